From an optimization exercise on the open Yosys and OpenROAD flow, aimed at small area, a short achievable clock period and few clock cycles per item; shortcuts taken in it are not production practice. RTL that was checked went through simulation tests only; none was proved equivalent to the original. Order is by start time. A run may have started before the one above it ended, and the first run may already hold edits. The series may have gaps, and a smaller design here may also do less where the tests do not look. Function not checked in runs 1 to 4, 7, 8 and 11: the RTL went through the layout flow alone. Power figures rest on the tool's default switching activity, not on a simulated workload.

**design.v**
```verilog
package lbmm_pkg;
  localparam int CFG_W     = 13;
  localparam int CFG_IDX_W = 1;
  localparam int PIX_W     = 8;
  localparam int MEAN_W    = 8;
  localparam int COORD_W   = 9;
  localparam int SUM_W     = 14;    
  localparam int BC_W      = 7;     
  localparam int BR_W      = 9;     
  localparam int MAX_WIDTH  = 1024;
  localparam int MAX_HEIGHT = 4096;
  localparam logic [CFG_W-1:0] RST_FRAME_WIDTH  = 13'd640;
  localparam logic [CFG_W-1:0] RST_FRAME_HEIGHT = 13'd480;
endpackage
module lbmm_ram (
  input  logic       clk,
  input  logic [9:0] len,        
  input  logic [1:0] wdigit,
  output logic [1:0] rdigit
);
  logic [9:0] segsel;
  always_ff @(posedge clk) begin
    if (len >= 10'd505) begin
      segsel <= {1'b1, 9'(len - 10'd505)};
    end else begin
      segsel <= {1'b0, len[8:0]};
    end
  end
  logic [1:0] s505 [505];
  logic [1:0] s256 [256];
  logic [1:0] s128 [128];
  logic [1:0] s64  [64];
  logic [1:0] s32  [32];
  logic [1:0] s16  [16];
  logic [1:0] s8   [8];
  logic [1:0] s4   [4];
  logic [1:0] s2   [2];
  logic [1:0] s1;
  logic [1:0] c505, c256, c128, c64, c32, c16, c8, c4, c2, c1;
  assign c505 = segsel[9] ? s505[504] : wdigit;
  assign c256 = segsel[8] ? s256[255] : c505;
  assign c128 = segsel[7] ? s128[127] : c256;
  assign c64  = segsel[6] ? s64[63]   : c128;
  assign c32  = segsel[5] ? s32[31]   : c64;
  assign c16  = segsel[4] ? s16[15]   : c32;
  assign c8   = segsel[3] ? s8[7]     : c16;
  assign c4   = segsel[2] ? s4[3]     : c8;
  assign c2   = segsel[1] ? s2[1]     : c4;
  assign c1   = segsel[0] ? s1        : c2;
  always_ff @(posedge clk) begin
    s505[0] <= wdigit;
    for (int i = 1; i < 505; i++) s505[i] <= s505[i-1];
    s256[0] <= c505;
    for (int i = 1; i < 256; i++) s256[i] <= s256[i-1];
    s128[0] <= c256;
    for (int i = 1; i < 128; i++) s128[i] <= s128[i-1];
    s64[0] <= c128;
    for (int i = 1; i < 64; i++) s64[i] <= s64[i-1];
    s32[0] <= c64;
    for (int i = 1; i < 32; i++) s32[i] <= s32[i-1];
    s16[0] <= c32;
    for (int i = 1; i < 16; i++) s16[i] <= s16[i-1];
    s8[0] <= c16;
    for (int i = 1; i < 8; i++) s8[i] <= s8[i-1];
    s4[0] <= c8;
    for (int i = 1; i < 4; i++) s4[i] <= s4[i-1];
    s2[0] <= c4;
    s2[1] <= s2[0];
    s1 <= c2;
  end
  assign rdigit = c1;
endmodule
module lbmm_div (
  input  logic        clk,
  input  logic        rst_n,
  input  logic        load,
  input  logic [13:0] dividend,
  input  logic [6:0]  divisor,      
  input  logic [6:0]  bc,
  input  logic [8:0]  br,
  input  logic        last,
  output logic        free,
  input  logic        out_ready,
  output logic        out_valid,
  output logic [8:0]  out_block_column,
  output logic [8:0]  out_block_row,
  output logic [7:0]  out_mean_luma,
  output logic        out_frame_last
);
  logic [5:0] rem_r;
  logic [7:0] q_r;
  logic [6:0] d_r;
  logic [7:0] d3_r;
  logic [2:0] cnt_r;
  logic       busy_r, valid_r;
  logic [6:0] bc_r;
  logic [8:0] br_r;
  logic       last_r;
  logic [7:0] t;
  logic [8:0] s1, s2, s3;
  logic [5:0] rnx;
  logic [1:0] qd;
  always_comb begin
    t  = {rem_r, q_r[7:6]};
    s1 = {1'b0, t} - {2'b00, d_r};
    s2 = {1'b0, t} - {1'b0, d_r, 1'b0};
    s3 = {1'b0, t} - {1'b0, d3_r};
    if (!s3[8]) begin
      qd  = 2'd3;
      rnx = s3[5:0];
    end else if (!s2[8]) begin
      qd  = 2'd2;
      rnx = s2[5:0];
    end else if (!s1[8]) begin
      qd  = 2'd1;
      rnx = s1[5:0];
    end else begin
      qd  = 2'd0;
      rnx = t[5:0];
    end
  end
  always_ff @(posedge clk) begin
    if (!rst_n) begin
      busy_r  <= 1'b0;
      valid_r <= 1'b0;
      cnt_r   <= '0;
    end else if (load) begin
      busy_r  <= 1'b1;
      cnt_r   <= '0;
    end else if (busy_r) begin
      cnt_r <= cnt_r + 3'd1;
      if (cnt_r == 3'd4) begin
        busy_r  <= 1'b0;
        valid_r <= 1'b1;
      end
    end else if (out_ready) begin
      valid_r <= 1'b0;
    end
  end
  always_ff @(posedge clk) begin
    if (!rst_n) begin
      q_r    <= '0;
      bc_r   <= '0;
      br_r   <= '0;
      last_r <= 1'b0;
    end else if (load) begin
      q_r    <= dividend[7:0];
      bc_r   <= bc;
      br_r   <= br;
      last_r <= last;
    end else if (busy_r && (cnt_r != '0)) begin
      q_r    <= {q_r[5:0], qd};
    end
  end
  always_ff @(posedge clk) begin
    if (load) begin
      rem_r <= dividend[13:8];
      d_r   <= divisor;
    end else if (busy_r) begin
      if (cnt_r == '0) begin
        d3_r <= 8'({1'b0, d_r} + {d_r, 1'b0});
      end else begin
        rem_r <= rnx;
      end
    end
  end
  assign free             = ~busy_r & ~valid_r;
  assign out_valid        = valid_r;
  assign out_block_column = {2'b00, bc_r};
  assign out_block_row    = br_r;
  assign out_mean_luma    = q_r;
  assign out_frame_last   = last_r;
endmodule
module lbmm_ctrl (
  input  logic       clk,
  input  logic       rst_n,
  input  logic       hold,          
  input  logic       in_valid,
  output logic       in_ready,
  output logic       cfg_ready,     
  input  logic [7:0] in_pixel,
  input  logic       in_frame_start,
  input  logic       consume,       
  output logic       a_valid,
  output logic [7:0] a_pixel,
  output logic       a_first
);
  logic       a_v_r, s_v_r, rdy_r, crdy_r;
  logic [7:0] a_pix_r, s_pix_r;
  logic       a_fs_r, s_fs_r;
  logic       take, a_free;
  logic       a_v_nxt, s_v_nxt;
  assign take   = in_valid & rdy_r;
  assign a_free = ~a_v_r | consume;
  always_comb begin
    if (a_free) begin
      a_v_nxt = s_v_r | take;
      s_v_nxt = s_v_r & take;
    end else begin
      a_v_nxt = 1'b1;
      s_v_nxt = s_v_r | take;
    end
  end
  always_ff @(posedge clk) begin
    if (!rst_n) begin
      a_v_r    <= 1'b0;
      s_v_r    <= 1'b0;
      rdy_r    <= 1'b0;
      crdy_r   <= 1'b0;
    end else begin
      a_v_r    <= a_v_nxt;
      s_v_r    <= s_v_nxt;
      rdy_r    <= ~(a_v_nxt & s_v_nxt) & ~hold;
      crdy_r   <= ~(a_v_nxt | s_v_nxt);
    end
  end
  always_ff @(posedge clk) begin
    if (a_free) begin
      if (s_v_r) begin
        a_pix_r <= s_pix_r;
        a_fs_r  <= s_fs_r;
      end else begin
        a_pix_r <= in_pixel;
        a_fs_r  <= in_frame_start;
      end
    end
    if ((a_free & s_v_r) | (~a_free & ~s_v_r)) begin
      s_pix_r <= in_pixel;
      s_fs_r  <= in_frame_start;
    end
  end
  assign in_ready  = rdy_r;
  assign cfg_ready = crdy_r;
  assign a_valid  = a_v_r;
  assign a_pixel  = a_pix_r;
  assign a_first  = a_fs_r;
endmodule
module lbmm_dp (
  input  logic        clk,
  input  logic        rst_n,
  input  logic        cfg_valid,
  input  logic        cfg_index,
  input  logic [12:0] cfg_data,
  output logic        cfg_busy,
  input  logic        a_valid,
  input  logic [7:0]  a_pixel,
  input  logic        a_first,
  output logic        consume,
  input  logic        out_ready,
  output logic        out_valid,
  output logic [8:0]  out_block_column,
  output logic [8:0]  out_block_row,
  output logic [7:0]  out_mean_luma,
  output logic        out_frame_last
);
  logic        cfg_v_r, cfg_i_r;
  logic [12:0] cfg_d_r;
  logic [9:0]  wm1;
  logic [11:0] hm1;
  always_ff @(posedge clk) begin
    cfg_v_r <= cfg_valid;
    cfg_i_r <= cfg_index;
    cfg_d_r <= cfg_data;
  end
  always_comb begin
    if (cfg_d_r == '0)                    wm1 = '0;
    else if (cfg_d_r > 13'd1024)          wm1 = 10'd1023;
    else                                  wm1 = 10'(cfg_d_r - 13'd1);
    if (cfg_d_r == '0)                    hm1 = '0;
    else if (cfg_d_r > 13'd4096)          hm1 = 12'd4095;
    else                                  hm1 = 12'(cfg_d_r - 13'd1);
  end
  logic [6:0] last_bc_r;
  logic [2:0] last_rx_r;
  logic [8:0] last_br_r;
  logic [2:0] last_ry_r;
  logic       l0, b0, w1, h1;
  always_ff @(posedge clk) begin
    if (!rst_n) begin
      last_bc_r <= 7'd79;
      last_rx_r <= 3'd7;
      last_br_r <= 9'd59;
      last_ry_r <= 3'd7;
    end else if (cfg_v_r) begin
      if (cfg_i_r == 1'b0) begin
        last_bc_r <= wm1[9:3];
        last_rx_r <= wm1[2:0];
      end else begin
        last_br_r <= hm1[11:3];
        last_ry_r <= hm1[2:0];
      end
    end
  end
  logic [6:0] dll_r;
  always_ff @(posedge clk) begin
    dll_r <= 7'((4'(last_rx_r) + 4'd1) * (4'(last_ry_r) + 4'd1));
  end
  assign l0 = (last_bc_r == '0);
  assign b0 = (last_br_r == '0);
  assign w1 = l0 & (last_rx_r == '0);
  assign h1 = b0 & (last_ry_r == '0);
  assign cfg_busy = cfg_v_r;
  logic [6:0] ph_t_r;
  logic [2:0] ph_p_r;
  logic       run_r;
  logic       proc;
  logic [6:0] ph_t_n;
  logic [2:0] ph_p_n;
  always_ff @(posedge clk) begin
    if (!rst_n || cfg_v_r) begin
      run_r <= 1'b0;
    end else if (proc) begin
      run_r <= 1'b1;
    end
  end
  always_comb begin
    if (!(run_r || proc)) begin
      ph_t_n = '0;
      ph_p_n = '0;
    end else if ((ph_t_r == last_bc_r) && (ph_p_r == last_rx_r)) begin
      ph_t_n = '0;
      ph_p_n = '0;
    end else if (ph_p_r == 3'd7) begin
      ph_t_n = ph_t_r + 7'd1;
      ph_p_n = '0;
    end else begin
      ph_t_n = ph_t_r;
      ph_p_n = ph_p_r + 3'd1;
    end
  end
  always_ff @(posedge clk) begin
    ph_t_r <= ph_t_n;
    ph_p_r <= ph_p_n;
  end
  logic [2:0] rx_r, ry_r;
  logic [6:0] bc_r;
  logic [8:0] br_r;
  logic       lt_r, lb_r;      
  logic       re_r, ce_r;      
  logic       le_r, be_r;      
  logic       z_r;             
  logic       pv_r;            
  logic       eq_r, ge_r, eq1_r, ph0_r, ph1_r;
  logic [2:0] rx, ry;
  logic [6:0] bc;
  logic [8:0] br;
  logic       lt, lb, re, ce, le, be, z;
  logic       inw, late, emit, p_ok, short_r;
  logic       defer_r, div_free;
  logic [6:0] divisor;
  logic [2:0] rx_n, ry_n;
  logic [6:0] bc_n;
  logic [8:0] br_n;
  logic       lt_n, lb_n, re_n, ce_n, le_n, be_n;
  always_comb begin
    if (a_first || !pv_r) begin
      rx = '0; ry = '0; bc = '0; br = '0;
      lt = l0; lb = b0;
      re = w1; ce = w1;
      le = h1; be = h1;
      z  = 1'b1;
    end else begin
      rx = rx_r; ry = ry_r; bc = bc_r; br = br_r;
      lt = lt_r; lb = lb_r;
      re = re_r; ce = ce_r;
      le = le_r; be = be_r;
      z  = z_r;
    end
    if (a_first || !pv_r) begin
      inw  = ph0_r;
      late = ~short_r & ph1_r;
    end else begin
      inw  = eq_r & ge_r;
      late = ~short_r & eq1_r;
    end
    emit    = ce & be;
    proc    = a_valid & (lt | inw | late) & p_ok;
    case ({lt, lb})
      2'b00:   divisor = 7'd64;
      2'b10:   divisor = {(4'(last_rx_r) + 4'd1), 3'b000};
      2'b01:   divisor = {(4'(last_ry_r) + 4'd1), 3'b000};
      default: divisor = dll_r;
    endcase
  end
  always_comb begin
    rx_n = rx; ry_n = ry; bc_n = bc; br_n = br;
    lt_n = lt; lb_n = lb;
    re_n = re; ce_n = ce; le_n = le; be_n = be;
    if (re) begin
      rx_n = '0;
      bc_n = '0;
      lt_n = l0;
      re_n = w1;
      ce_n = w1;
      if (le) begin
        ry_n = '0;
        br_n = '0;
        lb_n = b0;
        le_n = h1;
        be_n = h1;
      end else if (ry == 3'd7) begin
        ry_n = '0;
        br_n = br + 9'd1;
        lb_n = (br_n == last_br_r);
        le_n = lb_n & (last_ry_r == '0);
        be_n = le_n;
      end else begin
        ry_n = ry + 3'd1;
        le_n = lb & (ry_n == last_ry_r);
        be_n = (ry_n == 3'd7) | le_n;
      end
    end else if (rx == 3'd7) begin
      rx_n = '0;
      bc_n = bc + 7'd1;
      lt_n = (bc_n == last_bc_r);
      re_n = lt_n & (last_rx_r == '0);
      ce_n = re_n;
    end else begin
      rx_n = rx + 3'd1;
      re_n = lt & (rx_n == last_rx_r);
      ce_n = (rx_n == 3'd7) | re_n;
    end
  end
  always_ff @(posedge clk) begin
    if (!rst_n) begin
      pv_r <= 1'b0;
    end else if (proc) begin
      pv_r <= 1'b1;
    end
  end
  logic [6:0] bc_d;
  logic [2:0] rx_d;
  assign bc_d = proc ? bc_n : bc_r;
  assign rx_d = proc ? rx_n : rx_r;
  always_ff @(posedge clk) begin
    eq_r  <= (ph_t_n == bc_d);
    ge_r  <= (ph_p_n >= rx_d);
    eq1_r <= (ph_t_n == (bc_d + 7'd1));
    ph0_r <= (ph_t_n == 7'd0);
    ph1_r <= (ph_t_n == 7'd1);
  end
  always_ff @(posedge clk) begin
    if (proc) begin
      rx_r <= rx_n; ry_r <= ry_n; bc_r <= bc_n; br_r <= br_n;
      lt_r <= lt_n; lb_r <= lb_n;
      re_r <= re_n; ce_r <= ce_n; le_r <= le_n; be_r <= be_n;
      z_r  <= (rx_n == '0) & (ry_n == '0);
    end
  end
  assign consume = proc;
  logic [1:0]  rdigit;
  logic [13:0] dser_r, wb_r, sr_r, rlast_r;
  logic [10:0] acc_r, acc_n;
  logic        ignw_r, ignw_n;
  logic [13:0] base, padd, total, fin;
  logic        p_in, p_late, wb_load, sr_load;
  logic [7:0]  wb_dly_r;
  always_ff @(posedge clk) begin
    short_r <= (last_bc_r == 7'd1);
  end
  assign p_in    = proc & ~lt & inw;
  assign p_late  = proc & ~lt & ~inw;
  assign wb_load = (ph_p_r == 3'd7) && (ph_t_r != last_bc_r);
  assign sr_load = short_r ? wb_load : wb_dly_r[7];
  always_comb begin
    if (lt)       base = rlast_r;
    else if (inw) base = 14'(acc_r);
    else          base = wb_r;
    padd   = (z ? 14'd0 : base) + 14'(a_pixel);
    acc_n  = p_in ? padd[10:0] : acc_r;
    ignw_n = ignw_r | (p_in & z);
    total  = (ignw_n ? 14'd0 : dser_r) + ((p_in & z) ? 14'd0 : 14'(acc_r))
           + (p_in ? 14'(a_pixel) : 14'd0);
    fin    = p_late ? padd : wb_r;
  end
  always_ff @(posedge clk) begin
    dser_r   <= {rdigit, dser_r[13:2]};
    wb_dly_r <= {wb_dly_r[6:0], wb_load};
    acc_r    <= wb_load ? 11'd0 : acc_n;
    ignw_r   <= wb_load ? 1'b0 : ignw_n;
    if (wb_load) begin
      wb_r <= total;
    end else if (p_late) begin
      wb_r <= padd;
    end
    if (sr_load) begin
      sr_r <= short_r ? total : fin;
    end else begin
      sr_r <= {2'b00, sr_r[13:2]};
    end
    if (proc & lt) begin
      rlast_r <= padd;
    end
  end
  lbmm_ram u_ring (
    .clk    (clk),
    .len    ({last_bc_r, last_rx_r} - (short_r ? 10'd7 : 10'd15)),
    .wdigit (sr_r[1:0]),
    .rdigit (rdigit)
  );
  logic        div_load;
  logic [8:0]  d_br_r;
  logic        d_last_r, d_lb_r;
  logic [13:0] ld_sum;
  logic [6:0]  ld_div, ld_bc;
  logic [8:0]  ld_br;
  logic        ld_last;
  assign p_ok     = lt ? ~defer_r : (~emit | (div_free & ~defer_r));
  assign div_load = (defer_r | (proc & emit)) & div_free;
  always_ff @(posedge clk) begin
    if (!rst_n) begin
      defer_r <= 1'b0;
    end else if (defer_r) begin
      defer_r <= ~div_free;
    end else begin
      defer_r <= proc & emit & lt & ~div_free;
    end
  end
  always_ff @(posedge clk) begin
    if (~defer_r) begin
      d_br_r   <= br;
      d_last_r <= re & le;
      d_lb_r   <= lb;
    end
  end
  always_comb begin
    if (defer_r) begin
      ld_sum  = rlast_r;
      ld_div  = d_lb_r ? dll_r : {(4'(last_rx_r) + 4'd1), 3'b000};
      ld_bc   = last_bc_r;
      ld_br   = d_br_r;
      ld_last = d_last_r;
    end else begin
      ld_sum  = (~lt & inw) ? total : padd;
      ld_div  = divisor;
      ld_bc   = bc;
      ld_br   = br;
      ld_last = re & le;
    end
  end
  lbmm_div u_div (
    .clk              (clk),
    .rst_n            (rst_n),
    .load             (div_load),
    .dividend         (ld_sum),
    .divisor          (ld_div),
    .bc               (ld_bc),
    .br               (ld_br),
    .last             (ld_last),
    .free             (div_free),
    .out_ready        (out_ready),
    .out_valid        (out_valid),
    .out_block_column (out_block_column),
    .out_block_row    (out_block_row),
    .out_mean_luma    (out_mean_luma),
    .out_frame_last   (out_frame_last)
  );
endmodule
module luma_block_mean_mosaic (
  input  logic                           clk,
  input  logic                           rst_n,
  input  logic                           in_valid,
  output logic                           in_ready,
  input  logic [lbmm_pkg::PIX_W-1:0]     in_pixel,
  input  logic                           in_frame_start,
  output logic                           out_valid,
  input  logic                           out_ready,
  output logic [lbmm_pkg::COORD_W-1:0]   out_block_column,
  output logic [lbmm_pkg::COORD_W-1:0]   out_block_row,
  output logic [lbmm_pkg::MEAN_W-1:0]    out_mean_luma,
  output logic                           out_frame_last,
  input  logic                           cfg_valid,
  output logic                           cfg_ready,
  input  logic [lbmm_pkg::CFG_IDX_W-1:0] cfg_index,
  input  logic [lbmm_pkg::CFG_W-1:0]     cfg_data
);
  logic       consume, cfg_busy, a_valid, a_first;
  logic [7:0] a_pixel;
  lbmm_ctrl u_ctrl (
    .clk            (clk),
    .rst_n          (rst_n),
    .hold           (cfg_busy),
    .in_valid       (in_valid),
    .in_ready       (in_ready),
    .cfg_ready      (cfg_ready),
    .in_pixel       (in_pixel),
    .in_frame_start (in_frame_start),
    .consume        (consume),
    .a_valid        (a_valid),
    .a_pixel        (a_pixel),
    .a_first        (a_first)
  );
  lbmm_dp u_dp (
    .clk              (clk),
    .rst_n            (rst_n),
    .cfg_valid        (cfg_valid & cfg_ready),
    .cfg_index        (cfg_index),
    .cfg_data         (cfg_data),
    .cfg_busy         (cfg_busy),
    .a_valid          (a_valid),
    .a_pixel          (a_pixel),
    .a_first          (a_first),
    .consume          (consume),
    .out_ready        (out_ready),
    .out_valid        (out_valid),
    .out_block_column (out_block_column),
    .out_block_row    (out_block_row),
    .out_mean_luma    (out_mean_luma),
    .out_frame_last   (out_frame_last)
  );
endmodule
```
**flow/run.sh**
```bash
#!/bin/bash
# Standard ORFS layout, with repair_timing asked for extra setup margin so
# that it keeps improving paths well below the design's clock period.
set -euo pipefail
bash standard.sh SETUP_SLACK_MARGIN=8.6 finish > standard_flow.log 2>&1
```
**standard.sh**
```bash
#!/bin/bash
# synth_recipe.tcl (not shown) runs the flow's synth.tcl, then flattens the netlist and writes it again
# the make line also repeats each setting of config.mk as NAME=value (left out here)
make -C /OpenROAD-flow-scripts/flow DESIGN_CONFIG=/design/flow/config.mk WORK_HOME=/design/flow/orfs CLKGATE_MAP_FILE= SYNTH_SCRIPT=/design/flow/synth_recipe.tcl "${@:-finish}"
```
**config.mk**
```make
export PLATFORM = sky130hd
export DESIGN_NAME = luma_block_mean_mosaic
export DESIGN_NICKNAME = luma_block_mean_mosaic
export VERILOG_FILES = /design/flow/design.v
export SDC_FILE = /design/flow/constraint.sdc
export NUM_CORES = 4
export LEC_CHECK = 0
export CAP_MARGIN = 20
export CORE_MARGIN = 2
export CORE_UTILIZATION = 35
export CTS_CLUSTER_DIAMETER = 100
export CTS_CLUSTER_SIZE = 25
export PLACE_DENSITY = 0.5
export SLEW_MARGIN = 20
export SYNTH_MEMORY_MAX_BITS = 4096
```
**constraint.sdc**
```tcl
create_clock -name core_clock -period 12.0 [get_ports {clk}]
set_input_delay 2.4000 -clock core_clock [delete_from_list [all_inputs] [get_ports {clk}]]
set_output_delay 2.4000 -clock core_clock [all_outputs]
set_load 0.01 [all_outputs]
```
==> metrics.yaml, run 1 <==
routing:
  drt_iter0_markers: 1473
  avgViaCountPerCell: 4.14
  drc: 0
  totalWireLength_microns: 87700
  wire_per_inst_microns: 14.6
  dr.pass1.iters: 6
  ant_nets: 0
  vias: 25000
power:
  power.share.clock_pct: 30.6
  p_int_uw: 9750
  p_comb_share_pct: 5.8
  swShare_pct: 21.8
  power_density_nw_per_um2: 196
  p_seq_share_pct: 63.5
  p_leak_uw: 0.0251
  vdd_drop_max_mv: 0.0987
  power.net_switching_uw: 2720
sta:
  finalCritPeriodShare_pct: 43.9
  hold_violations: 0
  setup_violations: 0
  max_freq_ghz: 0.190
  min_period_ps: 5270
  rsz0062_at_grt: "yes"
  fin_skew_ps: 59.6
  setup_tns_ps: 0
  slew_headroom_pct: 20.3
  drv_slew: 0
  hold-worst-slack_ps: 290
  worst_slew_pin_slew_ps: 1190
  fin_ws_ps: 6730
place:
  port_buffers: 55
  gp_congestion: 0.807
  place_hpwl_microns: 50700
  dp_slack_ps: 5710
clocking:
  cts_tree: "done"
  clock_path_buffers: 3
  ctsHoldBuffers: 0
  clock_sinks: 2294
  cts_buffers: 103
  insertion_delay_ps: 740
  htree_num_levels: 3
  root_buffer: "clkbuf_16"
  path_clk_slew_ps: 100
final_layout:
  layout_common_cells: "dfxtp_1, nand2_1, nor2_1"
  utilization_pct: 40.2
  area_growth_pct: 13.8
  n_antenna_cell: 0
  final_common_cell: "dfxtp_1"
  fin_nets: 4069
  drive_gt1_share_pct: 12.0
grt:
  grt_pass1_wl_microns: 139000
  track_usage_pct: 10.7
  overflow: 0
  antenna_found_initial: 0
  grt_pass1_vias: 24600
  grt_max_degree: 61
logic_synthesis:
  synthCells: 3747
  ys_async_sr_fraction_pct: 0
  synth_comb_area_leader: "simple AND/OR/NAND/NOR gates"
  synth_compound_area_share_pct: 4.62
  synth-edff-count: 73
  synth-seq-cells: 2294
  synth_ff_type: "dfxtp_1"
  synth_cell_types: 85
  synth-simple-area-share_pct: 4.74
  syn_avg_cell_area_sq_um: 14.9
  synthAdderAreaFrac_pct: 2.54
  yosys_warnings: 13
  yosys.area_share.xor_xnor_pct: 2.03
  netlist_area_sq_um: 56000
  synth.area.mux_share_pct: 1.32
  ys_seq_area_share_pct: 83.3
setup_path:
  arrival_ps: 5730
  cpMostUsedCell: "or4_4"
  crit_type: "reg2reg"
  crit_chain: "or4_4, or4_4, and3_4, o31a_1, buf_12, a21oi_4, buf_6, nand2_2, fa_1, inv_1, ha_1, a21o_1, a21oi_2, o21ai_2, a31o_2, a41o_1, o41a_1, xnor2_2, a2111oi_2, a311oi_1"
  reg2reg_to: "u_dp.u_div.rem_r[4]"
  crit_fanout: 3
  r2r_slack_ps: 6730
  crit_required_ps: 12460
  cp_slowest_cell: "or4_4"
  cpPeakStageDelay_ps: 540
  crit_path_end_kind: "flip-flop"
  critPathLaunchType: "flip-flop"
  rr_worst_depth: 20
  r2r_start: "u_dp.last_bc_r[2]"
die:
  die_x_microns: 404
  die_area_sq_um: 163000
  fp.dieH_microns: 404
  initial_core_util_pct: 35.3
  io_pins: 58
  rows: 146
  core_area_sq_um: 159000
worst_hold_path:
  holdPathStages: 0
  hold_class: "reg2reg"
  hold_start: "u_dp.u_ring.s505[497][1]"
  holdPathEnd: "u_dp.u_ring.s505[498][1]"
flow_run:
  drv_cap: 0
run_status:
  status: "finished clean"
-- worst max-delay path by stage --
| stage | startpoint | to | cells after the start |
|---|---|---|---|
| floorplan | u_dp.last_bc_r[1] | u_dp.u_div.rem_r[4] | 20 |
| global placement | u_dp.last_bc_r[1] | u_dp.u_div.rem_r[5] | 21 |
| detailed placement | u_dp.last_bc_r[1] | u_dp.u_div.rem_r[4] | 19 |
| CTS | u_dp.last_bc_r[2] | u_dp.u_div.rem_r[4] | 20 |
| global route | u_dp.last_bc_r[2] | u_dp.u_div.rem_r[4] | 20 |
| finish | u_dp.last_bc_r[2] | u_dp.u_div.rem_r[4] | 20 |
-- metrics by stage --
step | power [uW] | std cells | instance area (sq um)
5_1_grt | 13000 | 6027 | 63800
3_5_place_dp | 8650 | 5806 | 59000
6_report | 12500 | 6027 | 63800
4_1_cts | 12600 | 5998 | 63100
2_1_floorplan | 8460 | 3748 | 56200
3_3_place_gp | 8650 | 5806 | 59000
-- Yosys cell counts, types with 30 or more instances --
cell | n | area (sq um)
a211oi_1 | 37 | 278
clkbuf_1 | 70 | 263
nor3_1 | 30 | 150
ha_1 | 85 | 1060
edfxtp_1 | 73 | 2190
xnor2_1 | 91 | 797
nand2_1 | 226 | 848
dfxtp_1 | 2221 | 44500
inv_1 | 108 | 405
mux2i_1 | 43 | 430
o21ai_0 | 69 | 345
nor2_1 | 125 | 469
a21oi_1 | 100 | 500
xor2_1 | 39 | 342
-- area by class of cell --
class | instances | area, sq um
Inverter | 112 | 465
Multi-Input combinational cell | 1258 | 9480
Clock buffer | 110 | 2660
Sequential cell | 2294 | 46700
Timing Repair inverter | 2 | 17.5
Timing Repair Buffer | 167 | 1650
Tap cell | 2072 | 2590
Clock inverter | 12 | 163
Fill cell | 14600 | 94800
-- logic make-up after synthesis --
logic type	after synthesis
flip-flops	2294
AND/OR/NAND/NOR	564
AO/OA/AOI/OAI	387
buffers and inverters	198
XOR/XNOR	130
adder cells (fa/ha/maj)	103
multiplexers	70
other	1
-- flip-flops by register name (all words and copies together), names as in the netlist, 14 cells and up --
name	cells
u_dp.u_ring.s256	512
u_dp.wb_r	14
u_dp.u_ring.s32	64
u_dp.u_ring.s505	1010
u_dp.sr_r	14
u_dp.dser_r	14
u_dp.u_ring.s16	32
u_dp.u_ring.s8	16
u_dp.u_ring.s128	256
u_dp.u_ring.s64	128
u_dp.rlast_r	14
-- power groups by stage --
stage / logic (uW) / clock network (uW) / registers [uW]
after floorplan: 416 / 0 / 8050
final: 728 / 3820 / 7930
after global routing: 793 / 4300 / 7950
after global placement: 541 / 0 / 8110
after CTS: 657 / 4030 / 7930
after detailed placement: 542 / 0 / 8110
-- repair_timing --
item                       4_1_cts  5_1_grt
setup endpoints to repair      178      129
gates resized for setup        305       80
setup buffers                   67       25
pin swaps                       49       39
gates cloned                     3        4
-- routing by layer --
| metal | vias up | GRT usage, % | wire length, microns |
|---|---|---|---|
| li1 | 12500 | - | - |
| met1 | 11900 | 15.9 | 45400 |
| met2 | 398 | 14.9 | 34800 |
| met3 | 162 | 2.51 | 4180 |
| met4 | 0 | 4.13 | 3310 |
| met5 | - | 0 | 0 |
-- worst max-delay path: cells and delay by family (launching register included) --
family / cells / cell delay, ps
AND/OR/NAND/NOR: 4 / 1310
flip-flops: 1 / 360
buffers and inverters: 3 / 330
XOR/XNOR: 1 / 180
AO/OA/AOI/OAI: 10 / 2020
adder cells (fa/ha/maj): 2 / 780
==> run 2, diff against run 1 <==
--- a/config.mk
+++ b/config.mk
@@ -9,6 +9,6 @@
 export CORE_MARGIN = 2
 export CORE_UTILIZATION = 35
-export CTS_CLUSTER_DIAMETER = 100
-export CTS_CLUSTER_SIZE = 25
+export CTS_CLUSTER_DIAMETER = 80
+export CTS_CLUSTER_SIZE = 20
 export PLACE_DENSITY = 0.5
 export SLEW_MARGIN = 20
==> metrics.yaml, run 2 <==
routing:
  totalWireLength_microns: 87500  # -0.31%
  drt_iter0_markers: 1387  # -5.8%
  dr.pass1.iters: 5  # -1
  avgViaCountPerCell: 4.15  # +0.26%
  ant_nets: 0  # unchanged
  wire_per_inst_microns: 14.4  # -0.98%
  vias: 25200  # +0.94%
  drc: 0  # unchanged
clocking:
  cts_buffers: 139  # +35%
  htree_num_levels: 4  # +1
  cts_tree: "done"
  path_clk_slew_ps: 90  # about the same
  insertion_delay_ps: 790  # +50 ps
  clock_path_buffers: 3  # unchanged
  ctsHoldBuffers: 0  # unchanged
  clock_sinks: 2294  # unchanged
  root_buffer: "clkbuf_16"
power:
  swShare_pct: 21.8  # -0.038 points
  power.share.clock_pct: 35.0  # +4.4 points
  p_int_uw: 10400  # +6.7%
  power.net_switching_uw: 2900  # +6.4%
  p_seq_share_pct: 59.6  # -3.9 points
  p_comb_share_pct: 5.4  # -0.4 points
  power_density_nw_per_um2: 205  # +4.8%
  p_leak_uw: 0.0256  # +2.2%
  vdd_drop_max_mv: 0.141  # +43%
  finalPower_uw: 13300  # +6.6%
sta:
  drv_slew: 0  # unchanged
  rsz0062_at_grt: "yes"
  worst_slew_pin_slew_ps: 1070  # -118 ps
  hold_violations: 0  # unchanged
  setup_violations: 0  # unchanged
  setup_tns_ps: 0  # unchanged
  slew_headroom_pct: 28.0  # +7.8 points
  hold-worst-slack_ps: 309  # +19.0 ps
  min_period_ps: 5200  # -68.2 ps
  fin_skew_ps: 52.6  # -7.06 ps
  fin_ws_ps: 6800  # +68.2 ps
  max_freq_ghz: 0.192  # +1.3%
  finalCritPeriodShare_pct: 43.4  # -0.57 points
setup_path:
  crit_required_ps: 12500  # +40 ps
  r2r_start: "u_dp.last_bc_r[3]"
  crit_fanout: 11  # +8
  arrival_ps: 5700  # -30 ps
  rr_worst_depth: 19  # -5.0%
  crit_start: "u_dp.last_bc_r[3]"
  crit_path_end_kind: "flip-flop"
  critPathLaunchType: "flip-flop"
  crit_type: "reg2reg"
  r2r_slack_ps: 6800  # +70 ps
  reg2reg_to: "u_dp.u_div.rem_r[4]"
logic_synthesis:
  netlist_area_sq_um: 56000  # unchanged
  synth_ff_type: "dfxtp_1"
  yosys_warnings: 13  # unchanged
  synth_area_leaders: "dfxtp_1, edfxtp_1, ha_1, nand2_1, xnor2_1"
  yosysMostFrequentCell: "dfxtp_1"
  syn_avg_cell_area_sq_um: 14.9  # unchanged
  ys_async_sr_fraction_pct: 0  # unchanged
  ys_seq_area_share_pct: 83.3  # unchanged
  yosysTopAreaCellShare_pct: 79.4  # unchanged
  synth-edff-count: 73  # unchanged
  synthTopCellsByCount: "dfxtp_1, nand2_1, nor2_1"
  synth_area_leader_cell: "dfxtp_1"
  synthCells: 3747  # unchanged
  synth_cell_types: 85  # unchanged
  synth-seq-cells: 2294  # unchanged
grt:
  antenna_found_initial: 0  # unchanged
  grt_pass1_vias: 25100  # +2.2%
  grt_max_degree: 61  # unchanged
  grt_pass1_wl_microns: 141000  # +1.4%
  track_usage_pct: 10.9  # +0.23 points
  overflow: 0  # unchanged
die:
  die_x_microns: 404  # unchanged
  fp.dieH_microns: 404  # unchanged
  core_area_sq_um: 159000  # unchanged
  initial_core_util_pct: 35.3  # unchanged
  rows: 146  # unchanged
  die_area_sq_um: 163000  # unchanged
  io_pins: 58  # unchanged
final_layout:
  final_common_cell: "dfxtp_1"
  fillCellCount: 14500  # -0.72%
  utilization_pct: 40.9  # +0.69 points
  n_antenna_cell: 0  # unchanged
  drive_gt1_share_pct: 12.8  # +0.75 points
  reg.largest.list: "u_dp.u_ring.s505 x1010, u_dp.u_ring.s256 x512, u_dp.u_ring.s128 x256"
  largest_reg_flops: 1010  # unchanged
  largest-register: "u_dp.u_ring.s505"
  fin_nets: 4092  # +0.57%
  area_growth_pct: 15.8
  layout_common_cells: "dfxtp_1, nand2_1, clkbuf_16"
place:
  dp_slack_ps: 5710  # unchanged
  port_buffers: 55  # unchanged
  gp_congestion: 0.807  # unchanged
  place_hpwl_microns: 50700  # unchanged
flow_run:
  drv_cap: 0  # unchanged
run_status:
  status: "finished clean"
worst_hold_path:
  holdPathStages: 0  # unchanged
  hold_start: "u_dp.u_ring.s128[8][0]"
  hold_class: "reg2reg"
  holdPathEnd: "u_dp.u_ring.s128[9][0]"
-- run 2: cell types whose count changed in the layout (fill, tap and decap cells not counted), moves of 4 or more --
cell        change
clkbuf_16      +38
buf_4          -14
buf_12          +5
clkinvlp_4      -5
inv_6           +5
clkinv_4        +4
-- run 2: power by group through the flow --
stage | sequential, uW | clock [uW] | combinational, uW
final | 7920 | 4650 | 721
after detailed placement | 8110 | 0 | 542
after CTS | 7930 | 4890 | 677
after floorplan | 8050 | 0 | 416
after global placement | 8110 | 0 | 541
after global routing | 7940 | 5170 | 788
-- run 2: layout make-up --
type / instances / area [sq um] / area share [%]
well taps: 2072 / 2590 / 4.00
repair buffers: 157 / 1630 / 2.51
flip-flops and latches: 2294 / 46700 / 72.1
clock buffers: 150 / 3660 / 5.64
multi-input cells: 1256 / 9410 / 14.5
repair inverters: 1 / 8.76 / 0.0135
clock inverters: 26 / 358 / 0.552
inverters: 112 / 465 / 0.718
-- run 2: per-stage QoR --
step / cell area [sq um] / instances
after floorplan: 56200 / 3748
after global placement: 59000 / 5806
after detailed placement: 59000 / 5806
after CTS: 64400 / 6051
after global routing: 64800 / 6068
final: 64800 / 6068
-- run 2: logic make-up (layout without fill, tap and decap cells) --
| kind of cell | Yosys count | count (layout) | share of synthesized area, % |
|---|---|---|---|
| AOI/OAI and AO/OA | 387 | 387 | 4.62 |
| xor gates and xnor gates | 130 | 130 | 2.03 |
| adders and majority gates | 103 | 103 | 2.54 |
| buffers and inverters | 198 | 446 | 1.43 |
| DFF | 2294 | 2294 | 83.3 |
| muxes | 70 | 70 | 1.32 |
| other | 1 | 2 | 0.00670 |
| and+or+nand+nor | 564 | 564 | 4.74 |
-- run 2: how the worst max path moves through the flow --
stage,to,slack (ps)
floorplan,u_dp.u_div.rem_r[4],6800
detailed placement,u_dp.u_div.rem_r[4],5710
global route,u_dp.u_div.rem_r[4],6580
CTS,u_dp.u_div.rem_r[4],6690
global placement,u_dp.u_div.rem_r[5],5750
finish,u_dp.u_div.rem_r[4],6800
-- run 2: per-layer routing --
metal  vias to the layer above  global-route usage, %  routed length, microns
met2                       452                   15.0                   34600
met4                         0                   5.03                    3250
met1                     11900                   15.9                   45100
met3                       199                   2.85                    4570
met5                         -                      0                       0
li1                      12600                      -                       -
-- run 2: repair_timing --
item                                   in CTS  in global routing
endpoints found under the hold margin       0                  0
setup endpoints to repair                 177                107
pin swaps                                  41                 28
resized for setup                         310                 68
cloned                                      3                  0
setup buffers                              66                 17
-- run 2: worst max-delay path: stages, from the launching register on --
cell	delay [ps]
dfxtp_4	400
or3_4	420
or4_4	530
and3_4	200
o31a_1	280
buf_12	150
a21oi_4	230
nand2_2	80
fa_1	510
inv_1	50
ha_1	270
a21o_1	170
a21oi_2	170
o21ai_2	90
a31o_2	230
a41o_1	200
o41a_1	350
xnor2_2	190
a2111oi_2	300
a311oi_1	80
==> run 3, diff against run 2 <==
--- a/design.v
+++ b/design.v
@@ -189,4 +189,5 @@
   logic [7:0] a_pix_r, s_pix_r;
   logic       a_fs_r, s_fs_r;
+  logic       nfs_r, in_first;    
   logic       take, a_free;
   logic       a_v_nxt, s_v_nxt;
@@ -202,4 +203,12 @@
     end
   end
+  assign in_first = in_frame_start | nfs_r;
+  always_ff @(posedge clk) begin
+    if (!rst_n) begin
+      nfs_r <= 1'b1;
+    end else if (take) begin
+      nfs_r <= 1'b0;
+    end
+  end
   always_ff @(posedge clk) begin
     if (!rst_n) begin
@@ -222,10 +231,10 @@
       end else begin
         a_pix_r <= in_pixel;
-        a_fs_r  <= in_frame_start;
+        a_fs_r  <= in_first;
       end
     end
     if ((a_free & s_v_r) | (~a_free & ~s_v_r)) begin
       s_pix_r <= in_pixel;
-      s_fs_r  <= in_frame_start;
+      s_fs_r  <= in_first;
     end
   end
@@ -296,8 +305,10 @@
     dll_r <= 7'((4'(last_rx_r) + 4'd1) * (4'(last_ry_r) + 4'd1));
   end
-  assign l0 = (last_bc_r == '0);
-  assign b0 = (last_br_r == '0);
-  assign w1 = l0 & (last_rx_r == '0);
-  assign h1 = b0 & (last_ry_r == '0);
+  always_ff @(posedge clk) begin
+    l0 <= (last_bc_r == '0);
+    b0 <= (last_br_r == '0);
+    w1 <= (last_bc_r == '0) & (last_rx_r == '0);
+    h1 <= (last_br_r == '0) & (last_ry_r == '0);
+  end
   assign cfg_busy = cfg_v_r;
   logic [6:0] ph_t_r;
@@ -340,5 +351,4 @@
   logic       le_r, be_r;      
   logic       z_r;             
-  logic       pv_r;            
   logic       eq_r, ge_r, eq1_r, ph0_r, ph1_r;
   logic [2:0] rx, ry;
@@ -354,5 +364,5 @@
   logic       lt_n, lb_n, re_n, ce_n, le_n, be_n;
   always_comb begin
-    if (a_first || !pv_r) begin
+    if (a_first) begin
       rx = '0; ry = '0; bc = '0; br = '0;
       lt = l0; lb = b0;
@@ -367,5 +377,5 @@
       z  = z_r;
     end
-    if (a_first || !pv_r) begin
+    if (a_first) begin
       inw  = ph0_r;
       late = ~short_r & ph1_r;
@@ -422,11 +432,4 @@
     end
   end
-  always_ff @(posedge clk) begin
-    if (!rst_n) begin
-      pv_r <= 1'b0;
-    end else if (proc) begin
-      pv_r <= 1'b1;
-    end
-  end
   logic [6:0] bc_d;
   logic [2:0] rx_d;
@@ -464,12 +467,13 @@
   assign sr_load = short_r ? wb_load : wb_dly_r[7];
   always_comb begin
-    if (lt)       base = rlast_r;
-    else if (inw) base = 14'(acc_r);
-    else          base = wb_r;
+    if (lt_r)              base = rlast_r;
+    else if (eq_r & ge_r)  base = 14'(acc_r);
+    else                   base = wb_r;
     padd   = (z ? 14'd0 : base) + 14'(a_pixel);
     acc_n  = p_in ? padd[10:0] : acc_r;
     ignw_n = ignw_r | (p_in & z);
-    total  = (ignw_n ? 14'd0 : dser_r) + ((p_in & z) ? 14'd0 : 14'(acc_r))
-           + (p_in ? 14'(a_pixel) : 14'd0);
+    total  = p_in ? (((ignw_r | z) ? 14'd0 : dser_r) + (z ? 14'd0 : 14'(acc_r))
+                     + 14'(a_pixel))
+                  : ((ignw_r ? 14'd0 : dser_r) + 14'(acc_r));
     fin    = p_late ? padd : wb_r;
   end
--- a/config.mk
+++ b/config.mk
@@ -9,6 +9,6 @@
 export CORE_MARGIN = 2
 export CORE_UTILIZATION = 35
-export CTS_CLUSTER_DIAMETER = 80
-export CTS_CLUSTER_SIZE = 20
+export CTS_CLUSTER_DIAMETER = 100
+export CTS_CLUSTER_SIZE = 25
 export PLACE_DENSITY = 0.5
 export SLEW_MARGIN = 20
==> metrics.yaml, run 3 <==
setup_path:
  r2r_start: "u_ctrl.a_fs_r"
  cpPeakStageDelay_ps: 540  # about the same
  path_depth: 16  # -3
  crit_chain: "buf_12, nor2_4, buf_12, and2_4, fa_1, ha_4, inv_2, fa_2, nor2b_4, o31a_1, o21bai_2, a21oi_2, a41oi_2, mux2i_2, a211o_1, a221oi_2"
  cp_slowest_cell: "fa_1"
  cp_num_buf_inv: 3  # +1
  crit_fanout: 8  # -3
  critPathLaunchType: "flip-flop"
  rr_worst_depth: 16  # -3
  cp-endpoint: "u_dp.u_div.rem_r[5]"
  r2r_slack_ps: 8320  # +1520 ps
  cpMostUsedCell: "buf_12"
  crit_start: "u_ctrl.a_fs_r"
  crit_path_end_kind: "flip-flop"
  arrival_ps: 4240  # -1460 ps
  cp_top_family: "compound AO/OA/AOI/OAI gates"
  crit_required_ps: 12550  # +50 ps
  crit_type: "reg2reg"
  reg2reg_to: "u_dp.u_div.rem_r[5]"
die:
  io_pins: 58  # unchanged
  fp.dieH_microns: 408  # +1.0%
  die_area_sq_um: 167000  # +2.0%
  initial_core_util_pct: 35.2  # -0.13 points
  die_x_microns: 408  # +1.0%
  rows: 148  # +1.4%
  core_area_sq_um: 162000  # +2.4%
routing:
  drt_iter0_markers: 1448  # +4.4%
  dr.pass1.iters: 5  # unchanged
  vias: 25700  # +2.0%
  ant_nets: 0  # unchanged
  totalWireLength_microns: 87900  # +0.52%
  avgViaCountPerCell: 4.14  # -0.38%
  wire_per_inst_microns: 14.1  # -1.9%
  drc: 0  # unchanged
sta:
  drv_slew: 0  # unchanged
  finalCritPeriodShare_pct: 30.7  # -13 points
  setup_tns_ps: 0  # unchanged
  min_period_ps: 3680  # -1520 ps
  slew_headroom_pct: 42.1  # +14 points
  setup_violations: 0  # unchanged
  hold_violations: 0  # unchanged
  worst_slew_pin_slew_ps: 869  # -201 ps
  max_freq_ghz: 0.272  # +41%
  rsz0062_at_grt: "yes"
  fin_skew_ps: 38.6  # -13.9 ps
grt:
  antenna_found_initial: 0  # unchanged
  overflow: 0  # unchanged
  grt_pass1_vias: 25000  # -0.58%
  grt_pass1_wl_microns: 141000  # -0.23%
  track_usage_pct: 10.4  # -0.51 points
  grt_max_degree: 60  # -1.6%
  gr-max-usage-layer: "met2"
  gr-usage-met3_pct: 1.91  # -0.94 points
  global_route.usage.met2_pct: 15.2  # +0.21 points
  grt_use_met1_pct: 15.2  # -0.71 points
clocking:
  root_buffer: "clkbuf_16"
  insertion_delay_ps: 740  # -50 ps
  clock_path_buffers: 3  # unchanged
  clock_sinks: 2298  # +0.17%
  htree_num_levels: 3  # -1
  cts_tree: "done"
  path_clk_slew_ps: 90  # about the same
  cts_buffers: 103  # -26%
  ctsHoldBuffers: 0  # unchanged
run_status:
  status: "finished clean"
logic_synthesis:
  synthCells: 3877  # +3.5%
  synth-seq-cells: 2298  # +0.17%
  ys_seq_area_share_pct: 81.8  # -1.5 points
  yosys_warnings: 13  # unchanged
  synth_ff_type: "dfxtp_1"
  synth-edff-count: 73  # unchanged
  synth_area_leaders: "dfxtp_1, edfxtp_1, ha_1, nand2_1, xnor2_1"
  yosysMostFrequentCell: "dfxtp_1"
  yosysTopAreaCellShare_pct: 77.9  # -1.4 points
  syn_avg_cell_area_sq_um: 14.7  # -1.4%
  netlist_area_sq_um: 57100  # +2.0%
  synth_cell_types: 94  # +11%
  synth_area_leader_cell: "dfxtp_1"
  synthTopCellsByCount: "dfxtp_1, nand2_1, nor2_1"
  ys_async_sr_fraction_pct: 0  # unchanged
final_layout:
  largest_reg_flops: 1010  # unchanged
  largest-register: "u_dp.u_ring.s505"
  reg.largest.list: "u_dp.u_ring.s505 x1010, u_dp.u_ring.s256 x512, u_dp.u_ring.s128 x256"
  fin_cells: 6215  # +2.4%
  fin_nets: 4164  # +1.8%
  area_growth_pct: 12.6
  fin_area_sq_um: 64400  # -0.74%
  layout_common_cells: "dfxtp_1, nand2_1, nor2_1"
  final_common_cell: "dfxtp_1"
  drive_gt1_share_pct: 10.7  # -2.1 points
power:
  vdd_drop_max_mv: 0.110  # -22%
  finalPower_uw: 12200  # -8.4%
  p_leak_uw: 0.0251  # -2.1%
  power_density_nw_per_um2: 189  # -7.7%
worst_hold_path:
  hold_class: "reg2reg"
  holdPathStages: 0  # unchanged
flow_run:
  drv_cap: 0  # unchanged
place:
  dp_cells: 6033  # +3.9%
  dpl-instance-area_sq_um: 60200  # +1.9%
  gp_congestion: 0.823  # +2.0%
  place_hpwl_microns: 52000  # +2.5%
  port_buffers: 55  # unchanged
[run 3: cell types whose count changed after synthesis, moves of 14 or more]
cell / delta
inv_1: -28
a21oi_1: +24
nor2b_1: +23
nor2_1: +22
xor2_1: +18
xnor2_1: -17
a21boi_0: +14
nand3_1: +14
[run 3: worst min path at each step]
stage | from | end | slack, ps
floorplan | u_dp.u_ring.s128[99][0] | u_dp.u_ring.s128[100][0] | 310
global placement | u_dp.u_ring.s32[13][0] | u_dp.u_ring.s32[14][0] | 310
detailed placement | u_dp.u_ring.s128[118][0] | u_dp.u_ring.s128[119][0] | 310
CTS | u_dp.u_ring.s505[61][0] | u_dp.u_ring.s505[62][0] | 300
global route | u_dp.u_ring.s505[61][0] | u_dp.u_ring.s505[62][0] | 320
finish | u_dp.u_ring.s32[3][0] | u_dp.u_ring.s32[4][0] | 310
[run 3: metal layers]
layer | wire [microns] | part of all wire, %
met4 | 3140 | 3.6
met5 | 0 | 0
met3 | 3140 | 3.6
met1 | 45400 | 52
met2 | 36200 | 41
[run 3: cells by family (layout without fill, tap and decap cells)]
family / Yosys count / after routing / synth area share [%]
simple gates: 627 / 628 / 5.32
fa+ha+maj: 115 / 115 / 2.77
mux: 72 / 72 / 1.40
compound gates: 451 / 451 / 5.27
flops: 2298 / 2298 / 81.8
other cells: 1 / 3 / 0.00656
buf+inv: 179 / 339 / 1.36
xor+xnor: 134 / 134 / 2.10
[run 3: power breakdown]
group	internal, uW	leakage (uW)	switching (uW)
clock network	1620	0.00139	2220
registers	7780	0.0187	107
logic	197	0.00507	254
total	9600	0.0251	2580
[run 3: what timing repair did]
item / in CTS / in global routing
setup endpoints to repair: 160 / 78
cloned: 3 / 0
setup buffers: 35 / 20
pin swaps: 22 / 45
resized for setup: 273 / 71
[run 3: final cells by class]
cell class                 count  area (sq um)
antenna                        1          2.50
clock buffer                 114          2700
clock inverter                 9           139
fill                       15000         98000
inverter                      84           340
multi-input combinational   1402         10300
sequential                  2298         46800
tap                         2175          2720
timing repair buffer         132          1290
[run 3: through the flow]
stage	worst slack, ps	hold WS (ps)	utilization, %
after floorplan	8310	310	-
after global placement	7560	310	37.0
after detailed placement	7430	312	37.1
after CTS	8260	297	39.3
after global routing	8190	322	39.6
final	8320	311	39.6
==> run 4, diff against run 3 <==
--- a/design.v
+++ b/design.v
@@ -74,10 +74,11 @@
   input  logic        clk,
   input  logic        rst_n,
-  input  logic        load,
-  input  logic [13:0] dividend,
+  input  logic        load_hdr,
   input  logic [6:0]  divisor,      
   input  logic [6:0]  bc,
   input  logic [8:0]  br,
   input  logic        last,
+  input  logic        load_sum,
+  input  logic [13:0] dividend,
   output logic        free,
   input  logic        out_ready,
@@ -125,5 +126,5 @@
       valid_r <= 1'b0;
       cnt_r   <= '0;
-    end else if (load) begin
+    end else if (load_sum) begin
       busy_r  <= 1'b1;
       cnt_r   <= '0;
@@ -144,17 +145,23 @@
       br_r   <= '0;
       last_r <= 1'b0;
-    end else if (load) begin
-      q_r    <= dividend[7:0];
-      bc_r   <= bc;
-      br_r   <= br;
-      last_r <= last;
-    end else if (busy_r && (cnt_r != '0)) begin
-      q_r    <= {q_r[5:0], qd};
+    end else begin
+      if (load_hdr) begin
+        bc_r   <= bc;
+        br_r   <= br;
+        last_r <= last;
+      end
+      if (load_sum) begin
+        q_r <= dividend[7:0];
+      end else if (busy_r && (cnt_r != '0)) begin
+        q_r <= {q_r[5:0], qd};
+      end
     end
   end
   always_ff @(posedge clk) begin
-    if (load) begin
+    if (load_hdr) begin
+      d_r <= divisor;
+    end
+    if (load_sum) begin
       rem_r <= dividend[13:8];
-      d_r   <= divisor;
     end else if (busy_r) begin
       if (cnt_r == '0) begin
@@ -452,46 +459,67 @@
   end
   assign consume = proc;
-  logic [1:0]  rdigit;
-  logic [13:0] dser_r, wb_r, sr_r, rlast_r;
-  logic [10:0] acc_r, acc_n;
-  logic        ignw_r, ignw_n;
-  logic [13:0] base, padd, total, fin;
-  logic        p_in, p_late, wb_load, sr_load;
+  logic        wb_load, sr_load;
   logic [7:0]  wb_dly_r;
+  logic        b_v_r, b_lt_r, b_in_r, b_late_r, b_z_r, b_emit_r;
+  logic        b_wbl_r, b_srl_r;
+  logic [7:0]  b_pix_r;
+  logic        hdr_load, dfr_load;
   always_ff @(posedge clk) begin
     short_r <= (last_bc_r == 7'd1);
   end
-  assign p_in    = proc & ~lt & inw;
-  assign p_late  = proc & ~lt & ~inw;
   assign wb_load = (ph_p_r == 3'd7) && (ph_t_r != last_bc_r);
   assign sr_load = short_r ? wb_load : wb_dly_r[7];
+  always_ff @(posedge clk) begin
+    wb_dly_r <= {wb_dly_r[6:0], wb_load};
+    b_wbl_r  <= wb_load;
+    b_srl_r  <= sr_load;
+    b_lt_r   <= lt;
+    b_in_r   <= ~lt & inw;
+    b_late_r <= ~lt & ~inw;
+    b_z_r    <= z;
+    b_pix_r  <= a_pixel;
+    if (!rst_n) begin
+      b_v_r    <= 1'b0;
+      b_emit_r <= 1'b0;
+    end else begin
+      b_v_r    <= proc;
+      b_emit_r <= hdr_load & ~dfr_load;
+    end
+  end
+  logic [1:0]  rdigit;
+  logic [13:0] dser_r, wb_r, sr_r, rlast_r;
+  logic [10:0] acc_r, acc_n;
+  logic        ignw_r, ignw_n;
+  logic [13:0] base, padd, total, fin;
+  logic        b_in, b_late;
+  assign b_in   = b_v_r & b_in_r;
+  assign b_late = b_v_r & b_late_r;
   always_comb begin
-    if (lt_r)              base = rlast_r;
-    else if (eq_r & ge_r)  base = 14'(acc_r);
-    else                   base = wb_r;
-    padd   = (z ? 14'd0 : base) + 14'(a_pixel);
-    acc_n  = p_in ? padd[10:0] : acc_r;
-    ignw_n = ignw_r | (p_in & z);
-    total  = p_in ? (((ignw_r | z) ? 14'd0 : dser_r) + (z ? 14'd0 : 14'(acc_r))
-                     + 14'(a_pixel))
+    if (b_lt_r)      base = rlast_r;
+    else if (b_in_r) base = 14'(acc_r);
+    else             base = wb_r;
+    padd   = (b_z_r ? 14'd0 : base) + 14'(b_pix_r);
+    acc_n  = b_in ? padd[10:0] : acc_r;
+    ignw_n = ignw_r | (b_in & b_z_r);
+    total  = b_in ? (((ignw_r | b_z_r) ? 14'd0 : dser_r) + (b_z_r ? 14'd0 : 14'(acc_r))
+                     + 14'(b_pix_r))
                   : ((ignw_r ? 14'd0 : dser_r) + 14'(acc_r));
-    fin    = p_late ? padd : wb_r;
+    fin    = b_late ? padd : wb_r;
   end
   always_ff @(posedge clk) begin
-    dser_r   <= {rdigit, dser_r[13:2]};
-    wb_dly_r <= {wb_dly_r[6:0], wb_load};
-    acc_r    <= wb_load ? 11'd0 : acc_n;
-    ignw_r   <= wb_load ? 1'b0 : ignw_n;
-    if (wb_load) begin
+    dser_r <= {rdigit, dser_r[13:2]};
+    acc_r  <= b_wbl_r ? 11'd0 : acc_n;
+    ignw_r <= b_wbl_r ? 1'b0 : ignw_n;
+    if (b_wbl_r) begin
       wb_r <= total;
-    end else if (p_late) begin
+    end else if (b_late) begin
       wb_r <= padd;
     end
-    if (sr_load) begin
+    if (b_srl_r) begin
       sr_r <= short_r ? total : fin;
     end else begin
       sr_r <= {2'b00, sr_r[13:2]};
     end
-    if (proc & lt) begin
+    if (b_v_r & b_lt_r) begin
       rlast_r <= padd;
     end
@@ -503,20 +531,21 @@
     .rdigit (rdigit)
   );
-  logic        div_load;
+  logic        can_emit;
   logic [8:0]  d_br_r;
   logic        d_last_r, d_lb_r;
-  logic [13:0] ld_sum;
   logic [6:0]  ld_div, ld_bc;
   logic [8:0]  ld_br;
   logic        ld_last;
-  assign p_ok     = lt ? ~defer_r : (~emit | (div_free & ~defer_r));
-  assign div_load = (defer_r | (proc & emit)) & div_free;
+  assign can_emit = div_free & ~b_emit_r;
+  assign p_ok     = lt ? ~defer_r : (~emit | (can_emit & ~defer_r));
+  assign dfr_load = defer_r & can_emit & ~(b_v_r & b_lt_r);
+  assign hdr_load = dfr_load | (proc & emit & can_emit);
   always_ff @(posedge clk) begin
     if (!rst_n) begin
       defer_r <= 1'b0;
     end else if (defer_r) begin
-      defer_r <= ~div_free;
+      defer_r <= ~dfr_load;
     end else begin
-      defer_r <= proc & emit & lt & ~div_free;
+      defer_r <= proc & emit & lt & ~can_emit;
     end
   end
@@ -529,6 +558,5 @@
   end
   always_comb begin
-    if (defer_r) begin
-      ld_sum  = rlast_r;
+    if (dfr_load) begin
       ld_div  = d_lb_r ? dll_r : {(4'(last_rx_r) + 4'd1), 3'b000};
       ld_bc   = last_bc_r;
@@ -536,5 +564,4 @@
       ld_last = d_last_r;
     end else begin
-      ld_sum  = (~lt & inw) ? total : padd;
       ld_div  = divisor;
       ld_bc   = bc;
@@ -546,10 +573,11 @@
     .clk              (clk),
     .rst_n            (rst_n),
-    .load             (div_load),
-    .dividend         (ld_sum),
+    .load_hdr         (hdr_load),
     .divisor          (ld_div),
     .bc               (ld_bc),
     .br               (ld_br),
     .last             (ld_last),
+    .load_sum         (b_emit_r | dfr_load),
+    .dividend         (dfr_load ? rlast_r : (b_in_r ? total : padd)),
     .free             (div_free),
     .out_ready        (out_ready),
==> metrics.yaml, run 4 <==
run_status:
  status: "finished clean"
sta:
  min_period_ps: 3690  # +2.46 ps
  slew_headroom_pct: 28.3  # -14 points
  max_freq_ghz: 0.271  # about the same
  hold_violations: 0  # unchanged
  finalCritPeriodShare_pct: 30.7  # about the same
  fin_skew_ps: 52.4  # +13.8 ps
  setup_tns_ps: 0  # unchanged
  setup_violations: 0  # unchanged
  rsz0062_at_grt: "yes"
  drv_slew: 0  # unchanged
  worst_slew_pin_slew_ps: 1060  # +194 ps
logic_synthesis:
  synth_ff_type: "dfxtp_1"
  synthTopCellsByCount: "dfxtp_1, nand2_1, nor2_1"
  yosysTopAreaCellShare_pct: 78.5  # +0.54 points
  yosys_warnings: 13  # unchanged
  yosysMostFrequentCell: "dfxtp_1"
  synthCells: 3784  # -2.4%
  ys_seq_area_share_pct: 82.9  # +1.1 points
  synth-edff-count: 83  # +14%
  synth-seq-cells: 2313  # +0.65%
  synth_area_leaders: "dfxtp_1, edfxtp_1, ha_1, xnor2_1, mux2i_1"
  netlist_area_sq_um: 56900  # -0.46%
  synth_area_leader_cell: "dfxtp_1"
  ys_async_sr_fraction_pct: 0  # unchanged
  syn_avg_cell_area_sq_um: 15.0  # +2.0%
  synth_cell_types: 81  # -14%
final_layout:
  fin_nets: 4062  # -2.4%
  area_growth_pct: 12.3
  final_common_cell: "dfxtp_1"
  drive_gt1_share_pct: 9.83  # -0.87 points
  largest_reg_flops: 1010  # unchanged
  fin_area_sq_um: 63900  # -0.78%
  reg.largest.list: "u_dp.u_ring.s505 x1010, u_dp.u_ring.s256 x512, u_dp.u_ring.s128 x256"
  largest-register: "u_dp.u_ring.s505"
  n_antenna_cell: 0  # -1
  layout_common_cells: "dfxtp_1, nand2_1, nor2_1"
  fillCellCount: 14800  # -1.5%
die:
  rows: 147  # -0.68%
  io_pins: 58  # unchanged
  fp.dieH_microns: 407  # -0.23%
  core_area_sq_um: 161000  # -0.90%
  die_area_sq_um: 166000  # -0.46%
  die_x_microns: 407  # -0.23%
  initial_core_util_pct: 35.3  # +0.16 points
power:
  power_density_nw_per_um2: 190  # +0.53%
  finalPower_uw: 12100  # -0.25%
  p_leak_uw: 0.0252  # +0.22%
  vdd_drop_max_mv: 0.111  # +0.84%
setup_path:
  cp_num_buf_inv: 1  # -2
  cpPeakStageDelay_ps: 420  # -120 ps
  crit_fanout: 3  # -5
  crit_path_end_kind: "output port"
  crit_required_ps: 9600  # -2950 ps
  crit_type: "reg2out"
  critPathLaunchType: "flip-flop"
  cp_slowest_cell: "dfxtp_4"
  crit_chain: "buf_6"
  cp_top_family: "flip-flops"
  r2r_slack_ps: 8500  # +180 ps
  arrival_ps: 1290  # -2950 ps
flow_run:
  drv_cap: 0  # unchanged
place:
  port_buffers: 55  # unchanged
  dpl-instance-area_sq_um: 59900  # -0.43%
  gp_congestion: 0.809  # -1.8%
  place_hpwl_microns: 52700  # +1.4%
routing:
  vias: 25100  # -2.5%
  ant_nets: 0  # unchanged
  wire_per_inst_microns: 14.3  # +0.83%
  drc: 0  # unchanged
  totalWireLength_microns: 87100  # -0.92%
  dr.pass1.iters: 5  # unchanged
  avgViaCountPerCell: 4.10  # -0.80%
  drt_iter0_markers: 1351  # -6.7%
clocking:
  cts_tree: "done"
  path_clk_slew_ps: 100  # about the same
  ctsHoldBuffers: 0  # unchanged
  insertion_delay_ps: 750  # about the same
  cts_buffers: 105  # +1.9%
  clock_path_buffers: 3  # unchanged
  root_buffer: "clkbuf_16"
  htree_num_levels: 3  # unchanged
  clock_sinks: 2313  # +0.65%
grt:
  track_usage_pct: 10.5  # +0.046 points
  grt_pass1_vias: 24300  # -2.6%
  grt_max_degree: 47  # -22%
  antenna_found_initial: 6  # +6
  overflow: 0  # unchanged
  grt_pass1_wl_microns: 139000  # -1.4%
worst_hold_path:
  hold_class: "reg2reg"
==> run 4: cell count changes in the layout (fill, tap and decap cells not counted), sizes merged, moves of 14 or more <==
cell,before,now
o211ai,31,11
a211oi,36,18
o21ai,84,66
nor2,149,132
mux2i,44,62
a221o,1,18
and2,37,16
nand2,215,154
a21boi,24,10
inv,84,122
nand2b,22,40
buf,104,90
==> run 4: final timing paths <==
| check | startpoint | end | cells after the start |
|---|---|---|---|
| max | u_dp.u_div.q_r[4] | out_mean_luma[4] | 1 |
| max reg2reg | u_dp.b_z_r | u_dp.u_div.rem_r[5] | 17 |
| min | u_dp.u_ring.s256[79][0] | u_dp.u_ring.s256[80][0] | 0 |
| min reg2reg | u_dp.u_ring.s256[79][0] | u_dp.u_ring.s256[80][0] | 0 |
==> run 4: layout make-up <==
type | instances | area, sq um | share of cell area [%]
clock buffer | 119 | 2680 | 4.20
timing repair buffer | 120 | 1180 | 1.85
sequential | 2313 | 47200 | 73.9
clock inverter | 16 | 258 | 0.404
multi-input combinational | 1264 | 9370 | 14.7
tap | 2160 | 2700 | 4.23
inverter | 115 | 443 | 0.694
==> run 4: kinds of logic after synthesis <==
group,Yosys count,share of synthesized area [%]
flip-flops,2313,82.9
AND/OR/NAND/NOR,530,4.53
AO/OA/AOI/OAI,383,4.47
buffers and inverters,208,1.42
XOR/XNOR,135,2.08
adder cells (fa/ha/maj),115,2.78
multiplexers,99,1.85
other,1,0.00659
==> run 4: what timing repair did <==
item / in CTS / in global routing
hold endpoints to repair: 0 / 0
setup endpoints to repair: 72 / 102
cloned: 2 / 1
pin swaps: 14 / 21
resized for setup: 266 / 59
setup buffers: 28 / 16
==> run 4: through the flow <==
| step | std cells | setup slack (ps) | util [%] | hold WS [ps] |
|---|---|---|---|---|
| finish | 6107 | 8310 | 39.7 | 292 |
| global route | 6107 | 8260 | 39.7 | 288 |
| CTS | 6090 | 8250 | 39.4 | 277 |
| detailed placement | 5925 | 7780 | 37.2 | 312 |
| global placement | 5925 | 7810 | 37.2 | 310 |
| floorplan | 3785 | 8590 | - | 310 |
==> run 4: layer usage <==
layer,track usage [%],share of wire [%],up-vias
li1,-,-,12600
met1,16.0,53,12000
met2,14.3,39,406
met3,2.21,5.4,123
met4,3.70,2.3,0
met5,0,0,-
==> run 4: power breakdown <==
| part | switching (uW) | internal, uW |
|---|---|---|
| clock network | 2260 | 1620 |
| registers | 79.8 | 7820 |
| logic | 205 | 155 |
==> run 5, diff against run 4 <==
--- a/design.v
+++ b/design.v
@@ -21,11 +21,11 @@
   logic [9:0] segsel;
   always_ff @(posedge clk) begin
-    if (len >= 10'd505) begin
-      segsel <= {1'b1, 9'(len - 10'd505)};
+    if (len >= 10'd497) begin
+      segsel <= {1'b1, 9'(len - 10'd497)};
     end else begin
       segsel <= {1'b0, len[8:0]};
     end
   end
-  logic [1:0] s505 [505];
+  logic [1:0] s497 [497];
   logic [1:0] s256 [256];
   logic [1:0] s128 [128];
@@ -37,7 +37,7 @@
   logic [1:0] s2   [2];
   logic [1:0] s1;
-  logic [1:0] c505, c256, c128, c64, c32, c16, c8, c4, c2, c1;
-  assign c505 = segsel[9] ? s505[504] : wdigit;
-  assign c256 = segsel[8] ? s256[255] : c505;
+  logic [1:0] c497, c256, c128, c64, c32, c16, c8, c4, c2, c1;
+  assign c497 = segsel[9] ? s497[496] : wdigit;
+  assign c256 = segsel[8] ? s256[255] : c497;
   assign c128 = segsel[7] ? s128[127] : c256;
   assign c64  = segsel[6] ? s64[63]   : c128;
@@ -49,7 +49,7 @@
   assign c1   = segsel[0] ? s1        : c2;
   always_ff @(posedge clk) begin
-    s505[0] <= wdigit;
-    for (int i = 1; i < 505; i++) s505[i] <= s505[i-1];
-    s256[0] <= c505;
+    s497[0] <= wdigit;
+    for (int i = 1; i < 497; i++) s497[i] <= s497[i-1];
+    s256[0] <= c497;
     for (int i = 1; i < 256; i++) s256[i] <= s256[i-1];
     s128[0] <= c256;
--- a/config.mk
+++ b/config.mk
@@ -8,8 +8,8 @@
 export CAP_MARGIN = 20
 export CORE_MARGIN = 2
-export CORE_UTILIZATION = 35
+export CORE_UTILIZATION = 55
 export CTS_CLUSTER_DIAMETER = 100
 export CTS_CLUSTER_SIZE = 25
-export PLACE_DENSITY = 0.5
+export PLACE_DENSITY = 0.65
 export SLEW_MARGIN = 20
 export SYNTH_MEMORY_MAX_BITS = 4096
==> metrics.yaml, run 5 <==
sta:
  finalCritPeriodShare_pct: 30.4  # -0.31 points
  max_freq_ghz: 0.274  # +1.0%
  setup_tns_ps: 0  # unchanged
  worst_slew_pin_slew_ps: 913  # -150 ps
  slew_headroom_pct: 39.0  # +11 points
  rsz0062_at_grt: "yes"
  hold_violations: 0  # unchanged
  fin_skew_ps: 43.1  # -9.34 ps
  drv_slew: 0  # unchanged
  min_period_ps: 3650  # -36.7 ps
  hold-worst-slack_ps: 311  # +19.7 ps
  setup_violations: 0  # unchanged
setup_path:
  crit_fanout: 3  # unchanged
  rr_worst_depth: 13  # -4
  cp_num_buf_inv: 1  # unchanged
  cpPeakStageDelay_ps: 370  # -50 ps
  path_depth: 1  # unchanged
  cp-endpoint: "out_mean_luma[5]"
  cp_slowest_cell: "dfxtp_2"
  reg2reg_to: "u_dp.u_div.rem_r[5]"
  r2r_slack_ps: 8440  # -60 ps
  crit_required_ps: 9600  # about the same
  crit_start: "u_dp.u_div.q_r[5]"
  cp_top_family: "flip-flops"
  crit_chain: "buf_8"
  arrival_ps: 1250  # -40 ps
  crit_path_end_kind: "output port"
  crit_type: "reg2out"
  r2r_start: "u_dp.b_z_r"
  critPathLaunchType: "flip-flop"
place:
  gp_congestion: 0.854  # +5.6%
  port_buffers: 55  # unchanged
  place_hpwl_microns: 47500  # -10%
clocking:
  insertion_delay_ps: 710  # -40 ps
  root_buffer: "clkbuf_16"
  clock_path_buffers: 3  # unchanged
  path_clk_slew_ps: 110  # about the same
  htree_num_levels: 3  # unchanged
  cts_buffers: 101  # -3.8%
  ctsHoldBuffers: 0  # unchanged
  clock_sinks: 2297  # -0.69%
  cts_tree: "done"
power:
  power.share.clock_pct: 30.3  # -1.7 points
  power_density_nw_per_um2: 193  # +1.5%
  p_comb_share_pct: 3.4  # +0.4 points
  p_int_uw: 9610  # about the same
  swShare_pct: 20.5  # -0.47 points
  p_leak_uw: 0.0251  # -0.29%
  power.net_switching_uw: 2480  # -2.8%
  vdd_drop_max_mv: 0.150  # +35%
  p_seq_share_pct: 66.2  # +1.2 points
die:
  die_x_microns: 326  # -20%
  rows: 118  # -20%
  io_pins: 58  # unchanged
  initial_core_util_pct: 55.2  # +20 points
  die_area_sq_um: 106000  # -36%
  fp.dieH_microns: 326  # -20%
  core_area_sq_um: 103000  # -36%
logic_synthesis:
  synthCells: 3819  # +0.92%
  synth_area_leader_cell: "dfxtp_1"
  yosysTopAreaCellShare_pct: 77.8  # -0.71 points
  syn_avg_cell_area_sq_um: 14.9  # -0.73%
  yosys_warnings: 13  # unchanged
  synth-edff-count: 83  # unchanged
  synth-seq-cells: 2297  # -0.69%
  synth_cell_types: 96  # +19%
  synth_ff_type: "dfxtp_1"
  synthTopCellsByCount: "dfxtp_1, nand2_1, nor2_1"
  netlist_area_sq_um: 57000  # +0.19%
  yosysMostFrequentCell: "dfxtp_1"
  synth_area_leaders: "dfxtp_1, edfxtp_1, ha_1, xnor2_1, mux2i_1"
  ys_async_sr_fraction_pct: 0  # unchanged
  ys_seq_area_share_pct: 82.1  # -0.72 points
routing:
  wire_per_inst_microns: 14.9  # +4.4%
  totalWireLength_microns: 79500  # -8.8%
  ant_nets: 0  # unchanged
  drc: 0  # unchanged
  dr.pass1.iters: 5  # unchanged
  avgViaCountPerCell: 4.68  # +14%
  drt_iter0_markers: 1397  # +3.4%
  vias: 25000  # -0.37%
final_layout:
  area_growth_pct: 9.85
  final_common_cell: "dfxtp_1"
  fin_nets: 4086  # +0.59%
  fillCellCount: 7880  # -47%
  n_antenna_cell: 0  # unchanged
  reg.largest.list: "u_dp.u_ring.s497 x994, u_dp.u_ring.s256 x512, u_dp.u_ring.s128 x256"
  largest-register: "u_dp.u_ring.s497"
  largest_reg_flops: 994  # -1.6%
  drive_gt1_share_pct: 8.74  # -1.1 points
  layout_common_cells: "dfxtp_1, nand2_1, nor2_1"
flow_run:
  drv_cap: 0  # unchanged
worst_hold_path:
  hold_class: "reg2reg"
grt:
  grt_max_degree: 53  # +13%
  overflow: 0  # unchanged
  grt_pass1_wl_microns: 128000  # -8.0%
  antenna_found_initial: 1  # -5
  grt_pass1_vias: 24100  # -1.1%
  track_usage_pct: 14.8  # +4.4 points
run_status:
  status: "finished clean"
-- run 5: changes by cell type in the layout (fill, tap and decap cells not counted), moves of 6 or more --
cell,delta
o21ai_0,+9
a22oi_1,-6
o22ai_1,-9
nor2_1,+19
a31oi_1,+6
buf_4,-12
a21o_1,-7
mux2_2,-6
a211oi_1,+17
o21a_1,+6
a21oi_1,-6
nor2b_1,+6
dfxtp_1,-13
-- run 5: kinds of logic (layout without fill, tap and decap cells) --
| family | count (synthesis) | after routing | synth area share, % |
|---|---|---|---|
| DFF | 2297 | 2297 | 82.1 |
| and+or+nand+nor | 556 | 556 | 4.73 |
| AOI/OAI and AO/OA | 409 | 409 | 4.96 |
| buffers and inverters | 210 | 347 | 1.49 |
| xor gates and xnor gates | 137 | 137 | 2.14 |
| adders and majority gates | 115 | 115 | 2.78 |
| muxes | 94 | 94 | 1.75 |
| other | 1 | 2 | 0.00658 |
-- run 5: power groups by stage --
stage          registers [uW]  clock network, uW  logic [uW]
2_1_floorplan            8130                  0         304
3_3_place_gp             8180                  0         380
3_5_place_dp             8180                  0         387
4_1_cts                  8010               3810         398
5_1_grt                  8030               4070         461
6_report                 8000               3670         414
-- run 5: per-layer routing --
metal,track usage [%],vias to the layer above,routed length [microns]
met3,3.09,147,3390
met5,0,-,0
li1,-,12700,-
met2,21.2,353,32600
met1,22.4,11700,41100
met4,5.16,0,2360
-- run 5: worst min-delay path by stage --
stage                        startpoint                  endpoint  slack (ps)  cells past startpoint
4_1_cts           u_dp.u_ring.s16[8][0]     u_dp.u_ring.s16[9][0]         300                      0
3_3_place_gp       u_dp.u_ring.s4[0][0]      u_dp.u_ring.s4[1][0]         310                      0
6_report          u_dp.u_ring.s64[2][0]     u_dp.u_ring.s64[3][0]         310                      0
2_1_floorplan   u_dp.u_ring.s128[99][0]  u_dp.u_ring.s128[100][0]         310                      0
5_1_grt           u_dp.u_ring.s16[8][0]     u_dp.u_ring.s16[9][0]         310                      0
3_5_place_dp   u_dp.u_ring.s128[119][1]  u_dp.u_ring.s128[120][1]         310                      0
-- run 5: timing repair --
item                                    CTS  global route
setup buffers                            21            17
endpoints found under the setup margin   85            80
hold endpoints to repair                  0             0
cloned                                    1             4
resized for setup                       226            49
pin swaps                                10            15
-- run 5: layout make-up --
cell class | instances | area, sq um | share of cell area, %
Sequential cell | 2297 | 46900 | 74.9
Multi-Input combinational cell | 1313 | 9670 | 15.4
Clock buffer | 111 | 2560 | 4.10
Tap cell | 1380 | 1730 | 2.76
Inverter | 118 | 445 | 0.712
Clock inverter | 6 | 103 | 0.164
Timing Repair Buffer | 112 | 1200 | 1.91
-- run 5: metrics by stage --
step	total power [uW]	setup WS [ps]	instances	area, sq um	utilization (%)
floorplan	8430	8570	3820	57100	-
global placement	8560	7890	5177	59100	57.2
detailed placement	8570	7860	5177	59100	57.2
CTS	12200	8300	5316	62200	60.2
global route	12600	8290	5337	62600	60.7
finish	12100	8350	5337	62600	60.7
Testbench counts for the RTL of run 5, summed over its fixed seeds: cycles 130,123, pixels 130,066.
==> run 6, diff against run 5 <==
--- a/config.mk
+++ b/config.mk
@@ -8,8 +8,8 @@
 export CAP_MARGIN = 20
 export CORE_MARGIN = 2
-export CORE_UTILIZATION = 55
+export CORE_UTILIZATION = 35
 export CTS_CLUSTER_DIAMETER = 100
 export CTS_CLUSTER_SIZE = 25
-export PLACE_DENSITY = 0.65
+export PLACE_DENSITY = 0.5
 export SLEW_MARGIN = 20
 export SYNTH_MEMORY_MAX_BITS = 4096
==> metrics.yaml, run 6 <==
run_status:
  status: "finished clean"
clocking:
  insertion_delay_ps: 740  # +30 ps
  clock_sinks: 2297  # unchanged
  clock_path_buffers: 3  # unchanged
  cts_buffers: 102  # +0.99%
  cts_tree: "done"
  ctsHoldBuffers: 0  # unchanged
  root_buffer: "clkbuf_16"
  path_clk_slew_ps: 100  # about the same
  htree_num_levels: 3  # unchanged
sta:
  setup_violations: 0  # unchanged
  max_freq_ghz: 0.275  # +0.28%
  slew_headroom_pct: 27.0  # -12 points
  rsz0062_at_grt: "yes"
  setup_tns_ps: 0  # unchanged
  finalCritPeriodShare_pct: 30.3  # -0.085 points
  worst_slew_pin_slew_ps: 1070  # +154 ps
  drv_slew: 0  # unchanged
  hold_violations: 0  # unchanged
  fin_skew_ps: 66.3  # +23.2 ps
  min_period_ps: 3640  # -10.2 ps
power:
  power_density_nw_per_um2: 192  # -0.69%
  p_leak_uw: 0.0252  # +0.37%
  vdd_drop_max_mv: 0.110  # -27%
place:
  place_hpwl_microns: 50200  # +5.8%
  dpl-instance-area_sq_um: 60100  # +1.7%
  gp_congestion: 0.815  # -4.6%
  port_buffers: 55  # unchanged
grt:
  track_usage_pct: 10.1  # -4.8 points
  grt_pass1_vias: 24400  # +1.3%
  antenna_found_initial: 0  # -1
  overflow: 0  # unchanged
  grt_pass1_wl_microns: 136000  # +6.1%
  grt_max_degree: 53  # unchanged
setup_path:
  critPathLaunchType: "flip-flop"
  cp_num_buf_inv: 1  # unchanged
  crit_path_end_kind: "output port"
  crit_required_ps: 9600  # about the same
  crit_type: "reg2out"
  cp_slowest_cell: "dfxtp_4"
  arrival_ps: 1240  # about the same
  crit_chain: "buf_8"
  crit_fanout: 2  # -1
  cpPeakStageDelay_ps: 370  # about the same
  cp_top_family: "flip-flops"
die:
  die_x_microns: 408  # +25%
  initial_core_util_pct: 35.1  # -20 points
  io_pins: 58  # unchanged
  core_area_sq_um: 162000  # +57%
  rows: 148  # +25%
  die_area_sq_um: 166000  # +56%
  fp.dieH_microns: 408  # +25%
final_layout:
  largest-register: "u_dp.u_ring.s497"
  reg.largest.list: "u_dp.u_ring.s497 x994, u_dp.u_ring.s256 x512, u_dp.u_ring.s128 x256"
  area_growth_pct: 12.2
  n_antenna_cell: 0  # unchanged
  final_common_cell: "dfxtp_1"
  fin_nets: 4096  # +0.24%
  layout_common_cells: "dfxtp_1, nand2_1, nor2_1"
  fin_area_sq_um: 63900  # +2.1%
  drive_gt1_share_pct: 9.38  # +0.64 points
  largest_reg_flops: 994  # unchanged
routing:
  totalWireLength_microns: 84500  # +6.3%
  dr.pass1.iters: 5  # unchanged
  avgViaCountPerCell: 4.09  # -13%
  wire_per_inst_microns: 13.7  # -7.8%
  ant_nets: 0  # unchanged
  vias: 25100  # +0.63%
  drt_iter0_markers: 1461  # +4.6%
  drc: 0  # unchanged
logic_synthesis:
  synthTopCellsByCount: "dfxtp_1, nand2_1, nor2_1"
  synth_cell_types: 96  # unchanged
  ys_async_sr_fraction_pct: 0  # unchanged
  yosysMostFrequentCell: "dfxtp_1"
  synth-seq-cells: 2297  # unchanged
  syn_avg_cell_area_sq_um: 14.9  # unchanged
  synth_area_leader_cell: "dfxtp_1"
  synth_area_leaders: "dfxtp_1, edfxtp_1, ha_1, xnor2_1, mux2i_1"
  ys_seq_area_share_pct: 82.1  # unchanged
  synth-edff-count: 83  # unchanged
  yosysTopAreaCellShare_pct: 77.8  # unchanged
  yosys_warnings: 13  # unchanged
  netlist_area_sq_um: 57000  # unchanged
  synthCells: 3819  # unchanged
  synth_ff_type: "dfxtp_1"
worst_hold_path:
  hold_class: "reg2reg"
flow_run:
  drv_cap: 0  # unchanged
-- run 6: worst paths after layout --
kind	startpoint	end	slack, ps	cells after the start
max	u_dp.u_div.q_r[7]	out_mean_luma[7]	8360	1
min	u_dp.u_ring.s32[2][0]	u_dp.u_ring.s32[3][0]	280	0
max reg2reg	u_dp.b_z_r	u_dp.u_div.rem_r[5]	8580	15
min reg2reg	u_dp.u_ring.s32[2][0]	u_dp.u_ring.s32[3][0]	280	0
-- run 6: layout make-up --
cell class	count	area, sq um
clock buffers	116	2630
fillers	15100	98300
multi-input cells	1313	9770
well taps	2175	2720
repair buffers	121	1260
clock inverters	10	210
flip-flops and latches	2297	46900
inverters	118	452
-- run 6: cell families after synthesis --
kind of cell | after synthesis | share of synthesized area, %
buf+inv | 210 | 1.49
fa+ha+maj | 115 | 2.78
flops | 2297 | 82.1
mux | 94 | 1.75
other cells | 1 | 0.00658
xor+xnor | 137 | 2.14
compound gates | 409 | 4.96
simple gates | 556 | 4.73
-- run 6: stage by stage --
step                      hold slack [ps]  setup WS, ps  utilization, %  cells  total power, uW
after global placement                310          7590            37.0   5975             8570
after CTS                             264          8250            39.1   6127            12400
final                                 279          8360            39.4   6150            12300
after global routing                  267          8240            39.4   6150            12800
after floorplan                       310          8570               -   3820             8430
after detailed placement              312          7560            37.0   5975             8580
-- run 6: timing repair --
| action | CTS | global route |
|---|---|---|
| gates cloned | 1 | 4 |
| gates resized for setup | 235 | 64 |
| pin swaps | 11 | 22 |
| setup buffers | 25 | 19 |
| hold endpoints to repair | 0 | 0 |
| setup endpoints to repair | 121 | 83 |
-- run 6: metal layers --
layer,up-vias,GRT usage [%],part of all wire [%]
met5,-,0,0
met4,0,3.63,3.3
met3,156,2.19,4.5
met2,365,13.7,39
met1,11800,15.5,54
li1,12800,-,-
-- run 6: power breakdown --
part	switching, uW	total, uW	internal (uW)
registers	117	8010	7890
logic	242	431	188
clock network	2220	3820	1600
total	2580	12300	9670
==> run 7, diff against run 6 <==
--- a/design.v
+++ b/design.v
@@ -139,7 +139,8 @@
     end
   end
+  logic [7:0] mean_r;
   always_ff @(posedge clk) begin
     if (!rst_n) begin
-      q_r    <= '0;
+      mean_r <= '0;
       bc_r   <= '0;
       br_r   <= '0;
@@ -151,12 +152,17 @@
         last_r <= last;
       end
-      if (load_sum) begin
-        q_r <= dividend[7:0];
-      end else if (busy_r && (cnt_r != '0)) begin
-        q_r <= {q_r[5:0], qd};
+      if (busy_r && (cnt_r == 3'd4)) begin
+        mean_r <= {q_r[5:0], qd};
       end
     end
   end
   always_ff @(posedge clk) begin
+    if (load_sum) begin
+      q_r <= dividend[7:0];
+    end else if (busy_r && (cnt_r != '0)) begin
+      q_r <= {q_r[5:0], qd};
+    end
+  end
+  always_ff @(posedge clk) begin
     if (load_hdr) begin
       d_r <= divisor;
@@ -176,5 +182,5 @@
   assign out_block_column = {2'b00, bc_r};
   assign out_block_row    = br_r;
-  assign out_mean_luma    = q_r;
+  assign out_mean_luma    = mean_r;
   assign out_frame_last   = last_r;
 endmodule
--- a/config.mk
+++ b/config.mk
@@ -8,8 +8,8 @@
 export CAP_MARGIN = 20
 export CORE_MARGIN = 2
-export CORE_UTILIZATION = 35
+export CORE_UTILIZATION = 55
 export CTS_CLUSTER_DIAMETER = 100
 export CTS_CLUSTER_SIZE = 25
-export PLACE_DENSITY = 0.5
+export PLACE_DENSITY = 0.65
 export SLEW_MARGIN = 20
 export SYNTH_MEMORY_MAX_BITS = 4096
==> metrics.yaml, run 7 <==
final_layout:
  fin_cells: 5311  # -14%
  largest-register: "u_dp.u_ring.s497"
  utilization_pct: 61.3  # +22 points
  multi_input_area_sq_um: 9390  # -3.9%
  fin_nets: 4067  # -0.71%
  layout_common_cells: "dfxtp_1, nand2_1, nor2_1"
  drive_gt1_share_pct: 9.54  # +0.15 points
  seq_area_sq_um: 47100  # +0.50%
  final_common_cell: "dfxtp_1"
  fillCellCount: 7832  # -48%
  area_growth_pct: 10.2
  reg.largest.list: "u_dp.u_ring.s497 x994, u_dp.u_ring.s256 x512, u_dp.u_ring.s128 x256"
  largest_reg_flops: 994  # unchanged
setup_path:
  crit_path_end_kind: "flip-flop"
  crit_fanout: 8  # +6
  critPathLaunchType: "flip-flop"
  crit_required_ps: 12540  # +2940 ps
  arrival_ps: 4180  # +2940 ps
  crit_type: "reg2reg"
logic_synthesis:
  synth-seq-cells: 2305  # +0.35%
  synthTopCellsByCount: "dfxtp_1, nand2_1, nor2_1"
  synth_cell_types: 81  # -16%
  yosysTopAreaCellShare_pct: 78.0  # +0.24 points
  yosys_warnings: 13  # unchanged
  synthCells: 3782  # -0.97%
  ys_async_sr_fraction_pct: 0  # unchanged
  syn_avg_cell_area_sq_um: 15.0  # +0.66%
  synth_area_leaders: "dfxtp_1, edfxtp_1, ha_1, xnor2_1, a21oi_1"
  yosysMostFrequentCell: "dfxtp_1"
  netlist_area_sq_um: 56800  # -0.31%
  synth_area_leader_cell: "dfxtp_1"
  synth_ff_type: "dfxtp_1"
  synth-edff-count: 91  # +9.6%
  ys_seq_area_share_pct: 82.8  # +0.68 points
sta:
  slew_headroom_pct: 29.4  # +2.4 points
  fin_skew_ps: 43.6  # -22.7 ps
  rsz0062_at_grt: "yes"
  max_freq_ghz: 0.274  # -0.29%
  fin_ws_ps: 8350  # -10.7 ps
  setup_violations: 0  # unchanged
  hold_violations: 0  # unchanged
  worst_slew_pin_slew_ps: 1050  # -14.9 ps
  finalCritPeriodShare_pct: 30.4  # +0.089 points
  setup_tns_ps: 0  # unchanged
  drv_slew: 0  # unchanged
  min_period_ps: 3650  # +10.7 ps
flow_run:
  drv_cap: 0  # unchanged
clocking:
  ctsHoldBuffers: 0  # unchanged
  insertion_delay_ps: 710  # -30 ps
  cts_tree: "done"
  cts_buffers: 102  # unchanged
  htree_num_levels: 3  # unchanged
  clock_sinks: 2305  # +0.35%
  clock_path_buffers: 3  # unchanged
  root_buffer: "clkbuf_16"
  path_clk_slew_ps: 100  # about the same
routing:
  top_layer: "met4"
  dr.pass1.iters: 6  # +1
  wire_per_inst_microns: 15.3  # +12%
  wl_met2_microns: 32500  # about the same
  drt_iter0_markers: 1457  # -0.27%
  totalWireLength_microns: 81400  # -3.6%
  met3WireLength_microns: 4190  # +10%
  avgViaCountPerCell: 4.69  # +15%
  vias: 24900  # -0.94%
  wl_met1_microns: 42600  # -6.2%
  ant_nets: 0  # unchanged
  drc: 0  # unchanged
die:
  die_x_microns: 325  # -20%
  io_pins: 58  # unchanged
  core_area_sq_um: 102000  # -37%
  fp.dieH_microns: 325  # -20%
  rows: 117  # -21%
  die_area_sq_um: 106000  # -36%
  initial_core_util_pct: 55.6  # +20 points
grt:
  grt_max_degree: 55  # +3.8%
  antenna_found_initial: 0  # unchanged
  overflow: 0  # unchanged
  grt_pass1_wl_microns: 131000  # -3.1%
  track_usage_pct: 15.4  # +5.4 points
  grt_pass1_vias: 24200  # -0.78%
power:
  p_leak_uw: 0.0251  # -0.37%
  vdd_drop_max_mv: 0.191  # +74%
  power_density_nw_per_um2: 194  # +1.2%
run_status:
  status: "finished clean"
place:
  dp_slack_ps: 7760  # +195 ps
  port_buffers: 55  # unchanged
  gp_congestion: 0.822  # +0.87%
  place_hpwl_microns: 48400  # -3.6%
  dp_cells: 5131  # -14%
worst_hold_path:
  hold_class: "reg2reg"
[run 7: cell types whose count changed after synthesis, sizes merged, moves of 7 or more]
cell and delta:
o211ai -7, a21oi +18, nand2 -9, nor2 -13
a31oi -7, nor3 +9, nand4 -12, edfxtp +8
[run 7: final cells by class]
| class | count | area share [%] |
|---|---|---|
| sequential | 2305 | 75.3 |
| multi-input combinational | 1278 | 15.0 |
| clock buffer | 115 | 4.22 |
| tap | 1368 | 2.73 |
| timing repair buffer | 126 | 2.00 |
| inverter | 111 | 0.673 |
| clock inverter | 7 | 0.110 |
| antenna | 1 | 0.00400 |
[run 7: what timing repair did]
item	in CTS	in global routing
gates cloned	3	0
setup buffers	29	25
gates resized for setup	239	52
setup endpoints to repair	95	58
pin swaps	18	28
[run 7: logic make-up after synthesis]
logic type	Yosys count	share of synthesized area [%]
fa+ha+maj	115	2.78
compound gates	388	4.53
mux	95	1.79
buf+inv	200	1.35
flops	2305	82.8
xor+xnor	137	2.11
simple gates	541	4.61
other cells	1	0.00660
[run 7: power by group]
| group | switching [uW] | internal [uW] | total, uW |
|---|---|---|---|
| sequential | 117 | 7920 | 8040 |
| clock | 2130 | 1570 | 3710 |
| combinational | 220 | 186 | 406 |
[run 7: worst paths after layout]
check / slack [ps] / from / endpoint / cells after the start
worst max register to register: 8350 / u_dp.b_z_r / u_dp.u_div.rem_r[1] / 16
worst min-delay path: 310 / u_dp.u_ring.s256[15][1] / u_dp.u_ring.s256[16][1] / 0
worst min register to register: 310 / u_dp.u_ring.s256[15][1] / u_dp.u_ring.s256[16][1] / 0
worst max-delay path: 8350 / u_dp.b_z_r / u_dp.u_div.rem_r[1] / 16
[run 7: worst max-delay path, cell delays in order, from the launching register on]
cell and delay, ps:
dfxtp_4 380, buf_12 140, buf_4 130, nand2b_1 160, fa_1 510, inv_1 40, ha_1 360, o21ai_2 110
a21boi_2 90, o311a_1 340, buf_4 150, buf_6 110, o31ai_4 260, xnor2_2 150, o21ai_2 100, and2_4 170
o311ai_4 270
[run 7: per-stage QoR]
| step | hold slack [ps] | cell area [sq um] | total power, uW |
|---|---|---|---|
| 6_report | 310 | 62600 | 12100 |
| 3_3_place_gp | 310 | 58900 | 8570 |
| 2_1_floorplan | 310 | 57000 | 8440 |
| 4_1_cts | 313 | 62200 | 12300 |
| 3_5_place_dp | 312 | 58900 | 8580 |
| 5_1_grt | 325 | 62600 | 12600 |
[run 7: routing by layer]
metal	GRT usage, %	up-vias
li1	-	12600
met1	23.5	11700
met2	22.0	466
met3	3.25	136
met4	4.86	0
met5	0	-
==> run 8, diff against run 7 <==
==> flow/run.sh (replaced) <==
#!/bin/bash
# Standard ORFS layout, with repair_timing asked for extra setup margin so
# that it keeps improving paths well below the design's clock period.
set -euo pipefail
bash standard.sh SETUP_SLACK_MARGIN=8.45 finish > standard_flow.log 2>&1
==> metrics.yaml, run 8 <==
logic_synthesis:
  synth-seq-cells: 2305  # unchanged
  yosys_warnings: 13  # unchanged
  ys_async_sr_fraction_pct: 0  # unchanged
  yosysTopAreaCellShare_pct: 78.0  # unchanged
  synthTopCellsByCount: "dfxtp_1, nand2_1, nor2_1"
  netlist_area_sq_um: 56800  # unchanged
  syn_avg_cell_area_sq_um: 15.0  # unchanged
  ys_seq_area_share_pct: 82.8  # unchanged
  synth_cell_types: 81  # unchanged
  synthCells: 3782  # unchanged
  synth-edff-count: 91  # unchanged
  synth_area_leader_cell: "dfxtp_1"
  synth_ff_type: "dfxtp_1"
  yosysMostFrequentCell: "dfxtp_1"
  synth_area_leaders: "dfxtp_1, edfxtp_1, ha_1, xnor2_1, a21oi_1"
sta:
  min_period_ps: 3630  # -23.6 ps
  worst_slew_pin_slew_ps: 1030  # -26.3 ps
  slew_headroom_pct: 31.0  # +1.6 points
  hold-worst-slack_ps: 314  # +3.65 ps
  rsz0062_at_grt: "yes"
  drv_slew: 0  # unchanged
  setup_tns_ps: 0  # unchanged
  hold_violations: 0  # unchanged
  finalCritPeriodShare_pct: 30.2  # -0.20 points
  fin_skew_ps: 38.7  # -4.97 ps
  setup_violations: 0  # unchanged
  max_freq_ghz: 0.276  # +0.65%
clocking:
  ctsHoldBuffers: 0  # unchanged
  root_buffer: "clkbuf_16"
  clock_sinks: 2305  # unchanged
  path_clk_slew_ps: 120  # +20 ps
  clock_path_buffers: 3  # unchanged
  htree_num_levels: 3  # unchanged
  cts_tree: "done"
  cts_buffers: 102  # unchanged
  insertion_delay_ps: 720  # about the same
power:
  power_density_nw_per_um2: 195  # +0.59%
  p_leak_uw: 0.0250  # -0.41%
  vdd_drop_max_mv: 0.156  # -18%
flow_run:
  drv_cap: 0  # unchanged
die:
  die_x_microns: 325  # unchanged
  rows: 117  # unchanged
  die_area_sq_um: 106000  # unchanged
  initial_core_util_pct: 55.6  # unchanged
  fp.dieH_microns: 325  # unchanged
  core_area_sq_um: 102000  # unchanged
  io_pins: 58  # unchanged
place:
  port_buffers: 55  # unchanged
  gp_congestion: 0.849  # +3.2%
  place_hpwl_microns: 46300  # -4.3%
grt:
  grt_use_met1_pct: 22.6  # -0.89 points
  grt_max_degree: 55  # unchanged
  grt_pass1_vias: 24000  # -0.53%
  antenna_found_initial: 0  # unchanged
  gr-usage-met3_pct: 2.53  # -0.72 points
  track_usage_pct: 14.8  # -0.62 points
  overflow: 0  # unchanged
  gr-max-usage-layer: "met1"
  grt_pass1_wl_microns: 127000  # -3.1%
  global_route.usage.met2_pct: 21.1  # -0.88 points
routing:
  avgViaCountPerCell: 4.69  # about the same
  wire_per_inst_microns: 14.9  # -3.0%
  vias: 24800  # -0.55%
  drt_iter0_markers: 1327  # -8.9%
  ant_nets: 0  # unchanged
  drc: 0  # unchanged
  totalWireLength_microns: 78500  # -3.5%
  dr.pass1.iters: 6  # unchanged
setup_path:
  cp_num_buf_inv: 1  # -4
  reg2reg_to: "u_dp.u_div.rem_r[5]"
  crit_chain: "buf_6"
  cp_top_family: "flip-flops"
  path_depth: 1  # -15
  crit_type: "reg2out"
  arrival_ps: 1230  # -2950 ps
  crit_start: "u_dp.u_div.bc_r[3]"
  cp-endpoint: "out_block_column[3]"
  critPathLaunchType: "flip-flop"
  cp_slowest_cell: "dfxtp_4"
  crit_fanout: 2  # -6
  rr_worst_depth: 16  # unchanged
  r2r_slack_ps: 8390  # +40 ps
  crit_required_ps: 9600  # -2940 ps
  cpPeakStageDelay_ps: 380  # -130 ps
  crit_path_end_kind: "output port"
  r2r_start: "u_dp.b_z_r"
final_layout:
  drive_gt1_share_pct: 8.28  # -1.3 points
  reg.largest.list: "u_dp.u_ring.s497 x994, u_dp.u_ring.s256 x512, u_dp.u_ring.s128 x256"
  largest_reg_flops: 994  # unchanged
  layout_common_cells: "dfxtp_1, nand2_1, nor2_1"
  n_antenna_cell: 0  # -1
  final_common_cell: "dfxtp_1"
  largest-register: "u_dp.u_ring.s497"
  utilization_pct: 61.0  # -0.24 points
  area_growth_pct: 9.76
  fin_nets: 4039  # -0.69%
  fillCellCount: 7772  # -0.77%
run_status:
  status: "finished clean"
worst_hold_path:
  hold_class: "reg2reg"
==> run 8: cell counts after synthesis <==
Identical to the previous run, type by type.
==> run 8: routing by layer <==
layer  up-vias  wire (microns)  share of wire [%]
li1      12600               -                  -
met1     11600           41500                 53
met2       443           31400                 40
met3       147            3350                4.3
met4         0            2350                3.0
met5         -               0                  0
==> run 8: cells by family (layout without fill, tap and decap cells) <==
family / count (synthesis) / count (layout) / synth area share [%]
buf+inv: 200 / 332 / 1.35
other cells: 1 / 2 / 0.00660
flops: 2305 / 2305 / 82.8
simple gates: 541 / 541 / 4.61
compound gates: 388 / 388 / 4.53
xor+xnor: 137 / 137 / 2.11
mux: 95 / 95 / 1.79
fa+ha+maj: 115 / 115 / 2.78
==> run 8: worst min-delay path by stage <==
stage / end / depth (start not counted) / start / slack [ps]
after detailed placement: u_dp.u_ring.s128[115][0] / 0 / u_dp.u_ring.s128[114][0] / 310
after CTS: u_dp.u_ring.s128[43][0] / 0 / u_dp.u_ring.s128[42][0] / 320
after global placement: u_dp.u_ring.s256[1][1] / 0 / u_dp.u_ring.s256[0][1] / 310
final: u_dp.u_ring.s128[4][1] / 0 / u_dp.u_ring.s128[3][1] / 310
after floorplan: u_dp.u_ring.s128[100][0] / 0 / u_dp.u_ring.s128[99][0] / 310
after global routing: u_dp.u_ring.s497[489][0] / 0 / u_dp.u_ring.s497[488][0] / 330
==> run 8: layout make-up <==
cell class / instances / area, sq um / share of cell area (%)
clock buffer: 118 / 2680 / 4.29
clock inverter: 5 / 98.8 / 0.159
inverter: 111 / 419 / 0.672
multi-input combinational: 1278 / 9290 / 14.9
sequential: 2305 / 47100 / 75.6
tap: 1368 / 1710 / 2.74
timing repair buffer: 98 / 1040 / 1.66
==> run 8: power by group <==
part | internal (uW) | total, uW | switching, uW | leakage (uW)
clock | 1590 | 3750 | 2160 | 0.00135
sequential | 7920 | 8030 | 115 | 0.0188
combinational | 177 | 385 | 208 | 0.00486
==> run 8: per-stage QoR <==
step                worst slack [ps]  instance area, sq um  power, uW  instances
global route                    8240                 62400      12700       5283
detailed placement              7840                 58900       8570       5131
CTS                             8210                 62000      12300       5268
global placement                7920                 58900       8560       5131
floorplan                       8420                 56800       8440       3783
finish                          8370                 62400      12200       5283
==> run 8: what timing repair did <==
item	4_1_cts	5_1_grt
setup endpoints to repair	72	60
gates cloned	3	1
gates resized for setup	224	44
pin swaps	14	27
setup buffers	11	14
==> run 9, diff against run 8 <==
--- a/design.v
+++ b/design.v
@@ -12,4 +12,16 @@
   localparam logic [CFG_W-1:0] RST_FRAME_WIDTH  = 13'd640;
   localparam logic [CFG_W-1:0] RST_FRAME_HEIGHT = 13'd480;
+  typedef struct packed {
+    logic [2:0] rx;    
+    logic [2:0] ry;    
+    logic [6:0] bc;    
+    logic [8:0] br;    
+    logic       lt;    
+    logic       lb;    
+    logic       re;    
+    logic       ce;    
+    logic       le;    
+    logic       be;    
+  } pos_t;
 endpackage
 module lbmm_ram (
@@ -79,5 +91,5 @@
   input  logic [8:0]  br,
   input  logic        last,
-  input  logic        load_sum,
+  input  logic        load_sum,     
   input  logic [13:0] dividend,
   output logic        free,
@@ -158,8 +170,10 @@
   end
   always_ff @(posedge clk) begin
-    if (load_sum) begin
-      q_r <= dividend[7:0];
-    end else if (busy_r && (cnt_r != '0)) begin
-      q_r <= {q_r[5:0], qd};
+    if (busy_r) begin
+      if (cnt_r == '0) begin
+        q_r <= dividend[7:0];
+      end else begin
+        q_r <= {q_r[5:0], qd};
+      end
     end
   end
@@ -168,9 +182,8 @@
       d_r <= divisor;
     end
-    if (load_sum) begin
-      rem_r <= dividend[13:8];
-    end else if (busy_r) begin
+    if (busy_r) begin
       if (cnt_r == '0) begin
-        d3_r <= 8'({1'b0, d_r} + {d_r, 1'b0});
+        rem_r <= dividend[13:8];
+        d3_r  <= 8'({1'b0, d_r} + {d_r, 1'b0});
       end else begin
         rem_r <= rnx;
@@ -338,18 +351,19 @@
     end
   end
+  logic [6:0] adv_t;
+  logic [2:0] adv_p;
   always_comb begin
-    if (!(run_r || proc)) begin
-      ph_t_n = '0;
-      ph_p_n = '0;
-    end else if ((ph_t_r == last_bc_r) && (ph_p_r == last_rx_r)) begin
-      ph_t_n = '0;
-      ph_p_n = '0;
+    if ((ph_t_r == last_bc_r) && (ph_p_r == last_rx_r)) begin
+      adv_t = '0;
+      adv_p = '0;
     end else if (ph_p_r == 3'd7) begin
-      ph_t_n = ph_t_r + 7'd1;
-      ph_p_n = '0;
+      adv_t = ph_t_r + 7'd1;
+      adv_p = '0;
     end else begin
-      ph_t_n = ph_t_r;
-      ph_p_n = ph_p_r + 3'd1;
+      adv_t = ph_t_r;
+      adv_p = ph_p_r + 3'd1;
     end
+    ph_t_n = run_r ? adv_t : 7'd0;
+    ph_p_n = (run_r || proc) ? adv_p : 3'd0;
   end
   always_ff @(posedge clk) begin
@@ -365,29 +379,65 @@
   logic       z_r;             
   logic       eq_r, ge_r, eq1_r, ph0_r, ph1_r;
-  logic [2:0] rx, ry;
-  logic [6:0] bc;
-  logic [8:0] br;
-  logic       lt, lb, re, ce, le, be, z;
+  lbmm_pkg::pos_t pr, pf, pc, nr, nf, pn;
+  logic       lt, lb, re, le, z;
   logic       inw, late, emit, p_ok, short_r;
   logic       defer_r, div_free;
+  logic [6:0] bc;
+  logic [8:0] br;
   logic [6:0] divisor;
-  logic [2:0] rx_n, ry_n;
-  logic [6:0] bc_n;
-  logic [8:0] br_n;
-  logic       lt_n, lb_n, re_n, ce_n, le_n, be_n;
+  function automatic lbmm_pkg::pos_t pos_next(
+    input lbmm_pkg::pos_t p,
+    input logic [6:0] lbc, input logic [2:0] lrx,
+    input logic [8:0] lbr, input logic [2:0] lry,
+    input logic sl0, input logic sb0, input logic sw1, input logic sh1
+  );
+    lbmm_pkg::pos_t n;
+    n = p;
+    if (p.re) begin
+      n.rx = '0;
+      n.bc = '0;
+      n.lt = sl0;
+      n.re = sw1;
+      n.ce = sw1;
+      if (p.le) begin
+        n.ry = '0;
+        n.br = '0;
+        n.lb = sb0;
+        n.le = sh1;
+        n.be = sh1;
+      end else if (p.ry == 3'd7) begin
+        n.ry = '0;
+        n.br = p.br + 9'd1;
+        n.lb = (n.br == lbr);
+        n.le = n.lb & (lry == '0);
+        n.be = n.le;
+      end else begin
+        n.ry = p.ry + 3'd1;
+        n.le = p.lb & (n.ry == lry);
+        n.be = (n.ry == 3'd7) | n.le;
+      end
+    end else if (p.rx == 3'd7) begin
+      n.rx = '0;
+      n.bc = p.bc + 7'd1;
+      n.lt = (n.bc == lbc);
+      n.re = n.lt & (lrx == '0);
+      n.ce = n.re;
+    end else begin
+      n.rx = p.rx + 3'd1;
+      n.re = p.lt & (n.rx == lrx);
+      n.ce = (n.rx == 3'd7) | n.re;
+    end
+    pos_next = n;
+  endfunction
+  assign pr = {rx_r, ry_r, bc_r, br_r, lt_r, lb_r, re_r, ce_r, le_r, be_r};
+  assign pf = {3'd0, 3'd0, 7'd0, 9'd0, l0, b0, w1, w1, h1, h1};
+  assign nr = pos_next(pr, last_bc_r, last_rx_r, last_br_r, last_ry_r, l0, b0, w1, h1);
+  assign nf = pos_next(pf, last_bc_r, last_rx_r, last_br_r, last_ry_r, l0, b0, w1, h1);
+  assign pc = a_first ? pf : pr;
+  assign pn = a_first ? nf : nr;
   always_comb begin
-    if (a_first) begin
-      rx = '0; ry = '0; bc = '0; br = '0;
-      lt = l0; lb = b0;
-      re = w1; ce = w1;
-      le = h1; be = h1;
-      z  = 1'b1;
-    end else begin
-      rx = rx_r; ry = ry_r; bc = bc_r; br = br_r;
-      lt = lt_r; lb = lb_r;
-      re = re_r; ce = ce_r;
-      le = le_r; be = be_r;
-      z  = z_r;
-    end
+    lt = pc.lt; lb = pc.lb; re = pc.re; le = pc.le;
+    bc = pc.bc; br = pc.br;
+    z  = a_first | z_r;
     if (a_first) begin
       inw  = ph0_r;
@@ -397,5 +447,5 @@
       late = ~short_r & eq1_r;
     end
-    emit    = ce & be;
+    emit    = pc.ce & pc.be;
     proc    = a_valid & (lt | inw | late) & p_ok;
     case ({lt, lb})
@@ -406,60 +456,45 @@
     endcase
   end
+  logic c0, c1, c2, cb0, cb1, cb2, rx7;
+  logic eq_nx, eq1_nx, ge_nx;
   always_comb begin
-    rx_n = rx; ry_n = ry; bc_n = bc; br_n = br;
-    lt_n = lt; lb_n = lb;
-    re_n = re; ce_n = ce; le_n = le; be_n = be;
-    if (re) begin
-      rx_n = '0;
-      bc_n = '0;
-      lt_n = l0;
-      re_n = w1;
-      ce_n = w1;
-      if (le) begin
-        ry_n = '0;
-        br_n = '0;
-        lb_n = b0;
-        le_n = h1;
-        be_n = h1;
-      end else if (ry == 3'd7) begin
-        ry_n = '0;
-        br_n = br + 9'd1;
-        lb_n = (br_n == last_br_r);
-        le_n = lb_n & (last_ry_r == '0);
-        be_n = le_n;
-      end else begin
-        ry_n = ry + 3'd1;
-        le_n = lb & (ry_n == last_ry_r);
-        be_n = (ry_n == 3'd7) | le_n;
-      end
-    end else if (rx == 3'd7) begin
-      rx_n = '0;
-      bc_n = bc + 7'd1;
-      lt_n = (bc_n == last_bc_r);
-      re_n = lt_n & (last_rx_r == '0);
-      ce_n = re_n;
-    end else begin
-      rx_n = rx + 3'd1;
-      re_n = lt & (rx_n == last_rx_r);
-      ce_n = (rx_n == 3'd7) | re_n;
-    end
-  end
-  logic [6:0] bc_d;
-  logic [2:0] rx_d;
-  assign bc_d = proc ? bc_n : bc_r;
-  assign rx_d = proc ? rx_n : rx_r;
-  always_ff @(posedge clk) begin
-    eq_r  <= (ph_t_n == bc_d);
-    ge_r  <= (ph_p_n >= rx_d);
-    eq1_r <= (ph_t_n == (bc_d + 7'd1));
-    ph0_r <= (ph_t_n == 7'd0);
-    ph1_r <= (ph_t_n == 7'd1);
+    c0  = (ph_t_n == 7'd0);
+    c1  = (ph_t_n == 7'd1);
+    c2  = (ph_t_n == 7'd2);
+    cb0 = (ph_t_n == bc_r);
+    cb1 = (ph_t_n == (bc_r + 7'd1));
+    cb2 = (ph_t_n == (bc_r + 7'd2));
+    rx7 = ~a_first & (rx_r == 3'd7);
+    if (!proc) begin
+      eq_nx  = cb0;
+      eq1_nx = cb1;
+      ge_nx  = run_r ? (adv_p >= rx_r) : (rx_r == '0);
+    end else if (re) begin
+      eq_nx  = c0;
+      eq1_nx = c1;
+      ge_nx  = 1'b1;
+    end else if (rx7) begin
+      eq_nx  = a_first ? c1 : cb1;
+      eq1_nx = a_first ? c2 : cb2;
+      ge_nx  = 1'b1;
+    end else begin
+      eq_nx  = a_first ? c0 : cb0;
+      eq1_nx = a_first ? c1 : cb1;
+      ge_nx  = a_first ? (adv_p != '0) : (adv_p > rx_r);
+    end
+  end
+  always_ff @(posedge clk) begin
+    eq_r  <= eq_nx;
+    ge_r  <= ge_nx;
+    eq1_r <= eq1_nx;
+    ph0_r <= c0;
+    ph1_r <= c1;
   end
   always_ff @(posedge clk) begin
     if (proc) begin
-      rx_r <= rx_n; ry_r <= ry_n; bc_r <= bc_n; br_r <= br_n;
-      lt_r <= lt_n; lb_r <= lb_n;
-      re_r <= re_n; ce_r <= ce_n; le_r <= le_n; be_r <= be_n;
-      z_r  <= (rx_n == '0) & (ry_n == '0);
+      rx_r <= pn.rx; ry_r <= pn.ry; bc_r <= pn.bc; br_r <= pn.br;
+      lt_r <= pn.lt; lb_r <= pn.lb;
+      re_r <= pn.re; ce_r <= pn.ce; le_r <= pn.le; be_r <= pn.be;
+      z_r  <= (pn.rx == '0) & (pn.ry == '0);
     end
   end
@@ -468,4 +503,5 @@
   logic [7:0]  wb_dly_r;
   logic        b_v_r, b_lt_r, b_in_r, b_late_r, b_z_r, b_emit_r;
+  logic        b_pin_r, b_pinz_r;    
   logic        b_wbl_r, b_srl_r;
   logic [7:0]  b_pix_r;
@@ -485,4 +521,6 @@
     b_z_r    <= z;
     b_pix_r  <= a_pixel;
+    b_pin_r  <= proc & ~lt & inw;
+    b_pinz_r <= proc & ~lt & inw & z;
     if (!rst_n) begin
       b_v_r    <= 1'b0;
@@ -499,5 +537,5 @@
   logic [13:0] base, padd, total, fin;
   logic        b_in, b_late;
-  assign b_in   = b_v_r & b_in_r;
+  assign b_in   = b_pin_r;
   assign b_late = b_v_r & b_late_r;
   always_comb begin
@@ -507,8 +545,7 @@
     padd   = (b_z_r ? 14'd0 : base) + 14'(b_pix_r);
     acc_n  = b_in ? padd[10:0] : acc_r;
-    ignw_n = ignw_r | (b_in & b_z_r);
-    total  = b_in ? (((ignw_r | b_z_r) ? 14'd0 : dser_r) + (b_z_r ? 14'd0 : 14'(acc_r))
-                     + 14'(b_pix_r))
-                  : ((ignw_r ? 14'd0 : dser_r) + 14'(acc_r));
+    ignw_n = ignw_r | b_pinz_r;
+    total  = (ignw_n ? 14'd0 : dser_r) + (b_pinz_r ? 14'd0 : 14'(acc_r))
+           + (b_pin_r ? 14'(b_pix_r) : 14'd0);
     fin    = b_late ? padd : wb_r;
   end
@@ -556,4 +593,9 @@
     end
   end
+  logic src_rl_r, src_sr_r;
+  always_ff @(posedge clk) begin
+    src_rl_r <= dfr_load | b_lt_r;
+    src_sr_r <= b_late_r & b_wbl_r;
+  end
   always_ff @(posedge clk) begin
     if (~defer_r) begin
@@ -585,5 +627,5 @@
     .last             (ld_last),
     .load_sum         (b_emit_r | dfr_load),
-    .dividend         (dfr_load ? rlast_r : (b_in_r ? total : padd)),
+    .dividend         (src_rl_r ? rlast_r : (src_sr_r ? sr_r : wb_r)),
     .free             (div_free),
     .out_ready        (out_ready),
==> flow/run.sh (replaced) <==
#!/bin/bash
# Standard ORFS layout, with repair_timing asked for extra setup margin so
# that it keeps improving paths well below the design's clock period.
set -euo pipefail
bash standard.sh SETUP_SLACK_MARGIN=8.6 finish > standard_flow.log 2>&1
--- a/config.mk
+++ b/config.mk
@@ -8,8 +8,8 @@
 export CAP_MARGIN = 20
 export CORE_MARGIN = 2
-export CORE_UTILIZATION = 55
+export CORE_UTILIZATION = 35
 export CTS_CLUSTER_DIAMETER = 100
 export CTS_CLUSTER_SIZE = 25
-export PLACE_DENSITY = 0.65
+export PLACE_DENSITY = 0.5
 export SLEW_MARGIN = 20
 export SYNTH_MEMORY_MAX_BITS = 4096
==> metrics.yaml, run 9 <==
run_status:
  status: "finished clean"
power:
  power.share.clock_pct: 30.9  # about the same
  swShare_pct: 20.8  # +0.37 points
  vdd_drop_max_mv: 0.130  # -17%
  p_comb_share_pct: 3.1  # about the same
  power_density_nw_per_um2: 197  # +1.1%
  p_leak_uw: 0.0245  # -1.8%
  p_seq_share_pct: 65.9  # about the same
  p_int_uw: 9760  # +0.72%
  power.net_switching_uw: 2560  # +3.0%
setup_path:
  cpPeakStageDelay_ps: 370  # about the same
  cp_num_buf_inv: 1  # unchanged
  crit_path_end_kind: "output port"
  r2r_slack_ps: 8760  # +370 ps
  cp_top_family: "flip-flops"
  cp_slowest_cell: "dfxtp_2"
  crit_type: "reg2out"
  arrival_ps: 1250  # +20 ps
  crit_fanout: 2  # unchanged
  crit_required_ps: 9600  # about the same
  crit_chain: "buf_8"
  critPathLaunchType: "flip-flop"
place:
  port_buffers: 55  # unchanged
  place_hpwl_microns: 48500  # +4.9%
  gp_congestion: 0.797  # -6.1%
  dp_slack_ps: 7530  # -310 ps
sta:
  finalCritPeriodShare_pct: 30.4  # +0.20 points
  setup_tns_ps: 0  # unchanged
  rsz0062_at_grt: "yes"
  min_period_ps: 3650  # +23.7 ps
  worst_slew_pin_slew_ps: 1080  # +59.3 ps
  max_freq_ghz: 0.274  # -0.65%
  drv_slew: 0  # unchanged
  hold_violations: 0  # unchanged
  fin_ws_ps: 8350  # -23.7 ps
  fin_skew_ps: 60.2  # +21.5 ps
  setup_violations: 0  # unchanged
  slew_headroom_pct: 27.6  # -3.5 points
final_layout:
  drive_gt1_share_pct: 8.12  # -0.16 points
  layout_common_cells: "dfxtp_1, nor2_1, nand2_1"
  largest-register: "u_dp.u_ring.s497"
  fin_nets: 3909  # -3.2%
  final_common_cell: "dfxtp_1"
  fillCellCount: 14900  # +91%
  largest_reg_flops: 994  # unchanged
  n_antenna_cell: 0  # unchanged
  reg.largest.list: "u_dp.u_ring.s497 x994, u_dp.u_ring.s256 x512, u_dp.u_ring.s128 x256"
  area_growth_pct: 11.2
logic_synthesis:
  synth_area_leaders: "dfxtp_1, edfxtp_1, ha_1, nor2_1, xnor2_1"
  yosysTopAreaCellShare_pct: 78.7  # +0.70 points
  synthTopCellsByCount: "dfxtp_1, nor2_1, nand2_1"
  syn_avg_cell_area_sq_um: 15.4  # +2.3%
  yosys_warnings: 13  # unchanged
  synth_area_leader_cell: "dfxtp_1"
  synth-edff-count: 101  # +11%
  synth_cell_types: 74  # -8.6%
  synth_ff_type: "dfxtp_1"
  synthCells: 3655  # -3.4%
  yosysMostFrequentCell: "dfxtp_1"
  netlist_area_sq_um: 56200  # -1.2%
  ys_seq_area_share_pct: 84.1  # +1.3 points
  synth-seq-cells: 2309  # +0.17%
  ys_async_sr_fraction_pct: 0  # unchanged
routing:
  drt_iter0_markers: 1416  # +6.7%
  dr.pass1.iters: 5  # -1
  ant_nets: 0  # unchanged
  vias: 23700  # -4.2%
  avgViaCountPerCell: 4.04  # -14%
  wire_per_inst_microns: 13.8  # -7.1%
  totalWireLength_microns: 81200  # +3.4%
  drc: 0  # unchanged
die:
  core_area_sq_um: 160000  # +57%
  fp.dieH_microns: 405  # +24%
  io_pins: 58  # unchanged
  die_area_sq_um: 164000  # +55%
  initial_core_util_pct: 35.1  # -21 points
  rows: 147  # +26%
  die_x_microns: 405  # +24%
clocking:
  ctsHoldBuffers: 0  # unchanged
  cts_buffers: 103  # +0.98%
  htree_num_levels: 3  # unchanged
  clock_sinks: 2309  # +0.17%
  path_clk_slew_ps: 100  # -20 ps
  cts_tree: "done"
  insertion_delay_ps: 750  # +30 ps
  root_buffer: "clkbuf_16"
  clock_path_buffers: 3  # unchanged
grt:
  track_usage_pct: 10.0  # -4.8 points
  grt_max_degree: 54  # -1.8%
  grt_pass1_vias: 23400  # -2.6%
  antenna_found_initial: 2  # +2
  overflow: 0  # unchanged
  grt_pass1_wl_microns: 132000  # +3.4%
worst_hold_path:
  hold_class: "reg2reg"
flow_run:
  drv_cap: 0  # unchanged
==> run 9: cell count changes in the layout (fill, tap and decap cells not counted), moves of 9 or more <==
cell,before,now
nor3_1,46,29
o21ai_1,20,2
a22oi_1,21,6
nor2_1,139,187
xnor2_1,85,76
inv_1,102,82
a21oi_1,121,89
and2_1,13,25
nand2_1,146,125
edfxtp_1,91,101
nor2b_1,47,27
==> run 9: final cells by class <==
type / count / area (sq um) / share of cell area [%]
inverter: 87 / 335 / 0.537
multi-input combinational: 1182 / 8420 / 13.5
timing repair buffer: 92 / 931 / 1.49
sequential: 2309 / 47300 / 75.8
clock inverter: 13 / 208 / 0.333
clock buffer: 111 / 2630 / 4.21
tap: 2086 / 2610 / 4.18
==> run 9: path summary, 6_finish.rpt <==
check | startpoint | to | cells after the start
setup / recovery | u_dp.u_div.last_r | out_frame_last | 1
hold / removal | u_dp.u_ring.s128[0][0] | u_dp.u_ring.s128[1][0] | 0
setup reg to reg | u_dp.b_pinz_r | u_dp.sr_r[9] | 16
hold reg to reg | u_dp.u_ring.s128[0][0] | u_dp.u_ring.s128[1][0] | 0
==> run 9: cell families (layout without fill, tap and decap cells) <==
group | count (synthesis) | after routing | share of synthesized area, %
muxes | 99 | 99 | 1.89
other | 1 | 2 | 0.00668
buffers and inverters | 165 | 303 | 1.16
DFF | 2309 | 2309 | 84.1
xor gates and xnor gates | 132 | 132 | 2.06
AOI/OAI and AO/OA | 308 | 308 | 3.69
and+or+nand+nor | 535 | 535 | 4.48
adders and majority gates | 106 | 106 | 2.60
==> run 9: power by group through the flow <==
stage / clock (uW) / sequential, uW / combinational (uW)
after CTS: 4010 / 8130 / 383
after detailed placement: 0 / 8300 / 378
after floorplan: 0 / 8240 / 291
after global placement: 0 / 8300 / 375
after global routing: 4280 / 8150 / 436
final: 3810 / 8120 / 386
==> run 9: per-layer routing <==
| layer | global-route usage, % | vias to the layer above | part of all wire [%] |
|---|---|---|---|
| li1 | - | 12100 | - |
| met2 | 13.9 | 279 | 39 |
| met4 | 3.72 | 0 | 3.0 |
| met3 | 2.32 | 141 | 4.5 |
| met1 | 15.1 | 11200 | 54 |
| met5 | 0 | - | 0 |
==> run 9: per-stage QoR <==
stage | total power [uW] | cell area [sq um] | instances | hold slack [ps] | util, %
after floorplan | 8530 | 56200 | 3656 | 310 | -
after global placement | 8680 | 59100 | 5731 | 310 | 36.9
after detailed placement | 8680 | 59100 | 5731 | 312 | 36.9
after CTS | 12500 | 62200 | 5862 | 286 | 38.8
after global routing | 12900 | 62400 | 5880 | 293 | 39.0
final | 12300 | 62400 | 5880 | 299 | 39.0
==> run 9: what timing repair did <==
action                                  in CTS  in global routing
endpoints found under the setup margin     123                 78
pin swaps                                    3                 10
setup buffers                                7                 17
gates resized for setup                    233                 34
cloned                                       0                  1
Testbench counts for the RTL of run 9, summed over its fixed seeds: cycles 130,123, pixels 130,066.
==> run 10, diff against run 9 <==
--- a/config.mk
+++ b/config.mk
@@ -8,8 +8,8 @@
 export CAP_MARGIN = 20
 export CORE_MARGIN = 2
-export CORE_UTILIZATION = 35
+export CORE_UTILIZATION = 55
 export CTS_CLUSTER_DIAMETER = 100
 export CTS_CLUSTER_SIZE = 25
-export PLACE_DENSITY = 0.5
+export PLACE_DENSITY = 0.65
 export SLEW_MARGIN = 20
 export SYNTH_MEMORY_MAX_BITS = 4096
==> metrics.yaml, run 10 <==
sta:
  drv_slew: 0  # unchanged
  setup_violations: 0  # unchanged
  finalCritPeriodShare_pct: 30.1  # -0.34 points
  hold_violations: 0  # unchanged
  fin_ws_ps: 8390  # +41.0 ps
  worst_slew_pin_slew_ps: 1000  # -81.3 ps
  setup_tns_ps: 0  # unchanged
  fin_skew_ps: 29.7  # -30.5 ps
  rsz0062_at_grt: "yes"
  min_period_ps: 3610  # -41.0 ps
  max_freq_ghz: 0.277  # +1.1%
  slew_headroom_pct: 33.0  # +5.4 points
logic_synthesis:
  yosysMostFrequentCell: "dfxtp_1"
  yosys_warnings: 13  # unchanged
  syn_avg_cell_area_sq_um: 15.4  # unchanged
  synth_ff_type: "dfxtp_1"
  synth-seq-cells: 2309  # unchanged
  synth_area_leader_cell: "dfxtp_1"
  synthCells: 3655  # unchanged
  synth_cell_types: 74  # unchanged
  yosysTopAreaCellShare_pct: 78.7  # unchanged
  synthTopCellsByCount: "dfxtp_1, nor2_1, nand2_1"
  ys_async_sr_fraction_pct: 0  # unchanged
  netlist_area_sq_um: 56200  # unchanged
  synth_area_leaders: "dfxtp_1, edfxtp_1, ha_1, nor2_1, xnor2_1"
  synth-edff-count: 101  # unchanged
  ys_seq_area_share_pct: 84.1  # unchanged
setup_path:
  cp-endpoint: "out_valid"
  cpPeakStageDelay_ps: 350  # -20 ps
  r2r_start: "u_dp.last_ry_r[1]"
  cp_top_family: "flip-flops"
  crit_type: "reg2out"
  cp_num_buf_inv: 1  # unchanged
  rr_worst_depth: 10  # -6
  r2r_slack_ps: 8750  # about the same
  crit_start: "u_dp.u_div.valid_r"
  reg2reg_to: "u_dp.dll_r[6]"
  crit_chain: "buf_6"
  crit_path_end_kind: "output port"
  crit_required_ps: 9600  # about the same
  critPathLaunchType: "flip-flop"
  path_depth: 1  # unchanged
  cp_slowest_cell: "dfxtp_2"
  arrival_ps: 1210  # -40 ps
  crit_fanout: 2  # unchanged
final_layout:
  area_growth_pct: 9.38
  n_antenna_cell: 0  # unchanged
  fin_nets: 3912  # +0.077%
  reg.largest.list: "u_dp.u_ring.s497 x994, u_dp.u_ring.s256 x512, u_dp.u_ring.s128 x256"
  final_common_cell: "dfxtp_1"
  largest-register: "u_dp.u_ring.s497"
  utilization_pct: 60.5  # +21 points
  layout_common_cells: "dfxtp_1, nor2_1, nand2_1"
  drive_gt1_share_pct: 7.68  # -0.44 points
  fillCellCount: 7745  # -48%
  largest_reg_flops: 994  # unchanged
place:
  place_hpwl_microns: 46200  # -4.8%
  gp_congestion: 0.889  # +12%
  port_buffers: 55  # unchanged
  dp_slack_ps: 7560  # +33.5 ps
grt:
  gr-usage-met3_pct: 3.13  # +0.81 points
  antenna_found_initial: 1  # -1
  grt_max_degree: 54  # unchanged
  gr-max-usage-layer: "met1"
  grt_use_met1_pct: 22.6  # +7.4 points
  overflow: 0  # unchanged
  track_usage_pct: 14.7  # +4.7 points
  grt_pass1_wl_microns: 123000  # -7.0%
  grt_pass1_vias: 22800  # -2.6%
  global_route.usage.met2_pct: 20.6  # +6.7 points
worst_hold_path:
  hold_class: "reg2reg"
  hold_start: "u_dp.u_ring.s128[21][1]"
  holdPathStages: 0  # unchanged
clocking:
  clock_path_buffers: 3  # unchanged
  path_clk_slew_ps: 110  # about the same
  clock_sinks: 2309  # unchanged
  cts_tree: "done"
  root_buffer: "clkbuf_16"
  htree_num_levels: 3  # unchanged
  cts_buffers: 102  # -0.97%
  insertion_delay_ps: 710  # -40 ps
die:
  rows: 117  # -20%
  initial_core_util_pct: 55.3  # +20 points
  core_area_sq_um: 102000  # -37%
  io_pins: 58  # unchanged
  fp.dieH_microns: 324  # -20%
  die_area_sq_um: 105000  # -36%
  die_x_microns: 324  # -20%
routing:
  totalWireLength_microns: 76300  # -6.1%
  dr.pass1.iters: 6  # +1
  wire_per_inst_microns: 14.7  # +6.8%
  drc: 0  # unchanged
  ant_nets: 0  # unchanged
  vias: 23700  # -0.30%
  drt_iter0_markers: 1438  # +1.6%
  avgViaCountPerCell: 4.57  # +13%
flow_run:
  drv_cap: 0  # unchanged
power:
  vdd_drop_max_mv: 0.134  # +3.2%
  power_density_nw_per_um2: 199  # +0.78%
  p_leak_uw: 0.0245  # -0.22%
run_status:
  status: "finished clean"
run 10: cell counts after synthesis:
Identical to the previous run, type by type.
run 10: metal layers:
metal  vias up  share of wire [%]  wire (microns)
met3       133                4.6            3510
met5         -                  0               0
li1      12100                  -               -
met1     11000                 53           40500
met4         0                3.1            2340
met2       368                 39           30000
run 10: per-stage QoR:
step | instances | total power (uW) | hold WS [ps] | cell area [sq um]
after floorplan | 3656 | 8530 | 310 | 56200
after CTS | 5160 | 12400 | 314 | 61200
after global routing | 5172 | 12700 | 318 | 61400
final | 5172 | 12200 | 319 | 61400
after global placement | 5015 | 8660 | 310 | 58200
after detailed placement | 5015 | 8670 | 312 | 58200
run 10: repair_timing:
action / CTS / global route
pin swaps: 3 / 5
setup buffers: 15 / 11
hold buffers: 0 / 0
hold endpoints to repair: 0 / 0
endpoints found under the setup margin: 122 / 74
gates resized for setup: 208 / 22
gates cloned: 0 / 1
run 10: worst min path at each step:
stage | endpoint | slack (ps)
after global placement | u_dp.u_ring.s8[1][1] | 310
after detailed placement | u_dp.u_ring.s128[114][0] | 310
after floorplan | u_dp.u_ring.s128[100][0] | 310
after CTS | u_dp.u_ring.s497[41][1] | 310
after global routing | u_dp.u_ring.s256[82][1] | 320
final | u_dp.u_ring.s128[22][1] | 320
run 10: cell type report:
class	count	area [sq um]	area share (%)
repair buffers	96	938	1.53
multi-input cells	1182	8380	13.6
clock buffers	123	2650	4.32
flip-flops and latches	2309	47300	77.0
well taps	1368	1710	2.79
clock inverters	7	118	0.191
inverters	87	332	0.540
run 10: report_power, final:
| group | switching, uW | internal, uW | total [uW] |
|---|---|---|---|
| combinational | 208 | 173 | 381 |
| clock | 2130 | 1580 | 3710 |
| sequential | 121 | 8000 | 8120 |
run 10: logic make-up (layout without fill, tap and decap cells):
kind of cell	after synthesis	count (layout)	synth area share, %
adders and majority gates	106	106	2.60
xor gates and xnor gates	132	132	2.06
buffers and inverters	165	313	1.16
and+or+nand+nor	535	535	4.48
DFF	2309	2309	84.1
AOI/OAI and AO/OA	308	308	3.69
muxes	99	99	1.89
other	1	2	0.00668
==> run 11, diff against run 10 <==
--- a/design.v
+++ b/design.v
@@ -501,5 +501,4 @@
   assign consume = proc;
   logic        wb_load, sr_load;
-  logic [7:0]  wb_dly_r;
   logic        b_v_r, b_lt_r, b_in_r, b_late_r, b_z_r, b_emit_r;
   logic        b_pin_r, b_pinz_r;    
@@ -510,8 +509,11 @@
     short_r <= (last_bc_r == 7'd1);
   end
+  logic sr_mid, sr_wrap;
   assign wb_load = (ph_p_r == 3'd7) && (ph_t_r != last_bc_r);
-  assign sr_load = short_r ? wb_load : wb_dly_r[7];
+  assign sr_mid  = (ph_p_r == 3'd7) && (ph_t_r != 7'd0) && (ph_t_r != last_bc_r);
+  assign sr_wrap = (last_rx_r == 3'd7) ? ((ph_t_r == last_bc_r) && (ph_p_r == 3'd7))
+                                       : ((ph_t_r == 7'd0) && (ph_p_r == (3'd6 - last_rx_r)));
+  assign sr_load = short_r ? wb_load : (sr_mid | sr_wrap);
   always_ff @(posedge clk) begin
-    wb_dly_r <= {wb_dly_r[6:0], wb_load};
     b_wbl_r  <= wb_load;
     b_srl_r  <= sr_load;
==> metrics.yaml, run 11 <==
run_status:
  status: "finished clean"
power:
  vdd_drop_max_mv: 0.137  # +2.2%
  power_density_nw_per_um2: 200  # +0.83%
  p_leak_uw: 0.0245  # about the same
final_layout:
  largest-register: "u_dp.u_ring.s497"
  drive_gt1_share_pct: 7.43  # -0.24 points
  area_growth_pct: 9.32  # about the same
  fillCellCount: 7711  # -0.44%
  n_antenna_cell: 0  # unchanged
  reg.largest.list: "u_dp.u_ring.s497 x994, u_dp.u_ring.s256 x512, u_dp.u_ring.s128 x256"
  final_common_cell: "dfxtp_1"
  fin_nets: 3914  # +0.051%
  seq_area_sq_um: 47200  # -0.28%
  fin_cells: 5162  # -0.19%
  layout_common_cells: "dfxtp_1, nor2_1, nand2_1"
  largest_reg_flops: 994  # unchanged
  multi_input_area_sq_um: 8470  # +1.1%
sta:
  hold_violations: 0  # unchanged
  worst_slew_pin_slew_ps: 1200  # +193 ps
  min_period_ps: 3630  # +24.5 ps
  setup_tns_ps: 0  # unchanged
  hold-worst-slack_ps: 311  # -7.36 ps
  rsz0062_at_grt: "yes"
  setup_violations: 0  # unchanged
  max_freq_ghz: 0.275  # -0.67%
  fin_skew_ps: 31.5  # +1.82 ps
  drv_slew: 0  # unchanged
  finalCritPeriodShare_pct: 30.3  # +0.20 points
  slew_headroom_pct: 19.9  # -13 points
  fin_ws_ps: 8370  # -24.5 ps
logic_synthesis:
  synth_comb_area_leader: "simple AND/OR/NAND/NOR gates"
  netlist_area_sq_um: 56100  # about the same
  synth-seq-cells: 2302  # -0.30%
  synth_area_leaders: "dfxtp_1, edfxtp_1, ha_1, xnor2_1, mux2i_1"
  synth_cell_types: 78  # +5.4%
  synth_ff_type: "dfxtp_1"
  yosysMostFrequentCell: "dfxtp_1"
  ys_async_sr_fraction_pct: 0  # unchanged
  synth_compound_area_share_pct: 3.75  # +0.064 points
  yosys_warnings: 13  # unchanged
  synthAdderAreaFrac_pct: 2.67  # +0.069 points
  ys_seq_area_share_pct: 83.9  # -0.17 points
  synth-simple-area-share_pct: 4.54  # +0.055 points
  synthTopCellsByCount: "dfxtp_1, nor2_1, nand2_1"
  yosys.area_share.xor_xnor_pct: 2.06  # about the same
  synthCells: 3665  # +0.27%
  yosysTopAreaCellShare_pct: 78.5  # -0.18 points
  synth_area_leader_cell: "dfxtp_1"
  synth-edff-count: 101  # unchanged
  syn_avg_cell_area_sq_um: 15.3  # -0.36%
  synth.area.mux_share_pct: 1.86  # -0.034 points
setup_path:
  cp_top_family: "flip-flops"
  arrival_ps: 1230  # +20 ps
  cp_num_buf_inv: 1  # unchanged
  path_depth: 1  # unchanged
  rr_worst_depth: 10  # unchanged
  critPathLaunchType: "flip-flop"
  crit_fanout: 2  # unchanged
  cpPeakStageDelay_ps: 410  # +60 ps
  cp_slowest_cell: "dfxtp_4"
  crit_path_end_kind: "output port"
  crit_required_ps: 9600  # about the same
  crit_chain: "buf_6"
  crit_type: "reg2out"
grt:
  track_usage_pct: 14.7  # about the same
  grt_pass1_vias: 23100  # +1.2%
  grt_pass1_wl_microns: 123000  # +0.28%
  grt_max_degree: 50  # -7.4%
  antenna_found_initial: 0  # -1
  overflow: 0  # unchanged
clocking:
  insertion_delay_ps: 710  # about the same
  ctsHoldBuffers: 0  # unchanged
  cts_tree: "done"
  path_clk_slew_ps: 100  # about the same
  clock_path_buffers: 3  # unchanged
  clock_sinks: 2302  # -0.30%
  cts_buffers: 103  # +0.98%
  htree_num_levels: 3  # unchanged
  root_buffer: "clkbuf_16"
place:
  gp_congestion: 0.856  # -3.7%
  place_hpwl_microns: 45400  # -1.8%
  port_buffers: 55  # unchanged
  dp_slack_ps: 7700  # +144 ps
  dp_cells: 5023  # +0.16%
routing:
  ant_nets: 0  # unchanged
  vias: 23700  # +0.030%
  totalWireLength_microns: 76500  # +0.26%
  dr.pass1.iters: 5  # -1
  avgViaCountPerCell: 4.58  # +0.22%
  wire_per_inst_microns: 14.8  # +0.45%
  drc: 0  # unchanged
  drt_iter0_markers: 1205  # -16%
flow_run:
  drv_cap: 0  # unchanged
die:
  die_area_sq_um: 105000  # about the same
  initial_core_util_pct: 55.3  # about the same
  core_area_sq_um: 101000  # -0.14%
  die_x_microns: 323  # about the same
  io_pins: 58  # unchanged
  fp.dieH_microns: 323  # about the same
  rows: 117  # unchanged
worst_hold_path:
  hold_class: "reg2reg"
  holdPathStages: 0  # unchanged
==> run 11: cell count changes after synthesis, moves of 9 or more <==
cell      previous run  this run
a22oi_1              6        15
nand2_1            127       156
o21ai_1              2        16
a222oi_1            12         0
nor2_1             189       159
==> run 11: final cells by class <==
class / count / area share [%]
Clock buffer: 112 / 4.33
Clock inverter: 10 / 0.241
Inverter: 92 / 0.567
Multi-Input combinational cell: 1193 / 13.8
Sequential cell: 2302 / 76.9
Tap cell: 1368 / 2.79
Timing Repair Buffer: 85 / 1.38
==> run 11: per-stage QoR <==
stage	instance area (sq um)	utilization (%)	power (uW)
finish	61300	60.5	12300
global route	61300	60.5	12800
CTS	61100	60.3	12400
detailed placement	58200	57.3	8710
global placement	58200	57.3	8700
floorplan	56100	-	8560
==> run 11: power by group <==
group	leakage, uW	switching (uW)	internal (uW)
Sequential	0.0188	132	8000
Combinational	0.00434	222	185
Clock	0.00137	2160	1600
==> run 11: path summary, 6_finish.rpt <==
path / start / endpoint / slack, ps
setup / recovery: u_dp.u_div.bc_r[3] / out_block_column[3] / 8370
hold / removal: u_dp.u_ring.s32[7][1] / u_dp.u_ring.s32[8][1] / 310
setup reg to reg: u_dp.last_rx_r[1] / u_dp.dll_r[6] / 8730
hold reg to reg: u_dp.u_ring.s32[7][1] / u_dp.u_ring.s32[8][1] / 310
==> run 11: kinds of logic after synthesis <==
logic type	Yosys count
flops	2302
simple gates	535
compound gates	317
buf+inv	171
xor+xnor	132
fa+ha+maj	109
mux	98
other cells	1
==> run 11: per-layer routing <==
| layer | GRT usage, % | vias up | wire (microns) |
|---|---|---|---|
| met2 | 21.1 | 307 | 30600 |
| li1 | - | 12100 | - |
| met4 | 4.93 | 0 | 2250 |
| met1 | 22.2 | 11100 | 40700 |
| met5 | 0 | - | 0 |
| met3 | 2.87 | 152 | 2930 |
==> run 11: repair_timing <==
item,4_1_cts,5_1_grt
gates cloned,0,1
resized for setup,193,30
setup endpoints to repair,82,72
setup buffers,7,9
endpoints found under the hold margin,0,0
pin swaps,1,5
==> run 12, diff against run 11 <==
--- a/design.v
+++ b/design.v
@@ -501,4 +501,5 @@
   assign consume = proc;
   logic        wb_load, sr_load;
+  logic [7:0]  wb_dly_r;
   logic        b_v_r, b_lt_r, b_in_r, b_late_r, b_z_r, b_emit_r;
   logic        b_pin_r, b_pinz_r;    
@@ -509,11 +510,8 @@
     short_r <= (last_bc_r == 7'd1);
   end
-  logic sr_mid, sr_wrap;
   assign wb_load = (ph_p_r == 3'd7) && (ph_t_r != last_bc_r);
-  assign sr_mid  = (ph_p_r == 3'd7) && (ph_t_r != 7'd0) && (ph_t_r != last_bc_r);
-  assign sr_wrap = (last_rx_r == 3'd7) ? ((ph_t_r == last_bc_r) && (ph_p_r == 3'd7))
-                                       : ((ph_t_r == 7'd0) && (ph_p_r == (3'd6 - last_rx_r)));
-  assign sr_load = short_r ? wb_load : (sr_mid | sr_wrap);
+  assign sr_load = short_r ? wb_load : wb_dly_r[7];
   always_ff @(posedge clk) begin
+    wb_dly_r <= {wb_dly_r[6:0], wb_load};
     b_wbl_r  <= wb_load;
     b_srl_r  <= sr_load;
--- a/config.mk
+++ b/config.mk
@@ -8,8 +8,8 @@
 export CAP_MARGIN = 20
 export CORE_MARGIN = 2
-export CORE_UTILIZATION = 55
+export CORE_UTILIZATION = 70
 export CTS_CLUSTER_DIAMETER = 100
 export CTS_CLUSTER_SIZE = 25
-export PLACE_DENSITY = 0.65
+export PLACE_DENSITY = 0.8
 export SLEW_MARGIN = 20
 export SYNTH_MEMORY_MAX_BITS = 4096
==> metrics.yaml, run 12 <==
die:
  rows: 103  # -12%
  initial_core_util_pct: 70.9  # +16 points
  die_x_microns: 287  # -11%
  die_area_sq_um: 82500  # -21%
  fp.dieH_microns: 287  # -11%
  core_area_sq_um: 79300  # -22%
  io_pins: 58  # unchanged
logic_synthesis:
  synthTopCellsByCount: "dfxtp_1, nor2_1, nand2_1"
  synth_area_leaders: "dfxtp_1, edfxtp_1, ha_1, nor2_1, xnor2_1"
  synth-edff-count: 101  # unchanged
  yosysTopAreaCellShare_pct: 78.7  # +0.18 points
  synth_cell_types: 74  # -5.1%
  synth-seq-cells: 2309  # +0.30%
  ys_seq_area_share_pct: 84.1  # +0.17 points
  ys_async_sr_fraction_pct: 0  # unchanged
  syn_avg_cell_area_sq_um: 15.4  # +0.37%
  synth_area_leader_cell: "dfxtp_1"
  netlist_area_sq_um: 56200  # about the same
  yosysMostFrequentCell: "dfxtp_1"
  yosys_warnings: 13  # unchanged
  synth_ff_type: "dfxtp_1"
  synthCells: 3655  # -0.27%
setup_path:
  crit_chain: "buf_6"
  cp_slowest_cell: "dfxtp_2"
  arrival_ps: 1190  # -40 ps
  r2r_start: "u_ctrl.a_fs_r"
  cpPeakStageDelay_ps: 380  # -30 ps
  cp_top_family: "flip-flops"
  cp_num_buf_inv: 1  # unchanged
  crit_path_end_kind: "output port"
  crit_required_ps: 9600  # about the same
  reg2reg_to: "u_dp.u_div.last_r"
  rr_worst_depth: 11  # +1
  r2r_slack_ps: 8660  # -70 ps
  critPathLaunchType: "flip-flop"
  crit_fanout: 2  # unchanged
  crit_type: "reg2out"
flow_run:
  drv_cap: 0  # unchanged
power:
  power.share.clock_pct: 30.7  # +0.2 points
  p_leak_uw: 0.0244  # -0.23%
  power.net_switching_uw: 2560  # +1.6%
  p_comb_share_pct: 3.1  # -0.2 points
  p_seq_share_pct: 66.2  # about the same
  power_density_nw_per_um2: 202  # +0.66%
  p_int_uw: 9740  # -0.39%
  vdd_drop_max_mv: 0.153  # +12%
  swShare_pct: 20.8  # +0.33 points
grt:
  grt_pass1_vias: 25000  # +8.5%
  grt_pass1_wl_microns: 139000  # +13%
  track_usage_pct: 21.6  # +6.9 points
  antenna_found_initial: 2  # +2
  overflow: 0  # unchanged
  grt_max_degree: 53  # +6.0%
routing:
  drt_iter0_markers: 1810  # +50%
  wire_per_inst_microns: 18.1  # +22%
  drc: 0  # unchanged
  dr.pass1.iters: 8  # +3
  avgViaCountPerCell: 5.06  # +10%
  ant_nets: 0  # unchanged
  vias: 24500  # +3.7%
  totalWireLength_microns: 87500  # +14%
clocking:
  clock_path_buffers: 3  # unchanged
  root_buffer: "clkbuf_16"
  insertion_delay_ps: 690  # -20 ps
  cts_tree: "done"
  htree_num_levels: 3  # unchanged
  clock_sinks: 2309  # +0.30%
  path_clk_slew_ps: 100  # about the same
  cts_buffers: 102  # -0.97%
run_status:
  status: "finished clean"
sta:
  max_freq_ghz: 0.279  # +1.3%
  hold_violations: 0  # unchanged
  finalCritPeriodShare_pct: 29.9  # -0.40 points
  min_period_ps: 3590  # -47.5 ps
  setup_violations: 0  # unchanged
  fin_ws_ps: 8410  # +47.5 ps
  rsz0062_at_grt: "yes"
  drv_slew: 0  # unchanged
  fin_skew_ps: 40.6  # +9.05 ps
  slew_headroom_pct: 35.4  # +15 points
  worst_slew_pin_slew_ps: 968  # -228 ps
  setup_tns_ps: 0  # unchanged
final_layout:
  multi_input_area_sq_um: 8370  # -1.2%
  reg.largest.list: "u_dp.u_ring.s497 x994, u_dp.u_ring.s256 x512, u_dp.u_ring.s128 x256"
  layout_common_cells: "dfxtp_1, nor2_1, nand2_1"
  n_antenna_cell: 0  # unchanged
  seq_area_sq_um: 47300  # +0.31%
  fin_cells: 4847  # -6.1%
  largest-register: "u_dp.u_ring.s497"
  drive_gt1_share_pct: 7.53  # +0.099 points
  final_common_cell: "dfxtp_1"
  largest_reg_flops: 994  # unchanged
  fillCellCount: 4325  # -44%
  fin_nets: 3904  # -0.26%
  area_growth_pct: 8.54
  fin_area_sq_um: 61000  # -0.63%
place:
  dp_cells: 4695  # -6.5%
  place_hpwl_microns: 50000  # +10%
  dp_slack_ps: 7910  # +210 ps
  port_buffers: 55  # unchanged
  dpl-instance-area_sq_um: 57800  # -0.61%
  gp_congestion: 0.873  # +2.0%
worst_hold_path:
  holdPathStages: 0  # unchanged
  hold_start: "u_dp.u_ring.s497[42][1]"
  holdPathEnd: "u_dp.u_ring.s497[43][1]"
  hold_class: "reg2reg"
==> run 12: logic make-up after synthesis <==
kind of cell,after synthesis,share of synthesized area [%]
flip-flops,2309,84.1
AND/OR/NAND/NOR,535,4.48
AO/OA/AOI/OAI,308,3.69
buffers and inverters,165,1.16
XOR/XNOR,132,2.06
adder cells (fa/ha/maj),106,2.60
multiplexers,99,1.89
other,1,0.00668
==> run 12: timing repair <==
item                       CTS  global route
hold buffers                 0             0
setup endpoints to repair   79            71
cloned                       0             0
setup buffers                9            12
gates resized for setup    213            24
pin swaps                    2             3
==> run 12: worst max path at each step <==
stage               cells after the start  slack (ps)               start                   to
detailed placement                      4        7910               rst_n    u_dp.last_bc_r[6]
floorplan                              16        8630       u_dp.b_pinz_r         u_dp.sr_r[9]
finish                                  1        8410  u_dp.u_div.br_r[0]     out_block_row[0]
CTS                                     1        8370  u_dp.u_div.bc_r[1]  out_block_column[1]
global route                            1        8370  u_dp.u_div.br_r[0]     out_block_row[0]
global placement                        4        7950               rst_n    u_dp.last_bc_r[3]
==> run 12: stage by stage <==
step                total power (uW)  util, %  hold slack [ps]
finish                         12300     76.9              314
CTS                            12400     76.7              312
detailed placement              8670     72.9              312
floorplan                       8530        -              310
global route                   12700     76.9              319
global placement                8650     72.9              310
==> run 12: cell type report <==
class	instances	share of cell area (%)
clock inverters	9	0.246
flip-flops and latches	2309	77.6
multi-input cells	1182	13.7
clock buffers	122	4.31
repair buffers	88	1.40
well taps	1050	2.16
inverters	87	0.536
==> run 12: power by group through the flow <==
stage	clock [uW]	combinational [uW]	sequential, uW
floorplan	0	291	8240
global placement	0	354	8300
detailed placement	0	366	8310
CTS	3860	374	8140
global route	4120	429	8170
finish	3780	386	8140
==> run 12: routing by layer <==
metal / vias to the layer above / GRT usage, % / wire length, microns
met3: 121 / 3.20 / 4290
met1: 11800 / 31.0 / 40600
met4: 0 / 5.63 / 1810
met5: - / 0 / 0
met2: 569 / 34.8 / 40800
li1: 12100 / - / -
Testbench counts for the RTL of run 12, summed over its fixed seeds: cycles 130,123, pixels 130,066.
==> run 13, diff against run 12 <==
--- a/config.mk
+++ b/config.mk
@@ -8,8 +8,8 @@
 export CAP_MARGIN = 20
 export CORE_MARGIN = 2
-export CORE_UTILIZATION = 70
-export CTS_CLUSTER_DIAMETER = 100
-export CTS_CLUSTER_SIZE = 25
-export PLACE_DENSITY = 0.8
+export CORE_UTILIZATION = 55
+export CTS_CLUSTER_DIAMETER = 80
+export CTS_CLUSTER_SIZE = 30
+export PLACE_DENSITY = 0.65
 export SLEW_MARGIN = 20
 export SYNTH_MEMORY_MAX_BITS = 4096
==> metrics.yaml, run 13 <==
setup_path:
  cp_slowest_cell: "dfxtp_2"
  critPathLaunchType: "flip-flop"
  cp_top_family: "flip-flops"
  cpPeakStageDelay_ps: 360  # -20 ps
  crit_required_ps: 9600  # about the same
  crit_path_end_kind: "output port"
  crit_chain: "buf_6"
  cp_num_buf_inv: 1  # unchanged
  crit_type: "reg2out"
  crit_fanout: 2  # unchanged
  arrival_ps: 1190  # about the same
die:
  die_area_sq_um: 105000  # +27%
  io_pins: 58  # unchanged
  initial_core_util_pct: 55.3  # -16 points
  rows: 117  # +14%
  core_area_sq_um: 102000  # +28%
  die_x_microns: 324  # +13%
  fp.dieH_microns: 324  # +13%
final_layout:
  fin_cells: 5158  # +6.4%
  largest_reg_flops: 994  # unchanged
  fin_area_sq_um: 61100  # +0.22%
  final_common_cell: "dfxtp_1"
  fin_nets: 3899  # -0.13%
  reg.largest.list: "u_dp.u_ring.s497 x994, u_dp.u_ring.s256 x512, u_dp.u_ring.s128 x256"
  layout_common_cells: "dfxtp_1, nor2_1, nand2_1"
  largest-register: "u_dp.u_ring.s497"
  fillCellCount: 7758  # +79%
  drive_gt1_share_pct: 7.57  # +0.042 points
  area_growth_pct: 8.77
  utilization_pct: 60.1  # -17 points
clocking:
  clock_path_buffers: 3  # unchanged
  path_clk_slew_ps: 110  # about the same
  cts_buffers: 88  # -14%
  root_buffer: "clkbuf_16"
  insertion_delay_ps: 690  # about the same
  cts_tree: "done"
  clock_sinks: 2309  # unchanged
  htree_num_levels: 3  # unchanged
  ctsHoldBuffers: 0  # unchanged
logic_synthesis:
  synthCells: 3655  # unchanged
  ys_async_sr_fraction_pct: 0  # unchanged
  synthTopCellsByCount: "dfxtp_1, nor2_1, nand2_1"
  yosys_warnings: 13  # unchanged
  synth_area_leader_cell: "dfxtp_1"
  synth_cell_types: 74  # unchanged
  yosysMostFrequentCell: "dfxtp_1"
  yosysTopAreaCellShare_pct: 78.7  # unchanged
  synth-edff-count: 101  # unchanged
  synth-seq-cells: 2309  # unchanged
  netlist_area_sq_um: 56200  # unchanged
  synth_area_leaders: "dfxtp_1, edfxtp_1, ha_1, nor2_1, xnor2_1"
  ys_seq_area_share_pct: 84.1  # unchanged
  synth_ff_type: "dfxtp_1"
  syn_avg_cell_area_sq_um: 15.4  # unchanged
sta:
  min_period_ps: 3590  # +2.84 ps
  setup_violations: 0  # unchanged
  setup_tns_ps: 0  # unchanged
  rsz0062_at_grt: "yes"
  max_freq_ghz: 0.279  # about the same
  slew_headroom_pct: 32.6  # -2.7 points
  worst_slew_pin_slew_ps: 1010  # +40.7 ps
  fin_ws_ps: 8410  # -2.84 ps
  fin_skew_ps: 20.1  # -20.5 ps
  hold_violations: 0  # unchanged
  drv_slew: 0  # unchanged
  finalCritPeriodShare_pct: 29.9  # about the same
grt:
  grt_max_degree: 54  # +1.9%
  antenna_found_initial: 1  # -1
  grt_pass1_wl_microns: 122000  # -12%
  overflow: 0  # unchanged
  track_usage_pct: 14.7  # -6.9 points
  grt_pass1_vias: 22700  # -9.2%
place:
  dp_slack_ps: 7560  # -354 ps
  dp_cells: 5015  # +6.8%
  place_hpwl_microns: 46200  # -7.5%
  port_buffers: 55  # unchanged
  dpl-instance-area_sq_um: 58200  # +0.73%
  gp_congestion: 0.889  # +1.8%
routing:
  vias: 23600  # -3.8%
  avgViaCountPerCell: 4.58  # -9.6%
  drt_iter0_markers: 1366  # -25%
  dr.pass1.iters: 5  # -3
  drc: 0  # unchanged
  ant_nets: 0  # unchanged
  wire_per_inst_microns: 14.9  # -18%
  totalWireLength_microns: 76700  # -12%
run_status:
  status: "finished clean"
worst_hold_path:
  hold_class: "reg2reg"
power:
  vdd_drop_max_mv: 0.144  # -6.3%
  p_leak_uw: 0.0243  # -0.50%
  power_density_nw_per_um2: 196  # -2.6%
flow_run:
  drv_cap: 0  # unchanged
-- run 13: cell count changes in the layout (fill, tap and decap cells not counted), moves of 3 or more --
cell | before | now
clkbuf_16 | 102 | 89
buf_4 | 30 | 37
dfxtp_4 | 9 | 5
clkbuf_1 | 20 | 11
dfxtp_1 | 2170 | 2173
clkinv_4 | 0 | 3
-- run 13: path summary, 6_finish.rpt --
kind | cells after the start | slack, ps | end | startpoint
max | 1 | 8410 | out_frame_last | u_dp.u_div.last_r
min | 0 | 320 | u_dp.u_ring.s128[48][0] | u_dp.u_ring.s128[47][0]
max reg2reg | 10 | 8750 | u_dp.dll_r[6] | u_dp.last_ry_r[1]
min reg2reg | 0 | 320 | u_dp.u_ring.s128[48][0] | u_dp.u_ring.s128[47][0]
-- run 13: repair_timing --
action	CTS	global route
gates resized for setup	209	21
pin swaps	3	5
gates cloned	0	1
setup buffers	16	11
setup endpoints to repair	126	74
-- run 13: per-stage QoR --
| step | power (uW) | hold slack [ps] |
|---|---|---|
| finish | 12000 | 318 |
| global route | 12500 | 319 |
| CTS | 12100 | 311 |
| detailed placement | 8670 | 312 |
| global placement | 8660 | 310 |
| floorplan | 8530 | 310 |
-- run 13: power breakdown --
part | total, uW | leakage, uW | internal (uW) | switching [uW]
clock network | 3500 | 0.00118 | 1380 | 2120
registers | 8120 | 0.0188 | 8000 | 122
logic | 384 | 0.00430 | 174 | 210
-- run 13: final cells by class --
| type | instances | area (sq um) | area share (%) |
|---|---|---|---|
| sequential | 2309 | 47300 | 77.4 |
| multi-input combinational | 1182 | 8380 | 13.7 |
| inverter | 87 | 332 | 0.543 |
| timing repair buffer | 97 | 943 | 1.54 |
| clock inverter | 14 | 164 | 0.268 |
| clock buffer | 100 | 2260 | 3.70 |
| antenna | 1 | 2.50 | 0.00410 |
| tap | 1368 | 1710 | 2.80 |
-- run 13: layer usage --
| layer | global-route usage [%] | routed length, microns | up-vias |
|---|---|---|---|
| met4 | 5.03 | 2570 | 0 |
| met5 | 0 | 0 | - |
| met2 | 20.8 | 30000 | 371 |
| met3 | 2.88 | 3450 | 141 |
| met1 | 22.4 | 40700 | 11000 |
| li1 | - | - | 12100 |
-- run 13: kinds of logic after synthesis --
logic type / synth area share (%)
xor+xnor: 2.06
compound gates: 3.69
other cells: 0.00668
mux: 1.89
simple gates: 4.48
flops: 84.1
buf+inv: 1.16
fa+ha+maj: 2.60
==> run 14, diff against run 13 <==
--- a/design.v
+++ b/design.v
@@ -104,5 +104,5 @@
   logic [7:0] q_r;
   logic [6:0] d_r;
-  logic [7:0] d3_r;
+  logic [7:0] d3;
   logic [2:0] cnt_r;
   logic       busy_r, valid_r;
@@ -118,5 +118,6 @@
     s1 = {1'b0, t} - {2'b00, d_r};
     s2 = {1'b0, t} - {1'b0, d_r, 1'b0};
-    s3 = {1'b0, t} - {1'b0, d3_r};
+    d3 = 8'({1'b0, d_r} + {d_r, 1'b0});
+    s3 = {1'b0, t} - {1'b0, d3};
     if (!s3[8]) begin
       qd  = 2'd3;
@@ -185,5 +186,4 @@
       if (cnt_r == '0) begin
         rem_r <= dividend[13:8];
-        d3_r  <= 8'({1'b0, d_r} + {d_r, 1'b0});
       end else begin
         rem_r <= rnx;
--- a/config.mk
+++ b/config.mk
@@ -8,8 +8,8 @@
 export CAP_MARGIN = 20
 export CORE_MARGIN = 2
-export CORE_UTILIZATION = 55
+export CORE_UTILIZATION = 70
 export CTS_CLUSTER_DIAMETER = 80
 export CTS_CLUSTER_SIZE = 30
-export PLACE_DENSITY = 0.65
+export PLACE_DENSITY = 0.8
 export SLEW_MARGIN = 20
 export SYNTH_MEMORY_MAX_BITS = 4096
==> metrics.yaml, run 14 <==
setup_path:
  cp-endpoint: "out_block_row[2]"
  rr_worst_depth: 16  # +6
  arrival_ps: 1160  # -30 ps
  crit_fanout: 2  # unchanged
  cpPeakStageDelay_ps: 380  # +20 ps
  r2r_slack_ps: 8710  # -40 ps
  cp_num_buf_inv: 1  # unchanged
  cp_top_family: "flip-flops"
  crit_required_ps: 9600  # about the same
  crit_path_end_kind: "output port"
  r2r_start: "u_dp.b_pinz_r"
  reg2reg_to: "u_dp.sr_r[9]"
  crit_chain: "buf_6"
  path_depth: 1  # unchanged
  cp_slowest_cell: "dfxtp_2"
  crit_type: "reg2out"
  critPathLaunchType: "flip-flop"
  crit_start: "u_dp.u_div.br_r[2]"
grt:
  grt_pass1_wl_microns: 139000  # +14%
  antenna_found_initial: 3  # +2
  overflow: 0  # unchanged
  track_usage_pct: 21.7  # +7.1 points
  grt_max_degree: 50  # -7.4%
  grt_pass1_vias: 25000  # +9.7%
die:
  initial_core_util_pct: 70.8  # +16 points
  fp.dieH_microns: 287  # -11%
  io_pins: 58  # unchanged
  die_x_microns: 287  # -11%
  die_area_sq_um: 82200  # -21%
  rows: 103  # -12%
  core_area_sq_um: 79000  # -22%
sta:
  fin_ws_ps: 8440  # +23.8 ps
  rsz0062_at_grt: "yes"
  hold_violations: 0  # unchanged
  setup_violations: 0  # unchanged
  max_freq_ghz: 0.281  # +0.67%
  fin_skew_ps: 39.6  # +19.5 ps
  hold-worst-slack_ps: 310  # -7.59 ps
  min_period_ps: 3560  # -23.8 ps
  worst_slew_pin_slew_ps: 1080  # +66.6 ps
  drv_slew: 0  # unchanged
  finalCritPeriodShare_pct: 29.7  # -0.20 points
  slew_headroom_pct: 28.2  # -4.4 points
  setup_tns_ps: 0  # unchanged
power:
  vdd_drop_max_mv: 0.129  # -10%
  p_leak_uw: 0.0243  # about the same
  power_density_nw_per_um2: 200  # +1.6%
logic_synthesis:
  synth_area_leaders: "dfxtp_1, edfxtp_1, ha_1, mux2i_1, nor2_1"
  yosysTopAreaCellShare_pct: 79.0  # +0.32 points
  netlist_area_sq_um: 55900  # -0.41%
  ys_seq_area_share_pct: 84.0  # -0.087 points
  synth-seq-cells: 2301  # -0.35%
  synthCells: 3632  # -0.63%
  synth_area_leader_cell: "dfxtp_1"
  synth_ff_type: "dfxtp_1"
  ys_async_sr_fraction_pct: 0  # unchanged
  synth-edff-count: 93  # -7.9%
  yosysMostFrequentCell: "dfxtp_1"
  syn_avg_cell_area_sq_um: 15.4  # +0.23%
  yosys_warnings: 13  # unchanged
  synthTopCellsByCount: "dfxtp_1, nor2_1, nand2_1"
  synth_cell_types: 82  # +11%
run_status:
  status: "finished clean"
final_layout:
  layout_common_cells: "dfxtp_1, nor2_1, nand2_1"
  area_growth_pct: 7.93
  fin_nets: 3865  # -0.87%
  final_common_cell: "dfxtp_1"
  largest_reg_flops: 994  # unchanged
  largest-register: "u_dp.u_ring.s497"
  reg.largest.list: "u_dp.u_ring.s497 x994, u_dp.u_ring.s256 x512, u_dp.u_ring.s128 x256"
  fillCellCount: 4362  # -44%
  fin_area_sq_um: 60400  # -1.2%
  drive_gt1_share_pct: 7.20  # -0.37 points
routing:
  totalWireLength_microns: 87700  # +14%
  vias: 24200  # +2.4%
  dr.pass1.iters: 5  # unchanged
  wire_per_inst_microns: 18.3  # +23%
  ant_nets: 0  # unchanged
  drt_iter0_markers: 1512  # +11%
  avgViaCountPerCell: 5.03  # +10%
  drc: 0  # unchanged
clocking:
  root_buffer: "clkbuf_16"
  insertion_delay_ps: 690  # about the same
  cts_tree: "done"
  htree_num_levels: 3  # unchanged
  clock_path_buffers: 3  # unchanged
  cts_buffers: 87  # -1.1%
  path_clk_slew_ps: 110  # about the same
  clock_sinks: 2301  # -0.35%
place:
  dp_slack_ps: 8120  # +558 ps
  port_buffers: 55  # unchanged
  dpl-instance-area_sq_um: 57600  # -1.1%
  gp_congestion: 0.915  # +2.9%
  place_hpwl_microns: 46000  # -0.51%
flow_run:
  drv_cap: 0  # unchanged
worst_hold_path:
  hold_class: "reg2reg"
## run 14: changes by cell type in the layout (fill, tap and decap cells not counted), sizes merged, moves of 9 or more
cell   before  now
mux2i      61   72
xor2       51   66
nand2     127  136
nor2      190  181
buf        69   54
xnor2      81   69
## run 14: layout make-up
class	count	area, sq um	area share [%]
clock buffers	96	2210	3.66
diodes	2	5.00	0.00829
inverters	83	312	0.516
multi-input cells	1177	8460	14.0
clock inverters	11	181	0.301
well taps	1050	1310	2.18
repair buffers	82	832	1.38
flip-flops and latches	2301	47100	77.9
## run 14: worst min path at each step
stage	from	end	slack (ps)	depth (start not counted)
after floorplan	u_dp.u_ring.s128[99][0]	u_dp.u_ring.s128[100][0]	310	0
after global placement	u_dp.u_ring.s4[0][1]	u_dp.u_ring.s4[1][1]	310	0
after detailed placement	u_dp.u_ring.s128[117][0]	u_dp.u_ring.s128[118][0]	310	0
after CTS	u_dp.u_ring.s497[1][1]	u_dp.u_ring.s497[2][1]	310	0
after global routing	u_dp.u_ring.s497[453][0]	u_dp.u_ring.s497[454][0]	320	0
final	u_dp.u_ring.s497[1][1]	u_dp.u_ring.s497[2][1]	310	0
## run 14: logic make-up (layout without fill, tap and decap cells)
group | Yosys count | count (layout) | synth area share [%]
AND/OR/NAND/NOR | 538 | 538 | 4.62
other | 1 | 4 | 0.00670
multiplexers | 103 | 103 | 1.95
AO/OA/AOI/OAI | 294 | 294 | 3.58
adder cells (fa/ha/maj) | 105 | 105 | 2.59
buffers and inverters | 155 | 272 | 1.11
flip-flops | 2301 | 2301 | 84.0
XOR/XNOR | 135 | 135 | 2.11
## run 14: repair_timing
| action | 4_1_cts | 5_1_grt |
|---|---|---|
| hold buffers | 0 | 0 |
| pin swaps | 3 | 6 |
| hold endpoints to repair | 0 | 0 |
| resized for setup | 186 | 32 |
| setup buffers | 9 | 6 |
| gates cloned | 0 | 2 |
| setup endpoints to repair | 81 | 70 |
## run 14: metrics by stage
step / cells / power (uW) / util [%]
2_1_floorplan: 3633 / 8520 / -
3_3_place_gp: 4676 / 8630 / 72.9
3_5_place_dp: 4676 / 8650 / 72.9
4_1_cts: 4792 / 12100 / 76.2
5_1_grt: 4800 / 12500 / 76.4
6_report: 4802 / 12000 / 76.4
## run 14: where the power goes
part	leakage (uW)	switching (uW)	internal, uW
sequential	0.0188	139	7970
combinational	0.00436	216	179
clock	0.00116	2180	1360
## run 14: layer usage
| layer | share of wire, % | GRT usage, % |
|---|---|---|
| met4 | 2.4 | 6.14 |
| met2 | 47 | 35.7 |
| met3 | 3.4 | 2.54 |
| met1 | 47 | 30.9 |
| met5 | 0 | 0 |
Testbench counts for the RTL of run 14, summed over its fixed seeds: cycles 130,123, pixels 130,066.
==> run 15, diff against run 14 <==
--- a/config.mk
+++ b/config.mk
@@ -8,8 +8,8 @@
 export CAP_MARGIN = 20
 export CORE_MARGIN = 2
-export CORE_UTILIZATION = 70
+export CORE_UTILIZATION = 55
 export CTS_CLUSTER_DIAMETER = 80
 export CTS_CLUSTER_SIZE = 30
-export PLACE_DENSITY = 0.8
+export PLACE_DENSITY = 0.65
 export SLEW_MARGIN = 20
 export SYNTH_MEMORY_MAX_BITS = 4096
==> metrics.yaml, run 15 <==
routing:
  ant_nets: 0  # unchanged
  drc: 0  # unchanged
  totalWireLength_microns: 73900  # -16%
  dr.pass1.iters: 5  # unchanged
  drt_iter0_markers: 1387  # -8.3%
  wire_per_inst_microns: 14.5  # -21%
  vias: 23500  # -2.8%
  avgViaCountPerCell: 4.60  # -8.7%
logic_synthesis:
  netlist_area_sq_um: 55900  # unchanged
  synthTopCellsByCount: "dfxtp_1, nor2_1, nand2_1"
  ys_seq_area_share_pct: 84.0  # unchanged
  synth_comb_area_leader: "simple AND/OR/NAND/NOR gates"
  synth.area.mux_share_pct: 1.95  # unchanged
  synth-edff-count: 93  # unchanged
  yosysTopAreaCellShare_pct: 79.0  # unchanged
  yosys.area_share.xor_xnor_pct: 2.11  # unchanged
  synth_cell_types: 82  # unchanged
  synth_area_leaders: "dfxtp_1, edfxtp_1, ha_1, mux2i_1, nor2_1"
  synthAdderAreaFrac_pct: 2.59  # unchanged
  synth_area_leader_cell: "dfxtp_1"
  synth-seq-cells: 2301  # unchanged
  synth_compound_area_share_pct: 3.58  # unchanged
  syn_avg_cell_area_sq_um: 15.4  # unchanged
  synthCells: 3632  # unchanged
  synth-simple-area-share_pct: 4.62  # unchanged
  yosys_warnings: 13  # unchanged
  synth_ff_type: "dfxtp_1"
  yosysMostFrequentCell: "dfxtp_1"
  ys_async_sr_fraction_pct: 0  # unchanged
final_layout:
  drive_gt1_share_pct: 7.46  # +0.26 points
  fin_nets: 3868  # +0.078%
  largest_reg_flops: 994  # unchanged
  n_antenna_cell: 0  # -2
  largest-register: "u_dp.u_ring.s497"
  layout_common_cells: "dfxtp_1, nor2_1, nand2_1"
  reg.largest.list: "u_dp.u_ring.s497 x994, u_dp.u_ring.s256 x512, u_dp.u_ring.s128 x256"
  utilization_pct: 60.6  # -16 points
  area_growth_pct: 8.83
  final_common_cell: "dfxtp_1"
clocking:
  cts_buffers: 88  # +1.1%
  path_clk_slew_ps: 110  # about the same
  htree_num_levels: 3  # unchanged
  insertion_delay_ps: 700  # about the same
  ctsHoldBuffers: 0  # unchanged
  root_buffer: "clkbuf_16"
  clock_sinks: 2301  # unchanged
  cts_tree: "done"
  clock_path_buffers: 3  # unchanged
die:
  die_x_microns: 323  # +13%
  initial_core_util_pct: 55.7  # -15 points
  io_pins: 58  # unchanged
  die_area_sq_um: 104000  # +27%
  fp.dieH_microns: 323  # +13%
  core_area_sq_um: 100000  # +27%
  rows: 116  # +13%
sta:
  slew_headroom_pct: 21.6  # -6.6 points
  worst_slew_pin_slew_ps: 1170  # +98.8 ps
  setup_tns_ps: 0  # unchanged
  finalCritPeriodShare_pct: 29.9  # +0.20 points
  hold-worst-slack_ps: 318  # +7.56 ps
  rsz0062_at_grt: "yes"
  drv_slew: 0  # unchanged
  hold_violations: 0  # unchanged
  max_freq_ghz: 0.279  # -0.66%
  fin_skew_ps: 28.5  # -11.2 ps
  min_period_ps: 3590  # +23.8 ps
  setup_violations: 0  # unchanged
setup_path:
  cp_slowest_cell: "dfxtp_2"
  crit_path_end_kind: "output port"
  cpPeakStageDelay_ps: 380  # about the same
  cp_num_buf_inv: 1  # unchanged
  crit_required_ps: 9600  # about the same
  arrival_ps: 1190  # +30 ps
  crit_fanout: 2  # unchanged
  crit_chain: "buf_6"
  crit_type: "reg2out"
  cp_top_family: "flip-flops"
  critPathLaunchType: "flip-flop"
grt:
  track_usage_pct: 14.2  # -7.5 points
  grt_pass1_wl_microns: 119000  # -14%
  antenna_found_initial: 0  # -3
  overflow: 0  # unchanged
  grt_pass1_vias: 22700  # -9.0%
  grt_max_degree: 43  # -14%
place:
  port_buffers: 55  # unchanged
  place_hpwl_microns: 43700  # -5.1%
  gp_congestion: 0.838  # -8.4%
worst_hold_path:
  hold_class: "reg2reg"
power:
  power_density_nw_per_um2: 197  # -1.1%
  vdd_drop_max_mv: 0.128  # -0.21%
  p_leak_uw: 0.0243  # +0.19%
flow_run:
  drv_cap: 0  # unchanged
run_status:
  status: "finished clean"
==> run 15: worst register-to-register path: cells and delay by family (launching register included) <==
kind	cells	cell delay, ps
flip-flops	1	390
AO/OA/AOI/OAI	3	760
XOR/XNOR	1	170
adder cells (fa/ha/maj)	3	930
buffers and inverters	3	280
AND/OR/NAND/NOR	5	610
==> run 15: cells by family (layout without fill, tap and decap cells) <==
group / after synthesis / after routing
buf+inv: 155 / 276
compound gates: 294 / 294
simple gates: 538 / 538
xor+xnor: 135 / 135
mux: 103 / 103
flops: 2301 / 2301
fa+ha+maj: 105 / 105
other cells: 1 / 2
==> run 15: worst paths after layout <==
| check | slack (ps) | start | cells past startpoint | endpoint |
|---|---|---|---|---|
| setup / recovery | 8410 | u_dp.u_div.mean_r[0] | 1 | out_mean_luma[0] |
| hold / removal | 320 | u_dp.u_ring.s497[389][1] | 0 | u_dp.u_ring.s497[390][1] |
| setup reg to reg | 8750 | u_dp.b_pinz_r | 15 | u_dp.sr_r[9] |
| hold reg to reg | 320 | u_dp.u_ring.s497[389][1] | 0 | u_dp.u_ring.s497[390][1] |
==> run 15: area by class of cell <==
| type | instances | area [sq um] |
|---|---|---|
| Timing Repair Buffer | 84 | 840 |
| Clock inverter | 14 | 218 |
| Multi-Input combinational cell | 1177 | 8490 |
| Inverter | 83 | 319 |
| Sequential cell | 2301 | 47100 |
| Fill cell | 7772 | 39600 |
| Tap cell | 1357 | 1700 |
| Clock buffer | 95 | 2250 |
==> run 15: report_power, final <==
group | switching [uW] | internal [uW]
clock | 2130 | 1380
sequential | 122 | 7970
combinational | 223 | 183
total | 2480 | 9540
==> run 15: through the flow <==
| step | power, uW | setup WS (ps) | instances | cell area [sq um] |
|---|---|---|---|---|
| 2_1_floorplan | 8520 | 8670 | 3633 | 55900 |
| 3_3_place_gp | 8640 | 7620 | 4987 | 58000 |
| 3_5_place_dp | 8650 | 7630 | 4987 | 58000 |
| 4_1_cts | 12100 | 8340 | 5104 | 60700 |
| 5_1_grt | 12500 | 8340 | 5111 | 60900 |
| 6_report | 12000 | 8410 | 5111 | 60900 |
==> run 15: metal layers <==
metal / GRT usage, % / vias up / wire [microns]
li1: - / 12000 / -
met1: 21.8 / 11100 / 39600
met2: 20.2 / 313 / 29500
met3: 2.77 / 129 / 2800
met4: 4.65 / 0 / 1910
met5: 0 / - / 0
==> run 15: timing repair <==
action	CTS	global route
setup buffers	8	6
setup endpoints to repair	82	63
gates resized for setup	191	37
pin swaps	2	6
cloned	0	1
==> run 16, diff against run 15 <==
--- a/config.mk
+++ b/config.mk
@@ -8,8 +8,8 @@
 export CAP_MARGIN = 20
 export CORE_MARGIN = 2
-export CORE_UTILIZATION = 55
-export CTS_CLUSTER_DIAMETER = 80
-export CTS_CLUSTER_SIZE = 30
-export PLACE_DENSITY = 0.65
+export CORE_UTILIZATION = 70
+export CTS_CLUSTER_DIAMETER = 100
+export CTS_CLUSTER_SIZE = 25
+export PLACE_DENSITY = 0.8
 export SLEW_MARGIN = 20
 export SYNTH_MEMORY_MAX_BITS = 4096
==> metrics.yaml, run 16 <==
run_status:
  status: "finished clean"
routing:
  wire_per_inst_microns: 18.5  # +28%
  vias: 24300  # +3.6%
  ant_nets: 0  # unchanged
  avgViaCountPerCell: 5.05  # +9.9%
  drt_iter0_markers: 1421  # +2.5%
  drc: 0  # unchanged
  dr.pass1.iters: 6  # +1
  totalWireLength_microns: 89200  # +21%
clocking:
  ctsHoldBuffers: 0  # unchanged
  clock_path_buffers: 3  # unchanged
  path_clk_slew_ps: 100  # about the same
  cts_tree: "done"
  cts_buffers: 102  # +16%
  insertion_delay_ps: 690  # about the same
  htree_num_levels: 3  # unchanged
  clock_sinks: 2301  # unchanged
  root_buffer: "clkbuf_16"
logic_synthesis:
  synth_area_leaders: "dfxtp_1, edfxtp_1, ha_1, mux2i_1, nor2_1"
  synthCells: 3632  # unchanged
  synth_area_leader_cell: "dfxtp_1"
  yosys_warnings: 13  # unchanged
  yosysMostFrequentCell: "dfxtp_1"
  syn_avg_cell_area_sq_um: 15.4  # unchanged
  yosysTopAreaCellShare_pct: 79.0  # unchanged
  synthTopCellsByCount: "dfxtp_1, nor2_1, nand2_1"
  synth_cell_types: 82  # unchanged
  ys_seq_area_share_pct: 84.0  # unchanged
  synth_ff_type: "dfxtp_1"
  netlist_area_sq_um: 55900  # unchanged
  synth-seq-cells: 2301  # unchanged
  synth-edff-count: 93  # unchanged
  ys_async_sr_fraction_pct: 0  # unchanged
setup_path:
  critPathLaunchType: "flip-flop"
  cp_num_buf_inv: 1  # unchanged
  crit_path_end_kind: "output port"
  arrival_ps: 1160  # -30 ps
  cp_top_family: "flip-flops"
  crit_required_ps: 9600  # about the same
  crit_chain: "buf_6"
  crit_fanout: 2  # unchanged
  crit_type: "reg2out"
  cpPeakStageDelay_ps: 370  # about the same
  cp_slowest_cell: "dfxtp_4"
grt:
  grt_max_degree: 50  # +16%
  overflow: 0  # unchanged
  gr-max-usage-layer: "met2"
  gr-usage-met3_pct: 2.68  # -0.088 points
  global_route.usage.met2_pct: 36.3  # +16 points
  antenna_found_initial: 1  # +1
  grt_pass1_wl_microns: 142000  # +19%
  track_usage_pct: 22.1  # +7.9 points
  grt_use_met1_pct: 31.4  # +9.6 points
  grt_pass1_vias: 25400  # +12%
sta:
  setup_violations: 0  # unchanged
  fin_skew_ps: 37.2  # +8.71 ps
  finalCritPeriodShare_pct: 29.7  # -0.22 points
  slew_headroom_pct: 28.5  # +6.9 points
  setup_tns_ps: 0  # unchanged
  hold_violations: 0  # unchanged
  worst_slew_pin_slew_ps: 1070  # -105 ps
  rsz0062_at_grt: "yes"
  max_freq_ghz: 0.281  # +0.74%
  drv_slew: 0  # unchanged
  min_period_ps: 3560  # -26.5 ps
  fin_ws_ps: 8440  # +26.5 ps
final_layout:
  largest-register: "u_dp.u_ring.s497"
  layout_common_cells: "dfxtp_1, nor2_1, nand2_1"
  fillCellCount: 4304  # -45%
  drive_gt1_share_pct: 7.51  # +0.052 points
  reg.largest.list: "u_dp.u_ring.s497 x994, u_dp.u_ring.s256 x512, u_dp.u_ring.s128 x256"
  utilization_pct: 76.9  # +16 points
  fin_nets: 3882  # +0.36%
  final_common_cell: "dfxtp_1"
  area_growth_pct: 8.59
  largest_reg_flops: 994  # unchanged
power:
  power_density_nw_per_um2: 203  # +2.8%
  vdd_drop_max_mv: 0.147  # +14%
  p_leak_uw: 0.0245  # +0.53%
die:
  fp.dieH_microns: 287  # -11%
  initial_core_util_pct: 70.8  # +15 points
  rows: 103  # -11%
  die_area_sq_um: 82200  # -21%
  core_area_sq_um: 79000  # -21%
  die_x_microns: 287  # -11%
  io_pins: 58  # unchanged
worst_hold_path:
  hold_class: "reg2reg"
place:
  gp_congestion: 0.915  # +9.2%
  dp_slack_ps: 8120  # +488 ps
  port_buffers: 55  # unchanged
  place_hpwl_microns: 46000  # +5.4%
flow_run:
  drv_cap: 0  # unchanged
-- run 16: cell counts after synthesis --
No cell type changed its count.
-- run 16: cells by family (layout without fill, tap and decap cells) --
kind of cell	after synthesis	after routing	synth area share (%)
other cells	1	3	0.00670
mux	103	103	1.95
xor+xnor	135	135	2.11
simple gates	538	538	4.62
flops	2301	2301	84.0
fa+ha+maj	105	105	2.59
buf+inv	155	290	1.11
compound gates	294	294	3.58
-- run 16: per-layer routing --
metal	wire [microns]	up-vias
met4	2120	0
met3	3140	139
met1	41500	11700
met2	42400	456
met5	0	-
li1	-	12000
-- run 16: final cells by class --
type	count	area, sq um	area share (%)
sequential	2301	47100	77.5
multi-input combinational	1177	8460	13.9
antenna	1	2.50	0.00412
inverter	83	312	0.513
clock buffer	115	2600	4.28
clock inverter	8	158	0.260
timing repair buffer	84	832	1.37
tap	1050	1310	2.16
-- run 16: metrics by stage --
stage / cell area [sq um] / hold slack [ps] / power [uW] / instances
2_1_floorplan: 55900 / 310 / 8520 / 3633
3_3_place_gp: 57600 / 310 / 8630 / 4676
3_5_place_dp: 57600 / 312 / 8650 / 4676
4_1_cts: 60500 / 302 / 12400 / 4807
5_1_grt: 60700 / 304 / 12700 / 4818
6_report: 60700 / 303 / 12300 / 4819
-- run 16: worst paths after layout --
kind	from	end	slack [ps]	cells past startpoint
max	u_dp.u_div.br_r[2]	out_block_row[2]	8440	1
min reg2reg	u_dp.u_ring.s497[3][0]	u_dp.u_ring.s497[4][0]	300	0
max reg2reg	u_dp.b_pinz_r	u_dp.sr_r[9]	8710	16
min	u_dp.u_ring.s497[3][0]	u_dp.u_ring.s497[4][0]	300	0
-- run 16: report_power, final --
part / total, uW / internal [uW] / switching, uW
clock: 3810 / 1560 / 2250
combinational: 397 / 179 / 218
sequential: 8110 / 7970 / 139
-- run 16: what timing repair did --
item	4_1_cts	5_1_grt
pin swaps	3	3
hold endpoints to repair	0	0
resized for setup	189	29
setup buffers	8	9
gates cloned	0	2
setup endpoints to repair	81	62
==> run 17, diff against run 16 <==
==> flow/run.sh (replaced) <==
#!/bin/bash
# Standard ORFS layout, with repair_timing asked for extra setup margin so
# that it keeps improving paths well below the design's clock period.
set -euo pipefail
bash standard.sh SETUP_SLACK_MARGIN=8.45 finish > standard_flow.log 2>&1
--- a/config.mk
+++ b/config.mk
@@ -8,8 +8,8 @@
 export CAP_MARGIN = 20
 export CORE_MARGIN = 2
-export CORE_UTILIZATION = 70
-export CTS_CLUSTER_DIAMETER = 100
-export CTS_CLUSTER_SIZE = 25
-export PLACE_DENSITY = 0.8
+export CORE_UTILIZATION = 55
+export CTS_CLUSTER_DIAMETER = 80
+export CTS_CLUSTER_SIZE = 30
+export PLACE_DENSITY = 0.65
 export SLEW_MARGIN = 20
 export SYNTH_MEMORY_MAX_BITS = 4096
==> metrics.yaml, run 17 <==
final_layout:
  fillCellCount: 7787  # +81%
  reg.largest.list: "u_dp.u_ring.s497 x994, u_dp.u_ring.s256 x512, u_dp.u_ring.s128 x256"
  drive_gt1_share_pct: 6.96  # -0.55 points
  largest_reg_flops: 994  # unchanged
  n_antenna_cell: 0  # -1
  utilization_pct: 60.5  # -16 points
  layout_common_cells: "dfxtp_1, nor2_1, nand2_1"
  seq_area_sq_um: 47100  # about the same
  area_growth_pct: 8.57  # about the same
  final_common_cell: "dfxtp_1"
  fin_cells: 5107  # +6.0%
  fin_nets: 3864  # -0.46%
  fin_area_sq_um: 60700  # about the same
  largest-register: "u_dp.u_ring.s497"
  multi_input_area_sq_um: 8410  # -0.59%
setup_path:
  r2r_start: "u_dp.b_pin_r"
  cp_slowest_cell: "dfxtp_2"
  rr_worst_depth: 15  # -1
  crit_path_end_kind: "output port"
  reg2reg_to: "u_dp.sr_r[9]"
  arrival_ps: 1190  # +30 ps
  cp_num_buf_inv: 1  # unchanged
  critPathLaunchType: "flip-flop"
  crit_required_ps: 9600  # about the same
  r2r_slack_ps: 8620  # -90 ps
  cpPeakStageDelay_ps: 380  # about the same
  cp_top_family: "flip-flops"
  crit_type: "reg2out"
  crit_chain: "buf_6"
  crit_fanout: 2  # unchanged
logic_synthesis:
  synthCells: 3632  # unchanged
  synth-edff-count: 93  # unchanged
  netlist_area_sq_um: 55900  # unchanged
  ys_async_sr_fraction_pct: 0  # unchanged
  ys_seq_area_share_pct: 84.0  # unchanged
  synth_area_leaders: "dfxtp_1, edfxtp_1, ha_1, mux2i_1, nor2_1"
  synth-seq-cells: 2301  # unchanged
  synth_area_leader_cell: "dfxtp_1"
  yosysMostFrequentCell: "dfxtp_1"
  yosys_warnings: 13  # unchanged
  synth_ff_type: "dfxtp_1"
  synthTopCellsByCount: "dfxtp_1, nor2_1, nand2_1"
  synth_cell_types: 82  # unchanged
  syn_avg_cell_area_sq_um: 15.4  # unchanged
  yosysTopAreaCellShare_pct: 79.0  # unchanged
routing:
  wire_per_inst_microns: 14.4  # -22%
  totalWireLength_microns: 73500  # -18%
  vias: 23500  # -3.6%
  dr.pass1.iters: 8  # +2
  ant_nets: 0  # unchanged
  drc: 0  # unchanged
  drt_iter0_markers: 1500  # +5.6%
  avgViaCountPerCell: 4.60  # -9.0%
grt:
  overflow: 0  # unchanged
  grt_pass1_wl_microns: 119000  # -16%
  grt_max_degree: 43  # -14%
  grt_pass1_vias: 22700  # -11%
  antenna_found_initial: 0  # -1
  track_usage_pct: 14.2  # -7.9 points
sta:
  setup_violations: 0  # unchanged
  setup_tns_ps: 0  # unchanged
  slew_headroom_pct: 24.5  # -4.0 points
  worst_slew_pin_slew_ps: 1130  # +61.5 ps
  fin_skew_ps: 30.9  # -6.25 ps
  max_freq_ghz: 0.278  # -0.84%
  hold_violations: 0  # unchanged
  fin_ws_ps: 8410  # -30.0 ps
  drv_slew: 0  # unchanged
  rsz0062_at_grt: "yes"
  min_period_ps: 3590  # +30.0 ps
  finalCritPeriodShare_pct: 29.9  # +0.25 points
clocking:
  ctsHoldBuffers: 0  # unchanged
  cts_buffers: 88  # -14%
  htree_num_levels: 3  # unchanged
  clock_sinks: 2301  # unchanged
  insertion_delay_ps: 700  # about the same
  clock_path_buffers: 3  # unchanged
  root_buffer: "clkbuf_16"
  cts_tree: "done"
  path_clk_slew_ps: 110  # about the same
power:
  p_comb_share_pct: 3.3  # about the same
  power.net_switching_uw: 2470  # -5.3%
  vdd_drop_max_mv: 0.128  # -13%
  p_int_uw: 9530  # -1.9%
  power_density_nw_per_um2: 198  # -2.6%
  power.share.clock_pct: 29.3  # -1.7 points
  swShare_pct: 20.6  # -0.57 points
  p_seq_share_pct: 67.4  # +1.6 points
  p_leak_uw: 0.0243  # -0.66%
worst_hold_path:
  hold_class: "reg2reg"
  holdPathEnd: "u_dp.u_ring.s497[390][1]"
  hold_start: "u_dp.u_ring.s497[389][1]"
  holdPathStages: 0  # unchanged
place:
  place_hpwl_microns: 43700  # -5.1%
  gp_congestion: 0.838  # -8.4%
  dpl-instance-area_sq_um: 58000  # +0.72%
  port_buffers: 55  # unchanged
  dp_cells: 4987  # +6.7%
  dp_slack_ps: 7630  # -488 ps
run_status:
  status: "finished clean"
die:
  initial_core_util_pct: 55.7  # -15 points
  fp.dieH_microns: 323  # +13%
  io_pins: 58  # unchanged
  rows: 116  # +13%
  core_area_sq_um: 100000  # +27%
  die_area_sq_um: 104000  # +27%
  die_x_microns: 323  # +13%
flow_run:
  drv_cap: 0  # unchanged
run 17: cell types whose count changed in the layout (fill, tap and decap cells not counted), moves of 2 or more:
| cell | delta |
|---|---|
| clkbuf_16 | -14 |
| clkbuf_1 | -7 |
| dfxtp_1 | +5 |
| dfxtp_2 | -5 |
| inv_8 | +3 |
| buf_2 | -2 |
| clkinv_2 | +2 |
| nor2_1 | +2 |
| o21ai_0 | +2 |
| o21ai_1 | -2 |
run 17: timing repair:
item / CTS / global route
pin swaps: 1 / 2
setup buffers: 5 / 6
setup endpoints to repair: 70 / 65
gates resized for setup: 179 / 23
run 17: area by class of cell:
cell class | instances | area share (%)
clock buffer | 95 | 3.70
sequential | 2301 | 77.5
timing repair buffer | 80 | 1.29
multi-input combinational | 1177 | 13.8
clock inverter | 14 | 0.359
inverter | 83 | 0.519
tap | 1357 | 2.80
run 17: stage by stage:
step,total power [uW],hold slack (ps)
5_1_grt,12500,327
3_3_place_gp,8640,310
6_report,12000,317
3_5_place_dp,8650,312
4_1_cts,12100,325
2_1_floorplan,8520,310
run 17: cells by family after synthesis:
kind of cell               share of synthesized area, %
AOI/OAI and AO/OA                                  3.58
xor gates and xnor gates                           2.11
adders and majority gates                          2.59
buffers and inverters                              1.11
DFF                                                84.0
muxes                                              1.95
other                                           0.00670
and+or+nand+nor                                    4.62
run 17: metal layers:
metal | track usage (%) | wire length, microns | up-vias
met5 | 0 | 0 | -
met1 | 21.8 | 39400 | 11000
li1 | - | - | 12000
met2 | 20.2 | 29100 | 353
met4 | 4.69 | 2020 | 0
met3 | 2.77 | 2980 | 135
run 17: power by group through the flow:
| stage | registers (uW) | clock network [uW] | logic [uW] |
|---|---|---|---|
| floorplan | 8210 | 0 | 305 |
| global placement | 8260 | 0 | 379 |
| detailed placement | 8270 | 0 | 388 |
| CTS | 8100 | 3650 | 392 |
| global route | 8130 | 3910 | 443 |
| finish | 8090 | 3510 | 392 |
run 17: how the worst max path moves through the flow:
stage	to	start	cells past startpoint	slack, ps
after floorplan	u_dp.dll_r[6]	u_dp.last_rx_r[0]	11	8670
after global placement	u_dp.u_div.valid_r	rst_n	5	7620
after detailed placement	u_dp.u_div.valid_r	rst_n	5	7630
after CTS	out_mean_luma[0]	u_dp.u_div.mean_r[0]	1	8340
after global routing	out_mean_luma[0]	u_dp.u_div.mean_r[0]	1	8340
final	out_mean_luma[0]	u_dp.u_div.mean_r[0]	1	8410
==> run 18, diff against run 17 <==
--- a/config.mk
+++ b/config.mk
@@ -8,8 +8,8 @@
 export CAP_MARGIN = 20
 export CORE_MARGIN = 2
-export CORE_UTILIZATION = 55
-export CTS_CLUSTER_DIAMETER = 80
-export CTS_CLUSTER_SIZE = 30
-export PLACE_DENSITY = 0.65
+export CORE_UTILIZATION = 70
+export CTS_CLUSTER_DIAMETER = 100
+export CTS_CLUSTER_SIZE = 25
+export PLACE_DENSITY = 0.8
 export SLEW_MARGIN = 20
 export SYNTH_MEMORY_MAX_BITS = 4096
==> metrics.yaml, run 18 <==
flow_run:
  drv_cap: 0  # unchanged
setup_path:
  cp_num_buf_inv: 1  # unchanged
  crit_chain: "buf_6"
  arrival_ps: 1160  # -30 ps
  crit_start: "u_dp.u_div.valid_r"
  r2r_slack_ps: 8560  # -60 ps
  crit_required_ps: 9600  # about the same
  crit_type: "reg2out"
  path_depth: 1  # unchanged
  critPathLaunchType: "flip-flop"
  cp_slowest_cell: "dfxtp_4"
  r2r_start: "u_dp.b_pinz_r"
  cpPeakStageDelay_ps: 380  # about the same
  reg2reg_to: "u_dp.sr_r[12]"
  crit_path_end_kind: "output port"
  crit_fanout: 4  # +2
  cp-endpoint: "out_valid"
  rr_worst_depth: 14  # -1
  cp_top_family: "flip-flops"
sta:
  setup_violations: 0  # unchanged
  min_period_ps: 3560  # -29.0 ps
  setup_tns_ps: 0  # unchanged
  rsz0062_at_grt: "yes"
  worst_slew_pin_slew_ps: 1070  # -60.3 ps
  hold_violations: 0  # unchanged
  fin_skew_ps: 36.0  # +5.05 ps
  finalCritPeriodShare_pct: 29.7  # -0.24 points
  drv_slew: 0  # unchanged
  slew_headroom_pct: 28.5  # +3.9 points
  max_freq_ghz: 0.281  # +0.82%
final_layout:
  utilization_pct: 76.7  # +16 points
  layout_common_cells: "dfxtp_1, nor2_1, nand2_1"
  reg.largest.list: "u_dp.u_ring.s497 x994, u_dp.u_ring.s256 x512, u_dp.u_ring.s128 x256"
  largest_reg_flops: 994  # unchanged
  drive_gt1_share_pct: 7.05  # +0.086 points
  final_common_cell: "dfxtp_1"
  fin_nets: 3875  # +0.28%
  area_growth_pct: 8.35
  largest-register: "u_dp.u_ring.s497"
  fillCellCount: 4328  # -44%
power:
  power.share.clock_pct: 30.9  # +1.6 points
  p_seq_share_pct: 65.9  # -1.5 points
  swShare_pct: 21.1  # +0.53 points
  power_density_nw_per_um2: 203  # +2.8%
  p_int_uw: 9710  # +1.9%
  p_comb_share_pct: 3.2  # about the same
  vdd_drop_max_mv: 0.147  # +15%
  p_leak_uw: 0.0244  # +0.47%
  power.net_switching_uw: 2600  # +5.2%
routing:
  avgViaCountPerCell: 5.05  # +9.8%
  drc: 0  # unchanged
  totalWireLength_microns: 88600  # +21%
  vias: 24300  # +3.5%
  ant_nets: 0  # unchanged
  dr.pass1.iters: 8  # unchanged
  wire_per_inst_microns: 18.4  # +28%
  drt_iter0_markers: 1469  # -2.1%
die:
  fp.dieH_microns: 287  # -11%
  initial_core_util_pct: 70.8  # +15 points
  die_area_sq_um: 82200  # -21%
  io_pins: 58  # unchanged
  die_x_microns: 287  # -11%
  core_area_sq_um: 79000  # -21%
  rows: 103  # -11%
logic_synthesis:
  syn_avg_cell_area_sq_um: 15.4  # unchanged
  synthTopCellsByCount: "dfxtp_1, nor2_1, nand2_1"
  yosys_warnings: 13  # unchanged
  synth_ff_type: "dfxtp_1"
  yosysMostFrequentCell: "dfxtp_1"
  synth_area_leader_cell: "dfxtp_1"
  ys_seq_area_share_pct: 84.0  # unchanged
  synth-edff-count: 93  # unchanged
  synth_cell_types: 82  # unchanged
  synth_area_leaders: "dfxtp_1, edfxtp_1, ha_1, mux2i_1, nor2_1"
  synthCells: 3632  # unchanged
  yosysTopAreaCellShare_pct: 79.0  # unchanged
  synth-seq-cells: 2301  # unchanged
  ys_async_sr_fraction_pct: 0  # unchanged
  netlist_area_sq_um: 55900  # unchanged
grt:
  antenna_found_initial: 1  # +1
  grt_max_degree: 50  # +16%
  overflow: 0  # unchanged
  grt_pass1_wl_microns: 142000  # +19%
  track_usage_pct: 22.1  # +7.9 points
  grt_pass1_vias: 25400  # +12%
clocking:
  ctsHoldBuffers: 0  # unchanged
  cts_buffers: 102  # +16%
  clock_path_buffers: 3  # unchanged
  clock_sinks: 2301  # unchanged
  insertion_delay_ps: 690  # about the same
  root_buffer: "clkbuf_16"
  htree_num_levels: 3  # unchanged
  cts_tree: "done"
  path_clk_slew_ps: 100  # about the same
place:
  place_hpwl_microns: 46000  # +5.4%
  gp_congestion: 0.915  # +9.2%
  port_buffers: 55  # unchanged
run_status:
  status: "finished clean"
worst_hold_path:
  hold_class: "reg2reg"
## run 18: final cells by class
class / count / area, sq um / area share [%]
flip-flops and latches: 2301 / 47100 / 77.6
multi-input cells: 1177 / 8400 / 13.9
clock buffers: 115 / 2600 / 4.29
well taps: 1050 / 1310 / 2.17
repair buffers: 77 / 758 / 1.25
inverters: 83 / 312 / 0.514
clock inverters: 8 / 158 / 0.260
diodes: 2 / 5.00 / 0.00826
## run 18: cells by family after synthesis
group	share of synthesized area (%)
compound gates	3.58
xor+xnor	2.11
flops	84.0
fa+ha+maj	2.59
other cells	0.00670
mux	1.95
buf+inv	1.11
simple gates	4.62
## run 18: through the flow
stage / instance area (sq um) / power [uW] / cells / hold WS [ps] / setup WS (ps)
final: 60600 / 12300 / 4813 / 304 / 8440
after global routing: 60600 / 12700 / 4811 / 304 / 8400
after CTS: 60400 / 12400 / 4803 / 302 / 8230
after detailed placement: 57600 / 8650 / 4676 / 312 / 8120
after global placement: 57600 / 8630 / 4676 / 310 / 8140
after floorplan: 55900 / 8520 / 3633 / 310 / 8670
## run 18: power groups by stage
stage | logic, uW | registers [uW] | clock network (uW)
finish | 389 | 8110 | 3810
floorplan | 305 | 8210 | 0
detailed placement | 379 | 8270 | 0
global route | 433 | 8140 | 4160
global placement | 367 | 8270 | 0
CTS | 385 | 8110 | 3900
## run 18: how the worst min path moves through the flow
stage | cells past startpoint | slack, ps | from | to
detailed placement | 0 | 310 | u_dp.u_ring.s128[117][0] | u_dp.u_ring.s128[118][0]
CTS | 0 | 300 | u_dp.u_ring.s256[15][1] | u_dp.u_ring.s256[16][1]
floorplan | 0 | 310 | u_dp.u_ring.s128[99][0] | u_dp.u_ring.s128[100][0]
global route | 0 | 300 | u_dp.u_ring.s497[3][0] | u_dp.u_ring.s497[4][0]
finish | 0 | 300 | u_dp.u_ring.s497[3][0] | u_dp.u_ring.s497[4][0]
global placement | 0 | 310 | u_dp.u_ring.s4[0][1] | u_dp.u_ring.s4[1][1]
## run 18: metal layers
layer,global-route usage [%],vias up,wire (microns)
li1,-,12000,-
met1,31.4,11700,41300
met2,36.4,425,42300
met3,2.58,139,3050
met4,6.23,0,1930
met5,0,-,0
## run 18: what timing repair did
| item | CTS | global route |
|---|---|---|
| gates resized for setup | 171 | 26 |
| endpoints found under the setup margin | 64 | 81 |
| setup buffers | 4 | 8 |
| hold endpoints to repair | 0 | 0 |
| pin swaps | 0 | 4 |
==> run 19, diff against run 18 <==
--- a/config.mk
+++ b/config.mk
@@ -8,8 +8,8 @@
 export CAP_MARGIN = 20
 export CORE_MARGIN = 2
-export CORE_UTILIZATION = 70
+export CORE_UTILIZATION = 80
 export CTS_CLUSTER_DIAMETER = 100
 export CTS_CLUSTER_SIZE = 25
-export PLACE_DENSITY = 0.8
+export PLACE_DENSITY = 0.9
 export SLEW_MARGIN = 20
 export SYNTH_MEMORY_MAX_BITS = 4096
==> metrics.yaml, run 19 <==
run_status:
  status: "stopped before the end"
  stop_stage: "clock tree synthesis (4_1_cts)"
  error: "[ERROR DPL-0033] detailed placement checks failed during check placement."
logic_synthesis:
  synthCells: 3632  # unchanged
  synth-seq-cells: 2301  # unchanged
  synth_area_leaders: "dfxtp_1, edfxtp_1, ha_1, mux2i_1, nor2_1"
  yosys_warnings: 13  # unchanged
  netlist_area_sq_um: 55900  # unchanged
  yosysMostFrequentCell: "dfxtp_1"
  synthTopCellsByCount: "dfxtp_1, nor2_1, nand2_1"
  ys_async_sr_fraction_pct: 0  # unchanged
  synth_cell_types: 82  # unchanged
  synth_ff_type: "dfxtp_1"
  synth_area_leader_cell: "dfxtp_1"
  ys_seq_area_share_pct: 84.0  # unchanged
  syn_avg_cell_area_sq_um: 15.4  # unchanged
  yosysTopAreaCellShare_pct: 79.0  # unchanged
  synth-edff-count: 93  # unchanged
clocking:
  cts_buffers: 102  # unchanged
  clock_path_buffers: 3  # unchanged
  root_buffer: "clkbuf_16"
  post-cts-setup-buffers: 27  # +23
  htree_num_levels: 3  # unchanged
  post_cts_resized: 291  # +70%
  clock_sinks: 2301  # unchanged
  ctsHoldBuffers: 0  # unchanged
place:
  port_buffers: 55  # unchanged
  place_hpwl_microns: 74400  # +62%
  gp_congestion: 0.868  # -5.1%
  dp_slack_ps: 7440  # -672 ps
  dpl-instance-area_sq_um: 57400  # -0.27%
die:
  die_x_microns: 268  # -6.4%
  io_pins: 58  # unchanged
  rows: 96  # -6.8%
  fp.dieH_microns: 268  # -6.4%
  initial_core_util_pct: 81.1  # +10 points
-- run 19: worst min-delay path by stage --
stage	depth (start not counted)	to
detailed placement	0	u_dp.u_ring.s256[27][0]
global placement	0	u_dp.u_ring.s32[24][0]
floorplan	0	u_dp.u_ring.s128[100][0]
-- run 19: power groups by stage --
stage | Combinational, uW | Sequential (uW) | Clock (uW)
detailed placement | 443 | 8310 | 0
floorplan | 305 | 8210 | 0
global placement | 378 | 8270 | 0
-- run 19: cell families after synthesis --
family                   synth area share (%)
other                                 0.00670
AO/OA/AOI/OAI                            3.58
XOR/XNOR                                 2.11
adder cells (fa/ha/maj)                  2.59
flip-flops                               84.0
AND/OR/NAND/NOR                          4.62
multiplexers                             1.95
buffers and inverters                    1.11
-- run 19: per-stage QoR --
stage          std cells  hold WS (ps)
2_1_floorplan       3633           310
3_5_place_dp        4556           312
3_3_place_gp        4556           310

-- static timing again, ports no longer ideal --
Ports are ideal in the flow. The routed layouts listed here were re-timed in OpenROAD. Step 1 assumes that a clkbuf_16 drives the clock port and a buf_2 every other input. Step 2, shift: input delay + t, output delay - t, t = (earliest + latest rising clock arrival at the registers) / 2. This alone moves slack from input paths to output paths. Three values: no drivers, after step 1, after step 2; two values: the first two.
run | shift t [ns] | slack for setup (ns) | pins driven straight from the clock port
run 1 | 0.787 | 6.729 / 6.729 / 6.729 | 1
run 2 | 0.837 | 6.798 / 6.798 / 6.798 | 1
run 3 | 0.784 | 8.317 / 8.280 / 8.317 | 1
run 4 | 0.793 | 8.315 / 8.237 / 8.120 | 1
run 5 | 0.758 | 8.351 / 8.283 / 8.243 | 1
run 6 | 0.780 | 8.362 / 8.286 / 8.319 | 1
run 7 | 0.758 | 8.351 / 8.338 / 8.241 | 1
run 8 | 0.766 | 8.375 / 8.304 / 8.011 | 1
run 9 | 0.792 | 8.351 / 8.276 / 8.192 | 1
run 10 | 0.758 | 8.392 / 8.325 / 8.149 | 1
run 11 | 0.762 | 8.367 / 8.297 / 8.098 | 1
run 12 | 0.742 | 8.415 / 8.348 / 8.290 | 1
run 13 | 0.746 | 8.412 / 8.345 / 8.125 | 1
run 14 | 0.734 | 8.436 / 8.370 / 8.061 | 1
run 15 | 0.750 | 8.412 / 8.347 / 7.997 | 1
run 16 | 0.750 | 8.438 / 8.368 / 8.054 | 1
run 17 | 0.752 | 8.408 / 8.344 / 8.093 | 1
run 18 | 0.744 | 8.438 / 8.371 / 8.059 | 1
After both steps setup and hold are still met in every run listed. The setup slack of run 15, which loses most, moves by -0.065 ns with the drivers and by -0.415 ns with both steps.
